What follows belongs to an exercise in optimizing a design on an open flow for small area; a production flow would make more cautious choices.
At most, simulation tests tie the RTL to the original design; equivalence was not proved.
Order is by start time. A run may have started before the one above it ended, and the first run may already hold edits.
The series may have gaps, and a smaller design here may also do less where the tests do not look.
No functional check of the RTL was part of runs 3 to 5.
Power figures rest on the tool's default switching activity, not on a simulated workload.

==> flow/run.sh <==
#!/bin/bash
# synth_recipe.tcl (not shown) runs the flow's synth.tcl, then flattens the netlist and writes it again
# the make line also repeats each setting of config.mk as NAME=value (left out here)
make -C /OpenROAD-flow-scripts/flow DESIGN_CONFIG=/design/flow/config.mk WORK_HOME=/design/flow/orfs CLKGATE_MAP_FILE= SYNTH_SCRIPT=/design/flow/synth_recipe.tcl finish
==> flow/config.mk <==
export PLATFORM = sky130hd
export DESIGN_NAME = teleop_drive_and_gimbal_command_unit
export DESIGN_NICKNAME = teleop_drive_and_gimbal_command_unit
export VERILOG_FILES = /design/flow/design.v
export SDC_FILE = /design/flow/constraint.sdc
export NUM_CORES = 4
export LEC_CHECK = 0
export CAP_MARGIN = 20
export CORE_MARGIN = 2
export CORE_UTILIZATION = 65
export PLACE_DENSITY = 0.75
export SLEW_MARGIN = 20
==> flow/constraint.sdc <==
create_clock -name core_clock -period 8.0 [get_ports {i_clk}]
set_input_delay 1.6000 -clock core_clock [delete_from_list [all_inputs] [get_ports {i_clk}]]
set_output_delay 1.6000 -clock core_clock [all_outputs]
set_load 0.01 [all_outputs]
==> flow/design.v <==
module teleop_drive_and_gimbal_command_unit
(
    input  logic        i_clk,
    input  logic        i_rst_n,
    input  logic [39:0] s_axis_tdata,
    input  logic        s_axis_tvalid,
    output logic        s_axis_tready,
    output logic [87:0] m_axis_tdata,
    output logic        m_axis_tvalid,
    input  logic        m_axis_tready,
    input  logic        i_cfg_we,
    input  logic [2:0]  i_cfg_idx,
    input  logic [19:0] i_cfg_data
);
    logic [6:0]  r_thr;
    logic [19:0] r_fs;
    logic [15:0] r_pan_pl, r_pan_nl, r_tilt_pl, r_tilt_nl, r_pan_mr, r_tilt_mr;
    localparam logic [19:0] D_THR = 20'd80;
    localparam logic [19:0] D_FS  = 20'd500000;
    localparam logic [19:0] D_PPL = 20'd28000;
    localparam logic [19:0] D_PNL = 20'd28000;
    localparam logic [19:0] D_TPL = 20'd18000;
    localparam logic [19:0] D_TNL = 20'd18000;
    localparam logic [19:0] D_PMR = 20'd50000;
    localparam logic [19:0] D_TMR = 20'd5000;
    wire        w_rst = ~i_rst_n;
    wire [19:0] w_d0  = i_cfg_data & {20{i_rst_n}};
    wire [19:0] w_d1  = i_cfg_data | {20{w_rst}};
    function automatic logic [19:0] f_dv(input logic [19:0] dflt, input logic [19:0] d0,
                                         input logic [19:0] d1);
        f_dv = (d0 & ~dflt) | (d1 & dflt);
    endfunction
    wire [7:0] w_wsel = {8{i_cfg_we}} & (8'd1 << i_cfg_idx);
    wire [19:0] w_dv_thr = f_dv(D_THR, w_d0, w_d1);
    wire [19:0] w_dv_fs  = f_dv(D_FS,  w_d0, w_d1);
    wire [19:0] w_dv_ppl = f_dv(D_PPL, w_d0, w_d1);
    wire [19:0] w_dv_pnl = f_dv(D_PNL, w_d0, w_d1);
    wire [19:0] w_dv_tpl = f_dv(D_TPL, w_d0, w_d1);
    wire [19:0] w_dv_tnl = f_dv(D_TNL, w_d0, w_d1);
    wire [19:0] w_dv_pmr = f_dv(D_PMR, w_d0, w_d1);
    wire [19:0] w_dv_tmr = f_dv(D_TMR, w_d0, w_d1);
    always_ff @(posedge i_clk) begin
        if (w_rst | w_wsel[0]) r_thr     <= w_dv_thr[6:0];
        if (w_rst | w_wsel[1]) r_fs      <= w_dv_fs;
        if (w_rst | w_wsel[2]) r_pan_pl  <= w_dv_ppl[15:0];
        if (w_rst | w_wsel[3]) r_pan_nl  <= w_dv_pnl[15:0];
        if (w_rst | w_wsel[4]) r_tilt_pl <= w_dv_tpl[15:0];
        if (w_rst | w_wsel[5]) r_tilt_nl <= w_dv_tnl[15:0];
        if (w_rst | w_wsel[6]) r_pan_mr  <= w_dv_pmr[15:0];
        if (w_rst | w_wsel[7]) r_tilt_mr <= w_dv_tmr[15:0];
    end
    function automatic logic f_gt16(input logic [15:0] a, input logic [15:0] b,
                                    input logic cin);
        logic c;
        c = cin;
        for (int i = 0; i < 16; i++) c = a[i] ? (~b[i] | c) : (~b[i] & c);
        f_gt16 = c;
    endfunction
    function automatic logic f_gt8(input logic [7:0] a, input logic [7:0] b, input logic cin);
        logic c;
        c = cin;
        for (int i = 0; i < 8; i++) c = a[i] ? (~b[i] | c) : (~b[i] & c);
        f_gt8 = c;
    endfunction
    function automatic logic [7:0] f_abs8(input logic [7:0] a);
        logic seen;
        seen = 1'b0;
        for (int i = 0; i < 8; i++) begin
            f_abs8[i] = a[i] ^ (a[7] & seen);
            seen = seen | a[i];
        end
    endfunction
    wire [7:0] w_turn = s_axis_tdata[7:0];
    wire [7:0] w_thro = s_axis_tdata[15:8];
    wire [7:0] w_pan  = s_axis_tdata[23:16];
    wire [7:0] w_tilt = s_axis_tdata[31:24];
    wire [7:0] w_mode = s_axis_tdata[39:32];
    wire       w_spin   = f_gt8({1'b0, w_turn[6:0] ^ {7{w_turn[7]}}}, {1'b0, r_thr}, w_turn[7]);
    wire       w_spin_r = w_spin & ~w_turn[7];
    wire       w_spin_l = w_spin & w_turn[7];
    wire [7:0] w_mag    = w_spin ? 8'd90 : f_abs8(w_thro);
    wire       w_fwd_r  = ~w_spin_r & (w_spin_l | ~w_thro[7]);
    wire       w_fwd_l  = ~w_spin_l & (w_spin_r | ~w_thro[7]);
    logic       r_busy;
    logic [6:0] r_cnt;
    logic       r_ovalid;
    logic       r_rf;         
    wire w_ofree  = ~r_ovalid | m_axis_tready;
    wire w_start  = ~r_busy & s_axis_tvalid & w_ofree;
    wire w_last   = (r_cnt == 7'd96);
    wire w_accept = r_busy & w_last & s_axis_tvalid;
    wire w_step   = r_busy & ~w_last;
    wire w_ph1  = (r_cnt[6:3] == 4'd2);
    wire w_ph2  = (r_cnt >= 7'd44) & (r_cnt < 7'd60);
    wire w_div  = (r_cnt >= 7'd60);
    wire w_sw   = (r_cnt < 7'd68);
    wire w_rot1 = (r_cnt < 7'd18);
    wire w_hitc = (r_cnt == 7'd18);
    wire w_rot2 = (r_cnt >= 7'd21) & (r_cnt < 7'd39);
    wire w_gsel = (r_cnt[6:3] == 4'd3);
    wire w_gsgn = (r_cnt[6:3] == 4'd4);
    always_ff @(posedge i_clk) begin
        if (w_rst) begin
            r_busy   <= 1'b0;
            r_ovalid <= 1'b0;
        end else begin
            if (w_start) r_busy <= 1'b1;
            else if (w_accept) r_busy <= 1'b0;
            if (w_accept) r_ovalid <= 1'b1;
            else if (m_axis_tready) r_ovalid <= 1'b0;
        end
        r_rf <= w_rst | (r_rf & ~w_accept);
    end
    always_ff @(posedge i_clk) begin
        if (w_start) r_cnt <= 7'd0;
        else if (w_step) r_cnt <= r_cnt + 7'd1;
    end
    logic [35:0] r_p;
    logic [6:0]  r_rem;
    logic        r_sat;
    wire        w_top  = r_p[35];
    wire [7:0]  w_t    = {r_rem, w_top};
    wire        w_q    = (w_t >= 8'd127);
    wire [6:0]  w_remn = w_q ? 7'(w_t + 8'd1) : w_t[6:0];
    wire        w_sin  = w_div & (w_q | r_sat);
    wire        w_a1   = w_ph1 & w_mag[~r_cnt[2:0]];
    wire        w_a2   = w_ph2 & w_top;
    wire [19:0] w_b    = ({20{w_a2}} & r_fs) | {12'd0, {8{w_a1}} & w_mode};
    wire [35:0] w_next = {r_p[34:0], w_sin} + {16'd0, w_b} + {35'd0, w_a1};
    always_ff @(posedge i_clk) begin
        if (w_step) r_p <= w_next;
        r_rem <= (w_step & w_div) ? w_remn : 7'd0;
        r_sat <= w_step & w_div & (r_sat | (w_sw & w_q));
    end
    logic [17:0] r_pan_pos, r_tilt_pos;
    logic        r_pan_c, r_tilt_c;
    function automatic logic f_hit(input logic [7:0] g, input logic [17:0] pos,
                                   input logic [15:0] lim_p, input logic [15:0] lim_n);
        logic gt, lt;
        gt    = ~pos[17] & (pos[16] | f_gt16(pos[15:0], lim_p, 1'b0));
        lt    = pos[17] & (~pos[16] | f_gt16(~pos[15:0], lim_n, 1'b1));
        f_hit = (~g[7] & (|g[6:0]) & gt) | (g[7] & lt);
    endfunction
    wire w_pan_hit  = f_hit(w_pan,  r_pan_pos,  r_pan_pl,  r_pan_nl);
    wire w_tilt_hit = f_hit(w_tilt, r_tilt_pos, r_tilt_pl, r_tilt_nl);
    logic [7:0] r_o_pan, r_o_tilt;
    logic       r_o_phit, r_o_thit, r_o_fr, r_o_fl;
    wire [2:0] w_gi     = r_cnt[2:0];
    wire       w_pan_cb  = ~r_o_phit & ((w_gsel & w_pan[w_gi])  | (w_gsgn & w_pan[7]));
    wire       w_tilt_cb = ~r_o_thit & ((w_gsel & w_tilt[w_gi]) | (w_gsgn & w_tilt[7]));
    wire       w_pan_s   = r_pan_pos[0]  ^ w_pan_cb  ^ r_pan_c;
    wire       w_tilt_s  = r_tilt_pos[0] ^ w_tilt_cb ^ r_tilt_c;
    wire       w_rot     = w_step & (w_rot1 | w_rot2);
    wire       w_clr     = w_rot1 & r_rf;
    always_ff @(posedge i_clk) begin
        if (w_rot) begin
            r_pan_pos  <= {w_pan_s  & ~w_clr, r_pan_pos[17:1]};
            r_tilt_pos <= {w_tilt_s & ~w_clr, r_tilt_pos[17:1]};
        end
        r_pan_c  <= w_step & w_rot2 &
                    ((r_pan_pos[0] & w_pan_cb) | (r_pan_c & (r_pan_pos[0] | w_pan_cb)));
        r_tilt_c <= w_step & w_rot2 &
                    ((r_tilt_pos[0] & w_tilt_cb) | (r_tilt_c & (r_tilt_pos[0] | w_tilt_cb)));
    end
    always_ff @(posedge i_clk) begin
        if (w_start) begin
            r_o_pan  <= w_pan;
            r_o_tilt <= w_tilt;
            r_o_fr   <= w_fwd_r;
            r_o_fl   <= w_fwd_l;
        end
        if (w_step & w_hitc) begin
            r_o_phit <= w_pan_hit;
            r_o_thit <= w_tilt_hit;
        end
    end
    wire [7:0] w_pan_abs  = f_abs8(r_o_pan);
    wire [7:0] w_tilt_abs = f_abs8(r_o_tilt);
    wire w_pan_big  = (r_pan_mr[15:11] == 5'd0)  & f_gt8(w_pan_abs,  r_pan_mr[10:3],  1'b0);
    wire w_tilt_big = (r_tilt_mr[15:11] == 5'd0) & f_gt8(w_tilt_abs, r_tilt_mr[10:3], 1'b0);
    wire [7:0] w_pan_rate  = (r_o_phit | w_pan_big)  ? 8'd0 : w_pan_abs;
    wire [7:0] w_tilt_rate = (r_o_thit | w_tilt_big) ? 8'd0 : w_tilt_abs;
    assign s_axis_tready = r_busy & w_last;
    assign m_axis_tvalid = r_ovalid;
    assign m_axis_tdata  = {2'b00,
                            w_tilt_big & ~r_o_thit, w_pan_big & ~r_o_phit,
                            r_o_thit, r_o_phit,
                            w_tilt_rate, 3'b000, w_pan_rate, 3'b000,
                            ~r_o_tilt[7], ~r_o_pan[7],
                            r_p[27:0], r_p[27:0],
                            r_o_fl, r_o_fr};
endmodule
==> impl_metrics.csv, run 1 <==
group,metric,value,unit
setup_path,crit_type,"input pin to flip-flop",
floorplan,row_count,49,
clock_tree,cts_tree,"done",
setup_path,r2r_cells,21,
timing,min_period,7.40,ns
placement,dp_slack,0.122,ns
clock_tree,cts_sinks,229,
timing,max_freq,0.135,GHz
timing,setup_viol,0,
pwr,power.leakage,5.03,nW
min_path,min_path_type,"flip-flop to flip-flop",
setup_path,timing.rr.start,"r_thr[3]",
floorplan,core-area,17900,µm²
pwr,finalPower,2.98,mW
setup_path,crit_chain,"clkdlybuf4s50_1, o211ai_1, o31ai_1, a221o_1, o211ai_1, nand3b_1, and2_1, a211o_1, a211oi_4, a22oi_1, fa_1, inv_1, fa_1, a21o_1, a21oi_1, o211a_1, or4b_2, a31oi_1, a21o_1, and2_1, nand3_1, xnor2_1",
global_routing,grt_pass1_vias,7906,
setup_path,cp_slowest_cell,"clkdlybuf4s50_1",
finish,drive_gt1_frac,0.0636,
routing,drcViolationCount,0,
min_path,holdPathStages,2,
finish,fillers,1170,
clock_tree,cts_max_level,1,
synth,muxShareOfSynthArea,0.0119,
synth,ys_ff_latch,229,
placement,gp_congestion,0.865,
job,timing.max_cap.violations,0,
setup_path,start_kind,"input pin",
timing,worst_pin_slew,0.999,ns
timing,slew_headroom,0.329,
routing,vias_per_cell,6.13,
clock_tree,cts_max_path_buffers,3,
finish,layout.nets,1209,
synth,synth_edf_count,209,
routing,post_drt_wl_per_cell,20.2,µm
synth,netlist_instances,1009,
global_routing,gr-total-overflow,0,
routing,first_iter_violations,789,
synth,synth_seq_area_share,0.563,
min_path,min_to,"r_sat",
global_routing,grt_use_total,0.283,
finish,fin_util,0.781,
synth,synth_xor_area_frac,0.0399,
synth,async_reset_ff_frac,0,
placement,numPortBuffers,149,
clock_tree,cts.repair.resized,0,
synth,synth_area,11900,µm²
status,status,"no timing/DRC/antenna violations",
timing,post-route-period-util,0.925,
timing,finalSetupTns,0,ns
timing,whs,0.480,ns
synth,synthAdderAreaFrac,0.0396,
global_routing,grt_pass1_wl,43100,µm
floorplan,chipWidth,139,µm
finish,area_growth,18.0,%
timing,rsz0062_at_grt,"false",
routing,ant_nets,0,
clock_tree,post_cts_buffers,0,
pwr,max-vdd-ir-drop,280,µV
synth,synth-simple-area-share,0.141,
setup_path,crit_fanout,14,
synth,synth_ff_type,"edfxtp_1",
setup_path,r2r_setup_slack,1.89,ns
timing,finalHoldViolCount,0,
floorplan,fp.dieArea,19300,µm²
min_path,hold_path.startpoint,"r_sat",
global_routing,grt_antenna_before_repair,0,
routing,drtPass1Iterations,5,
setup_path,end_kind,"flip-flop",
placement,dp_hpwl,19800,µm
synth,synth_comb_area_leader,"simple AND/OR/NAND/NOR gates",
timing,finalMaxSlewViolations,0,
clock_tree,numCtsBuffers,24,
clock_tree,clk_pin_slew_worst_paths,0.06,ns
clock_tree,cts_root_buf,"clkbuf_16",
clock_tree,cts_hold_buf,0,
setup_path,crit_required,8.25,ns
clock_tree,insertion_delay,0.52,ns
synth,avgSynthCellArea,11.7,µm²
routing,wl,27600,µm
timing,finalClockSkew,0.0185,ns
global_routing,grt_max_degree,47,
synth,synthTopCellsByArea,"edfxtp_1, buf_4, dfxtp_1, nand2b_1, ha_1",
setup_path,worst_r2r_endpoint,"r_p[28]",
setup_path,cp_top_family,"compound AO/OA/AOI/OAI gates",
synth,synthDistinctLibCells,77,
setup_path,critPathArrivalTime,7.65,ns
floorplan,ios,158,
routing,via_count,8353,
pwr,power.density,213,nW/µm²
synth,ys_warn_count,1,
synth,yosysTopAreaCellShare,0.530,
setup_path,cp_num_buf_inv,2,
floorplan,die_y,139,µm
floorplan,start_util,0.662,
setup_path,cpPeakStageDelay,0.66,ns
synth,synth-compound-area-share,0.139,
timing,worst_slack,0.602,ns
synth,synth_area_leader_cell,"edfxtp_1",
cells in the mapped netlist (5+ instances only):
master,instances
a211o_1,5
a221oi_1,5
a22oi_1,5
clkbuf_1,16
o22ai_1,11
ha_1,23
nor2_1,60
and2_1,36
a21oi_1,41
a31oi_1,15
nand3_1,15
nor3_1,16
o31a_1,5
or2_2,7
xor2_1,23
dfxtp_1,20
and3_1,8
edfxtp_1,209
buf_4,68
inv_1,48
a22o_1,13
xnor2_1,31
nand4_1,8
a211oi_1,9
a21o_1,10
maj3_1,9
a32oi_1,5
o211ai_1,13
nand2b_1,50
o221ai_1,5
nand2_1,66
o21ai_0,36
nor2b_1,23
o31ai_1,8
nand3b_1,6
state kept, by name, summed over array words and instances (netlist names), 8 cells and up:
signal and count:
r_fs 20, r_o_pan 8, r_o_tilt 8, r_p 36, r_pan_mr 13, r_pan_nl 16
r_pan_pl 16, r_pan_pos 18, r_tilt_mr 13, r_tilt_nl 16, r_tilt_pl 16, r_tilt_pos 18
stage by stage:
stage | cells | instance area, µm²
3_3_place_gp | 1317 | 13200
6_report | 1362 | 14000
4_1_cts | 1361 | 14000
3_5_place_dp | 1317 | 13200
5_1_grt | 1361 | 14000
2_1_floorplan | 1016 | 11900
cell families (layout without fill, tap and decap cells):
family | count (synthesis) | count (layout)
and+or+nand+nor | 316 | 316
xor gates and xnor gates | 54 | 54
AOI/OAI and AO/OA | 229 | 229
muxes | 9 | 9
other | 1 | 9
DFF | 229 | 229
adders and majority gates | 37 | 37
buffers and inverters | 134 | 250
where the power goes:
group          switching (mW)  internal (mW)  total [mW]  leakage [nW]
Sequential             0.0746           1.41        1.49          2.18
Clock                   0.454          0.682        1.14         0.400
Combinational           0.190          0.170       0.360          2.45
cell usage in the layout, fill, tap and decap left out, drive strengths merged, types with 9 or more instances in the layout:
master and count:
edfxtp 209, clkdlybuf4s50 149, nand2 66, nor2 60, nand2b 50, inv 48
a21oi 41, and2 37, o21ai 37, xnor2 31, clkbuf 30, xor2 23
ha 23, nor2b 23, dfxtp 20, nor3 16, a31oi 15, nand3 15
a22o 13, o211ai 13, o22ai 11, clkinv 11, a21o 10, a211oi 10
maj3 10, buf 9
routing by layer:
| metal | vias to the layer above | global-route usage | part of all wire |
|---|---|---|---|
| met4 | 0 | 0.0792 | 0.025 |
| li1 | 3896 | - | - |
| met1 | 4032 | 0.412 | 0.43 |
| met3 | 47 | 0.0425 | 0.076 |
| met5 | - | 0 | 0 |
| met2 | 378 | 0.450 | 0.47 |
worst min-delay path: cells and delay by family (launching register included):
| kind | cells | cell delay [ns] |
|---|---|---|
| AO/OA/AOI/OAI | 1 | 0.04 |
| AND/OR/NAND/NOR | 1 | 0.08 |
| flip-flops | 1 | 0.32 |
area by class of cell:
class | instances | area [µm²] | share of cell area
Sequential cell | 229 | 6680 | 0.478
Clock inverter | 14 | 139 | 0.00993
Tap cell | 229 | 287 | 0.0205
Antenna cell | 1 | 2.50 | 0.000179
Timing Repair Buffer | 158 | 1560 | 0.112
Multi-Input combinational cell | 653 | 4470 | 0.320
Inverter | 48 | 180 | 0.0129
Clock buffer | 30 | 664 | 0.0475
worst max path at each step:
stage / startpoint / to / cells past startpoint
finish: s_axis_tdata[7] / r_p[28] / 22
global route: s_axis_tdata[7] / r_p[28] / 22
floorplan: s_axis_tdata[3] / r_p[28] / 21
CTS: s_axis_tdata[7] / r_p[28] / 22
detailed placement: s_axis_tdata[7] / r_p[28] / 22
global placement: s_axis_tdata[7] / r_p[28] / 22
==> run 2, diff against run 1 <==
--- a/flow/design.v
+++ b/flow/design.v
@@ -55,3 +55,3 @@
         c = cin;
-        for (int i = 0; i < 16; i++) c = a[i] ? (~b[i] | c) : (~b[i] & c);
+        for (int i = 0; i < 16; i++) c = (a[i] & ~b[i]) | (a[i] & c) | (~b[i] & c);
         f_gt16 = c;
@@ -61,3 +61,3 @@
         c = cin;
-        for (int i = 0; i < 8; i++) c = a[i] ? (~b[i] | c) : (~b[i] & c);
+        for (int i = 0; i < 8; i++) c = (a[i] & ~b[i]) | (a[i] & c) | (~b[i] & c);
         f_gt8 = c;
@@ -128,5 +128,20 @@
     wire [19:0] w_b    = ({20{w_a2}} & r_fs) | {12'd0, {8{w_a1}} & w_mode};
-    wire [35:0] w_next = {r_p[34:0], w_sin} + {16'd0, w_b} + {35'd0, w_a1};
-    always_ff @(posedge i_clk) begin
-        if (w_step) r_p <= w_next;
+    logic [35:0] w_next;
+    always_comb begin
+        logic c;
+        logic [35:0] a;
+        a = {r_p[34:0], w_sin | w_a1};
+        c = 1'b0;
+        for (int i = 0; i < 20; i++) begin
+            w_next[i] = a[i] ^ w_b[i] ^ c;
+            c = (a[i] & w_b[i]) | (a[i] & c) | (w_b[i] & c);
+        end
+        for (int i = 20; i < 36; i++) begin
+            w_next[i] = a[i] ^ c;
+            c = a[i] & c;
+        end
+    end
+    always_ff @(posedge i_clk) begin
+        if (w_step) r_p[27:0] <= w_next[27:0];
+        r_p[35:28] <= w_next[35:28];
         r_rem <= (w_step & w_div) ? w_remn : 7'd0;
==> flow/flow/run.sh (new file) <==
#!/bin/bash
# Standard ORFS layout (standard.sh) with two changes:
#  - port buffers use the smallest buffer, sky130_fd_sc_hd__buf_1, instead of the cell
#    buffer_ports picks by default (clkdlybuf4s50_1); every port still gets its buffer;
#  - clock tree synthesis without dummy loads.
set -euo pipefail
export BUFFER_PORTS_ARGS="-buffer_cell sky130_fd_sc_hd__buf_1"
export CTS_ARGS="-sink_clustering_enable -repair_clock_nets -dont_use_dummy_load"
bash standard.sh > standard_flow.log 2>&1
==> flow/standard.sh (new file) <==
#!/bin/bash
# synth_recipe.tcl (not shown) runs the flow's synth.tcl, then flattens the netlist and writes it again
# the make line also repeats each setting of config.mk as NAME=value (left out here)
make -C /OpenROAD-flow-scripts/flow DESIGN_CONFIG=/design/flow/config.mk WORK_HOME=/design/flow/orfs CLKGATE_MAP_FILE= SYNTH_SCRIPT=/design/flow/synth_recipe.tcl "${@:-finish}"
removed: flow/run.sh
==> run 2 against run 1 <==
  * Largest cell class unchanged
  * Clock skew shrank 0.0038 ns
  * Power shrank 9.7%
  * Utilization shrank 1.4 points
  * Die area shrank 5.7%
  * Sequential cell count is the same
  * The layout now fails its checks (setup timing)
  * Via count shrank 9.9%
  * Critical path depth grew 26
  * Clock power shrank 22%
  * Combinational power shrank 7.8%
  * Global-route usage shrank 1.4 points
  * Final cell count shrank 7.6%
==> impl_metrics.csv, run 2 <==
group,metric,value,unit
min_path,min_path_type,"flip-flop to flip-flop",
timing,min_period,11.26,ns
clock_tree,cts_root_buf,"clkbuf_16",
routing,vias_per_cell,5.98,
floorplan,ios,158,
global_routing,gr-total-overflow,0,
clock_tree,numCtsBuffers,23,
setup_path,crit_required,8.38,ns
placement,gp_congestion,0.931,
pwr,power.leakage,4.52,nW
synth,synth_edf_count,201,
synth,synthTopCellsByCount,"edfxtp_1, buf_4, inv_1",
setup_path,end_kind,"flip-flop",
finish,top_register,"r_p",
routing,post_drt_wl_per_cell,19.7,µm
setup_path,critPathArrivalTime,11.64,ns
finish,largest_reg_flops,36,
global_routing,grt_antenna_before_repair,0,
clock_tree,clk_pin_slew_worst_paths,0.06,ns
timing,max_freq,0.0888,GHz
timing,whs,0.429,ns
finish,drive_gt1_frac,0.147,
status,violatedChecks,"setup timing",
clock_tree,cts_tree,"done",
setup_path,crit_fanout,4,
synth,yosysTopAreaCellShare,0.541,
routing,wl,24700,µm
finish,layout.nets,1149,
finish,mostFrequentLayoutCell,"edfxtp_1",
setup_path,crit_top_cell,"fa_2",
timing,setup_viol,20,
synth,async_reset_ff_frac,0,
synth,synthDistinctLibCells,70,
synth,yosysMostFrequentCell,"edfxtp_1",
synth,synth_area,11200,µm²
synth,ys_ff_latch,229,
floorplan,fp.dieArea,18200,µm²
pwr,power.density,210,nW/µm²
timing,finalMaxSlewViolations,0,
timing,slew_headroom,0.327,
synth,ys_warn_count,1,
setup_path,start_kind,"input pin",
synth,synth_area_leader_cell,"edfxtp_1",
finish,fin_util,0.767,
routing,drcViolationCount,0,
timing,rsz0062_at_grt,"true",
floorplan,row_count,47,
clock_tree,cts_sinks,229,
finish,reg_top3,"r_p x36, r_fs x20",
finish,layout.cells.most_common_list,"edfxtp_1, buf_1, inv_1, buf_4, nor2_1",
floorplan,start_util,0.668,
synth,synthTopCellsByArea,"edfxtp_1, dfxtp_1, buf_4, fa_1, ha_1",
finish,seq_area,6600,µm²
synth,synth_seq_area_share,0.591,
placement,numPortBuffers,149,
finish,finalNonFillerCells,1258,
finish,multi_input_area,4080,µm²
setup_path,cpPeakStageDelay,0.38,ns
clock_tree,cts_max_path_buffers,3,
finish,fillers,1072,
routing,drtPass1Iterations,5,
finish,area_growth,14.8,%
finish,diodes,0,
timing,worst_pin_slew,1.00,ns
timing,finalHoldViolCount,0,
clock_tree,cts_max_level,1,
global_routing,grt_use_total,0.269,
synth,netlist_instances,895,
setup_path,crit_type,"input pin to flip-flop",
status,status,"failed layout checks",
synth,synth_ff_type,"edfxtp_1",
global_routing,grt_pass1_wl,37900,µm
routing,via_count,7527,
global_routing,grt_pass1_vias,7451,
floorplan,die_y,135,µm
floorplan,chipWidth,135,µm
global_routing,grt_max_degree,45,
placement,dpl.cell_count,1232,
placement,dp_hpwl,18000,µm
synth,avgSynthCellArea,12.5,µm²
job,timing.max_cap.violations,0,
floorplan,core-area,16700,µm²
routing,ant_nets,0,
timing,worst_slack,-3.26,ns
timing,finalClockSkew,0.0147,ns
setup_path,cp_slowest_cell,"fa_2",
clock_tree,insertion_delay,0.50,ns
routing,first_iter_violations,649,
pwr,max-vdd-ir-drop,189,µV
timing,post-route-period-util,1.41,
[run 2: changes by cell type after synthesis, moves of 9 or more]
| cell | delta |
|---|---|
| nand2b_1 | -13 |
| a31oi_1 | -11 |
| a22o_1 | -9 |
| a22oi_1 | +12 |
| fa_1 | +17 |
| xnor2_1 | -22 |
| nand2_1 | -26 |
| inv_1 | +18 |
| nor2_1 | -20 |
[run 2: what timing repair did]
action,CTS,global route
resized for setup,19,8
endpoints found under the hold margin,0,0
setup buffers,1,2
endpoints found under the setup margin,21,22
hold buffers,0,0
cloned,0,0
pin swaps,0,2
[run 2: worst max-delay path, delay by kind of cell]
| kind | cells | cell delay [ns] |
|---|---|---|
| adders and majority gates | 35 | 8.09 |
| buffers and inverters | 3 | 0.19 |
| AOI/OAI and AO/OA | 7 | 1.33 |
| xor gates and xnor gates | 1 | 0.14 |
| and+or+nand+nor | 2 | 0.25 |
[run 2: final cells by class]
class	count	area share
Clock buffer	23	0.0450
Inverter	67	0.0200
Multi-Input combinational cell	514	0.319
Sequential cell	229	0.515
Tap cell	220	0.0215
Timing Repair Buffer	205	0.0797
[run 2: final timing paths]
check                                     start  cells past startpoint  slack, ns  endpoint
worst max-delay path            s_axis_tdata[0]                     48      -3.26   r_p[35]
worst min-delay path                    r_p[34]                      1       0.43   r_p[35]
worst max register to register         r_thr[0]                     47      -2.57   r_p[35]
worst min register to register          r_p[34]                      1       0.43   r_p[35]
[run 2: cell families after synthesis]
| family | after synthesis | synth area share |
|---|---|---|
| compound gates | 188 | 0.116 |
| fa+ha+maj | 51 | 0.0692 |
| simple gates | 228 | 0.110 |
| mux | 13 | 0.0163 |
| other cells | 1 | 0.000336 |
| xor+xnor | 26 | 0.0204 |
| buf+inv | 159 | 0.0766 |
| flops | 229 | 0.591 |
[run 2: per-layer routing]
metal | vias up | global-route usage | wire (µm)
met5 | - | 0 | 0
met4 | 0 | 0.0845 | 683
met3 | 53 | 0.0417 | 1720
met2 | 315 | 0.472 | 12400
met1 | 3666 | 0.347 | 9950
li1 | 3493 | - | -
[run 2: power by group]
part,total (mW),switching (mW),internal [mW]
logic,0.332,0.195,0.137
registers,1.47,0.0628,1.41
clock network,0.893,0.390,0.503
[run 2: metrics by stage]
step | setup WS [ns] | TNS (ns) | area [µm²] | total power [mW]
after floorplan | -3.42 | -41.48 | 11500 | 1.70
after global placement | -3.84 | -50.18 | 12100 | 1.79
after detailed placement | -4.07 | -54.84 | 12100 | 1.81
after CTS | -3.31 | -38.50 | 12700 | 2.70
after global routing | -3.54 | -42.86 | 12800 | 2.79
final | -3.26 | -37.67 | 12800 | 2.69
==> run 3, diff against run 2 <==
--- a/flow/design.v
+++ b/flow/design.v
@@ -16,3 +16,4 @@
     logic [19:0] r_fs;
-    logic [15:0] r_pan_pl, r_pan_nl, r_tilt_pl, r_tilt_nl, r_pan_mr, r_tilt_mr;
+    logic [12:0] r_pan_pl, r_pan_nl, r_tilt_pl, r_tilt_nl;    
+    logic [7:0]  r_pan_mr, r_tilt_mr;                         
     localparam logic [19:0] D_THR = 20'd80;
@@ -23,4 +24,2 @@
     localparam logic [19:0] D_TNL = 20'd18000;
-    localparam logic [19:0] D_PMR = 20'd50000;
-    localparam logic [19:0] D_TMR = 20'd5000;
     wire        w_rst = ~i_rst_n;
@@ -39,4 +38,4 @@
     wire [19:0] w_dv_tnl = f_dv(D_TNL, w_d0, w_d1);
-    wire [19:0] w_dv_pmr = f_dv(D_PMR, w_d0, w_d1);
-    wire [19:0] w_dv_tmr = f_dv(D_TMR, w_d0, w_d1);
+    wire        w_mr_cap = w_rst | (|i_cfg_data[15:10]);
+    wire [7:0]  w_dv_mr  = {w_mr_cap, i_cfg_data[9:3] & {7{~w_mr_cap}}};
     always_ff @(posedge i_clk) begin
@@ -44,10 +43,10 @@
         if (w_rst | w_wsel[1]) r_fs      <= w_dv_fs;
-        if (w_rst | w_wsel[2]) r_pan_pl  <= w_dv_ppl[15:0];
-        if (w_rst | w_wsel[3]) r_pan_nl  <= w_dv_pnl[15:0];
-        if (w_rst | w_wsel[4]) r_tilt_pl <= w_dv_tpl[15:0];
-        if (w_rst | w_wsel[5]) r_tilt_nl <= w_dv_tnl[15:0];
-        if (w_rst | w_wsel[6]) r_pan_mr  <= w_dv_pmr[15:0];
-        if (w_rst | w_wsel[7]) r_tilt_mr <= w_dv_tmr[15:0];
-    end
-    function automatic logic f_gt16(input logic [15:0] a, input logic [15:0] b,
+        if (w_rst | w_wsel[2]) r_pan_pl  <= w_dv_ppl[15:3];
+        if (w_rst | w_wsel[3]) r_pan_nl  <= w_dv_pnl[15:3];
+        if (w_rst | w_wsel[4]) r_tilt_pl <= w_dv_tpl[15:3];
+        if (w_rst | w_wsel[5]) r_tilt_nl <= w_dv_tnl[15:3];
+        if (w_rst | w_wsel[6]) r_pan_mr  <= w_dv_mr;
+        if (w_rst | w_wsel[7]) r_tilt_mr <= w_dv_mr;
+    end
+    function automatic logic f_gt13(input logic [12:0] a, input logic [12:0] b,
                                     input logic cin);
@@ -55,4 +54,4 @@
         c = cin;
-        for (int i = 0; i < 16; i++) c = (a[i] & ~b[i]) | (a[i] & c) | (~b[i] & c);
-        f_gt16 = c;
+        for (int i = 0; i < 13; i++) c = (a[i] & ~b[i]) | (a[i] & c) | (~b[i] & c);
+        f_gt13 = c;
     endfunction
@@ -89,14 +88,13 @@
     wire w_start  = ~r_busy & s_axis_tvalid & w_ofree;
-    wire w_last   = (r_cnt == 7'd96);
+    wire w_last   = (r_cnt == 7'd100);
     wire w_accept = r_busy & w_last & s_axis_tvalid;
     wire w_step   = r_busy & ~w_last;
-    wire w_ph1  = (r_cnt[6:3] == 4'd2);
-    wire w_ph2  = (r_cnt >= 7'd44) & (r_cnt < 7'd60);
-    wire w_div  = (r_cnt >= 7'd60);
-    wire w_sw   = (r_cnt < 7'd68);
-    wire w_rot1 = (r_cnt < 7'd18);
-    wire w_hitc = (r_cnt == 7'd18);
-    wire w_rot2 = (r_cnt >= 7'd21) & (r_cnt < 7'd39);
+    wire w_hitc = (r_cnt[6:3] == 4'd2);
+    wire w_ph1  = (r_cnt[6:3] == 4'd4);
+    wire w_ph2  = (r_cnt[6:4] == 3'd3);
+    wire w_div  = r_cnt[6];
+    wire w_sw   = (r_cnt[5:3] == 3'd0);
+    wire w_rot1 = (r_cnt < 7'd15);
     wire w_gsel = (r_cnt[6:3] == 4'd3);
-    wire w_gsgn = (r_cnt[6:3] == 4'd4);
+    wire w_gsgn = (r_cnt >= 7'd32) & (r_cnt < 7'd39);
     always_ff @(posedge i_clk) begin
@@ -127,8 +125,8 @@
     wire        w_a2   = w_ph2 & w_top;
-    wire [19:0] w_b    = ({20{w_a2}} & r_fs) | {12'd0, {8{w_a1}} & w_mode};
+    wire [19:0] w_b    = ({20{w_a2}} & r_fs) | {{8{w_a1}} & w_mode, 12'd0};
     logic [35:0] w_next;
     always_comb begin
-        logic c;
+        logic c, pre;
         logic [35:0] a;
-        a = {r_p[34:0], w_sin | w_a1};
+        a = {r_p[34:12], r_p[11] | w_a1, r_p[10:0], 1'b0};
         c = 1'b0;
@@ -138,6 +136,8 @@
         end
+        pre = 1'b1;
         for (int i = 20; i < 36; i++) begin
-            w_next[i] = a[i] ^ c;
-            c = a[i] & c;
-        end
+            w_next[i] = a[i] ^ (c & pre);
+            pre = pre & a[i];
+        end
+        w_next[0] = w_next[0] | w_sin;
     end
@@ -149,9 +149,9 @@
     end
-    logic [17:0] r_pan_pos, r_tilt_pos;
+    logic [14:0] r_pan_pos, r_tilt_pos;
     logic        r_pan_c, r_tilt_c;
-    function automatic logic f_hit(input logic [7:0] g, input logic [17:0] pos,
-                                   input logic [15:0] lim_p, input logic [15:0] lim_n);
+    function automatic logic f_hit(input logic [7:0] g, input logic [14:0] pos,
+                                   input logic [12:0] lim_p, input logic [12:0] lim_n);
         logic gt, lt;
-        gt    = ~pos[17] & (pos[16] | f_gt16(pos[15:0], lim_p, 1'b0));
-        lt    = pos[17] & (~pos[16] | f_gt16(~pos[15:0], lim_n, 1'b1));
+        gt    = ~pos[14] & (pos[13] | f_gt13(pos[12:0], lim_p, 1'b0));
+        lt    = pos[14] & (~pos[13] | f_gt13(~pos[12:0], lim_n, 1'b1));
         f_hit = (~g[7] & (|g[6:0]) & gt) | (g[7] & lt);
@@ -162,3 +162,3 @@
     logic       r_o_phit, r_o_thit, r_o_fr, r_o_fl;
-    wire [2:0] w_gi     = r_cnt[2:0];
+    wire [2:0] w_gi      = r_cnt[2:0];
     wire       w_pan_cb  = ~r_o_phit & ((w_gsel & w_pan[w_gi])  | (w_gsgn & w_pan[7]));
@@ -167,2 +167,3 @@
     wire       w_tilt_s  = r_tilt_pos[0] ^ w_tilt_cb ^ r_tilt_c;
+    wire       w_rot2    = w_gsel | w_gsgn;
     wire       w_rot     = w_step & (w_rot1 | w_rot2);
@@ -171,4 +172,4 @@
         if (w_rot) begin
-            r_pan_pos  <= {w_pan_s  & ~w_clr, r_pan_pos[17:1]};
-            r_tilt_pos <= {w_tilt_s & ~w_clr, r_tilt_pos[17:1]};
+            r_pan_pos  <= {w_pan_s  & ~w_clr, r_pan_pos[14:1]};
+            r_tilt_pos <= {w_tilt_s & ~w_clr, r_tilt_pos[14:1]};
         end
@@ -193,4 +194,4 @@
     wire [7:0] w_tilt_abs = f_abs8(r_o_tilt);
-    wire w_pan_big  = (r_pan_mr[15:11] == 5'd0)  & f_gt8(w_pan_abs,  r_pan_mr[10:3],  1'b0);
-    wire w_tilt_big = (r_tilt_mr[15:11] == 5'd0) & f_gt8(w_tilt_abs, r_tilt_mr[10:3], 1'b0);
+    wire w_pan_big  = f_gt8(w_pan_abs,  r_pan_mr,  1'b0);
+    wire w_tilt_big = f_gt8(w_tilt_abs, r_tilt_mr, 1'b0);
     wire [7:0] w_pan_rate  = (r_o_phit | w_pan_big)  ? 8'd0 : w_pan_abs;
==> run 3 against run 2 <==
  * The run now finishes clean
  * Utilization shrank 4.6 points
  * Sequential share of layout area down 0.70 points
  * Wire length decreased by 14%
  * Combinational power decreased by 19%
  * Hold slack gained 0.012 ns
  * Clock power down 9.7%
  * Via count down 6.9%
==> impl_metrics.csv, run 3 <==
group,metric,value,unit
timing,worst_slack,0.328,ns
finish,diodes,0,
floorplan,row_count,46,
clock_tree,cts_root_buf,"clkbuf_16",
timing,rsz0062_at_grt,"false",
finish,layout.nets,1086,
setup_path,crit_type,"flip-flop to flip-flop",
placement,dp_hpwl,15500,µm
timing,finalHoldViolCount,0,
setup_path,cp_num_buf_inv,4,
timing,max_freq,0.130,GHz
placement,dp_slack,-0.244,ns
routing,drcViolationCount,0,
synth,synthDistinctLibCells,71,
setup_path,cp_slowest_cell,"fa_1",
clock_tree,numCtsBuffers,21,
pwr,pwr-share-seq,0.547,
routing,wl,21200,µm
synth,yosysMostFrequentCell,"edfxtp_1",
pwr,finalPower,2.37,mW
timing,post-route-period-util,0.959,
timing,slew_headroom,0.363,
finish,area_growth,9.92,%
setup_path,end_kind,"flip-flop",
finish,layout.cells.most_common_list,"edfxtp_1, buf_1, inv_1, nand2_1, nor2_1",
clock_tree,cts_max_level,1,
finish,mostFrequentLayoutCell,"edfxtp_1",
synth,ys_warn_count,1,
floorplan,ios,158,
finish,drive_gt1_frac,0.0848,
timing,min_period,7.67,ns
floorplan,start_util,0.656,
setup_path,crit_fanout,4,
timing,setup_viol,0,
synth,avgSynthCellArea,11.6,µm²
timing,finalClockSkew,0.0286,ns
routing,drtPass1Iterations,5,
synth,yosysTopAreaCellShare,0.504,
synth,ys_ff_latch,201,
pwr,comb_power_share,0.113,
pwr,p_clk_frac,0.340,
synth,synth_area_leader_cell,"edfxtp_1",
min_path,min_path_type,"flip-flop to flip-flop",
synth,synthTopCellsByArea,"edfxtp_1, dfxtp_1, buf_4, fa_1, inv_1",
synth,synth_ff_type,"edfxtp_1",
routing,via_count,7009,
synth,synth_seq_area_share,0.559,
setup_path,start_kind,"flip-flop",
global_routing,gr-total-overflow,0,
clock_tree,cts_max_path_buffers,3,
timing,finalMaxSlewViolations,0,
synth,synth_area,10300,µm²
setup_path,critPathArrivalTime,8.07,ns
clock_tree,insertion_delay,0.49,ns
routing,ant_nets,0,
setup_path,cp_top_family,"adder cells",
routing,first_iter_violations,456,
synth,synth_edf_count,173,
pwr,switchingPower,0.575,mW
finish,top_register,"r_p",
global_routing,grt_antenna_before_repair,1,
setup_path,cpPeakStageDelay,0.39,ns
global_routing,grt_pass1_wl,32000,µm
job,timing.max_cap.violations,0,
routing,vias_per_cell,5.81,
floorplan,die_y,130,µm
floorplan,core-area,15700,µm²
pwr,power.leakage,3.98,nW
clock_tree,post_cts_buffers,0,
status,status,"no timing/DRC/antenna violations",
setup_path,crit_top_cell,"fa_2",
global_routing,grt_max_degree,41,
pwr,power.density,209,nW/µm²
pwr,power.internal,1.79,mW
setup_path,crit_required,8.40,ns
placement,numPortBuffers,149,
synth,async_reset_ff_frac,0,
global_routing,grt_use_total,0.246,
global_routing,grt_pass1_vias,6383,
floorplan,fp.dieArea,16900,µm²
finish,reg_top3,"r_p x36, r_fs x20",
clock_tree,clk_pin_slew_worst_paths,0.06,ns
finish,largest_reg_flops,36,
clock_tree,cts_sinks,201,
routing,post_drt_wl_per_cell,17.5,µm
pwr,max-vdd-ir-drop,172,µV
clock_tree,cts_tree,"done",
synth,netlist_instances,885,
synth,synthTopCellsByCount,"edfxtp_1, buf_4, inv_1",
placement,gp_congestion,0.856,
floorplan,chipWidth,130,µm
pwr,p_sw_frac,0.243,
timing,worst_pin_slew,0.953,ns
==> run 3: worst register-to-register path, delay by kind of cell, from the launching register on <==
| kind | cells | cell delay (ns) |
|---|---|---|
| buffers and inverters | 4 | 0.25 |
| and+or+nand+nor | 10 | 1.45 |
| DFF | 1 | 0.38 |
| adders and majority gates | 19 | 5.35 |
| xor gates and xnor gates | 1 | 0.13 |
==> run 3: cell type report <==
class,count,area [µm²]
clock buffers,21,526
multi-input cells,530,3790
inverters,68,255
fillers,1114,4390
well taps,216,270
repair buffers,171,724
flip-flops and latches,201,5760
==> run 3: kinds of logic (layout without fill, tap and decap cells) <==
family	Yosys count	in the layout	share of synthesized area
other	1	8	0.000364
buffers and inverters	161	260	0.0845
AND/OR/NAND/NOR	266	266	0.137
AO/OA/AOI/OAI	167	167	0.112
adder cells (fa/ha/maj)	39	39	0.0585
XOR/XNOR	42	42	0.0357
multiplexers	8	8	0.0126
flip-flops	201	201	0.559
==> run 3: power by group through the flow <==
stage / Clock, mW / Combinational (mW) / Sequential [mW]
after detailed placement: 0 / 0.264 / 1.31
after global placement: 0 / 0.258 / 1.31
after global routing: 0.853 / 0.297 / 1.30
after floorplan: 0 / 0.210 / 1.29
final: 0.806 / 0.268 / 1.29
after CTS: 0.820 / 0.267 / 1.29
==> run 3: stage by stage <==
step / cells / area [µm²] / TNS, ns / util / hold WS [ns]
floorplan: 892 / 10300 / 0 / - / 0.413
global placement: 1186 / 10700 / -0.0157 / 0.683 / 0.429
detailed placement: 1186 / 10700 / -0.718 / 0.683 / 0.432
CTS: 1207 / 11300 / 0 / 0.717 / 0.440
global route: 1207 / 11300 / 0 / 0.721 / 0.462
finish: 1207 / 11300 / 0 / 0.721 / 0.441
==> run 3: path summary, 6_finish.rpt <==
check / start / cells after the start / slack (ns) / to
setup reg to reg: r_cnt[6] / 34 / 0.33 / r_p[35]
hold / removal: r_rf / 2 / 0.44 / r_rf
setup / recovery: r_cnt[6] / 34 / 0.33 / r_p[35]
hold reg to reg: r_rf / 2 / 0.44 / r_rf
==> run 3: per-layer routing <==
| metal | vias up | global-route usage | routed length (µm) | part of all wire |
|---|---|---|---|---|
| met3 | 44 | 0.0357 | 1640 | 0.078 |
| met1 | 3325 | 0.341 | 8890 | 0.42 |
| met2 | 294 | 0.405 | 10100 | 0.48 |
| met5 | - | 0 | 0 | 0 |
| li1 | 3346 | - | - | - |
| met4 | 0 | 0.0829 | 530 | 0.025 |
==> run 3: timing repair <==
action,4_1_cts,5_1_grt
hold buffers,0,0
resized for setup,7,11
pin swaps,0,2
setup endpoints to repair,5,5
cloned,0,0
==> run 4, diff against run 3 <==
--- a/flow/flow/run.sh
+++ b/flow/flow/run.sh
@@ -7,3 +7,3 @@
 export BUFFER_PORTS_ARGS="-buffer_cell sky130_fd_sc_hd__buf_1"
-export CTS_ARGS="-sink_clustering_enable -repair_clock_nets -dont_use_dummy_load"
+export CTS_ARGS="-sink_clustering_enable -repair_clock_nets -dont_use_dummy_load -buf_list {sky130_fd_sc_hd__clkbuf_4 sky130_fd_sc_hd__clkbuf_8}"
 bash standard.sh > standard_flow.log 2>&1
==> run 4 against run 3 <==
  * Power fell by 3.3%
  * Sequential cell count did not move
  * Synthesized cell count did not move
  * Hold slack got worse by 0.0065 ns
  * Critical path type unchanged
  * Largest power group unchanged
==> impl_metrics.csv, run 4 <==
group,metric,value,unit
setup_path,crit_type,"flip-flop to flip-flop",
pwr,p_sw_frac,0.253,
finish,layout.nets,1099,
floorplan,fp.dieArea,16900,µm²
status,status,"no timing/DRC/antenna violations",
timing,max_freq,0.130,GHz
synth,synthTopCellsByArea,"edfxtp_1, dfxtp_1, buf_4, fa_1, inv_1",
timing,finalMaxSlewViolations,0,
synth,synth_area_leader_cell,"edfxtp_1",
synth,netlist_instances,885,
setup_path,cpPeakStageDelay,0.39,ns
global_routing,grt_pass1_wl,32100,µm
setup_path,start_kind,"flip-flop",
finish,mostFrequentLayoutCell,"edfxtp_1",
placement,dpl_cell_area,10700,µm²
placement,gp_congestion,0.856,
pwr,power.internal,1.71,mW
floorplan,ios,158,
clock_tree,numCtsBuffers,34,
synth,ys_warn_count,1,
pwr,comb_power_share,0.117,
synth,synthDistinctLibCells,71,
global_routing,grt_pass1_vias,6409,
timing,min_period,7.69,ns
pwr,power.density,203,nW/µm²
synth,async_reset_ff_frac,0,
finish,drive_gt1_frac,0.0966,
setup_path,cp_slowest_cell,"fa_1",
setup_path,crit_fanout,4,
finish,diodes,0,
setup_path,crit_required,8.40,ns
clock_tree,clk_pin_slew_worst_paths,0.06,ns
floorplan,chipWidth,130,µm
floorplan,start_util,0.656,
finish,layout.cells.most_common_list,"edfxtp_1, buf_1, inv_1, nand2_1, nor2_1",
global_routing,gr-total-overflow,0,
clock_tree,cts_tree,"done",
finish,multi_input_area,3790,µm²
pwr,max-vdd-ir-drop,130,µV
routing,drtPass1Iterations,5,
clock_tree,cts_root_buf,"clkbuf_8",
pwr,power.leakage,3.96,nW
placement,dpl.cell_count,1186,
routing,drcViolationCount,0,
finish,top_register,"r_p",
clock_tree,insertion_delay,0.51,ns
finish,largest_reg_flops,36,
finish,reg_top3,"r_p x36, r_fs x20",
clock_tree,post_cts_buffers,0,
clock_tree,cts_hold_buf,0,
timing,finalSetupTns,0,ns
synth,yosysMostFrequentCell,"edfxtp_1",
setup_path,crit_top_cell,"fa_2",
placement,dp_hpwl,15500,µm
synth,synthTopCellsByCount,"edfxtp_1, buf_4, inv_1",
global_routing,grt_antenna_before_repair,0,
clock_tree,cts_sinks,201,
placement,numPortBuffers,149,
routing,vias_per_cell,5.79,
setup_path,end_kind,"flip-flop",
synth,synth_area,10300,µm²
floorplan,die_y,130,µm
routing,wl,21300,µm
timing,setup_viol,0,
clock_tree,cts_max_path_buffers,3,
timing,slew_headroom,0.364,
pwr,switchingPower,0.579,mW
finish,fillers,1135,
global_routing,grt_use_total,0.249,
routing,ant_nets,0,
synth,synth_edf_count,173,
finish,finalNonFillerCells,1220,
floorplan,core-area,15700,µm²
floorplan,row_count,46,
pwr,p_clk_frac,0.318,
setup_path,critPathArrivalTime,8.09,ns
pwr,pwr-share-seq,0.566,
synth,synth_ff_type,"edfxtp_1",
routing,via_count,7065,
timing,worst_pin_slew,0.951,ns
synth,avgSynthCellArea,11.6,µm²
finish,design_area,11300,µm²
timing,rsz0062_at_grt,"false",
synth,yosysTopAreaCellShare,0.504,
synth,ys_ff_latch,201,
finish,area_growth,9.36,%
global_routing,grt_max_degree,41,
clock_tree,cts_max_level,2,
routing,first_iter_violations,524,
finish,seq_area,5760,µm²
min_path,min_path_type,"flip-flop to flip-flop",
timing,finalClockSkew,0.0357,ns
timing,post-route-period-util,0.961,
synth,synth_seq_area_share,0.559,
job,timing.max_cap.violations,0,
routing,post_drt_wl_per_cell,17.4,µm
timing,finalHoldViolCount,0,
[run 4: cell count changes in the layout (fill, tap and decap cells not counted), sizes merged]
cell,delta
clkbuf,+13
[run 4: layer usage]
metal	track usage	part of all wire	up-vias
met5	0	0	-
met4	0.0911	0.024	0
met3	0.0488	0.072	39
met2	0.401	0.48	268
met1	0.343	0.42	3389
li1	-	-	3369
[run 4: final timing paths]
path	cells past startpoint	slack [ns]	startpoint	end
worst min-delay path	2	0.43	r_rf	r_rf
worst min register to register	2	0.43	r_rf	r_rf
worst max register to register	34	0.31	r_cnt[5]	r_p[35]
worst max-delay path	34	0.31	r_cnt[5]	r_p[35]
[run 4: cell type report]
class / count / area share
Clock buffer: 34 / 0.0415
Inverter: 68 / 0.0227
Multi-Input combinational cell: 530 / 0.337
Sequential cell: 201 / 0.511
Tap cell: 216 / 0.0240
Timing Repair Buffer: 171 / 0.0643
[run 4: kinds of logic (layout without fill, tap and decap cells)]
| logic type | Yosys count | after routing | share of synthesized area |
|---|---|---|---|
| adder cells (fa/ha/maj) | 39 | 39 | 0.0585 |
| XOR/XNOR | 42 | 42 | 0.0357 |
| other | 1 | 8 | 0.000364 |
| multiplexers | 8 | 8 | 0.0126 |
| AO/OA/AOI/OAI | 167 | 167 | 0.112 |
| AND/OR/NAND/NOR | 266 | 266 | 0.137 |
| flip-flops | 201 | 201 | 0.559 |
| buffers and inverters | 161 | 273 | 0.0845 |
[run 4: worst max-delay path, delay by kind of cell, from the launching register on]
| family | cells | cell delay (ns) |
|---|---|---|
| XOR/XNOR | 1 | 0.13 |
| adder cells (fa/ha/maj) | 19 | 5.36 |
| buffers and inverters | 4 | 0.25 |
| flip-flops | 1 | 0.32 |
| AND/OR/NAND/NOR | 10 | 1.52 |
[run 4: what timing repair did]
item	in CTS	in global routing
setup endpoints to repair	5	6
resized for setup	7	11
pin swaps	0	2
[run 4: stage by stage]
step / setup WS [ns] / util / power [mW] / hold WS (ns)
after global routing: 0.0227 / 0.717 / 2.38 / 0.462
after CTS: 0.0138 / 0.714 / 2.30 / 0.440
after floorplan: 0.0464 / - / 1.50 / 0.413
after global placement: -0.0157 / 0.683 / 1.57 / 0.429
final: 0.314 / 0.717 / 2.29 / 0.435
after detailed placement: -0.244 / 0.683 / 1.58 / 0.432
[run 4: power groups by stage]
stage / Clock, mW / Sequential (mW) / Combinational [mW]
final: 0.728 / 1.29 / 0.267
after global routing: 0.780 / 1.30 / 0.296
after CTS: 0.740 / 1.29 / 0.266
after detailed placement: 0 / 1.31 / 0.264
after global placement: 0 / 1.31 / 0.258
after floorplan: 0 / 1.29 / 0.210
==> run 5, diff against run 4 <==
--- a/flow/flow/run.sh
+++ b/flow/flow/run.sh
@@ -7,3 +7,3 @@
 export BUFFER_PORTS_ARGS="-buffer_cell sky130_fd_sc_hd__buf_1"
-export CTS_ARGS="-sink_clustering_enable -repair_clock_nets -dont_use_dummy_load -buf_list {sky130_fd_sc_hd__clkbuf_4 sky130_fd_sc_hd__clkbuf_8}"
+export CTS_ARGS="-sink_clustering_enable -repair_clock_nets -dont_use_dummy_load -sink_clustering_size 20 -sink_clustering_max_diameter 60 -buf_list {sky130_fd_sc_hd__clkbuf_4 sky130_fd_sc_hd__clkbuf_8}"
 bash standard.sh > standard_flow.log 2>&1
--- a/flow/config.mk
+++ b/flow/config.mk
@@ -7,3 +7,3 @@
 export LEC_CHECK = 0
-export CAP_MARGIN = 20
+export CAP_MARGIN = 0
 export CORE_MARGIN = 2
@@ -11,2 +11,2 @@
 export PLACE_DENSITY = 0.75
-export SLEW_MARGIN = 20
+export SLEW_MARGIN = 0
==> run 5 against run 4 <==
  * Global-route usage shrank 0.71 points
  * Highest routed layer unchanged
  * Final area shrank 2.5%
  * Count of clock-buffer cells in the layout shrank 19
  * Fmax shrank 0.11%
  * Largest cell class unchanged
  * Still clean on timing, DRC and antenna
  * Hold slack gained 0.0059 ns
  * Critical path type unchanged
  * Utilization shrank 1.8 points
==> impl_metrics.csv, run 5 <==
group,metric,value,unit
setup_path,cp_top_family,"adder cells",
floorplan,die_y,130,µm
clock_tree,insertion_delay,0.51,ns
setup_path,cp_num_buf_inv,4,
routing,ant_nets,0,
routing,wl,20800,µm
floorplan,chipWidth,130,µm
setup_path,crit_top_cell,"fa_2",
routing,via_count,6951,
finish,seq_area,5760,µm²
finish,diodes,0,
pwr,p_sw_frac,0.259,
min_path,min_path_type,"flip-flop to flip-flop",
finish,mostFrequentLayoutCell,"edfxtp_1",
timing,whs,0.441,ns
pwr,max-vdd-ir-drop,162,µV
timing,rsz0062_at_grt,"false",
finish,finalNonFillerCells,1201,
finish,reg_top3,"r_p x36, r_fs x20",
pwr,power.internal,1.50,mW
synth,ys_warn_count,1,
clock_tree,cts_sinks,201,
global_routing,globalRouteMet3Util,0.0328,
setup_path,cpPeakStageDelay,0.39,ns
global_routing,grtUsageMet2,0.394,
clock_tree,cts_tree,"done",
timing,min_period,7.70,ns
clock_tree,clk_pin_slew_worst_paths,0.10,ns
global_routing,grt_use_total,0.242,
floorplan,fp.dieArea,16900,µm²
setup_path,start_kind,"flip-flop",
setup_path,crit_type,"flip-flop to flip-flop",
pwr,finalPower,2.03,mW
placement,dp_hpwl,15500,µm
finish,layout.nets,1080,
timing,worst_pin_slew,1.12,ns
finish,drive_gt1_frac,0.0782,
setup_path,crit_required,8.40,ns
finish,fillers,1172,
timing,post-route-period-util,0.962,
synth,synthTopCellsByArea,"edfxtp_1, dfxtp_1, buf_4, fa_1, inv_1",
finish,top_register,"r_p",
global_routing,grt_max_degree,41,
setup_path,cp_slowest_cell,"fa_1",
clock_tree,cts_max_path_buffers,3,
placement,gp_congestion,0.856,
routing,post_drt_wl_per_cell,17.4,µm
setup_path,end_kind,"flip-flop",
synth,synthTopCellsByCount,"edfxtp_1, buf_4, inv_1",
synth,synth_ff_type,"edfxtp_1",
routing,first_iter_violations,447,
timing,slew_headroom,0.253,
pwr,pwr-share-seq,0.638,
synth,synth_area,10300,µm²
synth,ys_ff_latch,201,
clock_tree,numCtsBuffers,15,
status,status,"no timing/DRC/antenna violations",
synth,avgSynthCellArea,11.6,µm²
pwr,power.density,184,nW/µm²
global_routing,grt_antenna_before_repair,1,
synth,yosysMostFrequentCell,"edfxtp_1",
placement,dpl.cell_count,1186,
synth,netlist_instances,885,
routing,drtPass1Iterations,5,
placement,numPortBuffers,149,
global_routing,busiest_layer,"met2",
routing,vias_per_cell,5.79,
timing,finalSetupTns,0,ns
finish,area_growth,6.62,%
finish,largest_reg_flops,36,
routing,drcViolationCount,0,
clock_tree,cts_root_buf,"clkbuf_8",
pwr,p_clk_frac,0.231,
setup_path,critPathArrivalTime,8.09,ns
synth,synth_area_leader_cell,"edfxtp_1",
finish,fin_util,0.699,
floorplan,core-area,15700,µm²
pwr,comb_power_share,0.131,
synth,synth_seq_area_share,0.559,
timing,finalHoldViolCount,0,
floorplan,start_util,0.656,
global_routing,gr-total-overflow,0,
synth,synthDistinctLibCells,71,
job,timing.max_cap.violations,0,
timing,finalClockSkew,0.0595,ns
synth,async_reset_ff_frac,0,
timing,max_freq,0.130,GHz
finish,layout.cells.most_common_list,"edfxtp_1, buf_1, inv_1, nand2_1, nor2_1",
clock_tree,cts_max_level,1,
synth,synth_edf_count,173,
global_routing,grt_pass1_vias,6230,
synth,yosysTopAreaCellShare,0.504,
floorplan,row_count,46,
floorplan,ios,158,
global_routing,grt_pass1_wl,31400,µm
pwr,power.leakage,3.82,nW
setup_path,crit_fanout,4,
finish,multi_input_area,3770,µm²
timing,setup_viol,0,
timing,finalMaxSlewViolations,0,
pwr,switchingPower,0.525,mW
global_routing,use_met1,0.340,
-- run 5: logic make-up (layout without fill, tap and decap cells) --
logic type / count (synthesis) / after routing / share of synthesized area
buffers and inverters: 161 / 254 / 0.0845
AOI/OAI and AO/OA: 167 / 167 / 0.112
muxes: 8 / 8 / 0.0126
and+or+nand+nor: 266 / 266 / 0.137
xor gates and xnor gates: 42 / 42 / 0.0357
DFF: 201 / 201 / 0.559
other: 1 / 8 / 0.000364
adders and majority gates: 39 / 39 / 0.0585
-- run 5: path summary, 6_finish.rpt --
path / from / end / slack (ns) / cells past startpoint
worst max-delay path: r_cnt[5] / r_p[35] / 0.30 / 34
worst min-delay path: r_rf / r_rf / 0.44 / 2
worst max register to register: r_cnt[5] / r_p[35] / 0.30 / 34
worst min register to register: r_rf / r_rf / 0.44 / 2
-- run 5: through the flow --
step                      cell area [µm²]  setup WS (ns)
after floorplan                     10300         0.0464
after global placement              10700        -0.0157
after detailed placement            10700         -0.244
after CTS                           11000         0.0117
after global routing                11000         0.0313
final                               11000          0.305
-- run 5: cell type report --
type                    count  area share
inverters                  68      0.0232
clock buffers              15      0.0188
multi-input cells         530       0.343
repair buffers            171      0.0660
well taps                 216      0.0246
flip-flops and latches    201       0.524
-- run 5: worst min-delay path: cells and delay by family (launching register included) --
kind / cells / cell delay (ns)
AND/OR/NAND/NOR: 2 / 0.09
flip-flops: 1 / 0.32
-- run 5: timing repair --
action / in CTS / in global routing
resized for setup: 7 / 12
setup buffers: 0 / 0
hold buffers: 0 / 0
pin swaps: 0 / 2
endpoints found under the setup margin: 5 / 6
-- run 5: power groups by stage --
stage / Sequential (mW) / Clock [mW] / Combinational [mW]
2_1_floorplan: 1.29 / 0 / 0.210
3_3_place_gp: 1.31 / 0 / 0.258
3_5_place_dp: 1.31 / 0 / 0.264
4_1_cts: 1.29 / 0.478 / 0.265
5_1_grt: 1.30 / 0.506 / 0.294
6_report: 1.29 / 0.469 / 0.265
-- run 5: metal layers --
layer | share of wire | vias to the layer above
li1 | - | 3333
met1 | 0.43 | 3310
met2 | 0.48 | 266
met3 | 0.071 | 42
met4 | 0.025 | 0
met5 | 0 | -
==> run 6, diff against run 5 <==
--- a/flow/design.v
+++ b/flow/design.v
@@ -88,3 +88,3 @@
     wire w_start  = ~r_busy & s_axis_tvalid & w_ofree;
-    wire w_last   = (r_cnt == 7'd100);
+    wire w_last   = (r_cnt == 7'd92);
     wire w_accept = r_busy & w_last & s_axis_tvalid;
@@ -95,3 +95,3 @@
     wire w_div  = r_cnt[6];
-    wire w_sw   = (r_cnt[5:3] == 3'd0);
+    wire w_dv1  = (r_cnt[5:0] == 6'd0);
     wire w_rot1 = (r_cnt < 7'd15);
@@ -116,9 +116,9 @@
     logic [35:0] r_p;
-    logic [6:0]  r_rem;
     logic        r_sat;
     wire        w_top  = r_p[35];
-    wire [7:0]  w_t    = {r_rem, w_top};
+    wire [7:0]  w_t    = r_p[34:27];
     wire        w_q    = (w_t >= 8'd127);
     wire [6:0]  w_remn = w_q ? 7'(w_t + 8'd1) : w_t[6:0];
-    wire        w_sin  = w_div & (w_q | r_sat);
+    wire        w_satn = r_sat | (w_dv1 & (&r_p[34:28]));
+    wire        w_sin  = w_div & (w_q | w_satn);
     wire        w_a1   = w_ph1 & w_mag[~r_cnt[2:0]];
@@ -145,5 +145,5 @@
         if (w_step) r_p[27:0] <= w_next[27:0];
-        r_p[35:28] <= w_next[35:28];
-        r_rem <= (w_step & w_div) ? w_remn : 7'd0;
-        r_sat <= w_step & w_div & (r_sat | (w_sw & w_q));
+        r_p[35]    <= w_next[35];
+        r_p[34:28] <= w_div ? w_remn : w_next[34:28];
+        r_sat      <= w_step & w_div & w_satn;
     end
--- a/flow/flow/run.sh
+++ b/flow/flow/run.sh
@@ -4,3 +4,4 @@
 #    buffer_ports picks by default (clkdlybuf4s50_1); every port still gets its buffer;
-#  - clock tree synthesis without dummy loads.
+#  - clock tree synthesis without dummy loads, with small clock buffers and clusters of
+#    at most 20 flip-flops.
 set -euo pipefail
==> run 6 against run 5 <==
  * First-iteration DRC count increased by 23%
  * Via count shrank 0.52%
  * Synthesized cell count down 2.7%
  * Power is 0.36% lower
  * Utilization up 1.9 points
  * Hold slack improved by 0.023 ns
  * Area after synthesis down 1.3%
  * Sequential power hardly changed
  * Count of clock-buffer cells in the layout rose by 2
  * Sequential share of layout area fell by 1.1 points
  * Critical path type is now input pin to flip-flop
  * Critical endpoint is now r_p[32]
  * Largest power group unchanged
  * Highest routed layer unchanged
==> impl_metrics.csv, run 6 <==
group,metric,value,unit
status,status,"no timing/DRC/antenna violations",
finish,top_register,"r_p",
setup_path,cp_top_family,"adder cells",
placement,dpl.cell_count,1161,
setup_path,timing.rr.start,"r_cnt[5]",
pwr,p_clk_frac,0.237,
setup_path,worst_r2r_endpoint,"r_p[30]",
pwr,max-vdd-ir-drop,163,µV
floorplan,chipWidth,129,µm
routing,first_iter_violations,551,
finish,finalNonFillerCells,1181,
global_routing,grt_pass1_wl,34200,µm
clock_tree,cts_max_level,4,
setup_path,crit_required,8.33,ns
timing,finalSetupTns,0,ns
placement,numPortBuffers,149,
timing,setup_viol,0,
routing,met2_length,11200,µm
pwr,comb_power_share,0.140,
synth,yosysMostFrequentCell,"edfxtp_1",
synth,avgSynthCellArea,11.8,µm²
clock_tree,cts_sinks,194,
timing,finalMaxSlewViolations,0,
pwr,pwr-share-seq,0.623,
setup_path,crit_type,"input pin to flip-flop",
finish,diodes,0,
timing,finalHoldViolCount,0,
clock_tree,clk_pin_slew_worst_paths,0.07,ns
finish,reg_top3,"r_p x36, r_fs x20",
clock_tree,cts_max_path_buffers,2,
placement,dp_hpwl,16500,µm
job,timing.max_cap.violations,0,
timing,finalClockSkew,0.0318,ns
min_path,holdPathStages,2,
placement,gp_congestion,0.964,
routing,via_count,6915,
floorplan,die_y,129,µm
synth,synthDistinctLibCells,70,
setup_path,cpPeakStageDelay,0.44,ns
finish,layout.nets,1065,
floorplan,fp.dieArea,16700,µm²
routing,routed-wl-met3,1070,µm
routing,ant_nets,0,
setup_path,crit_fanout,10,
pwr,power.internal,1.49,mW
setup_path,critPathArrivalTime,8.03,ns
floorplan,core-area,15300,µm²
pwr,switchingPower,0.524,mW
setup_path,r2r_cells,34,
floorplan,ios,158,
pwr,power.density,184,nW/µm²
floorplan,start_util,0.667,
synth,synth_seq_area_share,0.552,
pwr,p_sw_frac,0.259,
setup_path,cp_slowest_cell,"fa_1",
routing,post_drt_wl_per_cell,18.8,µm
clock_tree,cts_root_buf,"clkbuf_8",
timing,max_freq,0.130,GHz
routing,met1_length,9500,µm
finish,largest_reg_flops,36,
routing,top_layer_used,"met4",
min_path,min_path_type,"flip-flop to flip-flop",
clock_tree,numCtsBuffers,17,
synth,synth_edf_count,173,
finish,area_growth,7.71,%
synth,synth_ff_type,"edfxtp_1",
finish,mostFrequentLayoutCell,"edfxtp_1",
routing,drtPass1Iterations,5,
global_routing,gr-total-overflow,0,
synth,synth_area,10200,µm²
global_routing,grt_max_degree,41,
setup_path,cp_num_cells,26,
timing,worst_pin_slew,1.25,ns
routing,wl,22200,µm
timing,post-route-period-util,0.962,
synth,synthTopCellsByArea,"edfxtp_1, buf_4, dfxtp_1, fa_1, inv_1",
pwr,power.leakage,3.88,nW
clock_tree,cts_tree,"done",
clock_tree,cts_hold_buf,0,
setup_path,start_kind,"input pin",
routing,drcViolationCount,0,
clock_tree,insertion_delay,0.46,ns
routing,vias_per_cell,5.86,
timing,min_period,7.69,ns
timing,slew_headroom,0.157,
synth,ys_ff_latch,194,
global_routing,grt_use_total,0.271,
finish,layout.cells.most_common_list,"edfxtp_1, buf_1, inv_1, nand2_1, and2_1",
min_path,hold_path.startpoint,"r_rf",
synth,yosysTopAreaCellShare,0.511,
pwr,finalPower,2.02,mW
floorplan,row_count,45,
synth,synth_area_leader_cell,"edfxtp_1",
synth,ys_warn_count,1,
global_routing,grt_antenna_before_repair,0,
synth,synthTopCellsByCount,"edfxtp_1, inv_1, buf_4",
setup_path,end_kind,"flip-flop",
synth,async_reset_ff_frac,0,
min_path,min_to,"r_rf",
synth,netlist_instances,861,
setup_path,r2r_setup_slack,0.32,ns
global_routing,grt_pass1_vias,6620,
setup_path,cp_num_buf_inv,3,
finish,drive_gt1_frac,0.0959,
[run 6: changes by cell type after synthesis, moves of 7 or more]
cell,delta
a32oi_1,+7
nand2_1,-8
nor3_1,+14
dfxtp_1,-7
nor2_1,-14
nor4_1,-11
or3_1,+7
nand3_1,-16
maj3_1,+8
nand2b_1,+11
a32o_1,-8
[run 6: timing repair]
item / CTS / global route
gates resized for setup: 2 / 25
setup endpoints to repair: 4 / 8
endpoints found under the hold margin: 0 / 0
setup buffers: 0 / 3
pin swaps: 1 / 5
[run 6: stage by stage]
step	setup slack, ns	hold WS, ns	cell area [µm²]	util
5_1_grt	-0.0249	0.484	11000	0.718
4_1_cts	0.0451	0.457	10900	0.711
2_1_floorplan	0.124	0.423	10200	-
6_report	0.305	0.464	11000	0.718
3_3_place_gp	-0.154	0.435	10600	0.696
3_5_place_dp	-0.388	0.447	10600	0.696
[run 6: worst max-delay path by stage]
stage	from	end	slack, ns
after global placement	s_axis_tdata[7]	r_p[32]	-0.15
final	s_axis_tdata[7]	r_p[32]	0.31
after detailed placement	s_axis_tdata[7]	r_p[32]	-0.39
after CTS	r_cnt[5]	r_p[30]	0.05
after global routing	s_axis_tdata[2]	r_p[34]	-0.02
after floorplan	s_axis_tdata[7]	r_p[32]	0.12
[run 6: power groups by stage]
| stage | clock network (mW) | registers [mW] | logic [mW] |
|---|---|---|---|
| finish | 0.479 | 1.26 | 0.282 |
| global route | 0.518 | 1.27 | 0.312 |
| CTS | 0.488 | 1.25 | 0.276 |
| detailed placement | 0 | 1.28 | 0.274 |
| global placement | 0 | 1.27 | 0.266 |
| floorplan | 0 | 1.25 | 0.221 |
[run 6: layout make-up]
cell class | count | area, µm²
multi-input cells | 509 | 3780
clock buffers | 17 | 234
repair buffers | 180 | 795
fillers | 1086 | 4300
flip-flops and latches | 194 | 5620
well taps | 211 | 264
inverters | 70 | 263
[run 6: cells by family (layout without fill, tap and decap cells)]
kind of cell               count (synthesis)  count (layout)  synth area share
adders and majority gates                 47              47            0.0672
xor gates and xnor gates                  36              36            0.0310
buffers and inverters                    165             267            0.0880
and+or+nand+nor                          245             245             0.130
DFF                                      194             194             0.552
AOI/OAI and AO/OA                        158             158             0.111
other                                      1               8          0.000369
muxes                                     15              15            0.0201
[run 6: worst reg2reg max path: cells and delay by family (launching register included)]
kind / cells / cell delay, ns
and+or+nand+nor: 8 / 1.20
adders and majority gates: 19 / 5.42
DFF: 1 / 0.31
xor gates and xnor gates: 1 / 0.12
buffers and inverters: 5 / 0.41
AOI/OAI and AO/OA: 1 / 0.10
[run 6: metal layers]
layer,up-vias,track usage
met4,0,0.0857
met5,-,0
met3,33,0.0438
met2,235,0.451
li1,3247,-
met1,3400,0.373
==> run 7, diff against run 6 <==
==> flow/flow/run.sh (replaced) <==
#!/bin/bash
# Standard ORFS layout (standard.sh) with these changes:
#  - port buffers use the smallest buffer, sky130_fd_sc_hd__buf_1, instead of the cell
#    buffer_ports picks by default (clkdlybuf4s50_1); every port still gets its buffer;
#  - the buffers abc inserted are removed at floorplan (global placement is not timing
#    driven here, which would otherwise remove them);
#  - clock tree synthesis without dummy loads, with small clock buffers and clusters of
#    at most 20 flip-flops.
set -euo pipefail
export BUFFER_PORTS_ARGS="-buffer_cell sky130_fd_sc_hd__buf_1"
export REMOVE_ABC_BUFFERS=1
export CTS_ARGS="-sink_clustering_enable -repair_clock_nets -dont_use_dummy_load -sink_clustering_size 20 -sink_clustering_max_diameter 60 -buf_list {sky130_fd_sc_hd__clkbuf_4 sky130_fd_sc_hd__clkbuf_8}"
bash standard.sh > standard_flow.log 2>&1
--- a/flow/config.mk
+++ b/flow/config.mk
@@ -10,2 +10,3 @@
 export CORE_UTILIZATION = 65
+export GPL_TIMING_DRIVEN = 0
 export PLACE_DENSITY = 0.75
==> run 7 against run 6 <==
  * Combinational power decreased by 1%
  * Count of clock-buffer cells in the layout unchanged
  * Fmax increased by 0.59%
  * Hold slack improved by 0.014 ns
  * Power decreased by 0.32%
  * Sequential power about the same
  * Still clean
  * Synthesized cell count unchanged
  * Wire length decreased by 2.0%
  * Die area unchanged
  * Sequential cell count unchanged
  * Via count decreased by 1.0%
  * Largest power group unchanged
  * Area after synthesis unchanged
==> impl_metrics.csv, run 7 <==
group,metric,value,unit
setup_path,crit_top_cell,"fa_2",
routing,ant_nets,0,
routing,vias_per_cell,5.88,
global_routing,gr-total-overflow,0,
placement,numPortBuffers,149,
job,timing.max_cap.violations,0,
timing,whs,0.478,ns
clock_tree,cts_sinks,194,
finish,diodes,0,
global_routing,grt_use_total,0.269,
timing,max_freq,0.131,GHz
floorplan,start_util,0.667,
synth,synthDistinctLibCells,70,
timing,post-route-period-util,0.956,
global_routing,grt_pass1_wl,34100,µm
clock_tree,cts_tree,"done",
timing,min_period,7.65,ns
global_routing,grt_max_degree,42,
pwr,p_clk_frac,0.239,
floorplan,ios,158,
finish,area_growth,7.01,%
min_path,holdPathStages,2,
synth,synthTopCellsByCount,"edfxtp_1, inv_1, buf_4",
floorplan,chipWidth,129,µm
synth,synth_xor_area_frac,0.0310,
synth,muxShareOfSynthArea,0.0201,
synth,ys_ff_latch,194,
setup_path,crit_fanout,9,
synth,synth-compound-area-share,0.111,
setup_path,cpPeakStageDelay,0.39,ns
placement,gp_congestion,0.930,
clock_tree,cts_max_level,4,
floorplan,core-area,15300,µm²
finish,largest_reg_flops,36,
synth,synth_edf_count,173,
min_path,min_path_type,"flip-flop to flip-flop",
routing,via_count,6846,
routing,drtPass1Iterations,5,
global_routing,grt_antenna_before_repair,1,
timing,finalSetupTns,0,ns
finish,reg_top3,"r_p x36, r_fs x20",
finish,seq_area,5620,µm²
setup_path,cp_slowest_cell,"fa_1",
pwr,power.leakage,3.81,nW
timing,rsz0062_at_grt,"false",
timing,finalClockSkew,0.0529,ns
timing,finalMaxSlewViolations,0,
pwr,p_sw_frac,0.259,
finish,layout.nets,1049,
synth,synth_comb_area_leader,"simple AND/OR/NAND/NOR gates",
routing,first_iter_violations,589,
setup_path,r2r_cells,34,
timing,worst_pin_slew,1.21,ns
finish,mostFrequentLayoutCell,"edfxtp_1",
floorplan,row_count,45,
synth,synthAdderAreaFrac,0.0672,
min_path,hold_path.startpoint,"r_rf",
clock_tree,numCtsBuffers,17,
synth,yosysMostFrequentCell,"edfxtp_1",
pwr,switchingPower,0.521,mW
synth,synth_ff_type,"edfxtp_1",
setup_path,start_kind,"flip-flop",
timing,finalHoldViolCount,0,
synth,synth_seq_area_share,0.552,
synth,async_reset_ff_frac,0,
floorplan,die_y,129,µm
global_routing,grt_pass1_vias,6721,
setup_path,end_kind,"flip-flop",
synth,synth_area,10200,µm²
setup_path,crit_type,"flip-flop to flip-flop",
routing,wl,21800,µm
finish,top_register,"r_p",
timing,slew_headroom,0.193,
routing,drcViolationCount,0,
synth,avgSynthCellArea,11.8,µm²
finish,fillers,1108,
synth,ys_warn_count,1,
finish,fin_util,0.713,
clock_tree,clk_pin_slew_worst_paths,0.08,ns
clock_tree,cts_max_path_buffers,2,
pwr,power.internal,1.49,mW
synth,synthTopCellsByArea,"edfxtp_1, buf_4, dfxtp_1, fa_1, inv_1",
setup_path,worst_r2r_endpoint,"r_p[33]",
floorplan,fp.dieArea,16700,µm²
pwr,max-vdd-ir-drop,158,µV
synth,yosysTopAreaCellShare,0.511,
pwr,comb_power_share,0.138,
finish,drive_gt1_frac,0.0849,
synth,synth_area_leader_cell,"edfxtp_1",
synth,synth-simple-area-share,0.130,
finish,multi_input_area,3790,µm²
status,status,"no timing/DRC/antenna violations",
routing,post_drt_wl_per_cell,18.7,µm
pwr,pwr-share-seq,0.623,
timing,setup_viol,0,
min_path,min_to,"r_rf",
setup_path,timing.rr.start,"r_cnt[5]",
setup_path,crit_required,8.38,ns
placement,dp_hpwl,15900,µm
pwr,power.density,185,nW/µm²
clock_tree,cts_root_buf,"clkbuf_8",
clock_tree,insertion_delay,0.47,ns
setup_path,critPathArrivalTime,8.03,ns
setup_path,r2r_setup_slack,0.35,ns
finish,layout.cells.most_common_list,"edfxtp_1, buf_1, inv_1, nand2_1, and2_1",
synth,netlist_instances,861,
clock_tree,cts_hold_buf,0,
## run 7: cell counts after synthesis
Identical to the previous run, type by type.
## run 7: critical path, delay by kind of cell (launching register included)
| family | cells | cell delay (ns) |
|---|---|---|
| xor gates and xnor gates | 1 | 0.11 |
| adders and majority gates | 19 | 5.41 |
| buffers and inverters | 4 | 0.28 |
| DFF | 1 | 0.37 |
| AOI/OAI and AO/OA | 1 | 0.14 |
| and+or+nand+nor | 9 | 1.30 |
## run 7: cells by family after synthesis
logic type,Yosys count
DFF,194
adders and majority gates,47
muxes,15
other,1
buffers and inverters,165
and+or+nand+nor,245
xor gates and xnor gates,36
AOI/OAI and AO/OA,158
## run 7: final cells by class
cell class | count | area share
clock buffers | 17 | 0.0215
inverters | 70 | 0.0241
multi-input cells | 510 | 0.349
flip-flops and latches | 194 | 0.517
well taps | 211 | 0.0243
repair buffers | 163 | 0.0647
## run 7: metal layers
metal / vias to the layer above / track usage / wire (µm)
met5: - / 0 / 0
met4: 0 / 0.0710 / 358
met3: 24 / 0.0595 / 1390
met2: 233 / 0.449 / 10800
met1: 3370 / 0.363 / 9240
li1: 3219 / - / -
## run 7: worst max-delay path by stage
stage                    start      end  slack [ns]
2_1_floorplan  s_axis_tdata[1]  r_p[32]        0.18
3_3_place_gp   s_axis_tdata[7]  r_p[32]       -1.04
3_5_place_dp   s_axis_tdata[7]  r_p[32]       -1.27
4_1_cts        s_axis_tdata[7]  r_p[32]        0.02
5_1_grt               r_cnt[5]  r_p[33]        0.03
6_report              r_cnt[5]  r_p[33]        0.35
## run 7: stage by stage
step	worst slack (ns)	power (mW)	instance area (µm²)	std cells
after floorplan	0.179	1.43	9560	773
after global placement	-1.04	1.53	10400	1133
after detailed placement	-1.27	1.54	10500	1139
after CTS	0.0229	2.02	10800	1162
after global routing	0.0302	2.09	10900	1165
final	0.351	2.01	10900	1165
## run 7: power groups by stage
stage / sequential [mW] / combinational (mW) / clock (mW)
floorplan: 1.26 / 0.169 / 0
global placement: 1.27 / 0.253 / 0
detailed placement: 1.27 / 0.270 / 0
CTS: 1.25 / 0.273 / 0.491
global route: 1.26 / 0.307 / 0.524
finish: 1.25 / 0.278 / 0.481
## run 7: what timing repair did
action	in CTS	in global routing
setup buffers	5	3
endpoints found under the setup margin	13	10
hold endpoints to repair	0	0
gates cloned	1	0
resized for setup	20	14
pin swaps	4	4
==> run 8, diff against run 7 <==
--- a/flow/design.v
+++ b/flow/design.v
@@ -160,7 +160,11 @@
     wire w_tilt_hit = f_hit(w_tilt, r_tilt_pos, r_tilt_pl, r_tilt_nl);
-    logic [7:0] r_o_pan, r_o_tilt;
+    logic [7:0] r_o_pan, r_o_tilt;         
+    logic       r_o_pneg, r_o_tneg;         
+    logic       r_pan_seen, r_tilt_seen;    
     logic       r_o_phit, r_o_thit, r_o_fr, r_o_fl;
     wire [2:0] w_gi      = r_cnt[2:0];
-    wire       w_pan_cb  = ~r_o_phit & ((w_gsel & w_pan[w_gi])  | (w_gsgn & w_pan[7]));
-    wire       w_tilt_cb = ~r_o_thit & ((w_gsel & w_tilt[w_gi]) | (w_gsgn & w_tilt[7]));
+    wire       w_pan_g   = w_pan[w_gi];
+    wire       w_tilt_g  = w_tilt[w_gi];
+    wire       w_pan_cb  = ~r_o_phit & ((w_gsel & w_pan_g)  | (w_gsgn & w_pan[7]));
+    wire       w_tilt_cb = ~r_o_thit & ((w_gsel & w_tilt_g) | (w_gsgn & w_tilt[7]));
     wire       w_pan_s   = r_pan_pos[0]  ^ w_pan_cb  ^ r_pan_c;
@@ -182,4 +186,4 @@
         if (w_start) begin
-            r_o_pan  <= w_pan;
-            r_o_tilt <= w_tilt;
+            r_o_pneg <= w_pan[7];
+            r_o_tneg <= w_tilt[7];
             r_o_fr   <= w_fwd_r;
@@ -187,2 +191,8 @@
         end
+        if (w_step & w_gsel) begin
+            r_o_pan  <= {w_pan_g  ^ (w_pan[7]  & r_pan_seen),  r_o_pan[7:1]};
+            r_o_tilt <= {w_tilt_g ^ (w_tilt[7] & r_tilt_seen), r_o_tilt[7:1]};
+        end
+        r_pan_seen  <= w_step & w_gsel & (r_pan_seen  | w_pan_g);
+        r_tilt_seen <= w_step & w_gsel & (r_tilt_seen | w_tilt_g);
         if (w_step & w_hitc) begin
@@ -192,4 +202,4 @@
     end
-    wire [7:0] w_pan_abs  = f_abs8(r_o_pan);
-    wire [7:0] w_tilt_abs = f_abs8(r_o_tilt);
+    wire [7:0] w_pan_abs  = r_o_pan;
+    wire [7:0] w_tilt_abs = r_o_tilt;
     wire w_pan_big  = f_gt8(w_pan_abs,  r_pan_mr,  1'b0);
@@ -204,3 +214,3 @@
                             w_tilt_rate, 3'b000, w_pan_rate, 3'b000,
-                            ~r_o_tilt[7], ~r_o_pan[7],
+                            ~r_o_tneg, ~r_o_pneg,
                             r_p[27:0], r_p[27:0],
--- a/flow/flow/run.sh
+++ b/flow/flow/run.sh
@@ -7,3 +7,3 @@
 #  - clock tree synthesis without dummy loads, with small clock buffers and clusters of
-#    at most 20 flip-flops.
+#    at most 16 flip-flops.
 set -euo pipefail
@@ -11,3 +11,3 @@
 export REMOVE_ABC_BUFFERS=1
-export CTS_ARGS="-sink_clustering_enable -repair_clock_nets -dont_use_dummy_load -sink_clustering_size 20 -sink_clustering_max_diameter 60 -buf_list {sky130_fd_sc_hd__clkbuf_4 sky130_fd_sc_hd__clkbuf_8}"
+export CTS_ARGS="-sink_clustering_enable -repair_clock_nets -dont_use_dummy_load -sink_clustering_size 16 -sink_clustering_max_diameter 50 -buf_list {sky130_fd_sc_hd__clkbuf_4 sky130_fd_sc_hd__clkbuf_8}"
 bash standard.sh > standard_flow.log 2>&1
--- a/flow/config.mk
+++ b/flow/config.mk
@@ -9,5 +9,5 @@
 export CORE_MARGIN = 2
-export CORE_UTILIZATION = 65
+export CORE_UTILIZATION = 70
 export GPL_TIMING_DRIVEN = 0
-export PLACE_DENSITY = 0.75
+export PLACE_DENSITY = 0.8
 export SLEW_MARGIN = 0
==> run 8 against run 7 <==
  * Synthesized cell count down 5.7%
  * Global-route usage up 1.2 points
  * Register-to-register slack worse by 0.09 ns
  * Via count down 3.5%
  * Critical path depth unchanged
  * Die area down 9.3%
  * Sequential share of layout area up 2.1 points
  * Critical endpoint is now r_p[30]
  * Largest cell class unchanged
  * Highest routed layer unchanged
==> impl_metrics.csv, run 8 <==
group,metric,value,unit
finish,area_growth,7.61,%
placement,gp_congestion,0.837,
routing,post_drt_wl_per_cell,18.8,µm
synth,synth_ff_type,"edfxtp_1",
clock_tree,numCtsBuffers,17,
min_path,hold_path.startpoint,"r_pan_seen",
pwr,switchingPower,0.502,mW
global_routing,grt_max_degree,42,
pwr,p_clk_frac,0.244,
routing,vias_per_cell,6.01,
timing,finalClockSkew,0.0308,ns
synth,synth_area_leader_cell,"edfxtp_1",
finish,layout.cells.most_common_list,"edfxtp_1, buf_1, inv_1, and2_1, nand2b_1",
synth,synthDistinctLibCells,74,
finish,mostFrequentLayoutCell,"edfxtp_1",
min_path,min_to,"r_pan_seen",
synth,async_reset_ff_frac,0,
clock_tree,clk_pin_slew_worst_paths,0.08,ns
setup_path,worst_r2r_endpoint,"r_p[30]",
finish,finalNonFillerCells,1099,
synth,synthTopCellsByArea,"edfxtp_1, buf_4, dfxtp_1, fa_1, inv_1",
finish,drive_gt1_frac,0.0936,
synth,ys_ff_latch,198,
clock_tree,cts_max_level,4,
setup_path,timing.rr.start,"r_cnt[6]",
clock_tree,cts_root_buf,"clkbuf_8",
timing,rsz0062_at_grt,"false",
placement,dpl.cell_count,1070,
routing,drcViolationCount,0,
pwr,power.leakage,3.72,nW
clock_tree,cts_sinks,198,
floorplan,row_count,43,
setup_path,cpPeakStageDelay,0.40,ns
clock_tree,cts_tree,"done",
placement,numPortBuffers,149,
synth,netlist_instances,812,
routing,via_count,6606,
finish,fin_util,0.771,
clock_tree,insertion_delay,0.47,ns
finish,largest_reg_flops,36,
global_routing,grt_pass1_vias,6363,
synth,yosysMostFrequentCell,"edfxtp_1",
setup_path,end_kind,"flip-flop",
global_routing,gr-total-overflow,0,
pwr,finalPower,1.99,mW
job,timing.max_cap.violations,0,
floorplan,die_y,123,µm
timing,whs,0.445,ns
synth,yosysTopAreaCellShare,0.531,
timing,slew_headroom,0.153,
synth,ys_warn_count,1,
pwr,pwr-share-seq,0.632,
floorplan,core-area,13800,µm²
synth,synth_area,9900,µm²
global_routing,grt_pass1_wl,31700,µm
pwr,comb_power_share,0.124,
placement,dp_slack,-1.32,ns
finish,reg_top3,"r_p x36, r_fs x20",
status,status,"no timing/DRC/antenna violations",
synth,synth_seq_area_share,0.577,
setup_path,cp_slowest_cell,"fa_1",
finish,layout.nets,1014,
setup_path,r2r_cells,34,
finish,top_register,"r_p",
pwr,power.internal,1.49,mW
global_routing,grt_antenna_before_repair,0,
setup_path,crit_top_cell,"fa_2",
global_routing,grt_use_total,0.281,
timing,finalSetupTns,0,ns
setup_path,critPathArrivalTime,8.08,ns
timing,max_freq,0.129,GHz
timing,worst_slack,0.259,ns
floorplan,ios,158,
setup_path,r2r_setup_slack,0.26,ns
synth,synth_edf_count,175,
clock_tree,cts_max_path_buffers,2,
placement,dpl_cell_area,10200,µm²
placement,dp_hpwl,14700,µm
setup_path,crit_fanout,10,
timing,worst_pin_slew,1.26,ns
pwr,max-vdd-ir-drop,210,µV
synth,synthTopCellsByCount,"edfxtp_1, inv_1, buf_4",
pwr,p_sw_frac,0.252,
finish,diodes,0,
timing,min_period,7.74,ns
routing,wl,20700,µm
setup_path,crit_required,8.34,ns
floorplan,chipWidth,123,µm
synth,avgSynthCellArea,12.2,µm²
min_path,holdPathStages,2,
setup_path,crit_type,"flip-flop to flip-flop",
timing,setup_viol,0,
setup_path,start_kind,"flip-flop",
timing,post-route-period-util,0.968,
min_path,min_path_type,"flip-flop to flip-flop",
floorplan,fp.dieArea,15100,µm²
timing,finalMaxSlewViolations,0,
routing,drtPass1Iterations,5,
floorplan,start_util,0.716,
finish,design_area,10700,µm²
pwr,power.density,187,nW/µm²
clock_tree,cts_hold_buf,0,
routing,ant_nets,0,
routing,first_iter_violations,554,
timing,finalHoldViolCount,0,
run 8: worst max path at each step:
stage / from / endpoint / slack (ns) / cells after the start
global route: r_cnt[6] / r_p[30] / 0.01 / 34
detailed placement: s_axis_tdata[7] / r_p[32] / -1.32 / 26
global placement: s_axis_tdata[7] / r_p[32] / -1.04 / 26
finish: r_cnt[6] / r_p[30] / 0.26 / 34
floorplan: s_axis_tdata[3] / r_p[32] / 0.17 / 25
CTS: r_cnt[4] / r_p[33] / 0.03 / 33
run 8: routing by layer:
metal | vias to the layer above | routed length, µm | global-route usage
met3 | 43 | 1390 | 0.0577
met5 | - | 0 | 0
met2 | 256 | 10300 | 0.460
met4 | 0 | 514 | 0.105
li1 | 3071 | - | -
met1 | 3236 | 8540 | 0.376
run 8: repair_timing:
item / in CTS / in global routing
resized for setup: 19 / 18
cloned: 1 / 0
pin swaps: 3 / 4
endpoints found under the setup margin: 14 / 8
setup buffers: 6 / 5
run 8: worst max-delay path: cells and delay by family (launching register included):
kind,cells,cell delay (ns)
DFF,1,0.37
and+or+nand+nor,7,1.06
buffers and inverters,6,0.50
AOI/OAI and AO/OA,1,0.10
adders and majority gates,19,5.46
xor gates and xnor gates,1,0.13
run 8: power by group through the flow:
stage | Combinational [mW] | Sequential (mW) | Clock (mW)
floorplan | 0.147 | 1.27 | 0
global placement | 0.223 | 1.28 | 0
detailed placement | 0.236 | 1.28 | 0
CTS | 0.240 | 1.26 | 0.491
global route | 0.272 | 1.27 | 0.527
finish | 0.248 | 1.26 | 0.486
run 8: kinds of logic after synthesis:
logic type	share of synthesized area
multiplexers	0.0142
buffers and inverters	0.0853
XOR/XNOR	0.0212
flip-flops	0.577
AO/OA/AOI/OAI	0.101
other	0.000379
AND/OR/NAND/NOR	0.137
adder cells (fa/ha/maj)	0.0634
run 8: layout make-up:
class / count / area [µm²]
Tap cell: 180 / 225
Fill cell: 860 / 3170
Timing Repair Buffer: 165 / 703
Clock buffer: 17 / 234
Inverter: 72 / 278
Sequential cell: 198 / 5730
Multi-Input combinational cell: 467 / 3490
==> run 9, diff against run 8 <==
--- a/flow/flow/run.sh
+++ b/flow/flow/run.sh
@@ -7,3 +7,3 @@
 #  - clock tree synthesis without dummy loads, with small clock buffers and clusters of
-#    at most 16 flip-flops.
+#    at most 20 flip-flops.
 set -euo pipefail
@@ -11,3 +11,3 @@
 export REMOVE_ABC_BUFFERS=1
-export CTS_ARGS="-sink_clustering_enable -repair_clock_nets -dont_use_dummy_load -sink_clustering_size 16 -sink_clustering_max_diameter 50 -buf_list {sky130_fd_sc_hd__clkbuf_4 sky130_fd_sc_hd__clkbuf_8}"
+export CTS_ARGS="-sink_clustering_enable -repair_clock_nets -dont_use_dummy_load -sink_clustering_size 20 -sink_clustering_max_diameter 60 -buf_list {sky130_fd_sc_hd__clkbuf_4 sky130_fd_sc_hd__clkbuf_8}"
 bash standard.sh > standard_flow.log 2>&1
--- a/flow/config.mk
+++ b/flow/config.mk
@@ -9,5 +9,5 @@
 export CORE_MARGIN = 2
-export CORE_UTILIZATION = 70
+export CORE_UTILIZATION = 65
 export GPL_TIMING_DRIVEN = 0
-export PLACE_DENSITY = 0.8
+export PLACE_DENSITY = 0.75
 export SLEW_MARGIN = 0
==> run 9 against run 8 <==
  * Clock power barely moved
  * Sequential power is essentially flat
  * Utilization fell by 6.6 points
  * Largest cell class unchanged
  * Final area is 0.53% lower
  * Hold slack better by 0.0045 ns
  * Non-clock buffer count is 6 lower
  * Sequential share of layout area increased by 0.29 points
  * Setup slack improved by 0.058 ns
  * Register-to-register slack improved by 0.15 ns
  * Still clean on timing, DRC and antenna
==> impl_metrics.csv, run 9 <==
group,metric,value,unit
status,status,"no timing/DRC/antenna violations",
floorplan,start_util,0.659,
global_routing,gr-total-overflow,0,
routing,via_count,6471,
timing,worst_pin_slew,1.24,ns
min_path,min_path_type,"flip-flop to flip-flop",
timing,rsz0062_at_grt,"false",
routing,drcViolationCount,0,
clock_tree,numCtsBuffers,17,
floorplan,chipWidth,127,µm
finish,layout.nets,1008,
floorplan,die_y,127,µm
placement,dp_slack,-1.29,ns
timing,finalMaxSlewViolations,0,
timing,finalSetupTns,0,ns
floorplan,core-area,15000,µm²
synth,synth_ff_type,"edfxtp_1",
routing,post_drt_wl_per_cell,18.3,µm
clock_tree,clk_pin_slew_worst_paths,0.10,ns
timing,setup_viol,0,
finish,design_area,10600,µm²
finish,mostFrequentLayoutCell,"edfxtp_1",
finish,layout.cells.most_common_list,"edfxtp_1, buf_1, inv_1, and2_1, nand2b_1",
pwr,max-vdd-ir-drop,109,µV
setup_path,crit_fanout,6,
pwr,power.density,187,nW/µm²
synth,synthTopCellsByArea,"edfxtp_1, buf_4, dfxtp_1, fa_1, inv_1",
synth,synth_area_leader_cell,"edfxtp_1",
routing,wl,20200,µm
timing,finalHoldViolCount,0,
placement,numPortBuffers,149,
finish,area_growth,7.04,%
synth,synthDistinctLibCells,74,
global_routing,grt_antenna_before_repair,0,
pwr,power.leakage,3.69,nW
timing,finalClockSkew,0.0252,ns
clock_tree,cts_sinks,198,
synth,synth_area,9900,µm²
routing,ant_nets,0,
setup_path,crit_type,"input pin to flip-flop",
routing,drtPass1Iterations,7,
placement,gp_congestion,0.851,
timing,worst_slack,0.317,ns
synth,synth_edf_count,175,
global_routing,grt_use_total,0.255,
global_routing,grt_pass1_wl,31700,µm
finish,drive_gt1_frac,0.0854,
timing,max_freq,0.130,GHz
pwr,finalPower,1.99,mW
timing,whs,0.450,ns
routing,first_iter_violations,544,
routing,vias_per_cell,5.88,
setup_path,critPathArrivalTime,8.04,ns
placement,dpl_cell_area,10200,µm²
clock_tree,insertion_delay,0.46,ns
global_routing,grt_max_degree,42,
synth,ys_warn_count,1,
synth,yosysMostFrequentCell,"edfxtp_1",
clock_tree,cts_root_buf,"clkbuf_8",
synth,synth_seq_area_share,0.577,
finish,largest_reg_flops,36,
floorplan,row_count,45,
clock_tree,cts_max_level,4,
timing,post-route-period-util,0.960,
setup_path,start_kind,"input pin",
finish,reg_top3,"r_p x36, r_fs x20",
synth,synthTopCellsByCount,"edfxtp_1, inv_1, buf_4",
finish,diodes,0,
timing,min_period,7.68,ns
clock_tree,cts_max_path_buffers,2,
floorplan,ios,158,
synth,ys_ff_latch,198,
synth,netlist_instances,812,
job,timing.max_cap.violations,0,
finish,top_register,"r_p",
placement,dp_hpwl,14500,µm
floorplan,fp.dieArea,16200,µm²
setup_path,end_kind,"flip-flop",
global_routing,grt_pass1_vias,6334,
synth,async_reset_ff_frac,0,
setup_path,crit_required,8.36,ns
timing,slew_headroom,0.168,
clock_tree,cts_hold_buf,0,
synth,avgSynthCellArea,12.2,µm²
clock_tree,cts_tree,"done",
synth,yosysTopAreaCellShare,0.531,
-- run 9: changes by cell type in the layout (fill, tap and decap cells not counted) --
cell,previous run,this run
fa_2,10,5
clkbuf_2,0,2
a31oi_2,0,1
a221oi_4,1,0
o211a_1,2,1
buf_1,147,145
buf_4,13,7
fa_1,10,15
o211a_2,0,1
a31oi_1,9,8
a221oi_1,5,6
-- run 9: cell families (layout without fill, tap and decap cells) --
family                   Yosys count  count (layout)  share of synthesized area
other                              1               8                   0.000379
adder cells (fa/ha/maj)           41              41                     0.0634
AND/OR/NAND/NOR                  241             242                      0.137
AO/OA/AOI/OAI                    143             143                      0.101
XOR/XNOR                          24              24                     0.0212
multiplexers                       9               9                     0.0142
flip-flops                       198             198                      0.577
buffers and inverters            155             248                     0.0853
-- run 9: final cells by class --
type / count / area (µm²)
fill: 1078 / 4440
sequential: 198 / 5730
tap: 188 / 235
inverter: 72 / 278
multi-input combinational: 467 / 3460
timing repair buffer: 159 / 661
clock buffer: 17 / 234
-- run 9: worst max-delay path: stages --
cell and delay (ns):
buf_1 0.12, nor2b_1 0.16, o31a_1 0.30, o31a_1 0.35
a21oi_4 0.26, o21a_2 0.24, a221oi_1 0.12, nor4_4 0.24
buf_4 0.19, a22oi_1 0.12, fa_1 0.43, fa_1 0.40
fa_2 0.37, fa_2 0.36, fa_1 0.40, fa_1 0.40
fa_1 0.37, inv_1 0.09, fa_2 0.22, and4_4 0.24
and3_4 0.21, nand3_2 0.12, nor2_4 0.15, nand3_2 0.13
o22ai_2 0.20, nand3_1 0.11, xnor2_1 0.14
-- run 9: per-stage QoR --
stage          std cells   util
2_1_floorplan        736      -
3_3_place_gp        1073  0.675
3_5_place_dp        1078  0.679
4_1_cts             1101  0.700
5_1_grt             1101  0.705
6_report            1101  0.705
-- run 9: metal layers --
metal	vias up	global-route usage	share of wire
met5	-	0	0
met4	0	0.112	0.028
met3	41	0.0503	0.065
met2	259	0.413	0.48
met1	3110	0.338	0.43
li1	3061	-	-
-- run 9: power by group --
| part | total, mW | switching (mW) | internal (mW) |
|---|---|---|---|
| combinational | 0.242 | 0.145 | 0.0973 |
| clock | 0.487 | 0.299 | 0.189 |
| sequential | 1.26 | 0.0548 | 1.20 |
-- run 9: final timing paths --
path | slack (ns) | cells after the start | start | to
worst min-delay path | 0.45 | 2 | r_pan_seen | r_pan_seen
worst min register to register | 0.45 | 2 | r_pan_seen | r_pan_seen
worst max register to register | 0.41 | 33 | r_p[35] | r_p[32]
worst max-delay path | 0.32 | 27 | s_axis_tdata[3] | r_p[32]
-- run 9: repair_timing --
| action | 4_1_cts | 5_1_grt |
|---|---|---|
| cloned | 1 | 0 |
| setup endpoints to repair | 11 | 8 |
| pin swaps | 2 | 1 |
| setup buffers | 5 | 0 |
| resized for setup | 12 | 21 |
==> run 10, diff against run 9 <==
--- a/flow/flow/run.sh
+++ b/flow/flow/run.sh
@@ -7,3 +7,3 @@
 #  - clock tree synthesis without dummy loads, with small clock buffers and clusters of
-#    at most 20 flip-flops.
+#    at most 16 flip-flops.
 set -euo pipefail
@@ -11,3 +11,3 @@
 export REMOVE_ABC_BUFFERS=1
-export CTS_ARGS="-sink_clustering_enable -repair_clock_nets -dont_use_dummy_load -sink_clustering_size 20 -sink_clustering_max_diameter 60 -buf_list {sky130_fd_sc_hd__clkbuf_4 sky130_fd_sc_hd__clkbuf_8}"
+export CTS_ARGS="-sink_clustering_enable -repair_clock_nets -dont_use_dummy_load -sink_clustering_size 16 -sink_clustering_max_diameter 50 -buf_list {sky130_fd_sc_hd__clkbuf_4 sky130_fd_sc_hd__clkbuf_8}"
 bash standard.sh > standard_flow.log 2>&1
--- a/flow/config.mk
+++ b/flow/config.mk
@@ -9,5 +9,5 @@
 export CORE_MARGIN = 2
-export CORE_UTILIZATION = 65
+export CORE_UTILIZATION = 75
 export GPL_TIMING_DRIVEN = 0
-export PLACE_DENSITY = 0.75
+export PLACE_DENSITY = 0.85
 export SLEW_MARGIN = 0
==> run 10 against run 9 <==
  * Utilization up 12 points
  * Hold slack improved by 0.0042 ns
  * Critical path depth increased by 7
  * Count of clock-buffer cells in the layout unchanged
  * Die area decreased by 13%
  * Power about the same
  * Still clean on timing, DRC and antenna
  * Register-to-register slack worse by 0.18 ns
  * Clock power is 2% lower
  * Non-clock buffer count is 1 higher
  * Largest cell class unchanged
  * First-iteration DRC count rose by 22%
  * Via count rose by 3.5%
  * Clock skew grew 0.0043 ns
==> impl_metrics.csv, run 10 <==
group,metric,value,unit
status,status,"no timing/DRC/antenna violations",
placement,dp_slack,-1.33,ns
clock_tree,clk_pin_slew_worst_paths,0.08,ns
finish,drive_gt1_frac,0.0886,
finish,mostFrequentLayoutCell,"edfxtp_1",
routing,via_count,6700,
timing,finalMaxSlewViolations,0,
clock_tree,numCtsBuffers,17,
floorplan,fp.dieArea,14100,µm²
routing,post_drt_wl_per_cell,19.5,µm
min_path,hold_path.startpoint,"r_pan_seen",
finish,layout.nets,1009,
job,timing.max_cap.violations,0,
routing,routed-wl-met3,1490,µm
setup_path,crit_top_cell,"fa_2",
finish,reg_top3,"r_p x36, r_fs x20",
floorplan,core-area,12800,µm²
floorplan,ios,158,
timing,max_freq,0.129,GHz
global_routing,grt_pass1_vias,6676,
finish,diodes,0,
global_routing,grt_antenna_before_repair,0,
synth,synthTopCellsByArea,"edfxtp_1, buf_4, dfxtp_1, fa_1, inv_1",
floorplan,row_count,41,
setup_path,timing.rr.start,"r_cnt[6]",
floorplan,die_y,119,µm
routing,drtPass1Iterations,5,
min_path,min_path_type,"flip-flop to flip-flop",
synth,avgSynthCellArea,12.2,µm²
setup_path,critPathArrivalTime,8.15,ns
placement,dpl.cell_count,1062,
synth,synth_area_leader_cell,"edfxtp_1",
global_routing,grt_pass1_wl,33400,µm
clock_tree,cts_max_path_buffers,2,
finish,top_register,"r_p",
timing,worst_pin_slew,1.28,ns
routing,ant_nets,0,
min_path,holdPathStages,2,
setup_path,start_kind,"flip-flop",
finish,finalNonFillerCells,1086,
timing,slew_headroom,0.145,
setup_path,cp_num_buf_inv,5,
routing,top_layer_used,"met4",
setup_path,r2r_cells,34,
synth,synth_comb_area_leader,"simple AND/OR/NAND/NOR gates",
timing,finalHoldViolCount,0,
placement,gp_congestion,0.879,
clock_tree,cts_hold_buf,0,
synth,async_reset_ff_frac,0,
routing,wl,21200,µm
finish,area_growth,7.00,%
clock_tree,insertion_delay,0.47,ns
pwr,max-vdd-ir-drop,178,µV
setup_path,crit_required,8.39,ns
clock_tree,cts_max_level,4,
synth,netlist_instances,812,
synth,synth-simple-area-share,0.137,
routing,met1_length,8380,µm
synth,synth_area,9900,µm²
pwr,power.density,187,nW/µm²
synth,synth_edf_count,175,
synth,synthTopCellsByCount,"edfxtp_1, inv_1, buf_4",
synth,synth_xor_area_frac,0.0212,
pwr,power.leakage,3.69,nW
placement,dp_hpwl,15000,µm
synth,synthDistinctLibCells,74,
clock_tree,cts_root_buf,"clkbuf_8",
routing,met2_length,10700,µm
synth,synth_seq_area_share,0.577,
clock_tree,cts_sinks,198,
finish,fin_util,0.829,
synth,synth-compound-area-share,0.101,
synth,yosysMostFrequentCell,"edfxtp_1",
synth,ys_warn_count,1,
synth,yosysTopAreaCellShare,0.531,
floorplan,start_util,0.775,
min_path,min_to,"r_pan_seen",
timing,min_period,7.77,ns
synth,synthAdderAreaFrac,0.0634,
finish,largest_reg_flops,36,
synth,ys_ff_latch,198,
setup_path,crit_type,"flip-flop to flip-flop",
setup_path,cp_slowest_cell,"fa_1",
clock_tree,cts_tree,"done",
timing,finalClockSkew,0.0296,ns
setup_path,r2r_setup_slack,0.23,ns
finish,layout.cells.most_common_list,"edfxtp_1, buf_1, inv_1, and2_1, nand2b_1",
global_routing,gr-total-overflow,0,
floorplan,chipWidth,119,µm
placement,numPortBuffers,149,
routing,vias_per_cell,6.17,
routing,first_iter_violations,665,
routing,drcViolationCount,0,
global_routing,grt_max_degree,42,
placement,dpl_cell_area,10200,µm²
setup_path,end_kind,"flip-flop",
synth,synth_ff_type,"edfxtp_1",
synth,muxShareOfSynthArea,0.0142,
setup_path,cpPeakStageDelay,0.41,ns
timing,worst_slack,0.233,ns
setup_path,cp_top_family,"adder cells",
timing,post-route-period-util,0.971,
global_routing,grt_use_total,0.308,
setup_path,worst_r2r_endpoint,"r_p[33]",
setup_path,crit_fanout,10,
timing,setup_viol,0,
finish,design_area,10600,µm²
[run 10: cell types whose count changed in the layout (fill, tap and decap cells not counted), moves of 2 or more]
cell,before,now
clkbuf_2,2,0
buf_1,145,147
buf_4,7,9
fa_1,15,10
fa_2,5,10
[run 10: per-layer routing]
| layer | vias up | track usage |
|---|---|---|
| met5 | - | 0 |
| met4 | 0 | 0.127 |
| met3 | 48 | 0.0522 |
| met2 | 321 | 0.508 |
| met1 | 3272 | 0.411 |
| li1 | 3059 | - |
[run 10: stage by stage]
stage	hold WS (ns)	power, mW	setup TNS (ns)
2_1_floorplan	0.422	1.42	0
3_3_place_gp	0.432	1.50	-8.27
3_5_place_dp	0.443	1.52	-12.24
4_1_cts	0.454	1.99	0
5_1_grt	0.476	2.06	-0.0134
6_report	0.454	1.99	0
[run 10: worst max-delay path by stage]
| stage | from | endpoint | cells after the start | slack, ns |
|---|---|---|---|---|
| final | r_cnt[6] | r_p[33] | 34 | 0.23 |
| after floorplan | s_axis_tdata[3] | r_p[32] | 25 | 0.17 |
| after global routing | r_cnt[6] | r_p[33] | 34 | -0.01 |
| after detailed placement | s_axis_tdata[7] | r_p[32] | 26 | -1.33 |
| after CTS | s_axis_tdata[3] | r_p[32] | 27 | 0.003 |
| after global placement | s_axis_tdata[7] | r_p[32] | 26 | -1.05 |
[run 10: cell type report]
class	instances	area, µm²
timing repair buffer	160	662
clock buffer	17	234
inverter	72	278
tap	172	215
sequential	198	5730
fill	724	2180
multi-input combinational	467	3480
[run 10: cells by family (layout without fill, tap and decap cells)]
| group | Yosys count | in the layout |
|---|---|---|
| compound gates | 143 | 143 |
| xor+xnor | 24 | 24 |
| fa+ha+maj | 41 | 41 |
| buf+inv | 155 | 249 |
| flops | 198 | 198 |
| mux | 9 | 9 |
| other cells | 1 | 8 |
| simple gates | 241 | 242 |
[run 10: worst min-delay path, stage by stage (launching register included)]
cell	delay [ns]
dfxtp_1	0.31
inv_1	0.05
a21oi_1	0.05
[run 10: timing repair]
item                                    in CTS  in global routing
endpoints found under the setup margin      13                  8
cloned                                       1                  0
gates resized for setup                     18                 18
setup buffers                                5                  1
pin swaps                                    2                  2
[run 10: where the power goes]
part,total (mW),switching (mW),internal (mW)
clock network,0.479,0.291,0.188
logic,0.248,0.150,0.0978
registers,1.26,0.0558,1.20
==> run 11, diff against run 10 <==
--- a/flow/design.v
+++ b/flow/design.v
@@ -88,3 +88,3 @@
     wire w_start  = ~r_busy & s_axis_tvalid & w_ofree;
-    wire w_last   = (r_cnt == 7'd92);
+    wire w_last   = (r_cnt == 7'd104);
     wire w_accept = r_busy & w_last & s_axis_tvalid;
@@ -94,4 +94,6 @@
     wire w_ph2  = (r_cnt[6:4] == 3'd3);
-    wire w_div  = r_cnt[6];
+    wire w_div  = r_cnt[6] & ~w_hold;
     wire w_dv1  = (r_cnt[5:0] == 6'd0);
+    wire w_pabs = (r_cnt[6:3] == 4'd12);
+    wire w_hold = (r_cnt >= 7'd92);
     wire w_rot1 = (r_cnt < 7'd15);
@@ -115,2 +117,3 @@
     end
+    logic       w_pan_ab;
     logic [35:0] r_p;
@@ -144,5 +147,8 @@
     always_ff @(posedge i_clk) begin
-        if (w_step) r_p[27:0] <= w_next[27:0];
-        r_p[35]    <= w_next[35];
-        r_p[34:28] <= w_div ? w_remn : w_next[34:28];
+        if (w_step & ~w_hold) r_p[27:0] <= w_next[27:0];
+        if (w_step) begin
+            r_p[35]    <= w_next[35];
+            r_p[34:29] <= w_div ? w_remn[6:1] : w_next[34:29];
+            r_p[28]    <= w_div ? w_remn[0] : (w_pabs ? w_pan_ab : w_next[28]);
+        end
         r_sat      <= w_step & w_div & w_satn;
@@ -160,3 +166,3 @@
     wire w_tilt_hit = f_hit(w_tilt, r_tilt_pos, r_tilt_pl, r_tilt_nl);
-    logic [7:0] r_o_pan, r_o_tilt;         
+    logic [7:0] r_o_tilt;                  
     logic       r_o_pneg, r_o_tneg;         
@@ -167,2 +173,3 @@
     wire       w_tilt_g  = w_tilt[w_gi];
+    assign     w_pan_ab  = w_pan_g ^ (w_pan[7] & r_pan_seen);
     wire       w_pan_cb  = ~r_o_phit & ((w_gsel & w_pan_g)  | (w_gsgn & w_pan[7]));
@@ -192,6 +199,5 @@
         if (w_step & w_gsel) begin
-            r_o_pan  <= {w_pan_g  ^ (w_pan[7]  & r_pan_seen),  r_o_pan[7:1]};
             r_o_tilt <= {w_tilt_g ^ (w_tilt[7] & r_tilt_seen), r_o_tilt[7:1]};
         end
-        r_pan_seen  <= w_step & w_gsel & (r_pan_seen  | w_pan_g);
+        r_pan_seen  <= w_step & w_pabs & (r_pan_seen  | w_pan_g);
         r_tilt_seen <= w_step & w_gsel & (r_tilt_seen | w_tilt_g);
@@ -202,3 +208,4 @@
     end
-    wire [7:0] w_pan_abs  = r_o_pan;
+    wire [7:0] w_pan_abs  = {r_p[28], r_p[29], r_p[30], r_p[31],
+                             r_p[32], r_p[33], r_p[34], r_p[35]};
     wire [7:0] w_tilt_abs = r_o_tilt;
--- a/flow/flow/run.sh
+++ b/flow/flow/run.sh
@@ -7,3 +7,3 @@
 #  - clock tree synthesis without dummy loads, with small clock buffers and clusters of
-#    at most 16 flip-flops.
+#    at most 20 flip-flops.
 set -euo pipefail
@@ -11,3 +11,3 @@
 export REMOVE_ABC_BUFFERS=1
-export CTS_ARGS="-sink_clustering_enable -repair_clock_nets -dont_use_dummy_load -sink_clustering_size 16 -sink_clustering_max_diameter 50 -buf_list {sky130_fd_sc_hd__clkbuf_4 sky130_fd_sc_hd__clkbuf_8}"
+export CTS_ARGS="-sink_clustering_enable -repair_clock_nets -dont_use_dummy_load -sink_clustering_size 20 -sink_clustering_max_diameter 60 -buf_list {sky130_fd_sc_hd__clkbuf_4 sky130_fd_sc_hd__clkbuf_8}"
 bash standard.sh > standard_flow.log 2>&1
--- a/flow/config.mk
+++ b/flow/config.mk
@@ -9,5 +9,5 @@
 export CORE_MARGIN = 2
-export CORE_UTILIZATION = 75
+export CORE_UTILIZATION = 65
 export GPL_TIMING_DRIVEN = 0
-export PLACE_DENSITY = 0.85
+export PLACE_DENSITY = 0.75
 export SLEW_MARGIN = 0
==> run 11 against run 10 <==
  * Still clean on timing, DRC and antenna
  * Via count fell by 2.5%
  * Final area fell by 0.64%
  * Combinational power rose by 2%
  * Fmax rose by 0.14%
  * Utilization fell by 11 points
==> impl_metrics.csv, run 11 <==
group,metric,value,unit
status,status,"no timing/DRC/antenna violations",
global_routing,grt_pass1_wl,32600,µm
timing,finalClockSkew,0.0201,ns
synth,synth_ff_type,"edfxtp_1",
timing,worst_slack,0.244,ns
finish,drive_gt1_frac,0.108,
clock_tree,cts_tree,"done",
timing,finalMaxSlewViolations,0,
floorplan,chipWidth,126,µm
finish,mostFrequentLayoutCell,"edfxtp_1",
routing,drtPass1Iterations,5,
synth,avgSynthCellArea,12.0,µm²
setup_path,crit_type,"input pin to flip-flop",
setup_path,cp_slowest_cell,"or4_1",
routing,first_iter_violations,577,
finish,area_growth,8.02,%
clock_tree,clk_pin_slew_worst_paths,0.09,ns
routing,ant_nets,0,
synth,yosysMostFrequentCell,"edfxtp_1",
synth,synthTopCellsByArea,"edfxtp_1, buf_4, fa_1, dfxtp_1, and2_1",
floorplan,start_util,0.668,
pwr,max-vdd-ir-drop,119,µV
placement,gp_congestion,0.881,
timing,whs,0.453,ns
synth,async_reset_ff_frac,0,
global_routing,gr-total-overflow,0,
setup_path,crit_top_cell,"fa_2",
floorplan,ios,158,
floorplan,row_count,44,
clock_tree,cts_max_path_buffers,2,
setup_path,cpPeakStageDelay,0.55,ns
finish,fillers,1009,
synth,synth_area_leader_cell,"edfxtp_1",
setup_path,cp_top_family,"adder cells",
synth,synth_seq_area_share,0.570,
synth,synthTopCellsByCount,"edfxtp_1, buf_4, inv_1",
finish,layout.nets,1013,
finish,largest_reg_flops,36,
floorplan,core-area,14600,µm²
timing,slew_headroom,0.103,
pwr,power.leakage,3.71,nW
synth,yosysTopAreaCellShare,0.539,
global_routing,grt_antenna_before_repair,2,
floorplan,fp.dieArea,16000,µm²
synth,ys_warn_count,1,
synth,synth_area,9740,µm²
min_path,hold_path.startpoint,"r_rf",
finish,layout.cells.most_common_list,"edfxtp_1, buf_1, inv_1, and2_1",
clock_tree,cts_sinks,190,
synth,ys_ff_latch,190,
setup_path,timing.rr.start,"r_p[35]",
floorplan,die_y,126,µm
setup_path,critPathArrivalTime,7.96,ns
timing,max_freq,0.129,GHz
timing,finalSetupTns,0,ns
finish,reg_top3,"r_p x36, r_fs x20",
setup_path,r2r_setup_slack,0.27,ns
synth,synth_edf_count,175,
global_routing,grt_pass1_vias,6395,
clock_tree,insertion_delay,0.46,ns
routing,wl,21000,µm
min_path,holdPathStages,2,
finish,fin_util,0.722,
synth,synthDistinctLibCells,76,
clock_tree,numCtsBuffers,17,
timing,worst_pin_slew,1.33,ns
clock_tree,cts_max_level,4,
synth,netlist_instances,809,
placement,dp_hpwl,14800,µm
routing,drcViolationCount,0,
min_path,min_to,"r_rf",
setup_path,r2r_cells,34,
routing,via_count,6534,
min_path,min_path_type,"flip-flop to flip-flop",
setup_path,start_kind,"input pin",
finish,top_register,"r_p",
pwr,finalPower,1.96,mW
finish,diodes,0,
routing,vias_per_cell,5.93,
timing,finalHoldViolCount,0,
placement,numPortBuffers,149,
global_routing,grt_max_degree,42,
clock_tree,cts_hold_buf,0,
setup_path,cp_num_buf_inv,3,
setup_path,crit_required,8.20,ns
timing,setup_viol,0,
setup_path,end_kind,"flip-flop",
placement,dp_slack,-1.04,ns
setup_path,crit_fanout,10,
global_routing,grt_use_total,0.263,
pwr,power.density,186,nW/µm²
timing,min_period,7.76,ns
clock_tree,cts_root_buf,"clkbuf_8",
routing,post_drt_wl_per_cell,19.0,µm
job,timing.max_cap.violations,0,
setup_path,worst_r2r_endpoint,"r_p[32]",
timing,post-route-period-util,0.969,
-- run 11: power by group --
part | leakage [nW] | total, mW | internal, mW | switching [mW]
registers | 1.81 | 1.22 | 1.16 | 0.0591
logic | 1.78 | 0.253 | 0.102 | 0.150
clock network | 0.122 | 0.481 | 0.188 | 0.292
total | 3.71 | 1.96 | 1.45 | 0.502
-- run 11: repair_timing --
item,CTS,global route
gates cloned,1,0
pin swaps,4,6
hold endpoints to repair,0,0
setup endpoints to repair,13,9
setup buffers,6,9
gates resized for setup,22,15
-- run 11: through the flow --
step,instance area (µm²),std cells
finish,10500,1102
global route,10500,1102
CTS,10400,1093
detailed placement,10100,1069
global placement,9970,1063
floorplan,9180,730
-- run 11: layout make-up --
cell class,count,area (µm²),share of cell area
multi-input combinational,470,3480,0.331
inverter,71,267,0.0253
timing repair buffer,170,747,0.0710
clock buffer,17,234,0.0222
sequential,190,5570,0.529
tap,184,230,0.0219
-- run 11: cells by family (layout without fill, tap and decap cells) --
logic type                 after synthesis  in the layout  share of synthesized area
other                                    1              8                   0.000385
buffers and inverters                  157            258                     0.0878
xor gates and xnor gates                22             22                     0.0198
adders and majority gates               51             51                     0.0754
and+or+nand+nor                        241            242                      0.134
muxes                                    7              7                     0.0123
DFF                                    190            190                      0.570
AOI/OAI and AO/OA                      140            140                      0.100
-- run 11: layer usage --
metal	up-vias	routed length [µm]	global-route usage
met5	-	25	0
met4	4	376	0.0860
met3	40	1290	0.0422
met2	250	10500	0.444
met1	3193	8750	0.352
li1	3047	-	-
-- run 11: how the worst max path moves through the flow --
stage                          from      end  slack, ns  cells past startpoint
floorplan           s_axis_tdata[9]  r_p[32]       0.21                     24
global placement    s_axis_tdata[7]  r_p[33]      -0.83                     28
detailed placement  s_axis_tdata[7]  r_p[33]      -1.04                     28
CTS                         r_p[35]  r_p[32]      0.007                     34
global route                r_p[35]  r_p[32]      -0.02                     34
finish              s_axis_tdata[7]  r_p[32]       0.24                     28
-- run 11: worst min-delay path: stages, from the launching register on --
cell and delay, ns:
dfxtp_1 0.32, nand2_1 0.05, nand2_1 0.04
==> run 12, diff against run 11 <==
--- a/flow/design.v
+++ b/flow/design.v
@@ -93,2 +93,3 @@
     wire w_ph1  = (r_cnt[6:3] == 4'd4);
+    wire w_magw = (r_cnt >= 7'd20) & (r_cnt < 7'd28);
     wire w_ph2  = (r_cnt[6:4] == 3'd3);
@@ -125,4 +126,5 @@
     wire        w_satn = r_sat | (w_dv1 & (&r_p[34:28]));
-    wire        w_sin  = w_div & (w_q | w_satn);
-    wire        w_a1   = w_ph1 & w_mag[~r_cnt[2:0]];
+    wire        w_sin  = (w_div & (w_q | w_satn)) |
+                         (w_magw & w_mag[{r_cnt[2], ~r_cnt[1:0]}]);
+    wire        w_a1   = w_ph1 & r_p[11];
     wire        w_a2   = w_ph2 & w_top;
@@ -133,3 +135,3 @@
         logic [35:0] a;
-        a = {r_p[34:12], r_p[11] | w_a1, r_p[10:0], 1'b0};
+        a = {r_p[34:0], 1'b0};
         c = 1'b0;
==> run 12 against run 11 <==
  * Clock skew down 0.0050 ns
  * Setup slack worse by 0.0049 ns
  * Sequential share of layout area up 0.34 points
  * Critical endpoint is now r_p[34]
  * Utilization down 0.19 points
  * Area after synthesis down 0.83%
==> impl_metrics.csv, run 12 <==
group,metric,value,unit
status,status,"no timing/DRC/antenna violations",
pwr,power.leakage,3.63,nW
floorplan,core-area,14500,µm²
setup_path,critPathArrivalTime,7.96,ns
timing,setup_viol,0,
floorplan,start_util,0.665,
finish,mostFrequentLayoutCell,"edfxtp_1",
timing,worst_pin_slew,1.18,ns
synth,synth_area,9660,µm²
synth,synthTopCellsByArea,"edfxtp_1, buf_4, fa_1, dfxtp_1, and2_1",
pwr,switchingPower,0.482,mW
synth,synth_area_leader_cell,"edfxtp_1",
routing,drcViolationCount,0,
pwr,max-vdd-ir-drop,105,µV
timing,slew_headroom,0.204,
clock_tree,cts_root_buf,"clkbuf_8",
timing,finalClockSkew,0.0150,ns
finish,layout.cells.most_common_list,"edfxtp_1, buf_1, inv_1, and2_1, nand2_1",
finish,top_register,"r_p",
clock_tree,cts_max_level,4,
routing,drtPass1Iterations,5,
timing,min_period,7.76,ns
synth,synthTopCellsByCount,"edfxtp_1, buf_4, inv_1",
routing,via_count,6543,
placement,numPortBuffers,149,
clock_tree,cts_sinks,190,
pwr,power.internal,1.45,mW
synth,ys_warn_count,1,
timing,max_freq,0.129,GHz
setup_path,crit_end,"r_p[34]",
routing,ant_nets,0,
pwr,pwr-share-seq,0.634,
finish,reg_top3,"r_p x36, r_fs x20",
finish,diodes,0,
global_routing,grt_use_total,0.259,
timing,finalHoldViolCount,0,
synth,synthDistinctLibCells,69,
pwr,comb_power_share,0.122,
synth,synth_edf_count,175,
setup_path,crit_top_cell,"fa_2",
synth,netlist_instances,797,
global_routing,grt_max_degree,42,
clock_tree,insertion_delay,0.45,ns
setup_path,crit_required,8.19,ns
clock_tree,numCtsBuffers,17,
routing,first_iter_violations,519,
synth,ys_ff_latch,190,
routing,wl,20500,µm
finish,largest_reg_flops,36,
job,timing.max_cap.violations,0,
pwr,power.density,185,nW/µm²
placement,gp_congestion,0.872,
synth,synth_ff_type,"edfxtp_1",
floorplan,die_y,126,µm
pwr,p_clk_frac,0.244,
setup_path,cp_slowest_cell,"dfxtp_4",
min_path,min_path_type,"flip-flop to flip-flop",
global_routing,gr-total-overflow,0,
global_routing,grt_pass1_vias,6419,
timing,post-route-period-util,0.970,
clock_tree,cts_hold_buf,0,
setup_path,cpPeakStageDelay,0.38,ns
synth,yosysMostFrequentCell,"edfxtp_1",
pwr,p_sw_frac,0.250,
setup_path,timing.rr.start,"r_cnt[6]",
finish,layout.nets,1003,
synth,yosysTopAreaCellShare,0.544,
clock_tree,clk_pin_slew_worst_paths,0.09,ns
routing,post_drt_wl_per_cell,18.7,µm
routing,vias_per_cell,5.99,
setup_path,r2r_setup_slack,0.24,ns
clock_tree,cts_tree,"done",
setup_path,end_kind,"flip-flop",
synth,synth_seq_area_share,0.575,
timing,whs,0.447,ns
floorplan,ios,158,
placement,dp_hpwl,14600,µm
setup_path,worst_r2r_endpoint,"r_p[34]",
pwr,finalPower,1.93,mW
synth,avgSynthCellArea,12.1,µm²
finish,area_growth,8.24,%
global_routing,grt_pass1_wl,32100,µm
setup_path,r2r_cells,34,
setup_path,start_kind,"flip-flop",
floorplan,fp.dieArea,15900,µm²
finish,drive_gt1_frac,0.110,
synth,async_reset_ff_frac,0,
floorplan,row_count,44,
floorplan,chipWidth,126,µm
setup_path,crit_fanout,4,
setup_path,critPathLaunch,"r_cnt[6]",
setup_path,crit_type,"flip-flop to flip-flop",
timing,finalMaxSlewViolations,0,
clock_tree,cts_max_path_buffers,2,
global_routing,grt_antenna_before_repair,0,
[run 12: changes by cell type after synthesis, sizes merged, moves of 4 or more]
cell,change
nor2,-7
or3,-4
a31oi,-4
nor3,+9
o21ai,-5
[run 12: cell type report]
| class | count | area [µm²] |
|---|---|---|
| timing repair buffer | 172 | 768 |
| inverter | 68 | 259 |
| clock buffer | 17 | 234 |
| fill | 1020 | 4080 |
| multi-input combinational | 461 | 3400 |
| sequential | 190 | 5570 |
| tap | 184 | 230 |
[run 12: power by group through the flow]
stage | Combinational, mW | Clock [mW] | Sequential, mW
6_report | 0.236 | 0.472 | 1.22
5_1_grt | 0.259 | 0.510 | 1.23
4_1_cts | 0.232 | 0.478 | 1.22
3_5_place_dp | 0.229 | 0 | 1.25
3_3_place_gp | 0.216 | 0 | 1.24
2_1_floorplan | 0.141 | 0 | 1.24
[run 12: worst max-delay path: cells and delay by family, from the launching register on]
| kind | cells | cell delay (ns) |
|---|---|---|
| simple gates | 7 | 1.05 |
| buf+inv | 6 | 0.46 |
| fa+ha+maj | 19 | 5.40 |
| flops | 1 | 0.38 |
| compound gates | 2 | 0.22 |
[run 12: kinds of logic after synthesis]
kind of cell / synth area share
AO/OA/AOI/OAI: 0.0888
multiplexers: 0.0146
adder cells (fa/ha/maj): 0.0764
buffers and inverters: 0.0862
XOR/XNOR: 0.0218
flip-flops: 0.575
other: 0.000388
AND/OR/NAND/NOR: 0.137
[run 12: metal layers]
layer  global-route usage  vias to the layer above  wire length, µm
met2                0.440                      293            10400
met5                    0                        -                0
met3               0.0421                       47             1190
met4               0.0911                        0              492
met1                0.343                     3190             8420
li1                     -                     3013                -
[run 12: stage by stage]
stage / setup slack [ns] / util / setup TNS (ns) / cells / area, µm²
floorplan: 0.250 / - / 0 / 718 / 9110
global route: -0.0608 / 0.720 / -0.121 / 1092 / 10500
detailed placement: -0.644 / 0.685 / -4.48 / 1056 / 9960
finish: 0.239 / 0.720 / 0 / 1092 / 10500
CTS: 0.0150 / 0.707 / 0 / 1077 / 10300
global placement: -0.443 / 0.681 / -2.78 / 1051 / 9900
[run 12: worst min path at each step]
| stage | end | from | depth (start not counted) | slack (ns) |
|---|---|---|---|---|
| 6_report | r_o_tilt[4] | r_o_tilt[5] | 0 | 0.45 |
| 5_1_grt | r_o_tilt[4] | r_o_tilt[5] | 0 | 0.46 |
| 4_1_cts | r_o_tilt[4] | r_o_tilt[5] | 0 | 0.45 |
| 3_5_place_dp | r_o_tilt[1] | r_o_tilt[2] | 0 | 0.44 |
| 3_3_place_gp | r_o_tilt[3] | r_o_tilt[4] | 0 | 0.43 |
| 2_1_floorplan | r_o_tilt[1] | r_o_tilt[2] | 0 | 0.43 |
[run 12: timing repair]
action | in CTS | in global routing
cloned | 1 | 0
resized for setup | 19 | 21
setup endpoints to repair | 11 | 8
pin swaps | 2 | 9
setup buffers | 3 | 14
==> run 13, diff against run 12 <==
--- a/flow/design.v
+++ b/flow/design.v
@@ -129,3 +129,4 @@
     wire        w_a1   = w_ph1 & r_p[11];
-    wire        w_a2   = w_ph2 & w_top;
+    logic       r_a2;
+    wire        w_a2   = r_a2;
     wire [19:0] w_b    = ({20{w_a2}} & r_fs) | {{8{w_a1}} & w_mode, 12'd0};
@@ -156,2 +157,3 @@
         r_sat      <= w_step & w_div & w_satn;
+        r_a2       <= ~w_start & (r_cnt >= 7'd47) & (r_cnt < 7'd63) & r_p[34];
     end
==> run 13 against run 12 <==
  * Non-clock buffer count down 15
  * Setup slack better by 0.13 ns
  * Sequential cell count up 1
  * Global-route usage up 0.16 points
  * Final area about the same
  * Final cell count up 1.9%
  * Largest power group unchanged
==> impl_metrics.csv, run 13 <==
group,metric,value,unit
pwr,power.leakage,3.64,nW
timing,finalClockSkew,0.0230,ns
timing,worst_slack,0.369,ns
routing,wl,20600,µm
routing,ant_nets,0,
synth,synthTopCellsByArea,"edfxtp_1, buf_4, fa_1, dfxtp_1, inv_1",
timing,slew_headroom,0.0706,
job,timing.max_cap.violations,0,
setup_path,cp_num_buf_inv,4,
min_path,min_path_type,"flip-flop to flip-flop",
clock_tree,cts_max_path_buffers,2,
global_routing,busiest_layer,"met2",
floorplan,fp.dieArea,16200,µm²
global_routing,grt_pass1_vias,6429,
placement,gp_congestion,0.894,
placement,numPortBuffers,149,
clock_tree,cts_root_buf,"clkbuf_8",
global_routing,grt_antenna_before_repair,0,
timing,finalHoldViolCount,0,
placement,dpl_cell_area,10200,µm²
pwr,pwr-share-seq,0.630,
finish,drive_gt1_frac,0.0595,
global_routing,grt_max_degree,42,
clock_tree,numCtsBuffers,17,
timing,rsz0062_at_grt,"false",
clock_tree,insertion_delay,0.46,ns
timing,worst_pin_slew,1.39,ns
routing,vias_per_cell,6.03,
routing,post_drt_wl_per_cell,18.5,µm
finish,top_register,"r_p",
placement,dp_hpwl,15200,µm
setup_path,crit_fanout,5,
synth,synth_edf_count,175,
clock_tree,cts_tree,"done",
setup_path,crit_required,8.20,ns
setup_path,end_kind,"flip-flop",
floorplan,ios,158,
setup_path,crit_top_cell,"fa_1",
synth,ys_ff_latch,191,
pwr,finalPower,1.96,mW
setup_path,cp_top_family,"adder cells",
pwr,comb_power_share,0.125,
finish,area_growth,5.69,%
pwr,power.density,187,nW/µm²
finish,diodes,0,
synth,yosysMostFrequentCell,"edfxtp_1",
global_routing,grtUsageMet2,0.444,
clock_tree,cts_max_level,4,
pwr,switchingPower,0.500,mW
pwr,power.internal,1.46,mW
clock_tree,cts_hold_buf,0,
finish,fillers,1102,
floorplan,start_util,0.658,
synth,ys_warn_count,1,
synth,synthTopCellsByCount,"edfxtp_1, inv_1, buf_4",
synth,netlist_instances,838,
timing,post-route-period-util,0.954,
routing,drtPass1Iterations,7,
setup_path,start_kind,"flip-flop",
pwr,max-vdd-ir-drop,108,µV
setup_path,cpPeakStageDelay,0.40,ns
global_routing,use_met1,0.348,
placement,dp_slack,-0.305,ns
global_routing,grt_pass1_wl,32600,µm
routing,drcViolationCount,0,
finish,design_area,10500,µm²
timing,finalMaxSlewViolations,0,
synth,synth_seq_area_share,0.563,
finish,reg_top3,"r_p x36, r_fs x20",
routing,first_iter_violations,686,
finish,mostFrequentLayoutCell,"edfxtp_1",
setup_path,crit_type,"flip-flop to flip-flop",
clock_tree,cts_sinks,191,
finish,layout.cells.most_common_list,"edfxtp_1, buf_1, inv_1, nand2_1, and2_1",
synth,synth_area,9900,µm²
floorplan,core-area,15000,µm²
timing,max_freq,0.131,GHz
routing,via_count,6709,
synth,async_reset_ff_frac,0,
global_routing,gr-total-overflow,0,
floorplan,die_y,127,µm
floorplan,chipWidth,127,µm
global_routing,globalRouteMet3Util,0.0385,
synth,synthDistinctLibCells,68,
synth,avgSynthCellArea,11.8,µm²
synth,synth_area_leader_cell,"edfxtp_1",
timing,setup_viol,0,
pwr,p_clk_frac,0.245,
synth,yosysTopAreaCellShare,0.531,
finish,layout.nets,1020,
global_routing,grt_use_total,0.261,
pwr,p_sw_frac,0.256,
status,status,"no timing/DRC/antenna violations",
synth,synth_ff_type,"edfxtp_1",
timing,min_period,7.63,ns
floorplan,row_count,45,
setup_path,critPathArrivalTime,7.83,ns
clock_tree,clk_pin_slew_worst_paths,0.08,ns
finish,largest_reg_flops,36,
setup_path,cp_slowest_cell,"fa_1",
[run 13: path summary, 6_finish.rpt]
check,start,end,slack (ns),cells after the start
setup / recovery,r_fs[1],r_p[32],0.37,31
hold / removal,r_tilt_pos[1],r_tilt_pos[0],0.45,0
setup reg to reg,r_fs[1],r_p[32],0.37,31
hold reg to reg,r_tilt_pos[1],r_tilt_pos[0],0.45,0
[run 13: layout make-up]
class                           instances  area, µm²  share of cell area
Sequential cell                       191       5580               0.533
Tap cell                              188        235              0.0225
Inverter                               75        282              0.0269
Timing Repair Buffer                  157        643              0.0615
Clock buffer                           17        234              0.0224
Multi-Input combinational cell        485       3490               0.333
[run 13: kinds of logic after synthesis]
group | count (synthesis) | share of synthesized area
AND/OR/NAND/NOR | 242 | 0.135
flip-flops | 191 | 0.563
buffers and inverters | 169 | 0.0903
AO/OA/AOI/OAI | 156 | 0.107
adder cells (fa/ha/maj) | 50 | 0.0727
XOR/XNOR | 21 | 0.0186
multiplexers | 8 | 0.0131
other | 1 | 0.000379
[run 13: power by group through the flow]
| stage | clock network (mW) | registers [mW] | logic [mW] |
|---|---|---|---|
| after floorplan | 0 | 1.24 | 0.149 |
| final | 0.480 | 1.23 | 0.244 |
| after CTS | 0.490 | 1.23 | 0.243 |
| after global routing | 0.521 | 1.24 | 0.269 |
| after global placement | 0 | 1.25 | 0.227 |
| after detailed placement | 0 | 1.25 | 0.242 |
[run 13: timing repair]
action                     in CTS  in global routing
gates resized for setup         2                 10
setup endpoints to repair       7                  8
pin swaps                       1                  0
setup buffers                   1                  2
[run 13: per-stage QoR]
stage	TNS [ns]	utilization	hold slack [ns]	instances
4_1_cts	0	0.693	0.453	1111
3_3_place_gp	-0.375	0.672	0.435	1088
3_5_place_dp	-1.07	0.677	0.433	1093
2_1_floorplan	0	-	0.426	751
5_1_grt	0	0.696	0.465	1113
6_report	0	0.696	0.452	1113
[run 13: metal layers]
metal | wire (µm) | vias to the layer above
met1 | 8640 | 3241
met4 | 415 | 0
met2 | 10200 | 313
met3 | 1290 | 40
li1 | - | 3115
met5 | 0 | -
==> run 14, diff against run 13 <==
--- a/flow/design.v
+++ b/flow/design.v
@@ -124,3 +124,2 @@
     wire        w_q    = (w_t >= 8'd127);
-    wire [6:0]  w_remn = w_q ? 7'(w_t + 8'd1) : w_t[6:0];
     wire        w_satn = r_sat | (w_dv1 & (&r_p[34:28]));
@@ -143,3 +142,9 @@
         pre = 1'b1;
-        for (int i = 20; i < 36; i++) begin
+        for (int i = 20; i < 28; i++) begin
+            w_next[i] = a[i] ^ (c & pre);
+            pre = pre & a[i];
+        end
+        c = (c & pre) | (w_div & w_q);
+        pre = 1'b1;
+        for (int i = 28; i < 36; i++) begin
             w_next[i] = a[i] ^ (c & pre);
@@ -153,4 +158,4 @@
             r_p[35]    <= w_next[35];
-            r_p[34:29] <= w_div ? w_remn[6:1] : w_next[34:29];
-            r_p[28]    <= w_div ? w_remn[0] : (w_pabs ? w_pan_ab : w_next[28]);
+            r_p[34:29] <= w_next[34:29];
+            r_p[28]    <= w_pabs ? w_pan_ab : w_next[28];
         end
==> run 14 against run 13 <==
  * Still clean
  * Setup slack lost 0.044 ns
  * Clock skew increased by 0.011 ns
  * Utilization increased by 1.4 points
  * Clock power decreased by 1%
==> impl_metrics.csv, run 14 <==
group,metric,value,unit
finish,layout.cells.most_common_list,"edfxtp_1, buf_1, inv_1, nand2_1, and2_1",
placement,gp_congestion,0.919,
routing,drcViolationCount,0,
setup_path,cpPeakStageDelay,0.40,ns
clock_tree,clk_pin_slew_worst_paths,0.09,ns
synth,synth_seq_area_share,0.569,
finish,area_growth,6.13,%
pwr,max-vdd-ir-drop,146,µV
finish,design_area,10400,µm²
setup_path,end_kind,"flip-flop",
routing,drtPass1Iterations,11,
timing,finalHoldViolCount,0,
synth,synth_area_leader_cell,"edfxtp_1",
global_routing,grt_antenna_before_repair,0,
setup_path,critPathLaunch,"r_fs[1]",
routing,ant_nets,0,
setup_path,crit_type,"flip-flop to flip-flop",
setup_path,timing.rr.start,"r_fs[1]",
job,timing.max_cap.violations,0,
floorplan,die_y,127,µm
floorplan,chipWidth,127,µm
floorplan,start_util,0.669,
timing,min_period,7.68,ns
pwr,power.density,187,nW/µm²
finish,reg_top3,"r_p x36, r_fs x20",
placement,dpl.cell_count,1088,
placement,dpl_cell_area,10100,µm²
finish,mostFrequentLayoutCell,"edfxtp_1",
synth,synth_ff_type,"edfxtp_1",
synth,ys_ff_latch,191,
global_routing,grt_pass1_wl,32200,µm
setup_path,crit_end,"r_p[28]",
pwr,p_sw_frac,0.252,
clock_tree,cts_root_buf,"clkbuf_8",
routing,first_iter_violations,678,
synth,synthTopCellsByCount,"edfxtp_1, inv_1, buf_4",
min_path,min_path_type,"flip-flop to flip-flop",
setup_path,crit_top_cell,"fa_1",
finish,multi_input_area,3420,µm²
placement,numPortBuffers,149,
global_routing,grt_pass1_vias,6350,
pwr,p_clk_frac,0.243,
synth,synth_edf_count,175,
finish,finalNonFillerCells,1107,
routing,vias_per_cell,6.00,
setup_path,cp_slowest_cell,"fa_1",
floorplan,row_count,44,
routing,wl,20500,µm
finish,layout.nets,1018,
setup_path,r2r_cells,31,
setup_path,r2r_setup_slack,0.32,ns
placement,dp_hpwl,15200,µm
global_routing,grt_max_degree,42,
timing,finalClockSkew,0.0339,ns
routing,post_drt_wl_per_cell,18.5,µm
clock_tree,cts_max_level,4,
clock_tree,numCtsBuffers,17,
synth,synth_area,9800,µm²
timing,max_freq,0.130,GHz
status,status,"no timing/DRC/antenna violations",
timing,slew_headroom,0.0931,
timing,finalMaxSlewViolations,0,
synth,netlist_instances,830,
finish,seq_area,5580,µm²
synth,synthDistinctLibCells,68,
setup_path,start_kind,"flip-flop",
clock_tree,cts_hold_buf,0,
synth,yosysMostFrequentCell,"edfxtp_1",
floorplan,core-area,14600,µm²
clock_tree,insertion_delay,0.46,ns
timing,rsz0062_at_grt,"false",
timing,post-route-period-util,0.959,
pwr,power.leakage,3.63,nW
timing,setup_viol,0,
setup_path,critPathArrivalTime,7.84,ns
pwr,pwr-share-seq,0.633,
global_routing,grt_use_total,0.260,
pwr,comb_power_share,0.124,
pwr,finalPower,1.95,mW
pwr,power.internal,1.45,mW
finish,fillers,1055,
setup_path,worst_r2r_endpoint,"r_p[28]",
routing,via_count,6639,
setup_path,crit_required,8.17,ns
finish,top_register,"r_p",
synth,ys_warn_count,1,
finish,drive_gt1_frac,0.0596,
pwr,switchingPower,0.491,mW
clock_tree,cts_tree,"done",
synth,async_reset_ff_frac,0,
synth,avgSynthCellArea,11.8,µm²
min_path,holdPathStages,0,
floorplan,ios,158,
synth,yosysTopAreaCellShare,0.536,
finish,diodes,0,
timing,worst_pin_slew,1.36,ns
synth,synthTopCellsByArea,"edfxtp_1, buf_4, fa_1, dfxtp_1, inv_1",
floorplan,fp.dieArea,16100,µm²
global_routing,gr-total-overflow,0,
setup_path,crit_fanout,3,
clock_tree,cts_sinks,191,
timing,finalSetupTns,0,ns
clock_tree,cts_max_path_buffers,2,
finish,largest_reg_flops,36,
timing,whs,0.451,ns
==> run 14: worst max-delay path, delay by kind of cell (launching register included) <==
kind                       cells  cell delay [ns]
AOI/OAI and AO/OA              3             0.23
adders and majority gates     20             5.81
buffers and inverters          4             0.27
DFF                            1             0.36
and+or+nand+nor                4             0.72
==> run 14: cell type report <==
| class | instances | area share |
|---|---|---|
| Multi-Input combinational cell | 484 | 0.329 |
| Timing Repair Buffer | 156 | 0.0630 |
| Tap cell | 184 | 0.0221 |
| Clock buffer | 17 | 0.0225 |
| Inverter | 75 | 0.0271 |
| Sequential cell | 191 | 0.536 |
==> run 14: logic make-up after synthesis <==
kind of cell,after synthesis,synth area share
compound gates,157,0.108
mux,8,0.0133
buf+inv,162,0.0889
other cells,1,0.000383
xor+xnor,25,0.0223
fa+ha+maj,42,0.0650
flops,191,0.569
simple gates,244,0.134
==> run 14: timing repair <==
item	CTS	global route
hold endpoints to repair	0	0
setup endpoints to repair	8	8
resized for setup	5	9
setup buffers	1	0
cloned	0	0
==> run 14: how the worst min path moves through the flow <==
stage	startpoint	slack, ns	end
floorplan	r_o_tilt[2]	0.43	r_o_tilt[1]
global placement	r_pan_pos[1]	0.43	r_pan_pos[0]
detailed placement	r_tilt_pos[1]	0.43	r_tilt_pos[0]
CTS	r_tilt_pos[1]	0.45	r_tilt_pos[0]
global route	r_tilt_pos[1]	0.45	r_tilt_pos[0]
finish	r_tilt_pos[1]	0.45	r_tilt_pos[0]
==> run 14: routing by layer <==
layer | up-vias | global-route usage | part of all wire
li1 | 3099 | - | -
met4 | 0 | 0.0621 | 0.013
met3 | 31 | 0.0489 | 0.057
met1 | 3237 | 0.353 | 0.43
met2 | 272 | 0.441 | 0.50
met5 | - | 0 | 0
==> run 14: power by group through the flow <==
| stage | sequential (mW) | clock (mW) | combinational [mW] |
|---|---|---|---|
| 6_report | 1.23 | 0.473 | 0.241 |
| 5_1_grt | 1.24 | 0.518 | 0.267 |
| 4_1_cts | 1.23 | 0.482 | 0.238 |
| 3_5_place_dp | 1.25 | 0 | 0.236 |
| 3_3_place_gp | 1.25 | 0 | 0.222 |
| 2_1_floorplan | 1.24 | 0 | 0.145 |
==> run 14: metrics by stage <==
stage	setup slack [ns]	util
floorplan	0.605	-
global placement	-0.168	0.685
detailed placement	-0.409	0.689
CTS	0.0229	0.707
global route	0.0319	0.710
finish	0.325	0.710
==> run 15, diff against run 14 <==
--- a/flow/flow/run.sh
+++ b/flow/flow/run.sh
@@ -11,3 +11,3 @@
 export REMOVE_ABC_BUFFERS=1
-export CTS_ARGS="-sink_clustering_enable -repair_clock_nets -dont_use_dummy_load -sink_clustering_size 20 -sink_clustering_max_diameter 60 -buf_list {sky130_fd_sc_hd__clkbuf_4 sky130_fd_sc_hd__clkbuf_8}"
+export CTS_ARGS="-sink_clustering_enable -repair_clock_nets -dont_use_dummy_load -sink_clustering_size 24 -sink_clustering_max_diameter 80 -buf_list {sky130_fd_sc_hd__clkbuf_8 sky130_fd_sc_hd__clkbuf_16}"
 bash standard.sh > standard_flow.log 2>&1
==> run 15 against run 14 <==
  * Wire length increased by 2.2%
  * Critical path depth did not move
  * Clock skew decreased by 0.013 ns
  * Area after synthesis stayed put
  * Via count increased by 0.71%
  * Hold slack better by 0.013 ns
  * Register-to-register slack is essentially flat
  * Final area is 1.6% higher
  * Sequential power about the same
  * Largest power group unchanged
  * Power is 11% higher
  * Count of clock-buffer cells in the layout unchanged
==> impl_metrics.csv, run 15 <==
group,metric,value,unit
synth,synthTopCellsByCount,"edfxtp_1, inv_1, buf_4",
timing,finalMaxSlewViolations,0,
synth,ys_warn_count,1,
setup_path,critPathLaunch,"r_a2",
synth,avgSynthCellArea,11.8,µm²
floorplan,ios,158,
setup_path,crit_fanout,11,
setup_path,crit_type,"flip-flop to flip-flop",
clock_tree,clk_pin_slew_worst_paths,0.05,ns
setup_path,cp_top_family,"adder cells",
setup_path,cp_num_buf_inv,4,
finish,mostFrequentLayoutCell,"edfxtp_1",
floorplan,die_y,127,µm
clock_tree,cts_max_level,4,
synth,synthTopCellsByArea,"edfxtp_1, buf_4, fa_1, dfxtp_1, inv_1",
setup_path,cp_slowest_cell,"fa_1",
global_routing,grt_pass1_wl,33000,µm
finish,reg_top3,"r_p x36, r_fs x20",
timing,whs,0.464,ns
routing,via_count,6686,
global_routing,gr-total-overflow,0,
clock_tree,cts_sinks,191,
synth,synthDistinctLibCells,68,
synth,ys_ff_latch,191,
setup_path,critPathArrivalTime,7.84,ns
floorplan,fp.dieArea,16100,µm²
timing,setup_viol,0,
global_routing,grt_use_total,0.268,
timing,worst_pin_slew,1.35,ns
finish,area_growth,7.86,%
pwr,power.density,204,nW/µm²
placement,numPortBuffers,149,
timing,rsz0062_at_grt,"false",
synth,synth_edf_count,175,
placement,gp_congestion,0.919,
pwr,max-vdd-ir-drop,175,µV
pwr,finalPower,2.16,mW
setup_path,start_kind,"flip-flop",
timing,finalClockSkew,0.0206,ns
job,timing.max_cap.violations,0,
routing,first_iter_violations,652,
synth,synth_area_leader_cell,"edfxtp_1",
setup_path,cpPeakStageDelay,0.40,ns
finish,layout.cells.most_common_list,"edfxtp_1, buf_1, inv_1, nand2_1",
finish,largest_reg_flops,36,
placement,dp_hpwl,15200,µm
routing,post_drt_wl_per_cell,18.9,µm
floorplan,core-area,14600,µm²
global_routing,grt_max_degree,42,
finish,layout.nets,1017,
timing,min_period,7.69,ns
floorplan,chipWidth,127,µm
finish,diodes,0,
floorplan,row_count,44,
finish,drive_gt1_frac,0.0629,
synth,yosysTopAreaCellShare,0.536,
setup_path,timing.rr.start,"r_a2",
clock_tree,cts_hold_buf,0,
routing,drtPass1Iterations,6,
synth,yosysMostFrequentCell,"edfxtp_1",
clock_tree,cts_root_buf,"clkbuf_16",
clock_tree,insertion_delay,0.44,ns
min_path,min_path_type,"flip-flop to flip-flop",
clock_tree,cts_tree,"done",
timing,max_freq,0.130,GHz
routing,wl,20900,µm
synth,netlist_instances,830,
setup_path,end_kind,"flip-flop",
clock_tree,cts_max_path_buffers,2,
timing,slew_headroom,0.0986,
routing,drcViolationCount,0,
setup_path,crit_required,8.15,ns
synth,synth_seq_area_share,0.569,
status,status,"no timing/DRC/antenna violations",
global_routing,grt_antenna_before_repair,0,
routing,vias_per_cell,6.05,
pwr,power.leakage,3.70,nW
synth,synth_ff_type,"edfxtp_1",
synth,async_reset_ff_frac,0,
floorplan,start_util,0.669,
synth,synth_area,9800,µm²
routing,ant_nets,0,
global_routing,grt_pass1_vias,6450,
timing,post-route-period-util,0.961,
clock_tree,numCtsBuffers,17,
setup_path,crit_top_cell,"fa_1",
finish,top_register,"r_p",
timing,finalHoldViolCount,0,
min_path,hold_path.startpoint,"r_rf",
run 15: cell counts after synthesis:
No cell type changed its count.
run 15: metrics by stage:
step                instances  setup TNS (ns)  cell area [µm²]  utilization  setup slack, ns
finish                   1106               0            10600        0.722            0.312
global route             1106               0            10600        0.722           0.0237
CTS                      1106               0            10500        0.720           0.0326
detailed placement       1088           -2.33            10100        0.689           -0.409
global placement         1083          -0.508            10000        0.685           -0.168
floorplan                 750               0             9240            -            0.605
run 15: path summary, 6_finish.rpt:
| path | to | depth (start not counted) | slack (ns) |
|---|---|---|---|
| worst max-delay path | r_p[28] | 31 | 0.31 |
| worst min-delay path | r_rf | 2 | 0.46 |
| worst min register to register | r_rf | 2 | 0.46 |
| worst max register to register | r_p[28] | 31 | 0.31 |
run 15: layer usage:
| layer | GRT usage | vias to the layer above | wire (µm) |
|---|---|---|---|
| li1 | - | 3104 | - |
| met3 | 0.0506 | 36 | 1320 |
| met4 | 0.0750 | 0 | 414 |
| met1 | 0.360 | 3245 | 8700 |
| met5 | 0 | - | 0 |
| met2 | 0.453 | 301 | 10500 |
run 15: worst min-delay path, delay by kind of cell (launching register included):
family | cells | cell delay, ns
flops | 1 | 0.32
simple gates | 2 | 0.10
run 15: where the power goes:
| group | switching, mW | leakage [nW] | internal [mW] |
|---|---|---|---|
| clock | 0.316 | 0.209 | 0.369 |
| sequential | 0.0629 | 1.81 | 1.17 |
| combinational | 0.145 | 1.68 | 0.0937 |
run 15: layout make-up:
cell class                 count  area [µm²]
timing repair buffer         155         628
tap                          184         230
fill                        1020        4070
multi-input combinational    484        3430
clock buffer                  17         425
sequential                   191        5580
inverter                      75         282
run 15: repair_timing:
action | 4_1_cts | 5_1_grt
setup endpoints to repair | 8 | 8
pin swaps | 0 | 1
setup buffers | 1 | 0
gates resized for setup | 6 | 10
endpoints found under the hold margin | 0 | 0
run 15: cell families (layout without fill, tap and decap cells):
group	count (synthesis)	after routing	share of synthesized area
AO/OA/AOI/OAI	157	157	0.108
other	1	8	0.000383
XOR/XNOR	25	25	0.0223
AND/OR/NAND/NOR	244	244	0.134
flip-flops	191	191	0.569
buffers and inverters	162	247	0.0889
adder cells (fa/ha/maj)	42	42	0.0650
multiplexers	8	8	0.0133
==> run 16, diff against run 15 <==
--- a/flow/design.v
+++ b/flow/design.v
@@ -180,7 +180,9 @@
     wire [2:0] w_gi      = r_cnt[2:0];
-    wire       w_pan_g   = w_pan[w_gi];
-    wire       w_tilt_g  = w_tilt[w_gi];
-    assign     w_pan_ab  = w_pan_g ^ (w_pan[7] & r_pan_seen);
-    wire       w_pan_cb  = ~r_o_phit & ((w_gsel & w_pan_g)  | (w_gsgn & w_pan[7]));
-    wire       w_tilt_cb = ~r_o_thit & ((w_gsel & w_tilt_g) | (w_gsgn & w_tilt[7]));
+    wire       w_pan_g   = w_pan[w_gi]  & ~r_o_phit;
+    wire       w_tilt_g  = w_tilt[w_gi] & ~r_o_thit;
+    wire       w_pan_s7  = w_pan[7]  & ~r_o_phit;
+    wire       w_tilt_s7 = w_tilt[7] & ~r_o_thit;
+    assign     w_pan_ab  = w_pan_g ^ (w_pan_s7 & r_pan_seen);
+    wire       w_pan_cb  = (w_gsel & w_pan_g)  | (w_gsgn & w_pan_s7);
+    wire       w_tilt_cb = (w_gsel & w_tilt_g) | (w_gsgn & w_tilt_s7);
     wire       w_pan_s   = r_pan_pos[0]  ^ w_pan_cb  ^ r_pan_c;
@@ -208,3 +210,3 @@
         if (w_step & w_gsel) begin
-            r_o_tilt <= {w_tilt_g ^ (w_tilt[7] & r_tilt_seen), r_o_tilt[7:1]};
+            r_o_tilt <= {w_tilt_g ^ (w_tilt_s7 & r_tilt_seen), r_o_tilt[7:1]};
         end
@@ -222,4 +224,4 @@
     wire w_tilt_big = f_gt8(w_tilt_abs, r_tilt_mr, 1'b0);
-    wire [7:0] w_pan_rate  = (r_o_phit | w_pan_big)  ? 8'd0 : w_pan_abs;
-    wire [7:0] w_tilt_rate = (r_o_thit | w_tilt_big) ? 8'd0 : w_tilt_abs;
+    wire [7:0] w_pan_rate  = w_pan_big  ? 8'd0 : w_pan_abs;
+    wire [7:0] w_tilt_rate = w_tilt_big ? 8'd0 : w_tilt_abs;
     assign s_axis_tready = r_busy & w_last;
@@ -227,3 +229,3 @@
     assign m_axis_tdata  = {2'b00,
-                            w_tilt_big & ~r_o_thit, w_pan_big & ~r_o_phit,
+                            w_tilt_big, w_pan_big,
                             r_o_thit, r_o_phit,
--- a/flow/flow/run.sh
+++ b/flow/flow/run.sh
@@ -11,3 +11,3 @@
 export REMOVE_ABC_BUFFERS=1
-export CTS_ARGS="-sink_clustering_enable -repair_clock_nets -dont_use_dummy_load -sink_clustering_size 24 -sink_clustering_max_diameter 80 -buf_list {sky130_fd_sc_hd__clkbuf_8 sky130_fd_sc_hd__clkbuf_16}"
+export CTS_ARGS="-sink_clustering_enable -repair_clock_nets -dont_use_dummy_load -sink_clustering_size 20 -sink_clustering_max_diameter 60 -buf_list {sky130_fd_sc_hd__clkbuf_4 sky130_fd_sc_hd__clkbuf_8}"
 bash standard.sh > standard_flow.log 2>&1
==> run 16 against run 15 <==
  * Power fell by 10%
  * Via count fell by 4.2%
  * Critical path depth rose by 1
  * Count of clock-buffer cells in the layout did not move
  * Final area fell by 2.9%
  * Synthesized cell count fell by 2.5%
  * Still clean on timing, DRC and antenna
==> impl_metrics.csv, run 16 <==
group,metric,value,unit
global_routing,gr-total-overflow,0,
timing,post-route-period-util,0.960,
global_routing,grt_pass1_vias,6396,
clock_tree,cts_hold_buf,0,
timing,finalClockSkew,0.0229,ns
finish,layout.nets,995,
setup_path,critPathArrivalTime,7.88,ns
floorplan,fp.dieArea,15900,µm²
synth,synth_seq_area_share,0.576,
clock_tree,cts_max_level,4,
clock_tree,cts_max_path_buffers,2,
floorplan,die_y,126,µm
floorplan,start_util,0.666,
synth,netlist_instances,809,
routing,drtPass1Iterations,5,
global_routing,grt_pass1_wl,32000,µm
routing,ant_nets,0,
finish,largest_reg_flops,36,
routing,vias_per_cell,5.91,
global_routing,grt_antenna_before_repair,0,
finish,fillers,1055,
setup_path,timing.rr.start,"r_fs[1]",
finish,diodes,0,
timing,min_period,7.68,ns
clock_tree,insertion_delay,0.45,ns
min_path,hold_path.startpoint,"r_rf",
synth,synth_area,9690,µm²
clock_tree,clk_pin_slew_worst_paths,0.10,ns
status,status,"no timing/DRC/antenna violations",
setup_path,crit_fanout,4,
clock_tree,numCtsBuffers,17,
pwr,finalPower,1.94,mW
floorplan,ios,158,
pwr,max-vdd-ir-drop,129,µV
timing,worst_pin_slew,1.35,ns
routing,drcViolationCount,0,
synth,async_reset_ff_frac,0,
clock_tree,cts_root_buf,"clkbuf_8",
finish,fin_util,0.706,
synth,synth_edf_count,175,
placement,dp_hpwl,15100,µm
synth,synthTopCellsByArea,"edfxtp_1, buf_4, fa_1, and2_1, dfxtp_1",
setup_path,end_kind,"flip-flop",
synth,synthTopCellsByCount,"edfxtp_1, inv_1, buf_4",
synth,yosysMostFrequentCell,"edfxtp_1",
routing,post_drt_wl_per_cell,18.6,µm
finish,drive_gt1_frac,0.0622,
finish,mostFrequentLayoutCell,"edfxtp_1",
finish,area_growth,5.94,%
global_routing,grt_use_total,0.259,
timing,finalHoldViolCount,0,
placement,numPortBuffers,149,
timing,rsz0062_at_grt,"false",
floorplan,row_count,44,
routing,via_count,6402,
setup_path,cpPeakStageDelay,0.39,ns
synth,synthDistinctLibCells,63,
setup_path,cp_slowest_cell,"fa_1",
finish,layout.cells.most_common_list,"edfxtp_1, buf_1, inv_1, and2_1, nand2_1",
timing,setup_viol,0,
setup_path,crit_type,"flip-flop to flip-flop",
timing,whs,0.463,ns
synth,ys_ff_latch,191,
pwr,power.density,189,nW/µm²
min_path,min_path_type,"flip-flop to flip-flop",
job,timing.max_cap.violations,0,
floorplan,chipWidth,126,µm
timing,finalMaxSlewViolations,0,
finish,reg_top3,"r_p x36, r_fs x20",
timing,max_freq,0.130,GHz
synth,avgSynthCellArea,12.0,µm²
synth,synth_ff_type,"edfxtp_1",
routing,wl,20200,µm
setup_path,crit_top_cell,"fa_2",
setup_path,critPathLaunch,"r_fs[1]",
synth,ys_warn_count,1,
finish,top_register,"r_p",
synth,yosysTopAreaCellShare,0.543,
placement,gp_congestion,0.890,
setup_path,start_kind,"flip-flop",
floorplan,core-area,14500,µm²
clock_tree,cts_tree,"done",
setup_path,crit_required,8.20,ns
routing,first_iter_violations,523,
clock_tree,cts_sinks,191,
pwr,power.leakage,3.61,nW
global_routing,grt_max_degree,42,
synth,synth_area_leader_cell,"edfxtp_1",
timing,slew_headroom,0.0977,
==> run 16: cell types whose count changed in the layout (fill, tap and decap cells not counted), moves of 5 or more <==
cell	delta
xor2_1	-6
and2_1	+16
o221ai_1	-6
nand2_1	-15
a21oi_1	-6
nor2_1	-10
o211ai_1	-5
nand3_1	+5
clkbuf_16	-17
clkbuf_8	+17
==> run 16: metal layers <==
metal,GRT usage,vias up,routed length (µm)
li1,-,3007,-
met3,0.0412,30,918
met2,0.447,222,10700
met1,0.335,3143,8230
met5,0,-,0
met4,0.0911,0,390
==> run 16: per-stage QoR <==
step | cell area [µm²] | instances | setup slack (ns) | TNS (ns)
final | 10300 | 1084 | 0.323 | 0
after global routing | 10300 | 1084 | 0.0293 | 0
after CTS | 10200 | 1084 | 0.00634 | 0
after detailed placement | 9970 | 1066 | -0.385 | -1.56
after global placement | 9910 | 1061 | -0.120 | -0.264
after floorplan | 9120 | 728 | 0.563 | 0
==> run 16: layout make-up <==
class	count	area [µm²]	area share
clock buffer	17	234	0.0228
inverter	75	282	0.0274
multi-input combinational	462	3310	0.323
sequential	191	5580	0.544
tap	184	230	0.0224
timing repair buffer	155	626	0.0610
==> run 16: logic make-up (layout without fill, tap and decap cells) <==
kind of cell,Yosys count,after routing,share of synthesized area
flip-flops,191,191,0.576
AO/OA/AOI/OAI,146,146,0.102
XOR/XNOR,23,23,0.0208
multiplexers,7,7,0.0125
adder cells (fa/ha/maj),41,41,0.0647
AND/OR/NAND/NOR,237,237,0.133
other,1,8,0.000387
buffers and inverters,163,247,0.0904
==> run 16: power by group <==
| group | switching, mW | internal (mW) | leakage (nW) |
|---|---|---|---|
| logic | 0.142 | 0.0933 | 1.67 |
| registers | 0.0629 | 1.17 | 1.81 |
| clock network | 0.280 | 0.188 | 0.122 |
| total | 0.485 | 1.45 | 3.61 |
==> run 16: path summary, 6_finish.rpt <==
kind / to / slack (ns) / cells past startpoint
setup / recovery: r_p[35] / 0.32 / 32
hold / removal: r_rf / 0.46 / 2
setup reg to reg: r_p[35] / 0.32 / 32
hold reg to reg: r_rf / 0.46 / 2
==> run 16: timing repair <==
| item | CTS | global route |
|---|---|---|
| resized for setup | 2 | 15 |
| setup endpoints to repair | 8 | 8 |
| cloned | 0 | 0 |
| setup buffers | 1 | 0 |
| pin swaps | 0 | 1 |
==> run 16: critical path, delay by kind of cell (launching register included) <==
family / cells / cell delay, ns
adder cells (fa/ha/maj): 19 / 5.45
buffers and inverters: 4 / 0.27
flip-flops: 1 / 0.37
AO/OA/AOI/OAI: 1 / 0.28
AND/OR/NAND/NOR: 7 / 0.93
XOR/XNOR: 1 / 0.14
==> run 17, diff against run 16 <==
--- a/flow/config.mk
+++ b/flow/config.mk
@@ -9,5 +9,5 @@
 export CORE_MARGIN = 2
-export CORE_UTILIZATION = 65
+export CORE_UTILIZATION = 72
 export GPL_TIMING_DRIVEN = 0
-export PLACE_DENSITY = 0.75
+export PLACE_DENSITY = 0.82
 export SLEW_MARGIN = 0
==> run 17 against run 16 <==
  * Still clean on timing, DRC and antenna
  * Via count rose by 2.3%
  * Hold slack got worse by 0.0044 ns
  * Area after synthesis did not move
  * Clock power rose by 1%
  * Utilization rose by 7.0 points
  * Die area fell by 9.4%
  * First-iteration DRC count rose by 19%
  * Wire length rose by 1.6%
  * Non-clock buffer count rose by 1
  * Critical path type unchanged
==> impl_metrics.csv, run 17 <==
group,metric,value,unit
status,status,"no timing/DRC/antenna violations",
routing,vias_per_cell,6.08,
pwr,max-vdd-ir-drop,136,µV
setup_path,crit_top_cell,"fa_1",
synth,synth_area,9690,µm²
timing,max_freq,0.128,GHz
finish,design_area,10200,µm²
placement,dpl_cell_area,9960,µm²
setup_path,crit_fanout,4,
floorplan,row_count,42,
finish,drive_gt1_frac,0.0588,
routing,post_drt_wl_per_cell,19.1,µm
floorplan,start_util,0.734,
finish,largest_reg_flops,36,
floorplan,core-area,13200,µm²
timing,min_period,7.82,ns
floorplan,chipWidth,120,µm
global_routing,grt_pass1_vias,6364,
pwr,power.leakage,3.61,nW
finish,area_growth,5.74,%
finish,layout.cells.most_common_list,"edfxtp_1, buf_1, inv_1, and2_1, nand2_1",
synth,muxShareOfSynthArea,0.0125,
global_routing,gr-total-overflow,0,
synth,synth_comb_area_leader,"simple AND/OR/NAND/NOR gates",
synth,synth_edf_count,175,
setup_path,cp_top_family,"adder cells",
timing,setup_viol,0,
setup_path,cp_num_buf_inv,4,
timing,finalSetupTns,0,ns
synth,synthTopCellsByArea,"edfxtp_1, buf_4, fa_1, and2_1, dfxtp_1",
clock_tree,cts_sinks,191,
finish,top_register,"r_p",
setup_path,start_kind,"flip-flop",
setup_path,crit_required,8.22,ns
job,timing.max_cap.violations,0,
timing,worst_slack,0.181,ns
synth,synthTopCellsByCount,"edfxtp_1, inv_1, buf_4",
finish,reg_top3,"r_p x36, r_fs x20",
timing,worst_pin_slew,1.34,ns
timing,finalClockSkew,0.0176,ns
timing,whs,0.459,ns
timing,slew_headroom,0.107,
synth,synth_ff_type,"edfxtp_1",
synth,synthDistinctLibCells,63,
pwr,power.density,190,nW/µm²
setup_path,crit_type,"flip-flop to flip-flop",
synth,synth-compound-area-share,0.102,
routing,wl,20500,µm
clock_tree,numCtsBuffers,17,
finish,layout.nets,996,
synth,synthAdderAreaFrac,0.0647,
routing,drtPass1Iterations,5,
routing,ant_nets,0,
timing,finalMaxSlewViolations,0,
synth,synth_area_leader_cell,"edfxtp_1",
synth,ys_warn_count,1,
global_routing,grt_max_degree,42,
synth,yosysTopAreaCellShare,0.543,
setup_path,cp_slowest_cell,"fa_1",
synth,yosysMostFrequentCell,"edfxtp_1",
floorplan,die_y,120,µm
finish,diodes,0,
synth,synth_seq_area_share,0.576,
floorplan,ios,158,
synth,synth-simple-area-share,0.133,
setup_path,cpPeakStageDelay,0.40,ns
clock_tree,cts_tree,"done",
clock_tree,insertion_delay,0.47,ns
clock_tree,clk_pin_slew_worst_paths,0.09,ns
placement,dp_hpwl,14900,µm
pwr,finalPower,1.94,mW
synth,synth_xor_area_frac,0.0208,
routing,first_iter_violations,620,
setup_path,critPathArrivalTime,8.04,ns
clock_tree,cts_root_buf,"clkbuf_8",
floorplan,fp.dieArea,14400,µm²
clock_tree,cts_max_path_buffers,2,
synth,netlist_instances,809,
clock_tree,cts_max_level,4,
global_routing,grt_use_total,0.293,
global_routing,grt_pass1_wl,31800,µm
timing,finalHoldViolCount,0,
placement,gp_congestion,0.863,
placement,numPortBuffers,149,
synth,ys_ff_latch,191,
finish,fillers,856,
routing,drcViolationCount,0,
setup_path,end_kind,"flip-flop",
synth,async_reset_ff_frac,0,
routing,via_count,6549,
synth,avgSynthCellArea,12.0,µm²
timing,post-route-period-util,0.977,
min_path,min_path_type,"flip-flop to flip-flop",
placement,dp_slack,-0.397,ns
finish,mostFrequentLayoutCell,"edfxtp_1",
global_routing,grt_antenna_before_repair,0,
-- run 17: cell counts after synthesis --
No cell type changed its count.
-- run 17: where the power goes --
| part | leakage, nW | switching, mW | total, mW | internal (mW) |
|---|---|---|---|---|
| sequential | 1.81 | 0.0630 | 1.23 | 1.17 |
| combinational | 1.67 | 0.143 | 0.236 | 0.0929 |
| clock | 0.122 | 0.286 | 0.474 | 0.188 |
| total | 3.61 | 0.492 | 1.94 | 1.45 |
-- run 17: through the flow --
step	cells	util
after CTS	1077	0.775
after floorplan	728	-
final	1077	0.776
after global routing	1077	0.776
after detailed placement	1058	0.755
after global placement	1053	0.750
-- run 17: final cells by class --
class                           count  area [µm²]  share of cell area
Clock buffer                       17         234              0.0228
Tap cell                          176         220              0.0215
Multi-Input combinational cell    462        3300               0.322
Timing Repair Buffer              156         624              0.0610
Inverter                           75         282              0.0275
Sequential cell                   191        5580               0.545
-- run 17: kinds of logic after synthesis --
group / Yosys count
muxes: 7
buffers and inverters: 163
other: 1
and+or+nand+nor: 237
AOI/OAI and AO/OA: 146
xor gates and xnor gates: 23
DFF: 191
adders and majority gates: 41
-- run 17: worst register-to-register path: cells and delay by family (launching register included) --
kind / cells / cell delay [ns]
adder cells (fa/ha/maj): 19 / 5.54
AND/OR/NAND/NOR: 7 / 0.95
flip-flops: 1 / 0.38
AO/OA/AOI/OAI: 1 / 0.29
buffers and inverters: 4 / 0.28
XOR/XNOR: 1 / 0.15
-- run 17: final timing paths --
kind	endpoint	slack (ns)	depth (start not counted)	start
worst min-delay path	r_pan_pos[0]	0.46	0	r_pan_pos[1]
worst max-delay path	r_p[35]	0.18	32	r_fs[1]
worst max register to register	r_p[35]	0.18	32	r_fs[1]
worst min register to register	r_pan_pos[0]	0.46	0	r_pan_pos[1]
-- run 17: what timing repair did --
item | 4_1_cts | 5_1_grt
pin swaps | 1 | 1
cloned | 0 | 0
setup buffers | 2 | 0
setup endpoints to repair | 8 | 8
gates resized for setup | 6 | 7
hold buffers | 0 | 0
-- run 17: metal layers --
layer	up-vias	GRT usage	wire (µm)
li1	3026	-	-
met1	3190	0.368	7850
met2	291	0.510	10900
met3	42	0.0504	1310
met4	0	0.118	464
met5	-	0	0
==> run 18, diff against run 17 <==
--- a/flow/design.v
+++ b/flow/design.v
@@ -86,8 +86,9 @@
     logic       r_rf;         
+    logic [3:0] r_phi;        
     wire w_ofree  = ~r_ovalid | m_axis_tready;
-    wire w_start  = ~r_busy & s_axis_tvalid & w_ofree;
-    wire w_last   = (r_cnt == 7'd104);
+    wire w_start  = ~r_busy & s_axis_tvalid & w_ofree & (r_phi == 4'd0);
+    wire w_last   = (r_cnt == 7'd100);
     wire w_accept = r_busy & w_last & s_axis_tvalid;
     wire w_step   = r_busy & ~w_last;
-    wire w_hitc = (r_cnt[6:3] == 4'd2);
+    wire w_hitc = (r_cnt == 7'd29);
     wire w_ph1  = (r_cnt[6:3] == 4'd4);
@@ -97,7 +98,7 @@
     wire w_dv1  = (r_cnt[5:0] == 6'd0);
-    wire w_pabs = (r_cnt[6:3] == 4'd12);
+    wire w_pabs = (r_cnt >= 7'd92) & (r_cnt < 7'd100);
     wire w_hold = (r_cnt >= 7'd92);
     wire w_rot1 = (r_cnt < 7'd15);
-    wire w_gsel = (r_cnt[6:3] == 4'd3);
-    wire w_gsgn = (r_cnt >= 7'd32) & (r_cnt < 7'd39);
+    wire w_gsel = (r_cnt >= 7'd44) & (r_cnt < 7'd52);
+    wire w_gsgn = (r_cnt >= 7'd52) & (r_cnt < 7'd59);
     always_ff @(posedge i_clk) begin
@@ -113,2 +114,3 @@
         r_rf <= w_rst | (r_rf & ~w_accept);
+        r_phi <= (w_rst | (r_phi == 4'd14)) ? 4'd0 : r_phi + 4'd1;
     end
@@ -180,4 +182,6 @@
     wire [2:0] w_gi      = r_cnt[2:0];
-    wire       w_pan_g   = w_pan[w_gi]  & ~r_o_phit;
-    wire       w_tilt_g  = w_tilt[w_gi] & ~r_o_thit;
+    wire [7:0] w_pan_r   = {w_pan[3:0],  w_pan[7:4]};
+    wire [7:0] w_tilt_r  = {w_tilt[3:0], w_tilt[7:4]};
+    wire       w_pan_g   = w_pan_r[w_gi]  & ~r_o_phit;
+    wire       w_tilt_g  = w_tilt_r[w_gi] & ~r_o_thit;
     wire       w_pan_s7  = w_pan[7]  & ~r_o_phit;
@@ -185,14 +189,11 @@
     assign     w_pan_ab  = w_pan_g ^ (w_pan_s7 & r_pan_seen);
-    wire       w_pan_cb  = (w_gsel & w_pan_g)  | (w_gsgn & w_pan_s7);
-    wire       w_tilt_cb = (w_gsel & w_tilt_g) | (w_gsgn & w_tilt_s7);
-    wire       w_pan_s   = r_pan_pos[0]  ^ w_pan_cb  ^ r_pan_c;
-    wire       w_tilt_s  = r_tilt_pos[0] ^ w_tilt_cb ^ r_tilt_c;
+    wire       w_pan_cb  = w_step & ((w_gsel & w_pan_g)  | (w_gsgn & w_pan_s7));
+    wire       w_tilt_cb = w_step & ((w_gsel & w_tilt_g) | (w_gsgn & w_tilt_s7));
     wire       w_rot2    = w_gsel | w_gsgn;
-    wire       w_rot     = w_step & (w_rot1 | w_rot2);
-    wire       w_clr     = w_rot1 & r_rf;
-    always_ff @(posedge i_clk) begin
-        if (w_rot) begin
-            r_pan_pos  <= {w_pan_s  & ~w_clr, r_pan_pos[14:1]};
-            r_tilt_pos <= {w_tilt_s & ~w_clr, r_tilt_pos[14:1]};
-        end
+    wire       w_pan_s   = r_pan_pos[0]  ^ w_pan_cb  ^ (r_pan_c  & w_rot2);
+    wire       w_tilt_s  = r_tilt_pos[0] ^ w_tilt_cb ^ (r_tilt_c & w_rot2);
+    wire       w_clr     = w_step & w_rot1 & r_rf;
+    always_ff @(posedge i_clk) begin
+        r_pan_pos  <= {w_pan_s  & ~w_clr, r_pan_pos[14:1]};
+        r_tilt_pos <= {w_tilt_s & ~w_clr, r_tilt_pos[14:1]};
         r_pan_c  <= w_step & w_rot2 &
--- a/flow/config.mk
+++ b/flow/config.mk
@@ -9,5 +9,5 @@
 export CORE_MARGIN = 2
-export CORE_UTILIZATION = 72
+export CORE_UTILIZATION = 65
 export GPL_TIMING_DRIVEN = 0
-export PLACE_DENSITY = 0.82
+export PLACE_DENSITY = 0.75
 export SLEW_MARGIN = 0
==> run 18 against run 17 <==
  * First-iteration DRC count is 6.3% lower
  * Synthesized cell count is 4.3% higher
  * Clock power is 1% higher
  * Via count is 0.14% lower
  * Sequential cell count is 4 higher
  * Global-route usage is 3.5 points lower
  * Wire length is 1.8% lower
  * Final area is 0.35% higher
  * Largest cell class unchanged
  * Largest power group unchanged
  * Highest routed layer unchanged
==> impl_metrics.csv, run 18 <==
group,metric,value,unit
clock_tree,cts_tree,"done",
global_routing,gr-total-overflow,0,
floorplan,die_y,126,µm
clock_tree,insertion_delay,0.46,ns
pwr,power.leakage,3.72,nW
synth,synth_area,9670,µm²
min_path,hold_path.startpoint,"r_tilt_pos[1]",
pwr,finalPower,2.14,mW
global_routing,grt_max_degree,46,
global_routing,busiest_layer,"met2",
synth,avgSynthCellArea,11.5,µm²
floorplan,start_util,0.665,
placement,dpl.cell_count,1100,
routing,post_drt_wl_per_cell,18.0,µm
global_routing,grt_use_total,0.258,
setup_path,critPathLaunch,"r_fs[1]",
setup_path,end_kind,"flip-flop",
pwr,max-vdd-ir-drop,167,µV
clock_tree,cts_max_level,4,
global_routing,grt_pass1_vias,6348,
setup_path,timing.rr.start,"r_fs[1]",
finish,reg_top3,"r_p x36, r_fs x20",
pwr,p_sw_frac,0.284,
global_routing,grt_antenna_before_repair,0,
clock_tree,cts_hold_buf,0,
setup_path,cpPeakStageDelay,0.39,ns
finish,layout.cells.most_common_list,"buf_1, edfxtp_1, inv_1, dfxtp_1, nand2_1",
timing,post-route-period-util,0.964,
placement,dpl_cell_area,9970,µm²
pwr,power.internal,1.54,mW
floorplan,fp.dieArea,15900,µm²
pwr,comb_power_share,0.163,
finish,mostFrequentLayoutCell,"buf_1",
pwr,power.density,209,nW/µm²
timing,slew_headroom,0.116,
routing,drcViolationCount,0,
timing,min_period,7.72,ns
timing,setup_viol,0,
timing,finalClockSkew,0.0195,ns
floorplan,row_count,44,
setup_path,cp_slowest_cell,"fa_1",
synth,netlist_instances,844,
clock_tree,clk_pin_slew_worst_paths,0.08,ns
timing,max_freq,0.130,GHz
synth,synthDistinctLibCells,61,
synth,ys_ff_latch,195,
synth,synth_ff_type,"edfxtp_1",
synth,synth_seq_area_share,0.554,
pwr,switchingPower,0.608,mW
routing,first_iter_violations,581,
clock_tree,cts_max_path_buffers,2,
clock_tree,cts_sinks,195,
floorplan,core-area,14500,µm²
timing,worst_pin_slew,1.32,ns
synth,synthTopCellsByArea,"edfxtp_1, dfxtp_1, buf_4, fa_1, inv_1",
global_routing,use_met1,0.341,
finish,area_growth,6.26,%
synth,ys_warn_count,1,
pwr,p_clk_frac,0.224,
setup_path,crit_required,8.22,ns
global_routing,grt_pass1_wl,31900,µm
routing,wl,20200,µm
global_routing,grtUsageMet2,0.432,
placement,gp_congestion,0.887,
finish,largest_reg_flops,36,
job,timing.max_cap.violations,0,
timing,whs,0.351,ns
finish,design_area,10300,µm²
floorplan,chipWidth,126,µm
synth,yosysTopAreaCellShare,0.450,
routing,ant_nets,0,
synth,yosysMostFrequentCell,"edfxtp_1",
finish,drive_gt1_frac,0.0695,
setup_path,crit_top_cell,"fa_2",
global_routing,globalRouteMet3Util,0.0455,
finish,diodes,0,
setup_path,crit_fanout,4,
routing,drtPass1Iterations,5,
status,status,"no timing/DRC/antenna violations",
timing,finalMaxSlewViolations,0,
finish,layout.nets,1035,
placement,dp_hpwl,15200,µm
synth,synthTopCellsByCount,"edfxtp_1, inv_1, buf_4",
setup_path,start_kind,"flip-flop",
finish,fin_util,0.707,
setup_path,critPathArrivalTime,7.93,ns
floorplan,ios,158,
finish,finalNonFillerCells,1119,
synth,synth_area_leader_cell,"edfxtp_1",
pwr,pwr-share-seq,0.613,
finish,fillers,1044,
setup_path,crit_type,"flip-flop to flip-flop",
min_path,min_path_type,"flip-flop to flip-flop",
timing,finalHoldViolCount,0,
placement,numPortBuffers,149,
clock_tree,cts_root_buf,"clkbuf_8",
finish,top_register,"r_p",
synth,synth_edf_count,145,
synth,async_reset_ff_frac,0,
routing,via_count,6540,
routing,vias_per_cell,5.84,
clock_tree,numCtsBuffers,17,
-- run 18: through the flow --
| stage | worst slack, ns | setup TNS (ns) |
|---|---|---|
| 2_1_floorplan | 0.447 | 0 |
| 3_3_place_gp | -0.173 | -0.639 |
| 3_5_place_dp | -0.317 | -1.42 |
| 4_1_cts | 0.0347 | 0 |
| 5_1_grt | -0.0411 | -0.109 |
| 6_report | 0.284 | 0 |
-- run 18: final cells by class --
class | count | area, µm² | area share
multi-input cells | 489 | 3530 | 0.343
clock buffers | 17 | 234 | 0.0228
inverters | 77 | 289 | 0.0281
well taps | 184 | 230 | 0.0224
repair buffers | 157 | 639 | 0.0622
flip-flops and latches | 195 | 5360 | 0.521
-- run 18: worst paths after layout --
kind	endpoint	slack, ns	cells after the start
setup / recovery	r_p[33]	0.28	32
setup reg to reg	r_p[33]	0.28	32
hold / removal	r_tilt_pos[0]	0.35	0
hold reg to reg	r_tilt_pos[0]	0.35	0
-- run 18: kinds of logic after synthesis --
group,synth area share
flip-flops,0.554
adder cells (fa/ha/maj),0.0774
multiplexers,0.0135
other,0.000388
AO/OA/AOI/OAI,0.0997
AND/OR/NAND/NOR,0.137
buffers and inverters,0.0921
XOR/XNOR,0.0263
-- run 18: per-layer routing --
layer  vias up  part of all wire
li1       3096                 -
met1      3149              0.42
met2       254              0.49
met3        41             0.058
met4         0             0.024
met5         -                 0
-- run 18: repair_timing --
| item | CTS | global route |
|---|---|---|
| pin swaps | 0 | 6 |
| resized for setup | 5 | 15 |
| setup buffers | 1 | 1 |
| setup endpoints to repair | 7 | 7 |
-- run 18: power groups by stage --
stage | combinational [mW] | sequential (mW) | clock (mW)
global placement | 0.326 | 1.33 | 0
CTS | 0.348 | 1.31 | 0.485
finish | 0.349 | 1.31 | 0.481
detailed placement | 0.346 | 1.33 | 0
floorplan | 0.229 | 1.30 | 0
global route | 0.390 | 1.33 | 0.524
-- run 18: critical path, delay by kind of cell, from the launching register on --
family                     cells  cell delay [ns]
DFF                            1             0.35
xor gates and xnor gates       1             0.06
and+or+nand+nor                7             1.19
AOI/OAI and AO/OA              1             0.10
adders and majority gates     19             5.48
buffers and inverters          4             0.27
==> run 19, diff against run 18 <==
--- a/flow/design.v
+++ b/flow/design.v
@@ -88,9 +88,9 @@
     wire w_ofree  = ~r_ovalid | m_axis_tready;
-    wire w_start  = ~r_busy & s_axis_tvalid & w_ofree & (r_phi == 4'd0);
-    wire w_last   = (r_cnt == 7'd100);
+    wire w_start  = ~r_busy & s_axis_tvalid & w_ofree & (r_phi == 4'd12);
+    wire w_last   = r_cnt[6] & r_cnt[5] & r_cnt[3];
     wire w_accept = r_busy & w_last & s_axis_tvalid;
     wire w_step   = r_busy & ~w_last;
-    wire w_hitc = (r_cnt == 7'd29);
+    wire w_hitc = (r_cnt == 7'd17);
     wire w_ph1  = (r_cnt[6:3] == 4'd4);
-    wire w_magw = (r_cnt >= 7'd20) & (r_cnt < 7'd28);
+    wire w_magw = ((r_cnt[6:3] == 4'd2) & r_cnt[2]) | ((r_cnt[6:3] == 4'd3) & ~r_cnt[2]);    
     wire w_ph2  = (r_cnt[6:4] == 3'd3);
@@ -98,7 +98,7 @@
     wire w_dv1  = (r_cnt[5:0] == 6'd0);
-    wire w_pabs = (r_cnt >= 7'd92) & (r_cnt < 7'd100);
-    wire w_hold = (r_cnt >= 7'd92);
-    wire w_rot1 = (r_cnt < 7'd15);
-    wire w_gsel = (r_cnt >= 7'd44) & (r_cnt < 7'd52);
-    wire w_gsgn = (r_cnt >= 7'd52) & (r_cnt < 7'd59);
+    wire w_pabs = (r_cnt[6:3] == 4'd12);
+    wire w_hold = r_cnt[6] & (r_cnt[5] | (&r_cnt[4:2]));                     
+    wire w_rot1 = (r_cnt[6:4] == 3'd0) & ~(&r_cnt[3:0]);                     
+    wire w_gsel = (r_cnt[6:3] == 4'd4);
+    wire w_gsgn = (r_cnt[6:3] == 4'd5) & ~(&r_cnt[2:0]);
     always_ff @(posedge i_clk) begin
@@ -182,4 +182,4 @@
     wire [2:0] w_gi      = r_cnt[2:0];
-    wire [7:0] w_pan_r   = {w_pan[3:0],  w_pan[7:4]};
-    wire [7:0] w_tilt_r  = {w_tilt[3:0], w_tilt[7:4]};
+    wire [7:0] w_pan_r   = w_pan;
+    wire [7:0] w_tilt_r  = w_tilt;
     wire       w_pan_g   = w_pan_r[w_gi]  & ~r_o_phit;
==> run 19 against run 18 <==
  * Utilization grew 0.12 points
  * Sequential cell count did not move
  * Global-route usage fell by 0.26 points
  * Sequential share of layout area fell by 0.28 points
  * Synthesized cell count fell by 0.47%
  * Clock skew up 0.012 ns
  * Final area up 0.55%
  * Critical path type unchanged
  * Largest cell class unchanged
==> impl_metrics.csv, run 19 <==
group,metric,value,unit
global_routing,grt_max_degree,46,
finish,top_register,"r_p",
finish,area_growth,5.86,%
routing,routed-wl-met3,1120,µm
clock_tree,cts_max_level,4,
finish,largest_reg_flops,36,
timing,finalClockSkew,0.0311,ns
synth,synthTopCellsByCount,"edfxtp_1, inv_1, buf_4",
floorplan,die_y,127,µm
setup_path,cp_num_buf_inv,4,
clock_tree,cts_max_path_buffers,2,
finish,mostFrequentLayoutCell,"buf_1",
setup_path,cpPeakStageDelay,0.42,ns
floorplan,fp.dieArea,16000,µm²
pwr,switchingPower,0.438,mW
clock_tree,cts_tree,"done",
placement,gp_congestion,0.901,
floorplan,row_count,44,
routing,top_layer_used,"met4",
timing,finalSetupTns,0,ns
synth,netlist_instances,840,
clock_tree,numCtsBuffers,17,
pwr,finalPower,1.84,mW
pwr,p_clk_frac,0.258,
setup_path,critPathArrivalTime,7.74,ns
synth,synth_ff_type,"edfxtp_1",
routing,wl,20200,µm
timing,setup_viol,0,
global_routing,grt_pass1_wl,31900,µm
timing,slew_headroom,0.125,
floorplan,chipWidth,127,µm
synth,yosysTopAreaCellShare,0.446,
routing,met1_length,8270,µm
global_routing,grt_use_total,0.256,
setup_path,crit_required,8.17,ns
pwr,p_sw_frac,0.238,
finish,layout.nets,1035,
routing,vias_per_cell,5.86,
setup_path,crit_type,"flip-flop to flip-flop",
timing,finalHoldViolCount,0,
timing,finalMaxSlewViolations,0,
synth,yosysMostFrequentCell,"edfxtp_1",
global_routing,grt_pass1_vias,6289,
routing,first_iter_violations,484,
synth,synth_edf_count,145,
job,timing.max_cap.violations,0,
setup_path,crit_fanout,4,
clock_tree,cts_sinks,195,
routing,ant_nets,0,
synth,synth_area,9760,µm²
pwr,max-vdd-ir-drop,128,µV
placement,dp_hpwl,15300,µm
setup_path,end_kind,"flip-flop",
setup_path,start_kind,"flip-flop",
setup_path,cp_slowest_cell,"fa_1",
global_routing,gr-total-overflow,0,
timing,min_period,7.56,ns
finish,reg_top3,"r_p x36, r_fs x20",
synth,synthDistinctLibCells,78,
pwr,power.leakage,3.72,nW
synth,synth_seq_area_share,0.549,
global_routing,grt_antenna_before_repair,0,
setup_path,crit_top_cell,"fa_1",
routing,met2_length,10500,µm
status,status,"no timing/DRC/antenna violations",
floorplan,core-area,14600,µm²
clock_tree,cts_root_buf,"clkbuf_8",
finish,diodes,0,
timing,rsz0062_at_grt,"true",
routing,drcViolationCount,0,
finish,layout.cells.most_common_list,"buf_1, edfxtp_1, inv_1, dfxtp_1, and2_1",
setup_path,cp_top_family,"adder cells",
finish,drive_gt1_frac,0.0664,
pwr,pwr-share-seq,0.640,
pwr,comb_power_share,0.102,
min_path,min_path_type,"flip-flop to flip-flop",
synth,synthTopCellsByArea,"edfxtp_1, dfxtp_1, buf_4, fa_1, inv_1",
pwr,power.internal,1.41,mW
placement,numPortBuffers,149,
synth,async_reset_ff_frac,0,
synth,synth_area_leader_cell,"edfxtp_1",
routing,post_drt_wl_per_cell,18.1,µm
timing,max_freq,0.132,GHz
clock_tree,insertion_delay,0.46,ns
floorplan,start_util,0.669,
routing,via_count,6557,
synth,ys_ff_latch,195,
floorplan,ios,158,
clock_tree,clk_pin_slew_worst_paths,0.10,ns
synth,ys_warn_count,1,
timing,post-route-period-util,0.946,
pwr,power.density,178,nW/µm²
timing,worst_pin_slew,1.31,ns
synth,avgSynthCellArea,11.6,µm²
routing,drtPass1Iterations,5,
## run 19: final timing paths
path,startpoint,to,slack (ns),depth (start not counted)
setup reg to reg,r_fs[1],r_p[28],0.44,29
hold / removal,r_tilt_pos[14],r_tilt_pos[13],0.37,0
setup / recovery,r_fs[1],r_p[28],0.44,29
hold reg to reg,r_tilt_pos[14],r_tilt_pos[13],0.37,0
## run 19: what timing repair did
action / CTS / global route
setup buffers: 0 / 1
endpoints found under the setup margin: 2 / 7
hold buffers: 0 / 0
cloned: 0 / 0
pin swaps: 0 / 1
resized for setup: 1 / 3
## run 19: worst reg2reg max path, delay by kind of cell, from the launching register on
kind / cells / cell delay (ns)
AO/OA/AOI/OAI: 2 / 0.27
XOR/XNOR: 1 / 0.21
adder cells (fa/ha/maj): 19 / 5.58
buffers and inverters: 4 / 0.27
flip-flops: 1 / 0.39
AND/OR/NAND/NOR: 3 / 0.60
## run 19: kinds of logic (layout without fill, tap and decap cells)
family / Yosys count / count (layout) / synth area share
and+or+nand+nor: 237 / 237 / 0.134
xor gates and xnor gates: 29 / 29 / 0.0260
adders and majority gates: 41 / 41 / 0.0640
muxes: 7 / 7 / 0.0123
DFF: 195 / 195 / 0.549
buffers and inverters: 162 / 249 / 0.0906
other: 1 / 8 / 0.000384
AOI/OAI and AO/OA: 168 / 168 / 0.124
## run 19: power by group through the flow
stage	logic, mW	registers (mW)	clock network (mW)
5_1_grt	0.209	1.19	0.519
4_1_cts	0.187	1.18	0.484
3_5_place_dp	0.185	1.20	0
6_report	0.188	1.18	0.476
2_1_floorplan	0.123	1.19	0
3_3_place_gp	0.172	1.20	0
## run 19: cell type report
class                           instances  area, µm²
Sequential cell                       195       5360
Fill cell                            1068       4260
Multi-Input combinational cell        490       3580
Timing Repair Buffer                  155        643
Inverter                               77        292
Clock buffer                           17        234
Tap cell                              184        230
## run 19: metrics by stage
stage           util  setup WS [ns]  hold slack, ns  cell area [µm²]  cells
6_report       0.708          0.435           0.368            10300   1118
5_1_grt        0.708        -0.0121           0.362            10300   1118
4_1_cts        0.707          0.189           0.366            10300   1117
3_5_place_dp   0.691        -0.0114           0.365            10100   1100
3_3_place_gp   0.684          0.166           0.355             9980   1095
2_1_floorplan      -          0.799           0.351             9200    762
## run 19: per-layer routing
layer	vias to the layer above	GRT usage
li1	3104	-
met1	3204	0.330
met2	219	0.440
met3	30	0.0456
met4	0	0.0834
met5	-	0

-- afterwards: timing with drivers on the ports --
The results above use ideal ports. As a check the final layouts listed here were re-extracted and re-timed, cells and wires unchanged.
Step 1 assumes that a clkbuf_16 drives the clock port and a buf_2 every other input.
Step 2 times the ports against the registers' clock, not the clock port: input delays grow and output delays shrink by t, the midpoint of the rising clock arrivals with the driver on.
Three values: ideal ports, drivers, drivers and shift; two values: the first two.
| run | shift t [ns] | slack for setup (ns) | hold slack, ns | worst data-port slew with drivers (ns) |
|---|---|---|---|---|
| run 1 | 0.550 | 0.602 / 0.625 / 0.074 | 0.480 / 0.480 / 0.480 | 0.05 |
| run 2 | 0.532 | -3.259 / -3.258 / -3.790 | 0.429 / 0.429 / 0.429 | 0.05 |
| run 3 | 0.522 | 0.328 / 0.328 / -0.050 | 0.441 / 0.441 / 0.441 | 0.05 |
| run 4 | 0.530 | 0.314 / 0.314 / -0.069 | 0.435 / 0.435 / 0.435 | 0.05 |
| run 5 | 0.524 | 0.305 / 0.305 / -0.051 | 0.441 / 0.441 / 0.441 | 0.05 |
| run 6 | 0.487 | 0.305 / 0.277 / -0.210 | 0.464 / 0.464 / 0.464 | 0.07 |
| run 7 | 0.479 | 0.351 / 0.351 / -0.109 | 0.478 / 0.478 / 0.478 | 0.06 |
| run 8 | 0.491 | 0.259 / 0.259 / -0.061 | 0.445 / 0.445 / 0.445 | 0.06 |
| run 9 | 0.492 | 0.317 / 0.323 / -0.169 | 0.450 / 0.450 / 0.450 | 0.06 |
| run 10 | 0.492 | 0.233 / 0.233 / -0.188 | 0.454 / 0.454 / 0.454 | 0.06 |
| run 11 | 0.493 | 0.244 / 0.263 / -0.230 | 0.453 / 0.453 / 0.453 | 0.05 |
| run 12 | 0.480 | 0.239 / 0.239 / 0.239 | 0.447 / 0.447 / 0.447 | 0.05 |
| run 13 | 0.486 | 0.369 / 0.369 / 0.369 | 0.452 / 0.452 / 0.452 | 0.06 |
| run 14 | 0.478 | 0.325 / 0.325 / 0.325 | 0.451 / 0.451 / 0.451 | 0.04 |
| run 15 | 0.471 | 0.312 / 0.312 / 0.312 | 0.464 / 0.464 / 0.464 | 0.05 |
| run 16 | 0.473 | 0.323 / 0.323 / 0.323 | 0.463 / 0.463 / 0.463 | 0.05 |
| run 17 | 0.495 | 0.181 / 0.181 / 0.181 | 0.459 / 0.459 / 0.459 | 0.05 |
| run 18 | 0.490 | 0.284 / 0.284 / 0.284 | 0.351 / 0.351 / 0.351 | 0.05 |
| run 19 | 0.481 | 0.435 / 0.435 / 0.435 | 0.368 / 0.368 / 0.368 | 0.06 |
With both steps, setup timing fails in 9 of these runs, where it was met with ideal ports. The setup slack of run 2, which loses most, moves by +0.001 ns with the drivers and by -0.531 ns with both steps.
